Source: an optimization exercise on an open RTL-to-GDS flow (aim: small area). Production flows keep margins and buffers that such runs may drop. At most, simulation tests tie the RTL to the original design; equivalence was not proved. Runs are listed by start time; runs that overlapped did not see each other's results, and the first one shown may already differ from the original design. Not every run is shown, and edits may drop behaviour that the tests do not exercise. No functional check of the RTL was part of runs 4 to 6. Power is estimated from default activity; no workload was simulated.

<file path="config.mk">
export PLATFORM = sky130hd
export DESIGN_NAME = register_file
export DESIGN_NICKNAME = register_file
export VERILOG_FILES = /design/flow/design.v
export SDC_FILE = /design/flow/constraint.sdc
export NUM_CORES = 8
export LEC_CHECK = 0
export CAP_MARGIN = 20
export CORE_MARGIN = 2
export CORE_UTILIZATION = 40
export SLEW_MARGIN = 20
</file>
<file path="constraint.sdc">
create_clock -name core_clock -period 8.0 [get_ports {clk}]
set_input_delay 1.6000 -clock core_clock [delete_from_list [all_inputs] [get_ports {clk}]]
set_output_delay 1.6000 -clock core_clock [all_outputs]
set_load 0.01 [all_outputs]
</file>
<file path="design.v">
package register_file_pkg;
  localparam int REG_COUNT = 32;
  localparam int ADDR_W = 5;
  typedef enum logic {S_IDLE, S_CLEARING} clr_state_t;
endpackage
module decoder_5_to_32
(
  input  logic [register_file_pkg::ADDR_W-1:0]    addr,
  input  logic                 en,
  output logic [register_file_pkg::REG_COUNT-1:0] sel
);
  always_comb sel = en ? register_file_pkg::REG_COUNT'(1) << addr : '0;
endmodule
module register_file
#(
  parameter int N = 32
) (
  input  logic              clk,
  input  logic              rst,
  input  logic              wr_ena,
  input  logic [register_file_pkg::ADDR_W-1:0] wr_addr,
  input  logic [N-1:0]      wr_data,
  input  logic [register_file_pkg::ADDR_W-1:0] rd_addr0,
  output logic [N-1:0]      rd_data0,
  input  logic [register_file_pkg::ADDR_W-1:0] rd_addr1,
  output logic [N-1:0]      rd_data1,
  input  logic              clear,
  output logic              busy
);
  logic [N-1:0] regs [1:register_file_pkg::REG_COUNT-1];
  register_file_pkg::clr_state_t state;
  logic [register_file_pkg::ADDR_W-1:0] clr_idx;
  logic [register_file_pkg::REG_COUNT-1:0] wr_sel;
  logic unused_sel0;
  decoder_5_to_32 u_dec (
    .addr(wr_addr),
    .en  (wr_ena && state == register_file_pkg::S_IDLE),
    .sel (wr_sel)
  );
  assign unused_sel0 = wr_sel[0];
  assign busy = state == register_file_pkg::S_CLEARING;
  always_ff @(posedge clk)
    if (rst) begin
      state <= register_file_pkg::S_IDLE;
      clr_idx <= '0;
    end else if (state == register_file_pkg::S_CLEARING) begin
      clr_idx <= clr_idx + 5'd1;
      if (clr_idx == register_file_pkg::ADDR_W'(register_file_pkg::REG_COUNT - 1)) state <= register_file_pkg::S_IDLE;
    end else if (clear) begin
      state <= register_file_pkg::S_CLEARING;
      clr_idx <= 5'd1;
    end
  always_ff @(posedge clk)
    for (int i = 1; i < register_file_pkg::REG_COUNT; i++)
      if (rst || (busy && clr_idx == register_file_pkg::ADDR_W'(i))) regs[i] <= '0;
      else if (wr_sel[i]) regs[i] <= wr_data;
  always_comb begin
    rd_data0 = rd_addr0 == '0 ? '0 : regs[rd_addr0];
    rd_data1 = rd_addr1 == '0 ? '0 : regs[rd_addr1];
  end
endmodule
</file>
<file path="run.sh">
#!/bin/bash
# synth_recipe.tcl (not shown) runs the flow's synth.tcl, then flattens the netlist and writes it again
# the make line also repeats each setting of config.mk as NAME=value (left out here)
make -C /OpenROAD-flow-scripts/flow DESIGN_CONFIG=/design/flow/config.mk WORK_HOME=/design/flow/orfs CLKGATE_MAP_FILE= SYNTH_SCRIPT=/design/flow/synth_recipe.tcl finish
</file>
==> impl_results.rst, run 1 <==
.. list-table::
   :header-rows: 1

   * - Metric
     - Value
   * - Run status
     - finished clean
   * - Worst path top cell family by delay
     - buffers and inverters
   * - Worst min-delay path class
     - flop to flop
   * - Final nets
     - 6421
   * - Clock root buffer master
     - sky130_fd_sc_hd__clkbuf_16
   * - Sequential share of the synthesized area
     - about 42%
   * - Number of antenna violations at the first check in global routing
     - 36
   * - Setup slack on the worst flop-to-flop path
     - about 4500 ps
   * - DP HPWL
     - 199 mm
   * - Number of placed I/O pins
     - 116
   * - Final Hold Vio Count
     - 0
   * - Via count of the first global-routing pass
     - 53.3k
   * - CTS tree
     - done
   * - Max stage delay cell, worst path
     - sky130_fd_sc_hd__clkdlybuf4s50_1
   * - Part of the cycle the worst path needs
     - 98.2%
   * - Setup_tns
     - 0 ps
   * - Crit path largest cell delay
     - 770 ps
   * - Relative slew margins
     - 15.4%
   * - CP required
     - 6400 ps
   * - Cell internal pwr
     - 0.00832 W
   * - Source-to-sink clock delay at the later pin of the worst-skew pair
     - 810 ps
   * - Layout Utilization
     - 47.2%
   * - Number of enable flip-flop cells after synthesis
     - 0
   * - Gate Count Post-Synth
     - 6471
   * - Number of synthesized register bits
     - 998
   * - Start-to-end type of the worst setup path
     - primary input to output port
   * - Worst Max-Slew Pin Slew
     - between 1000 and 1500 ps
   * - PwrDens
     - 210 mW/mm2
   * - Sw power
     - 0.00322 W
   * - Average wire per cell in the routed design
     - 43.9 um
   * - Number of buffers and inverters on the critical path
     - 6
   * - Switching share of total power
     - 27.9%
   * - Max IR drop VDD
     - 0.172 mV
   * - Post-cts sizing count
     - 0
   * - Unrepaired setup endpoints after global routing
     - false
   * - Cell with the most instances on the worst path
     - sky130_fd_sc_hd__buf_4
   * - Die Area
     - 0.121 mm2
   * - Starting DRC count in detailed routing
     - 15.8k
   * - Overall Global Routing Usage
     - 55.7%
   * - Yosys top cell area share
     - 42.4%
   * - Avg Inst Size Synth
     - approximately 7.3 um2
   * - Depth of the CTS H-tree
     - 3
   * - 1st-pass router iterations
     - 17
   * - Relative contribution of combinational cells to total power
     - under 10%
   * - Total detailed-routing wirelength
     - 353 mm
   * - CP Cell Sequence
     - clkdlybuf4s50_1, buf_4, or3b_1, nor2_4, buf_4, buf_4, a22oi_1, nand3_1, nor2_1, a31oi_1, buf_4, clkdlybuf4s50_1
   * - Combined area of all synthesized cells
     - 0.0472 mm2
   * - Sequential power share
     - 43.6%
   * - Post-DP Area
     - 0.0511 mm2
   * - TritonCTS sink count
     - 998
   * - Standard cell core area
     - 0.117 mm2
   * - Area delta synth->final
     - 16.7%
   * - GPL Wtd Cong
     - 1.06
   * - Main flop type after synthesis
     - sky130_fd_sc_hd__dfxtp_1
   * - Top cells by count, synth
     - 2165 x sky130_fd_sc_hd__nand2_1, 1138 x sky130_fd_sc_hd__a21oi_1, 998 x sky130_fd_sc_hd__dfxtp_1, 770 x sky130_fd_sc_hd__a22oi_1, 446 x sky130_fd_sc_hd__clkbuf_1
   * - Area taken by multi-input logic gates
     - 0.0256 mm2
   * - Post-route clock skew
     - between 40 and 50 ps
   * - Number of buffers inserted by port buffering
     - 115
   * - Sequential cell area
     - roughly 0.02 mm2
   * - Highest attainable clock frequency
     - 127 MHz
   * - Post-CTS Setup Bufs
     - 0
   * - Count of maximum capacitance violations
     - 0
   * - Min cycle time layout
     - 7860 ps
   * - Starting density of the core
     - 40.5%
   * - Residual antenna-violating net count after detailed routing
     - 0
   * - Clock-pin slew reported for the worst setup and hold paths after clock tree synthesis
     - 60 ps
   * - Final-layout fill cell count
     - about 12k
   * - Number of pins exceeding their max-slew limit in the final report
     - 0
   * - Pin count of the biggest net entering global routing
     - 37
   * - Vias per Instance
     - 7.64
   * - Async set or reset register ratio after synthesis
     - 0%
   * - Synth cell types
     - just over 60
   * - Die outline width
     - between 300 and 400 um
   * - Largest area contributor in the netlist
     - sky130_fd_sc_hd__dfxtp_1
   * - Biggest area contributors in the synthesized netlist
     - sky130_fd_sc_hd__dfxtp_1 42%, sky130_fd_sc_hd__nand2_1 17%, sky130_fd_sc_hd__a22oi_1 12%
   * - Die height
     - 347 um
   * - First-pass GRT wire length
     - 461 mm
   * - Design Area, Final
     - ~0.055 mm2
   * - Total setup violations reported at the end of the flow
     - 0
   * - Largest driver fanout on the critical path
     - 13
   * - Share of layout cells above drive strength 1
     - 10.2%
   * - Type of origin of the critical path
     - primary input
   * - Clock buffers created by TritonCTS
     - 113
   * - DRC violation count after routing
     - 0
   * - Proportion of power drawn by the clock network
     - between 40 and 50%
   * - Synth warn
     - 35
   * - Most common cell in the synthesized netlist
     - sky130_fd_sc_hd__nand2_1
   * - Worst Setup End Kind
     - output port
   * - Static leakage power
     - 17.6 nW
   * - Hold-fix buffer count after cts
     - 0
   * - Via total after detailed routing
     - 61.3k
   * - Std cell rows
     - 125
   * - Bufs on Longest Clock Path
     - 3
   * - GRT overflow
     - 0
   * - Crit path DAT
     - 6260 ps
-- worst paths after layout --
kind	endpoint	cells after the start	start
setup / recovery	rd_data0[19]	12	rd_addr0[2]
hold / removal	regs[27][20]	2	regs[27][20]
setup reg to reg	regs[1][12]	6	state
hold reg to reg	regs[27][20]	2	regs[27][20]
-- worst min-delay path, stage by stage (launching register included) --
cell and delay, ps:
sky130_fd_sc_hd__dfxtp_1 320, sky130_fd_sc_hd__nand2_1 60, sky130_fd_sc_hd__a21oi_1 50
-- routing by layer --
layer  up-vias  GRT usage (%)  part of all wire, %
met1     28585           66.5                   34
met2      7537           71.0                   36
met4        22           43.3                   10
met3      2586           32.9                   19
li1      22591              -                    -
met5         -           1.24                0.057
-- cell families after synthesis --
logic type / after synthesis / synth area share [%]
AOI/OAI and AO/OA: 2133 / 28.2
xor gates and xnor gates: 1 / 0.0186
adders and majority gates: 6 / 0.159
buffers and inverters: 634 / 5.61
DFF: 998 / 42.4
muxes: 17 / 0.371
and+or+nand+nor: 2682 / 23.3
-- cells in the final DEF (no fill, tap or decap), types with 9 or more instances in the layout --
cell / synthesis / routed
sky130_fd_sc_hd__nand2_1: 2165 / 2133
sky130_fd_sc_hd__a21oi_1: 1138 / 1138
sky130_fd_sc_hd__dfxtp_1: 998 / 998
sky130_fd_sc_hd__a22oi_1: 770 / 770
sky130_fd_sc_hd__buf_4: 21 / 268
sky130_fd_sc_hd__clkbuf_16: 0 / 115
sky130_fd_sc_hd__nand4_1: 108 / 108
sky130_fd_sc_hd__clkdlybuf4s50_1: 0 / 97
sky130_fd_sc_hd__nor2_4: 0 / 81
sky130_fd_sc_hd__nor2_1: 143 / 75
sky130_fd_sc_hd__nand3_1: 57 / 57
sky130_fd_sc_hd__nor3_1: 57 / 56
sky130_fd_sc_hd__diode_2: 0 / 46
sky130_fd_sc_hd__a31oi_1: 39 / 39
sky130_fd_sc_hd__a222oi_1: 38 / 38
sky130_fd_sc_hd__a221oi_1: 33 / 33
sky130_fd_sc_hd__a22o_1: 31 / 31
sky130_fd_sc_hd__o21bai_4: 0 / 29
sky130_fd_sc_hd__clkbuf_1: 446 / 28
sky130_fd_sc_hd__and3_1: 29 / 24
sky130_fd_sc_hd__buf_12: 0 / 24
sky130_fd_sc_hd__clkbuf_8: 0 / 21
sky130_fd_sc_hd__nand2_2: 0 / 20
sky130_fd_sc_hd__clkinv_2: 0 / 18
sky130_fd_sc_hd__buf_2: 148 / 16
sky130_fd_sc_hd__nor4_1: 16 / 14
sky130_fd_sc_hd__mux2i_1: 13 / 13
sky130_fd_sc_hd__nand2b_1: 12 / 12
sky130_fd_sc_hd__nor2b_1: 12 / 12
sky130_fd_sc_hd__o21ai_0: 12 / 12
sky130_fd_sc_hd__nand2_4: 0 / 12
sky130_fd_sc_hd__nand3b_1: 10 / 10
sky130_fd_sc_hd__bufinv_16: 0 / 10
sky130_fd_sc_hd__and2_1: 11 / 9
-- metrics by stage --
| stage | setup slack (ps) | power (W) | hold WS (ps) | cells |
|---|---|---|---|---|
| after detailed placement | 602 | 0.00597 | 459 | 7771 |
| final | 144 | 0.0115 | 472 | 8027 |
| after floorplan | 3290 | 0.00545 | 444 | 6471 |
| after global placement | 654 | 0.00597 | 456 | 7769 |
| after CTS | 612 | 0.0113 | 468 | 7979 |
| after global routing | 439 | 0.0116 | 487 | 7989 |
-- state kept, by name (all words and copies together) (netlist names) --
register	cells
regs	992
state	1
clr_idx	5
-- layout make-up --
| class | count | share of cell area, % |
|---|---|---|
| clock buffers | 164 | 5.94 |
| repair buffers | 406 | 6.46 |
| inverters | 6 | 0.0409 |
| clock inverters | 44 | 1.01 |
| well taps | 1524 | 3.46 |
| flip-flops and latches | 998 | 36.3 |
| diodes | 46 | 0.209 |
| multi-input cells | 4839 | 46.6 |
-- power groups by stage --
stage	Combinational, W	Sequential (W)	Clock (W)
5_1_grt	0.000878	0.00503	0.00569
2_1_floorplan	0.000330	0.00512	0
6_report	0.000939	0.00503	0.00557
3_5_place_dp	0.000831	0.00514	0
4_1_cts	0.000832	0.00503	0.00548
3_3_place_gp	0.000827	0.00514	0
==> inputs of run 2 (changes only) <==
==> design.v (replaced) <==
package register_file_pkg;
  localparam int REG_COUNT = 32;
  localparam int ADDR_W = 5;
  typedef enum logic {S_IDLE, S_CLEARING} clr_state_t;
endpackage
module decoder_5_to_32
(
  input  logic [register_file_pkg::ADDR_W-1:0]    addr,
  input  logic                 en,
  output logic [register_file_pkg::REG_COUNT-1:0] sel
);
  always_comb sel = en ? register_file_pkg::REG_COUNT'(1) << addr : '0;
endmodule
module rf_aoi222
(
  input  logic [2:0] sel,
  input  logic [2:0] d,
  output logic       y_n
);
  assign y_n = ~|(sel & d);
endmodule
module register_file
#(
  parameter int N = 32
) (
  input  logic              clk,
  input  logic              rst,
  input  logic              wr_ena,
  input  logic [register_file_pkg::ADDR_W-1:0] wr_addr,
  input  logic [N-1:0]      wr_data,
  input  logic [register_file_pkg::ADDR_W-1:0] rd_addr0,
  output logic [N-1:0]      rd_data0,
  input  logic [register_file_pkg::ADDR_W-1:0] rd_addr1,
  output logic [N-1:0]      rd_data1,
  input  logic              clear,
  output logic              busy
);
  localparam int RC = register_file_pkg::REG_COUNT;
  logic [N-1:0] regs [1:RC-1];
  logic [register_file_pkg::ADDR_W-1:0] clr_idx;
  logic [RC-1:0] row_sel, rd_sel0, rd_sel1;
  logic [register_file_pkg::ADDR_W-1:0] row_addr;
  logic [N-1:0] row_data;
  assign busy = |clr_idx;
  always_ff @(posedge clk)
    if (rst) clr_idx <= '0;
    else if (busy || clear) clr_idx <= clr_idx + 5'd1;
  assign row_addr = busy ? clr_idx : wr_addr;
  assign row_data = (rst || busy) ? '0 : wr_data;
  decoder_5_to_32 u_dec (.addr(row_addr), .en(busy || wr_ena), .sel(row_sel));
  always_ff @(posedge clk)
    for (int i = 1; i < RC; i++)
      if (rst || row_sel[i]) regs[i] <= row_data;
  decoder_5_to_32 u_rd0 (.addr(rd_addr0), .en(1'b1), .sel(rd_sel0));
  decoder_5_to_32 u_rd1 (.addr(rd_addr1), .en(1'b1), .sel(rd_sel1));
  for (genvar b = 0; b < N; b++) begin : g_bit
    logic [10:0] l0_n, l1_n;
    for (genvar g = 0; g < 10; g++) begin : g_leaf
      rf_aoi222 u_l0 (.sel(rd_sel0[3*g+3:3*g+1]),
                      .d({regs[3*g+3][b], regs[3*g+2][b], regs[3*g+1][b]}), .y_n(l0_n[g]));
      rf_aoi222 u_l1 (.sel(rd_sel1[3*g+3:3*g+1]),
                      .d({regs[3*g+3][b], regs[3*g+2][b], regs[3*g+1][b]}), .y_n(l1_n[g]));
    end
    assign l0_n[10] = ~(rd_sel0[31] & regs[31][b]);
    assign l1_n[10] = ~(rd_sel1[31] & regs[31][b]);
    assign rd_data0[b] = ~&l0_n;
    assign rd_data1[b] = ~&l1_n;
  end
endmodule
--- a/config.mk
+++ b/config.mk
@@ -10,2 +10,4 @@
 export CORE_UTILIZATION = 40
 export SLEW_MARGIN = 20
+export SYNTH_HIERARCHICAL = 1
+export SYNTH_MINIMUM_KEEP_SIZE = 0
==> run 2 against run 1 <==
  * Sequential power rose by 35%
  * Count of clock-buffer cells in the layout fell by 40
  * Global-route usage fell by 26 points
  * Total power rose by 9.1%
  * Synthesized area fell by 16%
  * Critical path depth fell by 4
  * Via count fell by 52%
  * Routed wire length fell by 56%
  * Critical path type unchanged
==> impl_results.rst, run 2 <==
.. list-table::
   :header-rows: 1

   * - Metric
     - Value
   * - Run status
     - finished clean
   * - Origin of the worst min-delay path
     - clr_idx[1]
   * - DRC violation count after routing
     - 0 (unchanged)
   * - Bufs on Longest Clock Path
     - 3 (unchanged)
   * - Worst Setup End Kind
     - output port
   * - Hold path cells
     - 3 (+1)
   * - Synth warn
     - 9 (-74%)
   * - Number of antenna violations at the first check in global routing
     - 7 (-81%)
   * - Area delta synth->final
     - 19.7%
   * - Relative slew margins
     - 22.8% (+7.4 points)
   * - Depth of the most critical reg-to-reg path
     - 8 (+2)
   * - Area taken by multi-input logic gates
     - 0.00997 mm2 (-61%)
   * - CTS tree
     - done
   * - Clock root buffer master
     - sky130_fd_sc_hd__clkbuf_16
   * - Commonest non-fill, non-tap cell in the layout
     - sky130_fd_sc_hd__edfxtp_1
   * - Combined area of all synthesized cells
     - 0.0394 mm2 (-16%)
   * - Final-layout fill cell count
     - 8170 (-29%)
   * - Worst min-delay path class
     - flop to flop
   * - Setup slack on the worst flop-to-flop path
     - 4600 ps (+80 ps)
   * - First-pass GRT wire length
     - 214 mm (-54%)
   * - GPL Wtd Cong
     - 0.903 (-15%)
   * - Max IR drop VDD
     - 0.171 mV (-0.72%)
   * - 1st-pass router iterations
     - 14 (-3)
   * - RR Startpoint
     - clr_idx[0]
   * - Number of flip-flops in the largest register
     - 992 (unchanged)
   * - Post-layout total power
     - 0.0126 W (+9.1%)
   * - Vias per Instance
     - 7.64 (about the same)
   * - Average wire per cell in the routed design
     - 40.2 um (-8.4%)
   * - Part of the cycle the worst path needs
     - 86.5% (-12 points)
   * - Total setup violations reported at the end of the flow
     - 0 (unchanged)
   * - Share of layout cells above drive strength 1
     - 14.8% (+4.6 points)
   * - Register with the most flip-flops
     - regs
   * - Pin count of the biggest net entering global routing
     - 38 (+2.7%)
   * - Largest driver fanout on the critical path
     - 18 (+5)
   * - Via count of the first global-routing pass
     - 28.6k (-46%)
   * - Number of buffers inserted by port buffering
     - 115 (unchanged)
   * - Number of pins exceeding their max-slew limit in the final report
     - 0 (unchanged)
   * - GRT overflow
     - 0 (unchanged)
   * - Overall Global Routing Usage
     - 29.5% (-26 points)
   * - Count of maximum capacitance violations
     - 0 (unchanged)
   * - Via total after detailed routing
     - 29.2k (-52%)
   * - End of the worst register-to-register path
     - regs[25][23]
   * - Die Area
     - 0.101 mm2 (-16%)
   * - Setup_tns
     - 0 ps (unchanged)
   * - Die outline width
     - 318 um (-8.5%)
   * - Largest registers
     - regs (992), clr_idx (5)
   * - Number of placed I/O pins
     - 116 (unchanged)
   * - Starting DRC count in detailed routing
     - 10.2k (-36%)
   * - Hold-fix buffer count after cts
     - 0 (unchanged)
   * - Crit path DAT
     - 5320 ps (-940 ps)
   * - Sequential cell area
     - 0.0299 mm2 (+50%)
   * - Std cell rows
     - 115 (-8.0%)
   * - CP required
     - 6400 ps (about the same)
   * - Depth of the CTS H-tree
     - 3 (unchanged)
   * - Starting density of the core
     - 40.2% (-0.25 points)
   * - Residual antenna-violating net count after detailed routing
     - 0 (unchanged)
   * - DP HPWL
     - 93.3 mm (-53%)
   * - Start-to-end type of the worst setup path
     - primary input to output port
   * - Post-CTS Setup Bufs
     - 0 (unchanged)
   * - Final Hold Vio Count
     - 0 (unchanged)
   * - Highest attainable clock frequency
     - 145 MHz (+14%)
   * - TritonCTS sink count
     - 997 (-0.10%)
   * - Post-route clock skew
     - 23.5 ps (-19.3 ps)
   * - PwrDens
     - 267 mW/mm2 (+27%)
   * - Unrepaired setup endpoints after global routing
     - false
   * - Die height
     - 318 um (-8.5%)
   * - Total detailed-routing wirelength
     - 154 mm (-56%)
   * - Post-cts sizing count
     - 0 (unchanged)
   * - Gate Count Post-Synth
     - 2138 (-67%)
   * - Min cycle time layout
     - 6920 ps (-937 ps)
   * - Avg Inst Size Synth
     - 18.4 um2 (+150%)
   * - Clock-pin slew reported for the worst setup and hold paths after clock tree synthesis
     - 60 ps (about the same)
   * - Clock buffers created by TritonCTS
     - 103 (-8.8%)
   * - Source-to-sink clock delay at the later pin of the worst-skew pair
     - 670 ps (-140 ps)
   * - Type of origin of the critical path
     - primary input
   * - Standard cell core area
     - 0.0980 mm2 (-16%)
   * - Static leakage power
     - 15.9 nW (-9.1%)
   * - Commonest cells after routing, fill and taps aside
     - 992 x sky130_fd_sc_hd__edfxtp_1, 640 x sky130_fd_sc_hd__a222oi_1, 131 x sky130_fd_sc_hd__nand4_1
   * - Worst Hold Endpoint
     - clr_idx[1]
   * - Worst Max-Slew Pin Slew
     - 1160 ps (-111 ps)
   * - Final nets
     - 2512 (-61%)
-- run 2: cell types whose count changed in the layout (fill, tap and decap cells not counted), sizes merged, moves of 61 or more --
cell,delta
a22oi,-770
dfxtp,-993
nor2,-61
a222oi,+602
edfxtp,+992
nand2,-2096
a2111o,+64
a21oi,-1137
buf,-201
-- run 2: area by class of cell --
cell class              instances  area share [%]
inverters                       3          0.0292
diodes                          2          0.0106
multi-input cells            1131            21.1
repair buffers                223            5.07
well taps                    1287            3.41
flip-flops and latches        997            63.3
clock buffers                 124            5.72
clock inverters                61            1.28
-- run 2: worst max-delay path by stage --
stage	from	endpoint	cells past startpoint	slack, ps
after floorplan	rd_addr0[0]	rd_data0[0]	5	2720
after global placement	rd_addr0[2]	rd_data0[5]	8	1160
after detailed placement	rd_addr0[2]	rd_data0[5]	8	1160
after CTS	rd_addr0[2]	rd_data0[5]	8	1150
after global routing	rd_addr0[2]	rd_data0[5]	8	970
final	rd_addr1[4]	rd_data1[27]	8	1080
-- run 2: per-layer routing --
metal  routed length [um]  up-vias  GRT usage [%]
li1                     -    11247              -
met3                26000      454           9.25
met4                 7330       10           13.0
met1                54400    14563           40.5
met2                66200     2964           43.1
met5                   79        -              0
-- run 2: per-stage QoR --
step | instances | utilization [%] | hold WS, ps | cell area [um2] | worst slack, ps
floorplan | 2153 | - | 565 | 39500 | 2720
global placement | 3639 | 44.7 | 601 | 43800 | 1160
detailed placement | 3639 | 44.7 | 617 | 43800 | 1160
CTS | 3824 | 48.1 | 625 | 47100 | 1150
global route | 3826 | 48.1 | 685 | 47200 | 972
finish | 3828 | 48.2 | 628 | 47200 | 1080
-- run 2: where the power goes --
| part | leakage (nW) | internal [W] | switching (W) |
|---|---|---|---|
| clock network | 1.62 | 0.00277 | 0.00201 |
| logic | 4.08 | 0.000265 | 0.000742 |
| registers | 10.2 | 0.00651 | 0.000297 |
-- run 2: critical path, cell delays in order --
cell                              delay [ps]
sky130_fd_sc_hd__clkdlybuf4s50_1         570
sky130_fd_sc_hd__nand2b_1                720
sky130_fd_sc_hd__nor2_4                  330
sky130_fd_sc_hd__buf_12                  280
sky130_fd_sc_hd__a222oi_1                490
sky130_fd_sc_hd__nand4_1                 350
sky130_fd_sc_hd__a2111o_1                410
sky130_fd_sc_hd__clkdlybuf4s50_1         490
==> inputs of run 3 (changes only) <==
--- a/design.v
+++ b/design.v
@@ -20,4 +20,14 @@
   assign y_n = ~|(sel & d);
 endmodule
+module rf_cell_next
+(
+  input  logic q,
+  input  logic wr,
+  input  logic keep,
+  input  logic d,
+  output logic q_next
+);
+  assign q_next = ~((q | wr) & (keep | d));
+endmodule
 module register_file
 #(
@@ -38,6 +48,8 @@
   localparam int RC = register_file_pkg::REG_COUNT;
   logic [N-1:0] regs [1:RC-1];
+  logic phase;
   logic [register_file_pkg::ADDR_W-1:0] clr_idx;
   logic [RC-1:0] row_sel, rd_sel0, rd_sel1;
+  logic [RC-1:1] row_wr, row_keep;
   logic [register_file_pkg::ADDR_W-1:0] row_addr;
   logic [N-1:0] row_data;
@@ -46,12 +58,23 @@
     if (rst) clr_idx <= '0;
     else if (busy || clear) clr_idx <= clr_idx + 5'd1;
+  always_ff @(posedge clk) phase <= ~phase;
   assign row_addr = busy ? clr_idx : wr_addr;
-  assign row_data = (rst || busy) ? '0 : wr_data;
+  assign row_data = ((rst || busy) ? '0 : wr_data) ^ {N{phase}};
   decoder_5_to_32 u_dec (.addr(row_addr), .en(busy || wr_ena), .sel(row_sel));
-  always_ff @(posedge clk)
-    for (int i = 1; i < RC; i++)
-      if (rst || row_sel[i]) regs[i] <= row_data;
+  for (genvar i = 1; i < RC; i++) begin : g_row
+    assign row_wr[i] = rst || row_sel[i];
+    assign row_keep[i] = ~row_wr[i];
+    for (genvar b = 0; b < N; b++) begin : g_bit
+      logic q_next;
+      rf_cell_next u_next (.q(regs[i][b]), .wr(row_wr[i]), .keep(row_keep[i]),
+                           .d(row_data[b]), .q_next(q_next));
+      always_ff @(posedge clk) regs[i][b] <= q_next;
+    end
+  end
   decoder_5_to_32 u_rd0 (.addr(rd_addr0), .en(1'b1), .sel(rd_sel0));
   decoder_5_to_32 u_rd1 (.addr(rd_addr1), .en(1'b1), .sel(rd_sel1));
+  logic ph0, ph1;
+  assign ph0 = phase && rd_addr0 != '0;
+  assign ph1 = phase && rd_addr1 != '0;
   for (genvar b = 0; b < N; b++) begin : g_bit
     logic [10:0] l0_n, l1_n;
@@ -64,6 +87,6 @@
     assign l0_n[10] = ~(rd_sel0[31] & regs[31][b]);
     assign l1_n[10] = ~(rd_sel1[31] & regs[31][b]);
-    assign rd_data0[b] = ~&l0_n;
-    assign rd_data1[b] = ~&l1_n;
+    assign rd_data0[b] = ~&l0_n ^ ph0;
+    assign rd_data1[b] = ~&l1_n ^ ph1;
   end
 endmodule
==> run 3 against run 2 <==
  * Final cell count is 28% higher
  * Synthesized cell count is 53% higher
  * Sequential share of layout area shrank 19 points
  * Count of clock-buffer cells in the layout is 37 higher
==> impl_results.rst, run 3 <==
.. list-table::
   :header-rows: 1

   * - Metric
     - Value
   * - Proportion of power drawn by the clock network
     - 37.4% (-0.6 points)
   * - Commonest cells after routing, fill and taps aside
     - 997 x sky130_fd_sc_hd__dfxtp_1, 992 x sky130_fd_sc_hd__o22ai_1, 640 x sky130_fd_sc_hd__a222oi_1
   * - Start point of the critical path
     - rd_addr1[0]
   * - Number of flip-flops in the largest register
     - 992 (unchanged)
   * - Overall Global Routing Usage
     - 36.2% (+6.7 points)
   * - Cell internal pwr
     - 0.00943 W (-1.2%)
   * - Pre-CTS worst setup slack
     - 765 ps (-399 ps)
   * - Share of layout cells above drive strength 1
     - 12.4% (-2.5 points)
   * - Total detailed-routing wirelength
     - 179 mm (+16%)
   * - Post-CTS Setup Bufs
     - 0 (unchanged)
   * - Worst min-delay path class
     - flop to flop
   * - Worst Setup End Kind
     - output port
   * - First-pass GRT wire length
     - 252 mm (+18%)
   * - Die Area
     - 0.0942 mm2 (-6.8%)
   * - Unrepaired setup endpoints after global routing
     - false
   * - Total setup violations reported at the end of the flow
     - 0 (unchanged)
   * - Die outline width
     - 307 um (-3.5%)
   * - Min cycle time layout
     - 7630 ps (+712 ps)
   * - Vias per Instance
     - 7.88 (+3.2%)
   * - Max IR drop VDD
     - 0.200 mV (+17%)
   * - Relative slew margins
     - 11.7% (-11 points)
   * - Met1 track utilization from global routing
     - 46.1% (+5.6 points)
   * - TritonCTS sink count
     - 998 (+0.10%)
   * - Type of origin of the critical path
     - primary input
   * - GRT met2 Usage
     - 51.1% (+7.9 points)
   * - Combined area of all synthesized cells
     - 0.0367 mm2 (-6.9%)
   * - Part of the cycle the worst path needs
     - 95.4% (+8.9 points)
   * - Avg Inst Size Synth
     - 11.2 um2 (-39%)
   * - Post-DP Area
     - 0.0410 mm2 (-6.4%)
   * - End of the worst register-to-register path
     - regs[21][15]
   * - PwrDens
     - 301 mW/mm2 (+13%)
   * - Worst Max-Slew Pin Slew
     - 1320 ps (+163 ps)
   * - Final-layout fill cell count
     - 8379 (+2.6%)
   * - Sw power
     - 0.00402 W (+32%)
   * - Worst Slack Setup Final
     - 369 ps (-712 ps)
   * - Met3 track demand over resource in global routing
     - 13.2% (+4.0 points)
   * - Average wire per cell in the routed design
     - 36.5 um (-9.2%)
   * - Starting density of the core
     - 40.2% (about the same)
   * - Standard cell core area
     - 0.0912 mm2 (-6.9%)
   * - Number of placed I/O pins
     - 116 (unchanged)
   * - Starting DRC count in detailed routing
     - 9498 (-6.5%)
   * - Count of maximum capacitance violations
     - 0 (unchanged)
   * - Via total after detailed routing
     - 38.7k (+32%)
   * - Post-cts sizing count
     - 0 (unchanged)
   * - Via count of the first global-routing pass
     - 35.8k (+25%)
   * - Die height
     - 307 um (-3.5%)
   * - Final nets
     - 3683 (+47%)
   * - Hold-fix buffer count after cts
     - 0 (unchanged)
   * - Start-to-end type of the worst setup path
     - primary input to output port
   * - Number of buffers inserted by port buffering
     - 115 (unchanged)
   * - Worst setup path endpoint
     - rd_data1[18]
   * - 1st-pass router iterations
     - 12 (-2)
   * - Clock root buffer master
     - sky130_fd_sc_hd__clkbuf_16
   * - Commonest non-fill, non-tap cell in the layout
     - sky130_fd_sc_hd__dfxtp_1
   * - Most utilized layer in the global route result
     - met2
   * - Final Hold Vio Count
     - 0 (unchanged)
   * - Register with the most flip-flops
     - regs
   * - Highest attainable clock frequency
     - 131 MHz (-9.3%)
   * - Source-to-sink clock delay at the later pin of the worst-skew pair
     - 720 ps (+50 ps)
   * - Number of antenna violations at the first check in global routing
     - 17 (+10)
   * - Residual antenna-violating net count after detailed routing
     - 0 (unchanged)
   * - CP required
     - 6400 ps (about the same)
   * - Gate Count Post-Synth
     - 3277 (+53%)
   * - RR Startpoint
     - clr_idx[0]
   * - Clock buffers created by TritonCTS
     - 103 (unchanged)
   * - Sequential power share
     - 47.8% (-6.3 points)
   * - GRT overflow
     - 0 (unchanged)
   * - Synth warn
     - 10 (+1)
   * - Area delta synth->final
     - 21.9%
   * - Run status
     - finished clean
   * - Bufs on Longest Clock Path
     - 3 (unchanged)
   * - GPL Wtd Cong
     - 1.03 (+14%)
   * - DP HPWL
     - 105 mm (+12%)
   * - Depth of the CTS H-tree
     - 3 (unchanged)
   * - Depth of the most critical reg-to-reg path
     - 11 (+3)
   * - Switching share of total power
     - 29.9% (+5.7 points)
   * - Static leakage power
     - 15.8 nW (-0.68%)
   * - Std cell rows
     - 111 (-3.5%)
   * - Setup slack on the worst flop-to-flop path
     - 3450 ps (-1150 ps)
   * - Number of pins exceeding their max-slew limit in the final report
     - 0 (unchanged)
   * - Clock-pin slew reported for the worst setup and hold paths after clock tree synthesis
     - 60 ps (about the same)
   * - Post-route clock skew
     - 32.5 ps (+9.02 ps)
   * - Pin count of the biggest net entering global routing
     - 69 (+82%)
   * - Crit path DAT
     - 6030 ps (+710 ps)
   * - Setup_tns
     - 0 ps (unchanged)
   * - CTS tree
     - done
   * - Largest registers
     - regs (992), clr_idx (5), phase (1)
   * - DRC violation count after routing
     - 0 (unchanged)
   * - Relative contribution of combinational cells to total power
     - 14.8% (+6.8 points)
   * - Largest driver fanout on the critical path
     - 32 (+14)
   * - Design Area, Final
     - 0.0447 mm2 (-5.2%)
## run 3: cell count changes in the layout (fill, tap and decap cells not counted), moves of 32 or more
cell	change
sky130_fd_sc_hd__edfxtp_1	-992
sky130_fd_sc_hd__inv_1	+34
sky130_fd_sc_hd__xnor2_2	+32
sky130_fd_sc_hd__dfxtp_1	+992
sky130_fd_sc_hd__o22ai_1	+992
sky130_fd_sc_hd__xor2_1	+64
sky130_fd_sc_hd__buf_4	+74
sky130_fd_sc_hd__a2111oi_0	+61
sky130_fd_sc_hd__clkbuf_8	+32
sky130_fd_sc_hd__nand3b_1	+32
sky130_fd_sc_hd__a2111o_1	-64
## run 3: through the flow
step	std cells	power (W)	hold slack, ps	utilization (%)
finish	4905	0.0135	464	49.0
global route	4902	0.0138	478	49.0
CTS	4894	0.0133	464	48.8
detailed placement	4704	0.00841	452	44.9
global placement	4704	0.00835	442	44.9
floorplan	3292	0.00738	435	-
## run 3: worst min-delay path by stage
stage | from | end | slack (ps) | cells past startpoint
3_5_place_dp | regs[31][27] | regs[31][27] | 450 | 1
2_1_floorplan | regs[31][10] | regs[31][10] | 440 | 1
3_3_place_gp | regs[31][20] | regs[31][20] | 440 | 1
5_1_grt | regs[29][3] | regs[29][3] | 480 | 1
4_1_cts | regs[31][30] | regs[31][30] | 460 | 1
6_report | regs[31][6] | regs[31][6] | 460 | 1
## run 3: critical path, cell delays in order
cell	delay, ps
sky130_fd_sc_hd__clkdlybuf4s50_1	800
sky130_fd_sc_hd__nand4bb_1	480
sky130_fd_sc_hd__nor2_4	320
sky130_fd_sc_hd__a222oi_1	560
sky130_fd_sc_hd__nand4_1	470
sky130_fd_sc_hd__a2111oi_0	810
sky130_fd_sc_hd__buf_4	270
sky130_fd_sc_hd__xor2_1	140
sky130_fd_sc_hd__clkdlybuf4s50_1	550
## run 3: per-layer routing
| metal | wire (um) | share of wire (%) |
|---|---|---|
| met1 | 65300 | 36 |
| met2 | 71900 | 40 |
| met3 | 27700 | 15 |
| met4 | 14100 | 7.9 |
| met5 | 173 | 0.097 |
## run 3: final cells by class
type                       count  area, um2  share of cell area (%)
clock buffer                 161       3180                    7.11
multi-input combinational   2222      17200                    38.3
inverter                      36        135                   0.302
sequential                   998      20000                    44.7
antenna                        4       10.0                  0.0224
timing repair buffer         269       2410                    5.39
clock inverter                29        368                   0.823
tap                         1186       1480                    3.32
## run 3: power groups by stage
stage	combinational, W	clock, W	sequential [W]
after floorplan	0.00105	0	0.00633
after global placement	0.00187	0	0.00647
after detailed placement	0.00192	0	0.00649
after CTS	0.00192	0.00502	0.00639
after global routing	0.00207	0.00522	0.00652
final	0.00200	0.00503	0.00643
==> inputs of run 4 (changes only) <==
--- a/design.v
+++ b/design.v
@@ -61,5 +61,5 @@
   assign row_addr = busy ? clr_idx : wr_addr;
   assign row_data = ((rst || busy) ? '0 : wr_data) ^ {N{phase}};
-  decoder_5_to_32 u_dec (.addr(row_addr), .en(busy || wr_ena), .sel(row_sel));
+  always_comb row_sel = (busy || wr_ena) ? RC'(1) << row_addr : '0;
   for (genvar i = 1; i < RC; i++) begin : g_row
     assign row_wr[i] = rst || row_sel[i];
@@ -72,6 +72,8 @@
     end
   end
-  decoder_5_to_32 u_rd0 (.addr(rd_addr0), .en(1'b1), .sel(rd_sel0));
-  decoder_5_to_32 u_rd1 (.addr(rd_addr1), .en(1'b1), .sel(rd_sel1));
+  always_comb begin
+    rd_sel0 = RC'(1) << rd_addr0;
+    rd_sel1 = RC'(1) << rd_addr1;
+  end
   logic ph0, ph1;
   assign ph0 = phase && rd_addr0 != '0;
==> flow/run.sh (new file) <==
#!/bin/bash
# Standard layout, with the port buffers made as the smallest buffer cell.
set -euo pipefail
bash standard.sh "BUFFER_PORTS_ARGS=-buffer_cell sky130_fd_sc_hd__buf_1" finish > standard.log 2>&1
==> standard.sh (new file) <==
#!/bin/bash
# synth_recipe.tcl (not shown) runs the flow's synth.tcl, then flattens the netlist and writes it again
# the make line also repeats each setting of config.mk as NAME=value (left out here)
make -C /OpenROAD-flow-scripts/flow DESIGN_CONFIG=/design/flow/config.mk WORK_HOME=/design/flow/orfs CLKGATE_MAP_FILE= SYNTH_SCRIPT=/design/flow/synth_recipe.tcl "${@:-finish}"
--- a/config.mk
+++ b/config.mk
@@ -9,4 +9,7 @@
 export CORE_MARGIN = 2
 export CORE_UTILIZATION = 40
+export CTS_BUF_LIST = sky130_fd_sc_hd__clkbuf_16
+export CTS_CLUSTER_DIAMETER = 150
+export CTS_CLUSTER_SIZE = 30
 export SLEW_MARGIN = 20
 export SYNTH_HIERARCHICAL = 1
removed: run.sh
==> run 4 against run 3 <==
  * Still clean on timing, DRC and antenna
  * Global-route usage shrank 0.40 points
  * Final cell count fell by 3.2%
  * Via count down 0.11%
  * Setup slack better by 710 ps
  * Combinational power is 61% higher
  * Register-to-register slack better by 640 ps
  * Non-clock buffer count increased by 34
  * Sequential power up 13%
  * Critical endpoint is now rd_data1[3]
==> impl_results.rst, run 4 <==
.. list-table::
   :header-rows: 1

   * - Metric
     - Value
   * - Run status
     - finished clean
   * - Pin count of the biggest net entering global routing
     - 41 (-41%)
   * - Number of flip-flops in the largest register
     - 992 (unchanged)
   * - Start-to-end type of the worst setup path
     - primary input to output port
   * - Layout Utilization
     - 46.4% (-2.6 points)
   * - Most utilized layer in the global route result
     - met2
   * - Number of enable flip-flop cells after synthesis
     - 0
   * - Source-to-sink clock delay at the later pin of the worst-skew pair
     - 650 ps (-70 ps)
   * - Unrepaired setup endpoints after global routing
     - false
   * - DRC violation count after routing
     - 0 (unchanged)
   * - Number of antenna violations at the first check in global routing
     - 6 (-11)
   * - Async set or reset register ratio after synthesis
     - 0%
   * - Type of origin of the critical path
     - primary input
   * - Hold path cells
     - 1 (unchanged)
   * - Max IR drop VDD
     - 0.196 mV (-1.9%)
   * - Final-layout fill cell count
     - 8531 (+1.8%)
   * - Overall Global Routing Usage
     - 35.8% (-0.40 points)
   * - Number of pins exceeding their max-slew limit in the final report
     - 0 (unchanged)
   * - Relative slew margins
     - 14.0% (+2.3 points)
   * - Starting density of the core
     - 40.4% (+0.22 points)
   * - GPL Wtd Cong
     - 0.939 (-9.0%)
   * - Sequential share of the synthesized area
     - 54.7%
   * - CTS tree
     - done
   * - Starting DRC count in detailed routing
     - 9094 (-4.3%)
   * - PwrDens
     - 311 mW/mm2 (+3.5%)
   * - End of the worst register-to-register path
     - regs[5][28]
   * - RR Startpoint
     - clr_idx[0]
   * - Residual antenna-violating net count after detailed routing
     - 0 (unchanged)
   * - Combined area of all synthesized cells
     - 0.0365 mm2 (-0.51%)
   * - DP HPWL
     - 108 mm (+3.2%)
   * - Depth of the CTS H-tree
     - 2 (-1)
   * - Number of placed I/O pins
     - 116 (unchanged)
   * - Number of buffers inserted by port buffering
     - 115 (unchanged)
   * - Met1 track utilization from global routing
     - 46.3% (+0.22 points)
   * - Total detailed-routing wirelength
     - 176 mm (-1.8%)
   * - Vias per Instance
     - 8.13 (+3.1%)
   * - Most common cell in the synthesized netlist
     - sky130_fd_sc_hd__dfxtp_1
   * - Avg Inst Size Synth
     - 11.2 um2 (about the same)
   * - Post-DP Area
     - 0.0407 mm2 (-0.74%)
   * - Setup slack on the worst flop-to-flop path
     - 4090 ps (+640 ps)
   * - Depth of the most critical reg-to-reg path
     - 8 (-3)
   * - Post-CTS Setup Bufs
     - 0 (unchanged)
   * - Worst Max-Slew Pin Slew
     - 1260 ps (-64.5 ps)
   * - Standard cell core area
     - 0.0903 mm2 (-1.1%)
   * - Total setup violations reported at the end of the flow
     - 0 (unchanged)
   * - Gate Count Post-Synth
     - 3261 (-0.49%)
   * - Commonest non-fill, non-tap cell in the layout
     - sky130_fd_sc_hd__dfxtp_1
   * - 1st-pass router iterations
     - 17 (+5)
   * - Worst slack on hold paths
     - 473 ps (+9.76 ps)
   * - Origin of the worst min-delay path
     - regs[31][14]
   * - Met3 track demand over resource in global routing
     - 11.9% (-1.3 points)
   * - Synth warn
     - 9 (-1)
   * - Design Area, Final
     - 0.0419 mm2 (-6.4%)
   * - Via count of the first global-routing pass
     - 35.9k (+0.23%)
   * - Die height
     - 306 um (-0.25%)
   * - Crit path DAT
     - 5320 ps (-710 ps)
   * - Average wire per cell in the routed design
     - 37.0 um (+1.4%)
   * - First-pass GRT wire length
     - 251 mm (-0.12%)
   * - Die outline width
     - 306 um (-0.25%)
   * - Setup_tns
     - 0 ps (unchanged)
   * - Top cells by count, synth
     - 998 x sky130_fd_sc_hd__dfxtp_1, 992 x sky130_fd_sc_hd__o22ai_1, 640 x sky130_fd_sc_hd__a222oi_1, 128 x sky130_fd_sc_hd__nand4_1, 100 x sky130_fd_sc_hd__nand2_1
   * - Biggest area contributors in the synthesized netlist
     - sky130_fd_sc_hd__dfxtp_1 55%, sky130_fd_sc_hd__a222oi_1 18%, sky130_fd_sc_hd__o22ai_1 17%
   * - Largest driver fanout on the critical path
     - 25 (-22%)
   * - Via total after detailed routing
     - 38.6k (-0.11%)
   * - CP required
     - 6400 ps (about the same)
   * - Final nets
     - 3620 (-1.7%)
   * - Clock-pin slew reported for the worst setup and hold paths after clock tree synthesis
     - 110 ps (+50 ps)
   * - Die Area
     - 0.0937 mm2 (-0.50%)
   * - Clock buffers created by TritonCTS
     - 39 (-62%)
   * - Bufs on Longest Clock Path
     - 3 (unchanged)
   * - Worst Hold Endpoint
     - regs[31][14]
   * - Post-cts sizing count
     - 0 (unchanged)
   * - Yosys top cell area share
     - 54.7%
   * - Post-route clock skew
     - 19.8 ps (-12.7 ps)
   * - Hold-fix buffer count after cts
     - 0 (unchanged)
   * - Highest attainable clock frequency
     - 144 MHz (+10%)
   * - Static leakage power
     - 14.4 nW (-8.9%)
   * - Commonest cells after routing, fill and taps aside
     - 997 x sky130_fd_sc_hd__dfxtp_1, 992 x sky130_fd_sc_hd__o22ai_1, 640 x sky130_fd_sc_hd__a222oi_1
   * - Final Hold Vio Count
     - 0 (unchanged)
   * - Largest registers
     - regs (992), clr_idx (5), phase (1)
   * - Std cell rows
     - 110 (-0.90%)
   * - Largest area contributor in the netlist
     - sky130_fd_sc_hd__dfxtp_1
   * - Worst min-delay path class
     - flop to flop
   * - TritonCTS sink count
     - 998 (unchanged)
   * - Area delta synth->final
     - 14.7%
   * - Share of layout cells above drive strength 1
     - 10.6% (-1.7 points)
   * - Number of synthesized register bits
     - 998
   * - Count of maximum capacitance violations
     - 0 (unchanged)
   * - Synth cell types
     - 40
   * - Main flop type after synthesis
     - sky130_fd_sc_hd__dfxtp_1
   * - GRT overflow
     - 0 (unchanged)
   * - Clock root buffer master
     - sky130_fd_sc_hd__clkbuf_16
   * - Register with the most flip-flops
     - regs
   * - Min cycle time layout
     - 6920 ps (-709 ps)
   * - GRT met2 Usage
     - 50.7% (-0.33 points)
   * - Worst Setup End Kind
     - output port
   * - Part of the cycle the worst path needs
     - 86.5% (-8.9 points)
-- run 4: changes by cell type in the layout (fill, tap and decap cells not counted), moves of 26 or more --
| cell | previous run | this run |
|---|---|---|
| sky130_fd_sc_hd__buf_1 | 0 | 114 |
| sky130_fd_sc_hd__clkdlybuf4s50_1 | 114 | 0 |
| sky130_fd_sc_hd__clkbuf_16 | 106 | 40 |
| sky130_fd_sc_hd__buf_4 | 147 | 184 |
| sky130_fd_sc_hd__clkbuf_8 | 32 | 0 |
| sky130_fd_sc_hd__or2_2 | 34 | 2 |
| sky130_fd_sc_hd__inv_1 | 36 | 5 |
| sky130_fd_sc_hd__nand2_1 | 69 | 100 |
| sky130_fd_sc_hd__a21oi_4 | 0 | 30 |
| sky130_fd_sc_hd__a21o_1 | 3 | 30 |
| sky130_fd_sc_hd__nand3b_1 | 32 | 6 |
-- run 4: routing by layer --
metal | share of wire [%] | routed length, um
met3 | 16 | 28400
met4 | 7.7 | 13600
met2 | 40 | 70900
met1 | 36 | 62900
met5 | 0.052 | 92
-- run 4: critical path: stages --
cell and delay [ps]:
sky130_fd_sc_hd__buf_1 220, sky130_fd_sc_hd__nand2b_1 710, sky130_fd_sc_hd__nor2_4 370, sky130_fd_sc_hd__buf_4 290
sky130_fd_sc_hd__a222oi_1 300, sky130_fd_sc_hd__nand4_1 390, sky130_fd_sc_hd__a2111oi_0 1060, sky130_fd_sc_hd__xor2_1 190
sky130_fd_sc_hd__buf_1 170
-- run 4: how the worst max path moves through the flow --
| stage | cells after the start | start | slack (ps) | endpoint |
|---|---|---|---|---|
| floorplan | 6 | rd_addr1[0] | 2570 | rd_data1[0] |
| global placement | 9 | rd_addr1[2] | 1360 | rd_data1[3] |
| detailed placement | 9 | rd_addr1[3] | 1350 | rd_data1[4] |
| CTS | 8 | rd_addr1[2] | 1330 | rd_data1[4] |
| global route | 9 | rd_addr1[2] | 1030 | rd_data1[6] |
| finish | 9 | rd_addr1[2] | 1080 | rd_data1[3] |
-- run 4: modules after synthesis, one instance, submodules excluded --
module,copies in the design,cell area [um2],cells
rf_cell_next,992,6.26,1
register_file,1,23900,1629
rf_aoi222,640,10.0,1
-- run 4: power breakdown --
part | total [W] | switching [W] | internal, W
clock network | 0.00252 | 0.00159 | 0.000923
registers | 0.00729 | 0.00102 | 0.00627
logic | 0.00323 | 0.00215 | 0.00108
-- run 4: final cells by class --
| class | count | area [um2] | share of cell area (%) |
|---|---|---|---|
| Antenna cell | 4 | 10.0 | 0.0239 |
| Clock buffer | 40 | 1000 | 2.39 |
| Clock inverter | 4 | 58.8 | 0.140 |
| Inverter | 4 | 15.0 | 0.0359 |
| Multi-Input combinational cell | 2221 | 17400 | 41.6 |
| Sequential cell | 998 | 20000 | 47.7 |
| Tap cell | 1176 | 1470 | 3.51 |
| Timing Repair Buffer | 303 | 1910 | 4.57 |
-- run 4: kinds of logic (layout without fill, tap and decap cells) --
family | after synthesis | after routing | synth area share [%]
simple gates | 345 | 345 | 4.75
compound gates | 1770 | 1770 | 37.4
flops | 998 | 998 | 54.7
buf+inv | 42 | 351 | 0.521
mux | 5 | 5 | 0.158
fa+ha+maj | 2 | 2 | 0.0685
xor+xnor | 99 | 99 | 2.38
other cells | 0 | 4 | 0
-- run 4: through the flow --
stage | cells | setup WS, ps | total power [W]
floorplan | 3261 | 2570 | 0.00889
global placement | 4699 | 1360 | 0.0104
detailed placement | 4699 | 1350 | 0.0104
CTS | 4743 | 1330 | 0.0129
global route | 4747 | 1030 | 0.0135
finish | 4750 | 1080 | 0.0130
==> inputs of run 5 (changes only) <==
--- a/config.mk
+++ b/config.mk
@@ -9,7 +9,7 @@
 export CORE_MARGIN = 2
 export CORE_UTILIZATION = 40
-export CTS_BUF_LIST = sky130_fd_sc_hd__clkbuf_16
-export CTS_CLUSTER_DIAMETER = 150
-export CTS_CLUSTER_SIZE = 30
+export CTS_BUF_LIST = sky130_fd_sc_hd__clkbuf_8
+export CTS_CLUSTER_DIAMETER = 100
+export CTS_CLUSTER_SIZE = 16
 export SLEW_MARGIN = 20
 export SYNTH_HIERARCHICAL = 1
==> run 5 against run 4 <==
  * Synthesized cell count unchanged
  * Die area unchanged
  * Routed wire length up 0.94%
  * Register-to-register slack about the same
  * Clock power about the same
  * Clock skew up 10 ps
  * Global-route usage up 0.33 points
  * Critical path depth unchanged
  * Hold slack worse by 2.5 ps
  * Non-clock buffer count up 1
  * Sequential share of layout area down 0.10 points
  * Critical path type unchanged
  * Largest power group unchanged
  * Highest routed layer unchanged
==> impl_results.rst, run 5 <==
.. list-table::
   :header-rows: 1

   * - Metric
     - Value
   * - Run status
     - finished clean
   * - Number of synthesized register bits
     - 998 (unchanged)
   * - Adder-cell share of the synthesized area
     - 0.0686% (unchanged)
   * - Top cells by count, synth
     - 998 x sky130_fd_sc_hd__dfxtp_1, 992 x sky130_fd_sc_hd__o22ai_1, 640 x sky130_fd_sc_hd__a222oi_1, 128 x sky130_fd_sc_hd__nand4_1, 100 x sky130_fd_sc_hd__nand2_1
   * - Yosys top cell area share
     - 54.7% (unchanged)
   * - Start-to-end type of the worst setup path
     - primary input to output port
   * - Complex-gate fraction of the synthesized area
     - 37.4% (unchanged)
   * - Commonest non-fill, non-tap cell in the layout
     - sky130_fd_sc_hd__dfxtp_1
   * - Commonest cells after routing, fill and taps aside
     - 997 x sky130_fd_sc_hd__dfxtp_1, 992 x sky130_fd_sc_hd__o22ai_1, 640 x sky130_fd_sc_hd__a222oi_1
   * - Setup slack on the worst flop-to-flop path
     - 4100 ps (about the same)
   * - Synth cell types
     - 40 (unchanged)
   * - CP Cell Sequence
     - buf_1, nand2b_1, nor2_4, buf_4, a222oi_1, nand4_1, a2111oi_0, xor2_1, buf_1
   * - Number of antenna violations at the first check in global routing
     - 7 (+1)
   * - Gate Count Post-Synth
     - 3261 (unchanged)
   * - Hold-fix buffer count after cts
     - 0 (unchanged)
   * - Synth warn
     - 9 (unchanged)
   * - Die height
     - 306 um (unchanged)
   * - Clock-pin slew reported for the worst setup and hold paths after clock tree synthesis
     - 110 ps (about the same)
   * - Worst Max-Slew Pin Slew
     - 1180 ps (-78.2 ps)
   * - Main flop type after synthesis
     - sky130_fd_sc_hd__dfxtp_1
   * - Source-to-sink clock delay at the later pin of the worst-skew pair
     - 750 ps (+100 ps)
   * - Via count of the first global-routing pass
     - 36.3k (+1.2%)
   * - Number of placed I/O pins
     - 116 (unchanged)
   * - 1st-pass router iterations
     - 14 (-3)
   * - Overall Global Routing Usage
     - 36.1% (+0.33 points)
   * - Die Area
     - 0.0937 mm2 (unchanged)
   * - Register with the most flip-flops
     - regs
   * - PwrDens
     - 312 mW/mm2 (about the same)
   * - Number of buffers inserted by port buffering
     - 115 (unchanged)
   * - Fraction of synthesized cell area in xor and xnor cells
     - 2.38% (unchanged)
   * - TritonCTS sink count
     - 998 (unchanged)
   * - Unrepaired setup endpoints after global routing
     - false
   * - Type of origin of the critical path
     - primary input
   * - Post-synthesis mux area share
     - 0.158% (unchanged)
   * - Highest attainable clock frequency
     - 147 MHz (+1.5%)
   * - Standard cell core area
     - 0.0903 mm2 (unchanged)
   * - Worst Setup End Kind
     - output port
   * - Post-CTS Setup Bufs
     - 0 (unchanged)
   * - Biggest area contributors in the synthesized netlist
     - sky130_fd_sc_hd__dfxtp_1 55%, sky130_fd_sc_hd__a222oi_1 18%, sky130_fd_sc_hd__o22ai_1 17%
   * - Starting density of the core
     - 40.4% (unchanged)
   * - GPL Wtd Cong
     - 0.939 (unchanged)
   * - Avg Inst Size Synth
     - 11.2 um2 (unchanged)
   * - Number of buffers and inverters on the critical path
     - 3 (unchanged)
   * - Count of maximum capacitance violations
     - 0 (unchanged)
   * - Total setup violations reported at the end of the flow
     - 0 (unchanged)
   * - Share of synthesized cell area in and, or, nand and nor gates
     - 4.75% (unchanged)
   * - Sequential share of the synthesized area
     - 54.7% (unchanged)
   * - Setup_tns
     - 0 ps (unchanged)
   * - Combined area of all synthesized cells
     - 0.0365 mm2 (unchanged)
   * - Max stage delay cell, worst path
     - sky130_fd_sc_hd__a2111oi_0
   * - DRC violation count after routing
     - 0 (unchanged)
   * - DP HPWL
     - 108 mm (unchanged)
   * - Residual antenna-violating net count after detailed routing
     - 0 (unchanged)
   * - Dominant combinational cell family by area after synthesis
     - compound AO/OA/AOI/OAI gates
   * - Depth of the CTS H-tree
     - 3 (+1)
   * - GRT overflow
     - 0 (unchanged)
   * - Max IR drop VDD
     - 0.190 mV (-3.0%)
   * - Final Hold Vio Count
     - 0 (unchanged)
   * - Post-route clock skew
     - 30.3 ps (+10.4 ps)
   * - Part of the cycle the worst path needs
     - 85.3% (-1.3 points)
   * - Cell total after placement
     - 4699 (unchanged)
   * - Worst min-delay path class
     - flop to flop
   * - Pin count of the biggest net entering global routing
     - 41 (unchanged)
   * - Final nets
     - 3655 (+0.97%)
   * - Largest registers
     - regs (992), clr_idx (5), phase (1)
   * - Largest driver fanout on the critical path
     - 25 (unchanged)
   * - CP required
     - 6400 ps (about the same)
   * - Average wire per cell in the routed design
     - 37.1 um (about the same)
   * - Static leakage power
     - 14.5 nW (+0.49%)
   * - Die outline width
     - 306 um (unchanged)
   * - Share of layout cells above drive strength 1
     - 11.7% (+1.0 points)
   * - Area delta synth->final
     - 14.9%
   * - Min cycle time layout
     - 6820 ps (-101 ps)
   * - Largest area contributor in the netlist
     - sky130_fd_sc_hd__dfxtp_1
   * - Post-cts sizing count
     - 0 (unchanged)
   * - Crit path DAT
     - 5220 ps (-100 ps)
   * - Crit path largest cell delay
     - 950 ps (-110 ps)
   * - Most common cell in the synthesized netlist
     - sky130_fd_sc_hd__dfxtp_1
   * - Worst path top cell family by delay
     - simple AND/OR/NAND/NOR gates
   * - Cell with the most instances on the worst path
     - sky130_fd_sc_hd__buf_1
   * - Bufs on Longest Clock Path
     - 3 (unchanged)
   * - Std cell rows
     - 110 (unchanged)
   * - Relative slew margins
     - 19.4% (+5.3 points)
   * - CTS tree
     - done
   * - Final standard cell count with taps included and fillers excluded
     - 4794 (+0.93%)
   * - Number of pins exceeding their max-slew limit in the final report
     - 0 (unchanged)
   * - Clock root buffer master
     - sky130_fd_sc_hd__clkbuf_8
   * - Vias per Instance
     - 8.12 (about the same)
   * - Clock buffers created by TritonCTS
     - 73 (+87%)
   * - Number of flip-flops in the largest register
     - 992 (unchanged)
   * - First-pass GRT wire length
     - 253 mm (+0.60%)
   * - Number of enable flip-flop cells after synthesis
     - 0 (unchanged)
   * - Async set or reset register ratio after synthesis
     - 0% (unchanged)
   * - Total detailed-routing wirelength
     - 178 mm (+0.94%)
   * - Via total after detailed routing
     - 38.9k (+0.85%)
   * - Starting DRC count in detailed routing
     - 9456 (+4.0%)
==> run 5: cell counts after synthesis <==
Identical to the previous run, type by type.
==> run 5: per-module statistics from Yosys (local to each module, per instance) <==
| module | cell area [um2] | cells inside | flops+latches | copies in the design |
|---|---|---|---|---|
| register_file | 23900 | 1629 | 998 | 1 |
| rf_aoi222 | 10.0 | 1 | 0 | 640 |
| rf_cell_next | 6.26 | 1 | 0 | 992 |
==> run 5: path summary, 6_finish.rpt <==
check | end | startpoint | cells past startpoint
setup / recovery | rd_data1[3] | rd_addr1[2] | 9
setup reg to reg | regs[5][17] | clr_idx[0] | 8
hold reg to reg | regs[31][0] | regs[31][0] | 1
hold / removal | regs[31][0] | regs[31][0] | 1
==> run 5: metal layers <==
metal | wire length, um | part of all wire [%] | track usage, %
met2 | 71400 | 40 | 51.0
met4 | 13800 | 7.8 | 23.8
met1 | 63300 | 36 | 46.5
met5 | 127 | 0.072 | 0.620
met3 | 29100 | 16 | 12.7
==> run 5: cell families (layout without fill, tap and decap cells) <==
kind of cell,Yosys count,count (layout)
flip-flops,998,998
other,0,5
adder cells (fa/ha/maj),2,2
buffers and inverters,42,394
multiplexers,5,5
AO/OA/AOI/OAI,1770,1770
AND/OR/NAND/NOR,345,345
XOR/XNOR,99,99
==> run 5: cell type report <==
cell class | instances | area [um2]
timing repair buffer | 304 | 1940
clock buffer | 75 | 1030
sequential | 998 | 20000
antenna | 5 | 12.5
fill | 8578 | 48300
multi-input combinational | 2221 | 17400
tap | 1176 | 1470
inverter | 4 | 15.0
clock inverter | 11 | 86.3
==> run 5: power by group <==
part | internal [W] | switching, W | leakage (nW)
logic | 0.00109 | 0.00216 | 5.50
registers | 0.00627 | 0.00102 | 8.42
clock network | 0.000865 | 0.00168 | 0.579
==> run 5: worst reg2reg max path: cells and delay by family, from the launching register on <==
kind                       cells  cell delay, ps
and+or+nand+nor                2            1150
AOI/OAI and AO/OA              2             900
buffers and inverters          2             600
muxes                          1             490
DFF                            1             370
adders and majority gates      1             260
==> run 5: per-stage QoR <==
stage	area [um2]	setup slack (ps)	total power (W)	utilization [%]	hold slack (ps)
floorplan	36500	2570	0.00889	-	435
global placement	40700	1360	0.0104	45.1	443
detailed placement	40700	1350	0.0104	45.1	453
CTS	41800	1340	0.0129	46.3	469
global route	41900	1030	0.0135	46.5	482
finish	42000	1180	0.0131	46.5	471
==> inputs of run 6 (changes only) <==
==> config.mk (replaced) <==
export PLATFORM = sky130hd
export DESIGN_NAME = register_file
export DESIGN_NICKNAME = register_file
export VERILOG_FILES = /design/flow/design.v
export SDC_FILE = /design/flow/constraint.sdc
export NUM_CORES = 8
export LEC_CHECK = 0
export CAP_MARGIN = 0
export CORE_MARGIN = 2
export CORE_UTILIZATION = 55
export CTS_BUF_LIST = sky130_fd_sc_hd__clkbuf_16
export CTS_CLUSTER_DIAMETER = 150
export CTS_CLUSTER_SIZE = 30
export SLEW_MARGIN = 0
export SYNTH_HIERARCHICAL = 1
export SYNTH_MINIMUM_KEEP_SIZE = 0
==> run 6 against run 5 <==
  * Still clean
  * Routed wire length is 9.1% higher
  * Synthesized area is the same
  * Count of clock-buffer cells in the layout fell by 35
  * Largest cell class unchanged
  * Largest power group unchanged
==> impl_results.rst, run 6 <==
.. list-table::
   :header-rows: 1

   * - Metric
     - Value
   * - Total detailed-routing wirelength
     - 194 mm (+9.1%)
   * - Largest area contributor in the netlist
     - sky130_fd_sc_hd__dfxtp_1
   * - Std cell rows
     - 94 (-15%)
   * - CTS tree
     - done
   * - Post-route clock skew
     - 36.7 ps (+6.47 ps)
   * - GRT overflow
     - 0 (unchanged)
   * - Crit path DAT
     - 5600 ps (+380 ps)
   * - Number of pins exceeding their max-slew limit in the final report
     - 0 (unchanged)
   * - Via count of the first global-routing pass
     - 38.5k (+5.9%)
   * - Hold-fix buffer count after cts
     - 0 (unchanged)
   * - Clock buffers created by TritonCTS
     - 39 (-47%)
   * - Main flop type after synthesis
     - sky130_fd_sc_hd__dfxtp_1
   * - Commonest cells after routing, fill and taps aside
     - 997 x sky130_fd_sc_hd__dfxtp_1, 992 x sky130_fd_sc_hd__o22ai_1, 640 x sky130_fd_sc_hd__a222oi_1
   * - Count of maximum capacitance violations
     - 0 (unchanged)
   * - Largest driver fanout on the critical path
     - 19 (-24%)
   * - Standard cell core area
     - 0.0657 mm2 (-27%)
   * - Via total after detailed routing
     - 41.2k (+5.8%)
   * - Residual antenna-violating net count after detailed routing
     - 0 (unchanged)
   * - Overall Global Routing Usage
     - 54.3% (+18 points)
   * - Avg Inst Size Synth
     - 11.2 um2 (unchanged)
   * - Number of enable flip-flop cells after synthesis
     - 0 (unchanged)
   * - Number of antenna violations at the first check in global routing
     - 13 (+6)
   * - TritonCTS sink count
     - 998 (unchanged)
   * - Start-to-end type of the worst setup path
     - primary input to output port
   * - Starting density of the core
     - 55.5% (+15 points)
   * - Relative slew margins
     - 9.34% (-10 points)
   * - Post-CTS Setup Bufs
     - 0 (unchanged)
   * - CP Cell Sequence
     - buf_1, nand2b_1, nor2_2, buf_4, a222oi_1, nand4_1, a2111oi_0, xor2_1, buf_1
   * - Worst Slack Setup Final
     - 797 ps (-382 ps)
   * - Depth of the CTS H-tree
     - 2 (-1)
   * - Synth warn
     - 9 (unchanged)
   * - Final Hold Vio Count
     - 0 (unchanged)
   * - Die outline width
     - 262 um (-15%)
   * - Die Area
     - 0.0684 mm2 (-27%)
   * - Type of origin of the critical path
     - primary input
   * - Clock root buffer master
     - sky130_fd_sc_hd__clkbuf_16
   * - Source-to-sink clock delay at the later pin of the worst-skew pair
     - 650 ps (-100 ps)
   * - Most common cell in the synthesized netlist
     - sky130_fd_sc_hd__dfxtp_1
   * - Largest registers
     - regs (992), clr_idx (5), phase (1)
   * - Min cycle time layout
     - 7200 ps (+382 ps)
   * - Clock-pin slew reported for the worst setup and hold paths after clock tree synthesis
     - 120 ps (about the same)
   * - Number of synthesized register bits
     - 998 (unchanged)
   * - Highest attainable clock frequency
     - 139 MHz (-5.3%)
   * - Vias per Instance
     - 9.27 (+14%)
   * - Sequential share of the synthesized area
     - 54.7% (unchanged)
   * - Unrepaired setup endpoints after global routing
     - false
   * - Worst Max-Slew Pin Slew
     - 1330 ps (+146 ps)
   * - Commonest non-fill, non-tap cell in the layout
     - sky130_fd_sc_hd__dfxtp_1
   * - Post-cts sizing count
     - 0 (unchanged)
   * - Synth cell types
     - 40 (unchanged)
   * - CP required
     - 6400 ps (about the same)
   * - Bufs on Longest Clock Path
     - 3 (unchanged)
   * - Number of buffers inserted by port buffering
     - 115 (unchanged)
   * - Combined area of all synthesized cells
     - 0.0365 mm2 (unchanged)
   * - Max stage delay cell, worst path
     - sky130_fd_sc_hd__a2111oi_0
   * - Max IR drop VDD
     - 0.255 mV (+34%)
   * - Run status
     - finished clean
   * - Share of layout cells above drive strength 1
     - 10.5% (-1.2 points)
   * - Starting DRC count in detailed routing
     - 11.0k (+17%)
   * - 1st-pass router iterations
     - 16 (+2)
   * - Area delta synth->final
     - 13.1%
   * - Number of placed I/O pins
     - 116 (unchanged)
   * - Number of flip-flops in the largest register
     - 992 (unchanged)
   * - Final-layout fill cell count
     - 5334 (-38%)
   * - Pin count of the biggest net entering global routing
     - 68 (+66%)
   * - Final nets
     - 3617 (-1.0%)
   * - DP HPWL
     - 113 mm (+4.6%)
   * - First-pass GRT wire length
     - 269 mm (+6.2%)
   * - Total setup violations reported at the end of the flow
     - 0 (unchanged)
   * - Part of the cycle the worst path needs
     - 90.0% (+4.8 points)
   * - Yosys top cell area share
     - 54.7% (unchanged)
   * - Worst Setup End Kind
     - output port
   * - Static leakage power
     - 14.4 nW (-0.74%)
   * - Gate Count Post-Synth
     - 3261 (unchanged)
   * - GPL Wtd Cong
     - 1.02 (+8.1%)
   * - Average wire per cell in the routed design
     - 43.6 um (+18%)
   * - Async set or reset register ratio after synthesis
     - 0% (unchanged)
   * - Register with the most flip-flops
     - regs
   * - Cell with the most instances on the worst path
     - sky130_fd_sc_hd__buf_1
   * - Biggest area contributors in the synthesized netlist
     - sky130_fd_sc_hd__dfxtp_1 55%, sky130_fd_sc_hd__a222oi_1 18%, sky130_fd_sc_hd__o22ai_1 17%
   * - Worst min-delay path class
     - flop to flop
   * - PwrDens
     - 320 mW/mm2 (+2.6%)
   * - Setup_tns
     - 0 ps (unchanged)
   * - Crit path largest cell delay
     - 1180 ps (+230 ps)
   * - Top cells by count, synth
     - 998 x sky130_fd_sc_hd__dfxtp_1, 992 x sky130_fd_sc_hd__o22ai_1, 640 x sky130_fd_sc_hd__a222oi_1, 128 x sky130_fd_sc_hd__nand4_1, 100 x sky130_fd_sc_hd__nand2_1
   * - Die height
     - 262 um (-15%)
   * - DRC violation count after routing
     - 0 (unchanged)
   * - Pre-CTS worst setup slack
     - 1090 ps (-262 ps)
run 6: cell count changes in the layout (fill, tap and decap cells not counted), moves of 5 or more:
cell | previous run | this run
sky130_fd_sc_hd__nor2_4 | 58 | 40
sky130_fd_sc_hd__a2111oi_0 | 53 | 59
sky130_fd_sc_hd__diode_2 | 5 | 10
sky130_fd_sc_hd__clkbuf_8 | 75 | 0
sky130_fd_sc_hd__clkbuf_16 | 0 | 40
sky130_fd_sc_hd__nor2_2 | 6 | 24
run 6: per-module statistics from Yosys (local to each module, per instance):
module / cells inside / times used / flip-flops and latches
rf_cell_next: 1 / 992 / 0
register_file: 1629 / 1 / 998
rf_aoi222: 1 / 640 / 0
run 6: final cells by class:
cell class | instances | area [um2] | share of cell area (%)
Multi-Input combinational cell | 2221 | 17300 | 41.9
Tap cell | 864 | 1080 | 2.62
Clock buffer | 40 | 1000 | 2.42
Inverter | 4 | 15.0 | 0.0364
Timing Repair Buffer | 300 | 1830 | 4.43
Clock inverter | 4 | 58.8 | 0.142
Sequential cell | 998 | 20000 | 48.4
Antenna cell | 10 | 25.0 | 0.0606
run 6: report_power, final:
group | leakage [nW] | switching (W) | internal (W) | total, W
Combinational | 5.45 | 0.00230 | 0.00107 | 0.00337
Clock | 0.521 | 0.00159 | 0.000922 | 0.00251
Sequential | 8.42 | 0.00105 | 0.00627 | 0.00731
run 6: cell families (layout without fill, tap and decap cells):
family | after synthesis | in the layout | synth area share, %
and+or+nand+nor | 345 | 345 | 4.75
other | 0 | 10 | 0
adders and majority gates | 2 | 2 | 0.0685
muxes | 5 | 5 | 0.158
buffers and inverters | 42 | 348 | 0.521
DFF | 998 | 998 | 54.7
xor gates and xnor gates | 99 | 99 | 2.38
AOI/OAI and AO/OA | 1770 | 1770 | 37.4
run 6: per-layer routing:
metal / GRT usage [%] / routed length, um / vias up
met5: 0.347 / 82 / -
met4: 42.1 / 20200 / 10
met3: 29.6 / 37500 / 1504
met2: 72.4 / 73900 / 4500
met1: 64.4 / 62200 / 19535
li1: - / - / 15639
run 6: critical path, delay by kind of cell:
| family | cells | cell delay [ps] |
|---|---|---|
| compound gates | 2 | 1560 |
| xor+xnor | 1 | 280 |
| buf+inv | 3 | 790 |
| simple gates | 3 | 1360 |
run 6: per-stage QoR:
step	hold WS (ps)	area, um2	power [W]	utilization, %	cells
after floorplan	435	36500	0.00889	-	3261
after global placement	443	40200	0.0103	61.1	4386
after detailed placement	454	40200	0.0105	61.1	4386
after CTS	470	41300	0.0129	62.7	4430
after global routing	485	41300	0.0135	62.8	4432
final	475	41300	0.0132	62.8	4441
run 6: path summary, 6_finish.rpt:
check                                  start           end  slack (ps)  cells after the start
worst max-delay path             rd_addr0[1]  rd_data0[14]         800                      9
worst min register to register  regs[31][20]  regs[31][20]         470                      1
worst max register to register    clr_idx[0]    regs[5][0]        3660                      8
worst min-delay path            regs[31][20]  regs[31][20]         470                      1
==> inputs of run 7 (changes only) <==
--- a/design.v
+++ b/design.v
@@ -11,4 +11,32 @@
 );
   always_comb sel = en ? register_file_pkg::REG_COUNT'(1) << addr : '0;
+endmodule
+module rf_rd_dec
+(
+  input  logic [register_file_pkg::ADDR_W-1:0]    addr,
+  output logic [register_file_pkg::REG_COUNT-1:1] sel
+);
+  always_comb
+    for (int i = 1; i < register_file_pkg::REG_COUNT; i++)
+      sel[i] = addr == register_file_pkg::ADDR_W'(i);
+endmodule
+module rf_row_drv
+(
+  input  logic sel,
+  input  logic rst,
+  output logic wr,
+  output logic keep
+);
+  assign wr = sel | rst;
+  assign keep = ~(sel | rst);
+endmodule
+module rf_col_drv
+(
+  input  logic data,
+  input  logic d1,
+  input  logic d0,
+  output logic d
+);
+  assign d = data ? d1 : d0;
 endmodule
 module rf_aoi222
@@ -50,8 +78,9 @@
   logic phase;
   logic [register_file_pkg::ADDR_W-1:0] clr_idx;
-  logic [RC-1:0] row_sel, rd_sel0, rd_sel1;
-  logic [RC-1:1] row_wr, row_keep;
+  logic [RC-1:0] row_sel;
+  logic [RC-1:1] rd_sel0, rd_sel1;
   logic [register_file_pkg::ADDR_W-1:0] row_addr;
   logic [N-1:0] row_data;
+  logic zero;
   assign busy = |clr_idx;
   always_ff @(posedge clk)
@@ -60,20 +89,22 @@
   always_ff @(posedge clk) phase <= ~phase;
   assign row_addr = busy ? clr_idx : wr_addr;
-  assign row_data = ((rst || busy) ? '0 : wr_data) ^ {N{phase}};
-  always_comb row_sel = (busy || wr_ena) ? RC'(1) << row_addr : '0;
+  assign zero = rst || busy;
+  decoder_5_to_32 u_dec (.addr(row_addr), .en(busy || wr_ena), .sel(row_sel));
+  logic col_d1;
+  assign col_d1 = ~(phase ^ zero);
+  for (genvar b = 0; b < N; b++) begin : g_col
+    rf_col_drv u_col (.data(wr_data[b]), .d1(col_d1), .d0(phase), .d(row_data[b]));
+  end
   for (genvar i = 1; i < RC; i++) begin : g_row
-    assign row_wr[i] = rst || row_sel[i];
-    assign row_keep[i] = ~row_wr[i];
+    logic wr, keep;
+    rf_row_drv u_drv (.sel(row_sel[i]), .rst(rst), .wr(wr), .keep(keep));
     for (genvar b = 0; b < N; b++) begin : g_bit
       logic q_next;
-      rf_cell_next u_next (.q(regs[i][b]), .wr(row_wr[i]), .keep(row_keep[i]),
-                           .d(row_data[b]), .q_next(q_next));
+      rf_cell_next u_next (.q(regs[i][b]), .wr(wr), .keep(keep), .d(row_data[b]), .q_next(q_next));
       always_ff @(posedge clk) regs[i][b] <= q_next;
     end
   end
-  always_comb begin
-    rd_sel0 = RC'(1) << rd_addr0;
-    rd_sel1 = RC'(1) << rd_addr1;
-  end
+  rf_rd_dec u_rd0 (.addr(rd_addr0), .sel(rd_sel0));
+  rf_rd_dec u_rd1 (.addr(rd_addr1), .sel(rd_sel1));
   logic ph0, ph1;
   assign ph0 = phase && rd_addr0 != '0;
--- a/config.mk
+++ b/config.mk
@@ -8,8 +8,8 @@
 export CAP_MARGIN = 0
 export CORE_MARGIN = 2
-export CORE_UTILIZATION = 55
+export CORE_UTILIZATION = 45
 export CTS_BUF_LIST = sky130_fd_sc_hd__clkbuf_16
-export CTS_CLUSTER_DIAMETER = 150
-export CTS_CLUSTER_SIZE = 30
+export CTS_CLUSTER_DIAMETER = 120
+export CTS_CLUSTER_SIZE = 25
 export SLEW_MARGIN = 0
 export SYNTH_HIERARCHICAL = 1
==> run 7 against run 6 <==
  * The layout now fails its checks (capacitance limit, slew limit)
  * Clock power grew 7%
  * Synthesized area rose by 0.21%
  * Global-route usage down 11 points
  * Maximum frequency is 1.5% lower
  * Critical endpoint is now rd_data0[26]
  * Largest cell class unchanged
==> impl_results.rst, run 7 <==
.. list-table::
   :header-rows: 1

   * - Metric
     - Value
   * - Max IR drop VDD
     - 0.174 mV (-32%)
   * - Run status
     - complete, but fails checks
   * - Final nets
     - 3530 (-2.4%)
   * - Starting density of the core
     - 45.4% (-10 points)
   * - 1st-pass router iterations
     - 19 (+3)
   * - Start point of the critical path
     - rd_addr0[3]
   * - Post-CTS Setup Bufs
     - 0 (unchanged)
   * - Final Hold Vio Count
     - 0 (unchanged)
   * - Worst slack on hold paths
     - 472 ps (-3.26 ps)
   * - Synth warn
     - 11 (+2)
   * - PwrDens
     - 281 mW/mm2 (-12%)
   * - Clock-pin slew reported for the worst setup and hold paths after clock tree synthesis
     - 100 ps (-20 ps)
   * - Source-to-sink clock delay at the later pin of the worst-skew pair
     - 660 ps (about the same)
   * - Clock buffers created by TritonCTS
     - 45 (+15%)
   * - Number of antenna repair diodes
     - 0 (-10)
   * - Hold-fix buffer count after cts
     - 0 (unchanged)
   * - Starting DRC count in detailed routing
     - 10.0k (-9.2%)
   * - Vias per Instance
     - 8.79 (-5.2%)
   * - Violated layout checks
     - capacitance limit, slew limit
   * - Via count of the first global-routing pass
     - 38.4k (-0.26%)
   * - Part of the cycle the worst path needs
     - 91.5% (+1.4 points)
   * - Overall Global Routing Usage
     - 43.7% (-11 points)
   * - Number of placed I/O pins
     - 116 (unchanged)
   * - Number of flip-flops in the largest register
     - 992 (unchanged)
   * - Largest registers
     - regs (992), clr_idx (5), phase (1)
   * - Commonest cells after routing, fill and taps aside
     - 998 x sky130_fd_sc_hd__dfxtp_1, 992 x sky130_fd_sc_hd__o22ai_1, 640 x sky130_fd_sc_hd__a222oi_1
   * - CP Cell Sequence
     - buf_1, nand2b_1, nor2_2, buf_4, a222oi_1, nand4_1, a2111oi_0, xor2_1, buf_1
   * - Worst path top cell family by delay
     - compound AO/OA/AOI/OAI gates
   * - Number of buffers inserted by port buffering
     - 115 (unchanged)
   * - Type of origin of the critical path
     - primary input
   * - Standard cell core area
     - 0.0805 mm2 (+23%)
   * - Post-layout total power
     - 0.0115 W (-13%)
   * - Area delta synth->final
     - 11.4%
   * - CTS tree
     - done
   * - Avg Inst Size Synth
     - 11.3 um2 (+1.1%)
   * - Average wire per cell in the routed design
     - 42.2 um (-3.4%)
   * - DP HPWL
     - 109 mm (-3.1%)
   * - Max stage delay cell, worst path
     - sky130_fd_sc_hd__a2111oi_0
   * - Crit path DAT
     - 5720 ps (+120 ps)
   * - Bufs on Longest Clock Path
     - 3 (unchanged)
   * - Via total after detailed routing
     - 39.9k (-3.2%)
   * - Combined area of all synthesized cells
     - 0.0366 mm2 (+0.21%)
   * - Number of antenna violations at the first check in global routing
     - 13 (unchanged)
   * - Largest driver fanout on the critical path
     - 24 (+5)
   * - Die Area
     - 0.0836 mm2 (+22%)
   * - Pin count of the biggest net entering global routing
     - 69 (+1.5%)
   * - Total detailed-routing wirelength
     - 191 mm (-1.2%)
   * - Share of layout cells above drive strength 1
     - 8.48% (-2.0 points)
   * - GRT overflow
     - 0 (unchanged)
   * - Unrepaired setup endpoints after global routing
     - false
   * - Cell with the most instances on the worst path
     - sky130_fd_sc_hd__buf_1
   * - Crit path largest cell delay
     - 1290 ps (+110 ps)
   * - GPL Wtd Cong
     - 0.954 (-6.1%)
   * - Number of pins exceeding their max-slew limit in the final report
     - 66 (+66)
   * - RR Startpoint
     - clr_idx[0]
   * - Post-cts sizing count
     - 0 (unchanged)
   * - Relative slew margins
     - -3.41% (-13 points)
   * - TritonCTS sink count
     - 998 (unchanged)
   * - Number of buffers and inverters on the critical path
     - 3 (unchanged)
   * - Gate Count Post-Synth
     - 3232 (-0.89%)
   * - Min cycle time layout
     - 7320 ps (+113 ps)
   * - Static leakage power
     - 13.8 nW (-3.9%)
   * - First-pass GRT wire length
     - 267 mm (-0.77%)
   * - Cell total after placement
     - 4490 (+2.4%)
   * - Clock root buffer master
     - sky130_fd_sc_hd__clkbuf_16
   * - Origin of the worst min-delay path
     - regs[31][20]
   * - Die height
     - 289 um (+11%)
   * - Residual antenna-violating net count after detailed routing
     - 0 (unchanged)
   * - DRC violation count after routing
     - 0 (unchanged)
   * - Layout Utilization
     - 50.6% (-12 points)
   * - Depth of the CTS H-tree
     - 2 (unchanged)
   * - Worst Setup End Kind
     - output port
   * - Final standard cell count with taps included and fillers excluded
     - 4539 (+2.2%)
   * - Worst Max-Slew Pin Slew
     - 1550 ps (+222 ps)
   * - Commonest non-fill, non-tap cell in the layout
     - sky130_fd_sc_hd__dfxtp_1
   * - Total setup violations reported at the end of the flow
     - 0 (unchanged)
   * - Setup_tns
     - 0 ps (unchanged)
   * - Worst min-delay path class
     - flop to flop
   * - Die outline width
     - 289 um (+11%)
   * - Highest attainable clock frequency
     - 137 MHz (-1.5%)
   * - Post-route clock skew
     - 28.8 ps (-7.98 ps)
   * - Register with the most flip-flops
     - regs
   * - Count of maximum capacitance violations
     - 3 (+3)
   * - Start-to-end type of the worst setup path
     - primary input to output port
   * - Std cell rows
     - 104 (+11%)
   * - CP required
     - 6400 ps (about the same)
==> run 7: cell types whose count changed in the layout (fill, tap and decap cells not counted), moves of 6 or more <==
| cell | delta |
|---|---|
| sky130_fd_sc_hd__nor2_1 | +8 |
| sky130_fd_sc_hd__a21o_1 | -26 |
| sky130_fd_sc_hd__or3b_4 | +6 |
| sky130_fd_sc_hd__mux2_4 | +32 |
| sky130_fd_sc_hd__buf_4 | -80 |
| sky130_fd_sc_hd__xnor2_2 | -31 |
| sky130_fd_sc_hd__diode_2 | -10 |
| sky130_fd_sc_hd__nand2_1 | -31 |
| sky130_fd_sc_hd__nor2_4 | +29 |
| sky130_fd_sc_hd__clkbuf_16 | +7 |
| sky130_fd_sc_hd__a21oi_4 | -30 |
| sky130_fd_sc_hd__or2_1 | +31 |
==> run 7: area by class of cell <==
cell class / instances / area, um2
sequential: 998 / 20000
timing repair buffer: 220 / 1220
fill: 7205 / 39800
clock inverter: 2 / 12.5
multi-input combinational: 2207 / 17000
tap: 1060 / 1330
clock buffer: 47 / 1180
inverter: 5 / 18.8
==> run 7: routing by layer <==
| layer | GRT usage [%] | vias to the layer above | part of all wire (%) |
|---|---|---|---|
| met4 | 30.2 | 18 | 8.4 |
| li1 | - | 15428 | - |
| met3 | 18.7 | 1181 | 18 |
| met2 | 63.0 | 4122 | 41 |
| met5 | 0.114 | - | 0.077 |
| met1 | 52.6 | 19140 | 33 |
==> run 7: power by group <==
part,internal [W],total (W),switching [W]
clock network,0.00106,0.00269,0.00164
logic,0.000713,0.00224,0.00153
registers,0.00584,0.00654,0.000700
==> run 7: worst paths after layout <==
path | slack [ps] | cells after the start | end
hold / removal | 470 | 1 | regs[31][20]
hold reg to reg | 470 | 1 | regs[31][20]
setup reg to reg | 4190 | 9 | regs[12][24]
setup / recovery | 680 | 9 | rd_data0[26]
==> run 7: worst reg2reg max path, stage by stage, from the launching register on <==
cell and delay [ps]:
sky130_fd_sc_hd__dfxtp_1 390, sky130_fd_sc_hd__inv_1 90, sky130_fd_sc_hd__ha_1 190, sky130_fd_sc_hd__nor4b_1 140
sky130_fd_sc_hd__buf_4 170, sky130_fd_sc_hd__o21ai_0 900, sky130_fd_sc_hd__nand4bb_1 370, sky130_fd_sc_hd__nor2_1 130
sky130_fd_sc_hd__nor2_4 1010, sky130_fd_sc_hd__o22ai_1 250
==> run 7: through the flow <==
stage	area (um2)	setup WS, ps
final	40800	684
after detailed placement	39600	992
after global placement	39600	892
after global routing	40800	773
after floorplan	36600	2630
after CTS	40700	987
==> inputs of run 8 (changes only) <==
--- a/config.mk
+++ b/config.mk
@@ -6,11 +6,11 @@
 export NUM_CORES = 8
 export LEC_CHECK = 0
-export CAP_MARGIN = 0
+export CAP_MARGIN = 20
 export CORE_MARGIN = 2
-export CORE_UTILIZATION = 45
+export CORE_UTILIZATION = 40
 export CTS_BUF_LIST = sky130_fd_sc_hd__clkbuf_16
 export CTS_CLUSTER_DIAMETER = 120
 export CTS_CLUSTER_SIZE = 25
-export SLEW_MARGIN = 0
+export SLEW_MARGIN = 20
 export SYNTH_HIERARCHICAL = 1
 export SYNTH_MINIMUM_KEEP_SIZE = 0
==> run 8 against run 7 <==
  * Now clean on timing, DRC and antenna
  * Clock power decreased by 3%
  * Final area increased by 1.2%
  * Flip-flop and latch count unchanged
  * Largest power group unchanged
==> impl_results.rst, run 8 <==
.. list-table::
   :header-rows: 1

   * - Metric
     - Value
   * - Overall Global Routing Usage
     - 33.4% (-10 points)
   * - Highest routed metal layer
     - met5
   * - Setup_tns
     - 0 ps (unchanged)
   * - Number of pins exceeding their max-slew limit in the final report
     - 0 (-100%)
   * - Die outline width
     - 306 um (+6.0%)
   * - Largest registers
     - regs (992), clr_idx (5), phase (1)
   * - Depth of the CTS H-tree
     - 2 (unchanged)
   * - Start point of the critical path
     - rd_addr1[4]
   * - Die Area
     - 0.0939 mm2 (+12%)
   * - Share of layout cells above drive strength 1
     - 9.32% (+0.84 points)
   * - Std cell rows
     - 110 (+5.8%)
   * - DP HPWL
     - 103 mm (-6.0%)
   * - Clock-pin slew reported for the worst setup and hold paths after clock tree synthesis
     - 100 ps (about the same)
   * - Average wire per cell in the routed design
     - 35.5 um (-16%)
   * - CTS tree
     - done
   * - Clock root buffer master
     - sky130_fd_sc_hd__clkbuf_16
   * - Worst min-delay path class
     - flop to flop
   * - Bufs on Longest Clock Path
     - 3 (unchanged)
   * - Final-layout fill cell count
     - 8474 (+18%)
   * - RR Startpoint
     - clr_idx[0]
   * - Part of the cycle the worst path needs
     - 91.1% (-0.34 points)
   * - Post-layout total power
     - 0.0113 W (-1.1%)
   * - Number of buffers inserted by port buffering
     - 115 (unchanged)
   * - CP required
     - 6400 ps (about the same)
   * - Origin of the worst min-delay path
     - regs[31][12]
   * - Unrepaired setup endpoints after global routing
     - false
   * - Routed metal-1 wirelength
     - 62.8 mm (-1.1%)
   * - Final nets
     - 3553 (+0.65%)
   * - Via total after detailed routing
     - 37.5k (-6.0%)
   * - Combined area of all synthesized cells
     - 0.0366 mm2 (unchanged)
   * - Setup slack on the worst flop-to-flop path
     - 3910 ps (-280 ps)
   * - Post-route clock skew
     - 18.3 ps (-10.5 ps)
   * - Run status
     - finished clean
   * - Start-to-end type of the worst setup path
     - primary input to output port
   * - Final Hold Vio Count
     - 0 (unchanged)
   * - PwrDens
     - 275 mW/mm2 (-2.2%)
   * - Vias per Instance
     - 8.01 (-8.8%)
   * - Commonest cells after routing, fill and taps aside
     - 997 x sky130_fd_sc_hd__dfxtp_1, 992 x sky130_fd_sc_hd__o22ai_1, 640 x sky130_fd_sc_hd__a222oi_1
   * - Avg Inst Size Synth
     - 11.3 um2 (unchanged)
   * - TritonCTS sink count
     - 998 (unchanged)
   * - Cell total after placement
     - 4624 (+3.0%)
   * - Crit path DAT
     - 5690 ps (-30 ps)
   * - Worst Slack Setup Final
     - 711 ps (+27.0 ps)
   * - Area delta synth->final
     - 12.8%
   * - DRC violation count after routing
     - 0 (unchanged)
   * - Relative slew margins
     - 13.4% (+17 points)
   * - Synth warn
     - 11 (unchanged)
   * - Number of placed I/O pins
     - 116 (unchanged)
   * - Standard cell core area
     - 0.0903 mm2 (+12%)
   * - Static leakage power
     - 14.0 nW (+1.0%)
   * - Post-cts sizing count
     - 0 (unchanged)
   * - Count of maximum capacitance violations
     - 0 (-3)
   * - Total detailed-routing wirelength
     - 166 mm (-13%)
   * - Worst Max-Slew Pin Slew
     - 1300 ps (-252 ps)
   * - Pin count of the biggest net entering global routing
     - 63 (-8.7%)
   * - Source-to-sink clock delay at the later pin of the worst-skew pair
     - 640 ps (-20 ps)
   * - Commonest non-fill, non-tap cell in the layout
     - sky130_fd_sc_hd__dfxtp_1
   * - First-pass GRT wire length
     - 238 mm (-11%)
   * - Clock buffers created by TritonCTS
     - 45 (unchanged)
   * - Pre-CTS worst setup slack
     - 1060 ps (+66.1 ps)
   * - GRT overflow
     - 0 (unchanged)
   * - Starting DRC count in detailed routing
     - 9811 (-2.2%)
   * - Residual antenna-violating net count after detailed routing
     - 0 (unchanged)
   * - Largest driver fanout on the critical path
     - 18 (-25%)
   * - Met2 Routed Length
     - 68.4 mm (-12%)
   * - Max IR drop VDD
     - 0.219 mV (+26%)
   * - GPL Wtd Cong
     - 1.01 (+5.8%)
   * - Gate Count Post-Synth
     - 3232 (unchanged)
   * - Met3 wirelength from detailed routing
     - 25.3 mm (-25%)
   * - Total setup violations reported at the end of the flow
     - 0 (unchanged)
   * - Final standard cell count with taps included and fillers excluded
     - 4679 (+3.1%)
   * - Hold-fix buffer count after cts
     - 0 (unchanged)
   * - Via count of the first global-routing pass
     - 33.6k (-12%)
   * - Number of flip-flops in the largest register
     - 992 (unchanged)
   * - Register with the most flip-flops
     - regs
   * - Starting density of the core
     - 40.5% (-4.9 points)
   * - Layout Utilization
     - 45.7% (-4.9 points)
   * - 1st-pass router iterations
     - 14 (-5)
   * - Worst Setup End Kind
     - output port
   * - Number of antenna violations at the first check in global routing
     - 6 (-7)
   * - Type of origin of the critical path
     - primary input
   * - Die height
     - 306 um (+6.0%)
   * - Min cycle time layout
     - 7290 ps (-27.0 ps)
   * - Highest attainable clock frequency
     - 137 MHz (+0.37%)
   * - Post-CTS Setup Bufs
     - 0 (unchanged)
[run 8: cell type report]
class	instances	area [um2]	area share, %
antenna	4	10.0	0.0243
clock inverter	1	3.75	0.00910
inverter	5	18.8	0.0455
tap	1176	1470	3.57
sequential	998	20000	48.4
timing repair buffer	243	1490	3.62
clock buffer	45	1130	2.73
multi-input combinational	2207	17100	41.6
[run 8: where the power goes]
part / internal (W) / switching [W]
combinational: 0.000763 / 0.00145
clock: 0.00101 / 0.00160
sequential: 0.00584 / 0.000688
[run 8: metal layers]
metal  up-vias  GRT usage (%)
met5         -              0
met4         2           15.3
met3       523           9.58
met2      3270           48.8
met1     18177           45.5
li1      15514              -
[run 8: final timing paths]
| kind | end | cells after the start |
|---|---|---|
| max reg2reg | regs[6][5] | 11 |
| max | rd_data1[11] | 9 |
| min reg2reg | regs[31][12] | 1 |
| min | regs[31][12] | 1 |
[run 8: stage by stage]
stage / cell area [um2] / hold WS (ps)
after floorplan: 36600 / 435
after global placement: 39900 / 447
after detailed placement: 40000 / 455
after CTS: 41100 / 471
after global routing: 41200 / 486
final: 41200 / 471
[run 8: worst max-delay path: stages]
cell	delay [ps]
sky130_fd_sc_hd__buf_1	310
sky130_fd_sc_hd__nand2b_1	820
sky130_fd_sc_hd__nor2_4	270
sky130_fd_sc_hd__buf_4	310
sky130_fd_sc_hd__a222oi_1	650
sky130_fd_sc_hd__nand4_1	290
sky130_fd_sc_hd__a2111oi_0	1020
sky130_fd_sc_hd__xor2_1	210
sky130_fd_sc_hd__buf_1	170
==> inputs of run 9 (changes only) <==
--- a/config.mk
+++ b/config.mk
@@ -6,5 +6,5 @@
 export NUM_CORES = 8
 export LEC_CHECK = 0
-export CAP_MARGIN = 20
+export CAP_MARGIN = 10
 export CORE_MARGIN = 2
 export CORE_UTILIZATION = 40
@@ -12,5 +12,6 @@
 export CTS_CLUSTER_DIAMETER = 120
 export CTS_CLUSTER_SIZE = 25
-export SLEW_MARGIN = 20
+export PLACE_DENSITY = 0.75
+export SLEW_MARGIN = 10
 export SYNTH_HIERARCHICAL = 1
 export SYNTH_MINIMUM_KEEP_SIZE = 0
==> run 9 against run 8 <==
  * The layout now fails its checks (capacitance limit, slew limit)
  * Core utilization down 0.34 points
  * First-iteration DRC count up 12%
  * Final area down 0.74%
  * Critical endpoint unchanged
  * Maximum frequency down 3.0%
  * Register-to-register slack better by 180 ps
  * Non-clock buffer count down 29
  * Combinational power down 2%
  * Flip-flop and latch count unchanged
  * Synthesized cell count unchanged
==> impl_results.rst, run 9 <==
.. list-table::
   :header-rows: 1

   * - Metric
     - Value
   * - Start-to-end type of the worst setup path
     - primary input to output port
   * - Gate Count Post-Synth
     - 3232 (unchanged)
   * - Avg Inst Size Synth
     - 11.3 um2 (unchanged)
   * - Area taken by multi-input logic gates
     - 0.0171 mm2 (-0.47%)
   * - Synth warn
     - 11 (unchanged)
   * - GRT overflow
     - 0 (unchanged)
   * - Via total after detailed routing
     - 39.2k (+4.6%)
   * - Largest registers
     - regs (992), clr_idx (5), phase (1)
   * - Commonest cells after routing, fill and taps aside
     - 998 x sky130_fd_sc_hd__dfxtp_1, 992 x sky130_fd_sc_hd__o22ai_1, 640 x sky130_fd_sc_hd__a222oi_1
   * - Max IR drop VDD
     - 0.176 mV (-20%)
   * - CTS tree
     - done
   * - Violated layout checks
     - capacitance limit, slew limit
   * - Std cell rows
     - 110 (unchanged)
   * - CP required
     - 6400 ps (about the same)
   * - Number of flip-flops in the largest register
     - 992 (unchanged)
   * - Bufs on Longest Clock Path
     - 3 (unchanged)
   * - TritonCTS sink count
     - 998 (unchanged)
   * - Layout Utilization
     - 45.3% (-0.34 points)
   * - Starting density of the core
     - 40.5% (unchanged)
   * - Overall Global Routing Usage
     - 33.3% (-0.17 points)
   * - Sequential cell area
     - 0.0200 mm2 (about the same)
   * - Average wire per cell in the routed design
     - 35.7 um (+0.52%)
   * - DRC violation count after routing
     - 0 (unchanged)
   * - Final-layout fill cell count
     - 8408 (-0.78%)
   * - Area delta synth->final
     - 11.9%
   * - Static leakage power
     - 13.8 nW (-1.1%)
   * - Post-CTS Setup Bufs
     - 0 (unchanged)
   * - Highest attainable clock frequency
     - 133 MHz (-3.0%)
   * - Pin count of the biggest net entering global routing
     - 69 (+9.5%)
   * - Combined area of all synthesized cells
     - 0.0366 mm2 (unchanged)
   * - Worst slack on hold paths
     - 469 ps (-2.43 ps)
   * - PwrDens
     - 277 mW/mm2 (+0.66%)
   * - Total detailed-routing wirelength
     - 166 mm (-0.12%)
   * - CP Cell Sequence
     - buf_1, nand2b_1, nor2_4, buf_4, a222oi_1, nand4_1, a2111oi_0, xor2_1, buf_1
   * - Starting DRC count in detailed routing
     - 11.0k (+12%)
   * - Type of origin of the critical path
     - primary input
   * - Final Hold Vio Count
     - 0 (unchanged)
   * - Crit path largest cell delay
     - 1090 ps (+70 ps)
   * - Cell with the most instances on the worst path
     - sky130_fd_sc_hd__buf_1
   * - Final nets
     - 3524 (-0.82%)
   * - Min cycle time layout
     - 7510 ps (+223 ps)
   * - Source-to-sink clock delay at the later pin of the worst-skew pair
     - 650 ps (about the same)
   * - Post-route clock skew
     - 24.5 ps (+6.24 ps)
   * - DP HPWL
     - 95.5 mm (-7.2%)
   * - Register with the most flip-flops
     - regs
   * - Die height
     - 306 um (unchanged)
   * - Number of antenna violations at the first check in global routing
     - 2 (-4)
   * - Number of pins exceeding their max-slew limit in the final report
     - 33 (+33)
   * - Residual antenna-violating net count after detailed routing
     - 0 (unchanged)
   * - Crit path DAT
     - 5910 ps (+220 ps)
   * - GPL Wtd Cong
     - 0.991 (-1.8%)
   * - Vias per Instance
     - 8.44 (+5.3%)
   * - Number of buffers and inverters on the critical path
     - 3 (unchanged)
   * - Unrepaired setup endpoints after global routing
     - false
   * - Setup_tns
     - 0 ps (unchanged)
   * - Depth of the CTS H-tree
     - 2 (unchanged)
   * - Largest driver fanout on the critical path
     - 17 (-1)
   * - Post-cts sizing count
     - 0 (unchanged)
   * - Post-DP Area
     - 0.0397 mm2 (-0.74%)
   * - Worst Setup End Kind
     - output port
   * - Die Area
     - 0.0939 mm2 (unchanged)
   * - Total setup violations reported at the end of the flow
     - 0 (unchanged)
   * - First-pass GRT wire length
     - 239 mm (+0.43%)
   * - Max stage delay cell, worst path
     - sky130_fd_sc_hd__a2111oi_0
   * - Number of placed I/O pins
     - 116 (unchanged)
   * - Worst path top cell family by delay
     - compound AO/OA/AOI/OAI gates
   * - Relative slew margins
     - -0.727% (-14 points)
   * - 1st-pass router iterations
     - 15 (+1)
   * - Die outline width
     - 306 um (unchanged)
   * - Share of layout cells above drive strength 1
     - 8.35% (-0.97 points)
   * - Worst Max-Slew Pin Slew
     - 1510 ps (+211 ps)
   * - Clock buffers created by TritonCTS
     - 45 (unchanged)
   * - Number of buffers inserted by port buffering
     - 115 (unchanged)
   * - Design Area, Final
     - 0.0409 mm2 (-0.74%)
   * - Clock root buffer master
     - sky130_fd_sc_hd__clkbuf_16
   * - Via count of the first global-routing pass
     - 36.0k (+7.1%)
   * - Worst min-delay path class
     - flop to flop
   * - Standard cell core area
     - 0.0903 mm2 (unchanged)
   * - Part of the cycle the worst path needs
     - 93.9% (+2.8 points)
   * - Number of antenna repair diodes
     - 0 (-4)
   * - Hold-fix buffer count after cts
     - 0 (unchanged)
   * - Run status
     - complete, but fails checks
   * - Count of maximum capacitance violations
     - 1 (+1)
   * - Clock-pin slew reported for the worst setup and hold paths after clock tree synthesis
     - 100 ps (about the same)
   * - Commonest non-fill, non-tap cell in the layout
     - sky130_fd_sc_hd__dfxtp_1
run 9: layout make-up:
class / instances / area share, %
repair buffers: 214 / 2.99
multi-input cells: 2207 / 41.7
well taps: 1176 / 3.59
clock buffers: 47 / 2.87
flip-flops and latches: 998 / 48.8
inverters: 5 / 0.0458
clock inverters: 2 / 0.0306
run 9: power breakdown:
group / switching, W / internal [W] / total (W)
registers: 0.000697 / 0.00584 / 0.00654
clock network: 0.00159 / 0.00105 / 0.00264
logic: 0.00144 / 0.000721 / 0.00216
total: 0.00372 / 0.00762 / 0.0113
run 9: per-stage QoR:
| step | total power [W] | cells | setup slack, ps |
|---|---|---|---|
| 3_5_place_dp | 0.00861 | 4597 | 1050 |
| 5_1_grt | 0.0116 | 4649 | 647 |
| 3_3_place_gp | 0.00851 | 4597 | 1050 |
| 6_report | 0.0113 | 4649 | 487 |
| 2_1_floorplan | 0.00764 | 3232 | 2630 |
| 4_1_cts | 0.0111 | 4646 | 1030 |
run 9: metal layers:
| metal | wire length (um) | track usage [%] | vias to the layer above |
|---|---|---|---|
| met5 | 21 | 0 | - |
| met4 | 13000 | 19.4 | 4 |
| met3 | 32500 | 13.6 | 1045 |
| met2 | 64300 | 45.9 | 4321 |
| met1 | 55900 | 43.3 | 18430 |
| li1 | - | - | 15425 |
run 9: final timing paths:
path	from	end	slack, ps	depth (start not counted)
setup reg to reg	clr_idx[0]	regs[27][0]	4090	11
setup / recovery	rd_addr1[4]	rd_data1[11]	490	9
hold / removal	regs[31][26]	regs[31][26]	470	1
hold reg to reg	regs[31][26]	regs[31][26]	470	1
run 9: worst reg2reg max path, delay by kind of cell (launching register included):
family                   cells  cell delay, ps
AO/OA/AOI/OAI                2             500
flip-flops                   1             350
buffers and inverters        3             860
AND/OR/NAND/NOR              5            1920
adder cells (fa/ha/maj)      1             140
==> inputs of run 10 (changes only) <==
--- a/config.mk
+++ b/config.mk
@@ -6,5 +6,5 @@
 export NUM_CORES = 8
 export LEC_CHECK = 0
-export CAP_MARGIN = 10
+export CAP_MARGIN = 20
 export CORE_MARGIN = 2
 export CORE_UTILIZATION = 40
@@ -12,6 +12,6 @@
 export CTS_CLUSTER_DIAMETER = 120
 export CTS_CLUSTER_SIZE = 25
-export PLACE_DENSITY = 0.75
-export SLEW_MARGIN = 10
+export PLACE_DENSITY = 0.7
+export SLEW_MARGIN = 20
 export SYNTH_HIERARCHICAL = 1
 export SYNTH_MINIMUM_KEEP_SIZE = 0
==> run 10 against run 9 <==
  * Now clean on timing, DRC and antenna
  * Register-to-register slack got worse by 270 ps
  * Final area up 0.29%
  * Core utilization up 0.13 points
  * Critical path type unchanged
==> impl_results.rst, run 10 <==
.. list-table::
   :header-rows: 1

   * - Metric
     - Value
   * - Met3 track demand over resource in global routing
     - 14.1% (+0.44 points)
   * - Starting DRC count in detailed routing
     - 9881 (-9.9%)
   * - Worst slack on hold paths
     - 474 ps (+4.49 ps)
   * - Most utilized layer in the global route result
     - met2
   * - Final Hold Vio Count
     - 0 (unchanged)
   * - Die Area
     - 0.0939 mm2 (unchanged)
   * - GRT overflow
     - 0 (unchanged)
   * - Number of antenna violations at the first check in global routing
     - 17 (+15)
   * - Std cell rows
     - 110 (unchanged)
   * - Max IR drop VDD
     - 0.206 mV (+17%)
   * - Post-route clock skew
     - 37.3 ps (+12.8 ps)
   * - Via total after detailed routing
     - 37.9k (-3.4%)
   * - DRC violation count after routing
     - 0 (unchanged)
   * - Number of flip-flops in the largest register
     - 992 (unchanged)
   * - Clock-pin slew reported for the worst setup and hold paths after clock tree synthesis
     - 100 ps (about the same)
   * - Clock root buffer master
     - sky130_fd_sc_hd__clkbuf_16
   * - Avg Inst Size Synth
     - 11.3 um2 (unchanged)
   * - Crit path DAT
     - 5510 ps (-400 ps)
   * - Post-layout total power
     - 0.0114 W (+0.19%)
   * - Cell total after placement
     - 4597 (unchanged)
   * - Share of layout cells above drive strength 1
     - 8.35% (about the same)
   * - Met1 track utilization from global routing
     - 42.4% (-0.90 points)
   * - Pin count of the biggest net entering global routing
     - 42 (-39%)
   * - Die height
     - 306 um (unchanged)
   * - Total detailed-routing wirelength
     - 168 mm (+1.2%)
   * - TritonCTS sink count
     - 998 (unchanged)
   * - Clock buffers created by TritonCTS
     - 45 (unchanged)
   * - Largest registers
     - regs (992), clr_idx (5), phase (1)
   * - Number of buffers inserted by port buffering
     - 115 (unchanged)
   * - Vias per Instance
     - 8.14 (-3.5%)
   * - Average wire per cell in the routed design
     - 36.1 um (+1.1%)
   * - Combined area of all synthesized cells
     - 0.0366 mm2 (unchanged)
   * - Residual antenna-violating net count after detailed routing
     - 0 (unchanged)
   * - DP HPWL
     - 100 mm (+4.9%)
   * - GRT met2 Usage
     - 47.2% (+1.3 points)
   * - Count of maximum capacitance violations
     - 0 (-1)
   * - PwrDens
     - 277 mW/mm2 (about the same)
   * - Highest attainable clock frequency
     - 141 MHz (+5.6%)
   * - Start-to-end type of the worst setup path
     - primary input to output port
   * - Via count of the first global-routing pass
     - 34.8k (-3.4%)
   * - Overall Global Routing Usage
     - 33.7% (+0.45 points)
   * - Number of placed I/O pins
     - 116 (unchanged)
   * - Unrepaired setup endpoints after global routing
     - false
   * - CTS tree
     - done
   * - Part of the cycle the worst path needs
     - 88.9% (-5.0 points)
   * - Setup_tns
     - 0 ps (unchanged)
   * - Register with the most flip-flops
     - regs
   * - Min cycle time layout
     - 7110 ps (-399 ps)
   * - Commonest non-fill, non-tap cell in the layout
     - sky130_fd_sc_hd__dfxtp_1
   * - Number of pins exceeding their max-slew limit in the final report
     - 0 (-100%)
   * - Worst Setup End Kind
     - output port
   * - First-pass GRT wire length
     - 239 mm (about the same)
   * - Area delta synth->final
     - 12.2%
   * - Bufs on Longest Clock Path
     - 3 (unchanged)
   * - Worst Max-Slew Pin Slew
     - 1310 ps (-202 ps)
   * - GPL Wtd Cong
     - 0.985 (-0.52%)
   * - Pre-CTS worst setup slack
     - 1120 ps (+65.3 ps)
   * - Largest driver fanout on the critical path
     - 32 (+15)
   * - Die outline width
     - 306 um (unchanged)
   * - Static leakage power
     - 13.9 nW (+0.27%)
   * - Final standard cell count with taps included and fillers excluded
     - 4654 (+0.11%)
   * - Starting density of the core
     - 40.5% (unchanged)
   * - Final nets
     - 3527 (+0.085%)
   * - Post-CTS Setup Bufs
     - 0 (unchanged)
   * - CP required
     - 6400 ps (about the same)
   * - Commonest cells after routing, fill and taps aside
     - 998 x sky130_fd_sc_hd__dfxtp_1, 992 x sky130_fd_sc_hd__o22ai_1, 640 x sky130_fd_sc_hd__a222oi_1
   * - Standard cell core area
     - 0.0903 mm2 (unchanged)
   * - Worst min-delay path class
     - flop to flop
   * - Source-to-sink clock delay at the later pin of the worst-skew pair
     - 660 ps (about the same)
   * - Depth of the CTS H-tree
     - 2 (unchanged)
   * - 1st-pass router iterations
     - 14 (-1)
   * - Total setup violations reported at the end of the flow
     - 0 (unchanged)
   * - Post-cts sizing count
     - 0 (unchanged)
   * - Relative slew margins
     - 12.8% (+13 points)
   * - Run status
     - finished clean
   * - Worst Slack Setup Final
     - 886 ps (+399 ps)
   * - Type of origin of the critical path
     - primary input
   * - Gate Count Post-Synth
     - 3232 (unchanged)
   * - Hold-fix buffer count after cts
     - 0 (unchanged)
   * - Synth warn
     - 11 (unchanged)
-- run 10: cell type report --
class	instances	area (um2)
clock inverter	3	50.0
fill	8447	49200
tap	1176	1470
antenna	3	7.51
inverter	5	18.8
timing repair buffer	217	1310
clock buffer	45	1130
sequential	998	20000
multi-input combinational	2207	17100
-- run 10: per-stage QoR --
stage                     util, %  cell area (um2)
after global routing         45.5            41000
after global placement       44.0            39700
after CTS                    45.3            40900
after detailed placement     44.0            39700
final                        45.5            41100
after floorplan                 -            36600
-- run 10: path summary, 6_finish.rpt --
| path | startpoint | end | slack, ps | cells after the start |
|---|---|---|---|---|
| worst min register to register | regs[26][25] | regs[26][25] | 470 | 1 |
| worst min-delay path | regs[26][25] | regs[26][25] | 470 | 1 |
| worst max register to register | clr_idx[0] | regs[15][9] | 3820 | 10 |
| worst max-delay path | rd_addr1[4] | rd_data1[17] | 890 | 8 |
-- run 10: report_power, final --
group / internal (W) / total, W / switching (W)
Combinational: 0.000727 / 0.00221 / 0.00149
Clock: 0.00102 / 0.00263 / 0.00161
Sequential: 0.00584 / 0.00651 / 0.000671
Total: 0.00759 / 0.0114 / 0.00377
-- run 10: layer usage --
layer / up-vias / wire length [um]
met5: - / 306
met4: 20 / 12400
met3: 646 / 29100
met2: 3552 / 66800
met1: 18250 / 59100
li1: 15428 / -
-- run 10: worst max-delay path, stage by stage --
cell and delay, ps:
sky130_fd_sc_hd__buf_1 370, sky130_fd_sc_hd__nand2b_1 780, sky130_fd_sc_hd__nor2_4 390, sky130_fd_sc_hd__a222oi_1 510
sky130_fd_sc_hd__nand4_1 350, sky130_fd_sc_hd__a2111oi_1 1120, sky130_fd_sc_hd__xor2_1 190, sky130_fd_sc_hd__buf_1 180
==> inputs of run 11 (changes only) <==
--- a/design.v
+++ b/design.v
@@ -82,17 +82,16 @@
   logic [register_file_pkg::ADDR_W-1:0] row_addr;
   logic [N-1:0] row_data;
-  logic zero;
   assign busy = |clr_idx;
   always_ff @(posedge clk)
     if (rst) clr_idx <= '0;
     else if (busy || clear) clr_idx <= clr_idx + 5'd1;
-  always_ff @(posedge clk) phase <= ~phase;
+  always_ff @(posedge clk) phase <= ~phase && !rst;
   assign row_addr = busy ? clr_idx : wr_addr;
-  assign zero = rst || busy;
   decoder_5_to_32 u_dec (.addr(row_addr), .en(busy || wr_ena), .sel(row_sel));
-  logic col_d1;
-  assign col_d1 = ~(phase ^ zero);
+  logic col_d1, col_d0;
+  assign col_d0 = phase || rst;
+  assign col_d1 = rst || (phase == busy);
   for (genvar b = 0; b < N; b++) begin : g_col
-    rf_col_drv u_col (.data(wr_data[b]), .d1(col_d1), .d0(phase), .d(row_data[b]));
+    rf_col_drv u_col (.data(wr_data[b]), .d1(col_d1), .d0(col_d0), .d(row_data[b]));
   end
   for (genvar i = 1; i < RC; i++) begin : g_row
--- a/config.mk
+++ b/config.mk
@@ -12,5 +12,4 @@
 export CTS_CLUSTER_DIAMETER = 120
 export CTS_CLUSTER_SIZE = 25
-export PLACE_DENSITY = 0.7
 export SLEW_MARGIN = 20
 export SYNTH_HIERARCHICAL = 1
==> run 11 against run 10 <==
  * Total power increased by 5.5%
  * Synthesized cell count barely moved
  * Synthesized area about the same
  * Routed wire length increased by 6.6%
  * Clock skew increased by 14 ps
  * Register-to-register slack gained 240 ps
  * Count of clock-buffer cells in the layout did not move
  * Sequential share of layout area fell by 0.39 points
  * Flip-flop and latch count is the same
  * Sequential power increased by 4.1%
==> impl_results.rst, run 11 <==
.. list-table::
   :header-rows: 1

   * - Metric
     - Value
   * - Run status
     - finished clean
   * - Total setup violations reported at the end of the flow
     - 0 (unchanged)
   * - Worst Max-Slew Pin Slew
     - 1340 ps (+33.0 ps)
   * - Largest registers
     - regs (992), clr_idx (5), phase (1)
   * - Sw power
     - 0.00411 W (+9.0%)
   * - Total detailed-routing wirelength
     - 179 mm (+6.6%)
   * - Proportion of power drawn by the clock network
     - 22.3% (-0.9 points)
   * - GRT met2 Usage
     - 50.1% (+2.9 points)
   * - Depth of the most critical reg-to-reg path
     - 9 (-1)
   * - Standard cell core area
     - 0.0903 mm2 (unchanged)
   * - Number of pins exceeding their max-slew limit in the final report
     - 0 (unchanged)
   * - Crit path largest cell delay
     - 1050 ps (-70 ps)
   * - Clock buffers created by TritonCTS
     - 45 (unchanged)
   * - DRC violation count after routing
     - 0 (unchanged)
   * - Part of the cycle the worst path needs
     - 89.7% (+0.76 points)
   * - Post-route clock skew
     - 51.2 ps (+14.0 ps)
   * - Number of antenna violations at the first check in global routing
     - 6 (-11)
   * - Most utilized layer in the global route result
     - met2
   * - Clock root buffer master
     - sky130_fd_sc_hd__clkbuf_16
   * - Min cycle time layout
     - 7170 ps (+61.1 ps)
   * - Synth warn
     - 11 (unchanged)
   * - Final Hold Vio Count
     - 0 (unchanged)
   * - Number of flip-flops in the largest register
     - 992 (unchanged)
   * - Max stage delay cell, worst path
     - sky130_fd_sc_hd__a2111oi_0
   * - Die height
     - 306 um (about the same)
   * - Area taken by multi-input logic gates
     - 0.0172 mm2 (+0.35%)
   * - Final nets
     - 3543 (+0.45%)
   * - Static leakage power
     - 14.1 nW (+1.8%)
   * - Via total after detailed routing
     - 38.0k (+0.34%)
   * - Type of origin of the critical path
     - primary input
   * - Post-cts sizing count
     - 0 (unchanged)
   * - Worst Setup End Kind
     - output port
   * - Origin of the worst min-delay path
     - regs[31][23]
   * - Source-to-sink clock delay at the later pin of the worst-skew pair
     - 680 ps (+20 ps)
   * - Count of maximum capacitance violations
     - 0 (unchanged)
   * - PwrDens
     - 289 mW/mm2 (+4.6%)
   * - Std cell rows
     - 110 (unchanged)
   * - Cell with the most instances on the worst path
     - sky130_fd_sc_hd__buf_1
   * - First-pass GRT wire length
     - 251 mm (+5.0%)
   * - CP Cell Sequence
     - buf_1, nand2b_1, nor2_4, buf_4, a222oi_1, nand4_1, a2111oi_0, xor2_1, buf_1
   * - Pin count of the biggest net entering global routing
     - 57 (+36%)
   * - Largest driver fanout on the critical path
     - 17 (-47%)
   * - CP required
     - 6400 ps (about the same)
   * - GPL Wtd Cong
     - 0.957 (-2.9%)
   * - Hold-fix buffer count after cts
     - 0 (unchanged)
   * - Sequential cell area
     - 0.0200 mm2 (unchanged)
   * - End of the worst register-to-register path
     - regs[1][14]
   * - Avg Inst Size Synth
     - 11.3 um2 (about the same)
   * - Relative contribution of combinational cells to total power
     - 21.1% (+1.6 points)
   * - Bufs on Longest Clock Path
     - 3 (unchanged)
   * - Met3 track demand over resource in global routing
     - 13.6% (-0.41 points)
   * - Met1 track utilization from global routing
     - 46.8% (+4.4 points)
   * - Area delta synth->final
     - 13.2%
   * - Via count of the first global-routing pass
     - 34.6k (-0.52%)
   * - Commonest cells after routing, fill and taps aside
     - 998 x sky130_fd_sc_hd__dfxtp_1, 992 x sky130_fd_sc_hd__o22ai_1, 640 x sky130_fd_sc_hd__a222oi_1
   * - Die outline width
     - 306 um (about the same)
   * - Highest attainable clock frequency
     - 139 MHz (-0.85%)
   * - Worst path top cell family by delay
     - compound AO/OA/AOI/OAI gates
   * - Starting density of the core
     - 40.5% (about the same)
   * - Final-layout fill cell count
     - 8499 (+0.62%)
   * - Worst Hold Endpoint
     - regs[31][23]
   * - Register with the most flip-flops
     - regs
   * - Average wire per cell in the routed design
     - 38.3 um (+6.1%)
   * - Overall Global Routing Usage
     - 36.0% (+2.3 points)
   * - Share of layout cells above drive strength 1
     - 8.79% (+0.45 points)
   * - Cell internal pwr
     - 0.00787 W (+3.7%)
   * - 1st-pass router iterations
     - 15 (+1)
   * - Switching share of total power
     - 34.3% (+1.1 points)
   * - Relative slew margins
     - 10.6% (-2.2 points)
   * - Start-to-end type of the worst setup path
     - primary input to output port
   * - Combined area of all synthesized cells
     - 0.0366 mm2 (about the same)
   * - Worst Slack Setup Final
     - 825 ps (-61.1 ps)
   * - Number of placed I/O pins
     - 116 (unchanged)
   * - Max IR drop VDD
     - 0.180 mV (-13%)
   * - RR Startpoint
     - clr_idx[0]
   * - Worst min-delay path class
     - flop to flop
   * - Gate Count Post-Synth
     - 3233 (+0.031%)
   * - Number of buffers and inverters on the critical path
     - 3 (+1)
   * - DP HPWL
     - 107 mm (+7.0%)
   * - Sequential power share
     - 56.6% (-0.7 points)
   * - Starting DRC count in detailed routing
     - 9251 (-6.4%)
   * - Pre-CTS worst setup slack
     - 1090 ps (-26.2 ps)
   * - Unrepaired setup endpoints after global routing
     - false
   * - Die Area
     - 0.0939 mm2 (about the same)
   * - GRT overflow
     - 0 (unchanged)
   * - TritonCTS sink count
     - 998 (unchanged)
   * - Setup slack on the worst flop-to-flop path
     - 4060 ps (+240 ps)
   * - Crit path DAT
     - 5570 ps (+60 ps)
   * - Depth of the CTS H-tree
     - 2 (unchanged)
   * - CTS tree
     - done
   * - Number of buffers inserted by port buffering
     - 115 (unchanged)
   * - Clock-pin slew reported for the worst setup and hold paths after clock tree synthesis
     - 100 ps (about the same)
   * - Hold path cells
     - 1 (unchanged)
   * - Setup_tns
     - 0 ps (unchanged)
   * - Residual antenna-violating net count after detailed routing
     - 0 (unchanged)
   * - Vias per Instance
     - 8.14 (about the same)
   * - Post-CTS Setup Bufs
     - 0 (unchanged)
   * - Commonest non-fill, non-tap cell in the layout
     - sky130_fd_sc_hd__dfxtp_1
[run 11: area by class of cell]
cell class                      instances  area share (%)
Multi-Input combinational cell       2208            41.4
Sequential cell                       998            48.3
Timing Repair Buffer                  232            3.78
Clock buffer                           45            2.72
Antenna cell                            6          0.0363
Inverter                                5          0.0453
Tap cell                             1176            3.55
Clock inverter                          4           0.160
[run 11: metal layers]
| metal | part of all wire (%) | up-vias |
|---|---|---|
| met5 | 0.047 | - |
| met4 | 7.7 | 10 |
| met3 | 16 | 628 |
| met2 | 39 | 3205 |
| met1 | 37 | 18721 |
| li1 | - | 15459 |
[run 11: worst reg2reg max path, stage by stage, from the launching register on]
cell                        delay, ps
sky130_fd_sc_hd__dfxtp_1          350
sky130_fd_sc_hd__inv_1            100
sky130_fd_sc_hd__ha_1             160
sky130_fd_sc_hd__nor4b_4          540
sky130_fd_sc_hd__o21ai_0          480
sky130_fd_sc_hd__nand4bb_1        490
sky130_fd_sc_hd__nor2_1           330
sky130_fd_sc_hd__or2_1            740
sky130_fd_sc_hd__buf_4            440
sky130_fd_sc_hd__o22ai_1          170
[run 11: worst max path at each step]
stage / slack, ps / end / cells after the start / start
2_1_floorplan: 2630 / rd_data0[0] / 7 / rd_addr0[4]
3_3_place_gp: 1110 / rd_data0[9] / 9 / rd_addr0[4]
3_5_place_dp: 1090 / rd_data0[9] / 9 / rd_addr0[4]
4_1_cts: 1090 / rd_data0[9] / 9 / rd_addr0[4]
5_1_grt: 840 / rd_data0[20] / 9 / rd_addr0[4]
6_report: 830 / rd_data0[1] / 9 / rd_addr0[4]
[run 11: power by group through the flow]
stage / sequential [W] / clock [W] / combinational (W)
after floorplan: 0.00663 / 0 / 0.00142
after global placement: 0.00681 / 0 / 0.00236
after detailed placement: 0.00683 / 0 / 0.00242
after CTS: 0.00672 / 0.00267 / 0.00242
after global routing: 0.00688 / 0.00283 / 0.00262
final: 0.00678 / 0.00267 / 0.00253
[run 11: per-stage QoR]
step	instances	instance area (um2)	util [%]	hold WS (ps)	total power, W
finish	4674	41400	45.8	474	0.0120
global route	4668	41400	45.8	485	0.0123
CTS	4658	41100	45.5	469	0.0118
detailed placement	4609	39900	44.2	455	0.00925
global placement	4605	39800	44.1	444	0.00918
floorplan	3233	36600	-	435	0.00805
==> inputs of run 12 (changes only) <==
--- a/config.mk
+++ b/config.mk
@@ -12,4 +12,5 @@
 export CTS_CLUSTER_DIAMETER = 120
 export CTS_CLUSTER_SIZE = 25
+export PLACE_DENSITY = 0.7
 export SLEW_MARGIN = 20
 export SYNTH_HIERARCHICAL = 1
==> run 12 against run 11 <==
  * Global-route usage down 1.4 points
  * Still clean
  * Sequential power about the same
  * Sequential share of layout area up 0.37 points
  * Synthesized cell count unchanged
  * Non-clock buffer count down 16
  * Via count up 1.1%
  * Final area down 0.76%
  * Flip-flop and latch count unchanged
  * Highest routed layer unchanged
  * Total power up 0.43%
==> impl_results.rst, run 12 <==
.. list-table::
   :header-rows: 1

   * - Metric
     - Value
   * - Post-CTS Setup Bufs
     - 0 (unchanged)
   * - Setup_tns
     - 0 ps (unchanged)
   * - Pre-CTS worst setup slack
     - 1430 ps (+336 ps)
   * - Setup slack on the worst flop-to-flop path
     - 3710 ps (-350 ps)
   * - Combined area of all synthesized cells
     - 0.0366 mm2 (unchanged)
   * - Pin count of the biggest net entering global routing
     - 45 (-21%)
   * - Register with the most flip-flops
     - regs
   * - Post-route clock skew
     - 78.0 ps (+26.8 ps)
   * - Total detailed-routing wirelength
     - 172 mm (-3.9%)
   * - Number of buffers inserted by port buffering
     - 115 (unchanged)
   * - Area delta synth->final
     - 12.3%
   * - Part of the cycle the worst path needs
     - 87.9% (-1.8 points)
   * - Final Hold Vio Count
     - 0 (unchanged)
   * - Clock-pin slew reported for the worst setup and hold paths after clock tree synthesis
     - 100 ps (about the same)
   * - DP HPWL
     - 102 mm (-4.8%)
   * - Bufs on Longest Clock Path
     - 3 (unchanged)
   * - Largest registers
     - regs (992), clr_idx (5), phase (1)
   * - Via total after detailed routing
     - 38.4k (+1.1%)
   * - Largest driver fanout on the critical path
     - 32 (+15)
   * - Post-DP Area
     - 0.0396 mm2 (-0.68%)
   * - Overall Global Routing Usage
     - 34.7% (-1.4 points)
   * - Source-to-sink clock delay at the later pin of the worst-skew pair
     - 700 ps (+20 ps)
   * - Residual antenna-violating net count after detailed routing
     - 0 (unchanged)
   * - Number of pins exceeding their max-slew limit in the final report
     - 0 (unchanged)
   * - Worst min-delay path class
     - flop to flop
   * - Start-to-end type of the worst setup path
     - primary input to output port
   * - Commonest cells after routing, fill and taps aside
     - 998 x sky130_fd_sc_hd__dfxtp_1, 992 x sky130_fd_sc_hd__o22ai_1, 640 x sky130_fd_sc_hd__a222oi_1
   * - Crit path DAT
     - 5430 ps (-140 ps)
   * - Design Area, Final
     - 0.0411 mm2 (-0.76%)
   * - Number of placed I/O pins
     - 116 (unchanged)
   * - Static leakage power
     - 14.0 nW (-0.73%)
   * - Post-cts sizing count
     - 0 (unchanged)
   * - Starting density of the core
     - 40.5% (unchanged)
   * - Std cell rows
     - 110 (unchanged)
   * - Avg Inst Size Synth
     - 11.3 um2 (unchanged)
   * - Type of origin of the critical path
     - primary input
   * - GRT overflow
     - 0 (unchanged)
   * - Gate Count Post-Synth
     - 3233 (unchanged)
   * - Clock root buffer master
     - sky130_fd_sc_hd__clkbuf_16
   * - Die Area
     - 0.0939 mm2 (unchanged)
   * - Depth of the CTS H-tree
     - 2 (unchanged)
   * - Number of antenna violations at the first check in global routing
     - 23 (+17)
   * - Commonest non-fill, non-tap cell in the layout
     - sky130_fd_sc_hd__dfxtp_1
   * - Final nets
     - 3528 (-0.42%)
   * - Via count of the first global-routing pass
     - 35.2k (+1.7%)
   * - Clock buffers created by TritonCTS
     - 46 (+2.2%)
   * - Depth of the most critical reg-to-reg path
     - 9 (unchanged)
   * - Die height
     - 306 um (unchanged)
   * - Relative slew margins
     - 14.4% (+3.8 points)
   * - Worst Slack Setup Final
     - 970 ps (+145 ps)
   * - PwrDens
     - 293 mW/mm2 (+1.2%)
   * - GPL Wtd Cong
     - 0.989 (+3.3%)
   * - Hold-fix buffer count after cts
     - 0 (unchanged)
   * - Synth warn
     - 11 (unchanged)
   * - Unrepaired setup endpoints after global routing
     - false
   * - TritonCTS sink count
     - 998 (unchanged)
   * - Standard cell core area
     - 0.0903 mm2 (unchanged)
   * - Min cycle time layout
     - 7030 ps (-145 ps)
   * - Worst Max-Slew Pin Slew
     - 1280 ps (-57.3 ps)
   * - CTS tree
     - done
   * - CP required
     - 6400 ps (about the same)
   * - Highest attainable clock frequency
     - 142 MHz (+2.1%)
   * - Share of layout cells above drive strength 1
     - 8.48% (-0.31 points)
   * - Average wire per cell in the routed design
     - 36.9 um (-3.7%)
   * - Run status
     - finished clean
   * - First-pass GRT wire length
     - 245 mm (-2.3%)
   * - Count of maximum capacitance violations
     - 0 (unchanged)
   * - DRC violation count after routing
     - 0 (unchanged)
   * - Total setup violations reported at the end of the flow
     - 0 (unchanged)
   * - Hold path cells
     - 1 (unchanged)
   * - Die outline width
     - 306 um (unchanged)
   * - Starting DRC count in detailed routing
     - 11.1k (+20%)
   * - Worst Setup End Kind
     - output port
   * - Number of flip-flops in the largest register
     - 992 (unchanged)
   * - Max IR drop VDD
     - 0.186 mV (+3.7%)
   * - Vias per Instance
     - 8.25 (+1.4%)
   * - Final-layout fill cell count
     - 8405 (-1.1%)
   * - 1st-pass router iterations
     - 17 (+2)
==> run 12: through the flow <==
step                std cells  util, %  hold WS (ps)  power, W
global route             4655     45.5           487    0.0124
detailed placement       4598     43.9           455   0.00922
CTS                      4650     45.3           469    0.0118
finish                   4661     45.5           476    0.0120
global placement         4598     43.9           444   0.00911
floorplan                3233        -           435   0.00805
==> run 12: final timing paths <==
| kind | startpoint | endpoint |
|---|---|---|
| min reg2reg | regs[31][4] | regs[31][4] |
| max | rd_addr1[3] | rd_data1[4] |
| min | regs[31][4] | regs[31][4] |
| max reg2reg | clr_idx[0] | regs[17][20] |
==> run 12: layout make-up <==
| cell class | instances | area (um2) | share of cell area (%) |
|---|---|---|---|
| inverters | 5 | 18.8 | 0.0457 |
| well taps | 1176 | 1470 | 3.58 |
| flip-flops and latches | 998 | 20000 | 48.6 |
| clock inverters | 5 | 87.6 | 0.213 |
| repair buffers | 216 | 1290 | 3.15 |
| multi-input cells | 2208 | 17000 | 41.5 |
| diodes | 6 | 15.0 | 0.0366 |
| clock buffers | 47 | 1180 | 2.86 |
==> run 12: worst max-delay path: stages <==
cell                        delay (ps)
sky130_fd_sc_hd__buf_1             150
sky130_fd_sc_hd__nand2b_1          740
sky130_fd_sc_hd__nor2_4            440
sky130_fd_sc_hd__a222oi_1          510
sky130_fd_sc_hd__nand4_1           490
sky130_fd_sc_hd__a2111oi_0        1120
sky130_fd_sc_hd__xor2_1            190
sky130_fd_sc_hd__buf_1             160
==> run 12: report_power, final <==
group	internal (W)	switching [W]	total [W]
combinational	0.000846	0.00165	0.00249
sequential	0.00598	0.000822	0.00680
clock	0.00108	0.00166	0.00273
==> run 12: layer usage <==
layer	GRT usage (%)	routed length, um	vias up	part of all wire [%]
met2	48.6	68800	3624	40
met5	0.724	278	-	0.16
li1	-	-	15440	-
met4	20.8	13000	32	7.6
met3	14.0	29900	805	17
met1	44.4	59800	18541	35
==> inputs of run 13 (changes only) <==
==> flow/run.sh (replaced) <==
#!/bin/bash
# Standard layout, with the port buffers made as the smallest buffer cell and
# a clock tree of small buffers in small clusters, without dummy loads.
set -euo pipefail
bash standard.sh \
  "BUFFER_PORTS_ARGS=-buffer_cell sky130_fd_sc_hd__buf_1" \
  "CTS_ARGS=-sink_clustering_enable -repair_clock_nets -sink_clustering_size 10 -sink_clustering_max_diameter 45 -buf_list sky130_fd_sc_hd__clkbuf_4 -dont_use_dummy_load" \
  finish > standard.log 2>&1
--- a/config.mk
+++ b/config.mk
@@ -9,7 +9,4 @@
 export CORE_MARGIN = 2
 export CORE_UTILIZATION = 40
-export CTS_BUF_LIST = sky130_fd_sc_hd__clkbuf_16
-export CTS_CLUSTER_DIAMETER = 120
-export CTS_CLUSTER_SIZE = 25
 export PLACE_DENSITY = 0.7
 export SLEW_MARGIN = 20
==> run 13 against run 12 <==
  * Routed wire length rose by 0.72%
  * Sequential power barely moved
  * Critical path depth did not move
  * Clock skew rose by 62 ps
  * Sequential share of layout area rose by 0.45 points
  * Total power fell by 3.6%
  * Still clean
  * First-iteration DRC count fell by 0.43%
  * Setup slack improved by 170 ps
==> impl_results.rst, run 13 <==
.. list-table::
   :header-rows: 1

   * - Metric
     - Value
   * - Run status
     - finished clean
   * - Number of antenna violations at the first check in global routing
     - 23 (unchanged)
   * - Unrepaired setup endpoints after global routing
     - false
   * - Number of pins exceeding their max-slew limit in the final report
     - 0 (unchanged)
   * - Largest driver fanout on the critical path
     - 32 (unchanged)
   * - Die Area
     - 0.0939 mm2 (unchanged)
   * - Via count of the first global-routing pass
     - 35.5k (+0.99%)
   * - Number of buffers inserted by port buffering
     - 115 (unchanged)
   * - Start-to-end type of the worst setup path
     - primary input to output port
   * - Worst Setup End Kind
     - output port
   * - Synth warn
     - 11 (unchanged)
   * - Number of flip-flops in the largest register
     - 992 (unchanged)
   * - Type of origin of the critical path
     - primary input
   * - Average wire per cell in the routed design
     - 36.6 um (-0.77%)
   * - Combined area of all synthesized cells
     - 0.0366 mm2 (unchanged)
   * - Worst min-delay path class
     - flop to flop
   * - Setup_tns
     - 0 ps (unchanged)
   * - Total detailed-routing wirelength
     - 173 mm (+0.72%)
   * - CP required
     - 6400 ps (about the same)
   * - Standard cell core area
     - 0.0903 mm2 (unchanged)
   * - Area delta synth->final
     - 11.3%
   * - PwrDens
     - 285 mW/mm2 (-2.7%)
   * - End of the worst register-to-register path
     - regs[17][20]
   * - Count of maximum capacitance violations
     - 0 (unchanged)
   * - Max stage delay cell, worst path
     - sky130_fd_sc_hd__a2111oi_0
   * - Highest attainable clock frequency
     - 146 MHz (+2.5%)
   * - Number of placed I/O pins
     - 116 (unchanged)
   * - Starting DRC count in detailed routing
     - 11.1k (-0.43%)
   * - Worst Slack Setup Final
     - 1140 ps (+174 ps)
   * - Share of layout cells above drive strength 1
     - 10.1% (+1.7 points)
   * - Hold-fix buffer count after cts
     - 0 (unchanged)
   * - Gate Count Post-Synth
     - 3233 (unchanged)
   * - Hold path cells
     - 1 (unchanged)
   * - Pre-CTS worst setup slack
     - 1430 ps (unchanged)
   * - Part of the cycle the worst path needs
     - 85.7% (-2.2 points)
   * - DRC violation count after routing
     - 0 (unchanged)
   * - Commonest cells after routing, fill and taps aside
     - 998 x sky130_fd_sc_hd__dfxtp_1, 992 x sky130_fd_sc_hd__o22ai_1, 640 x sky130_fd_sc_hd__a222oi_1
   * - Post-layout total power
     - 0.0116 W (-3.6%)
   * - Vias per Instance
     - 8.22 (-0.39%)
   * - Crit path DAT
     - 5260 ps (-170 ps)
   * - GPL Wtd Cong
     - 0.989 (unchanged)
   * - Std cell rows
     - 110 (unchanged)
   * - Relative slew margins
     - 13.0% (-1.4 points)
   * - Total setup violations reported at the end of the flow
     - 0 (unchanged)
   * - Residual antenna-violating net count after detailed routing
     - 0 (unchanged)
   * - Commonest non-fill, non-tap cell in the layout
     - sky130_fd_sc_hd__dfxtp_1
   * - Origin of the worst min-delay path
     - regs[2][17]
   * - Post-CTS Setup Bufs
     - 0 (unchanged)
   * - TritonCTS sink count
     - 998 (unchanged)
   * - Clock root buffer master
     - sky130_fd_sc_hd__clkbuf_4
   * - Bufs on Longest Clock Path
     - 3 (unchanged)
   * - Die outline width
     - 306 um (unchanged)
   * - Source-to-sink clock delay at the later pin of the worst-skew pair
     - 1070 ps (+370 ps)
   * - Max IR drop VDD
     - 0.112 mV (-40%)
   * - Overall Global Routing Usage
     - 35.0% (+0.35 points)
   * - Cell with the most instances on the worst path
     - sky130_fd_sc_hd__buf_1
   * - First-pass GRT wire length
     - 247 mm (+0.76%)
   * - GRT overflow
     - 0 (unchanged)
   * - Crit path largest cell delay
     - 950 ps (-170 ps)
   * - Setup slack on the worst flop-to-flop path
     - 3720 ps (about the same)
   * - Die height
     - 306 um (unchanged)
   * - Avg Inst Size Synth
     - 11.3 um2 (unchanged)
   * - CP Cell Sequence
     - buf_1, nand2b_1, nor2_4, a222oi_1, nand4_1, a2111oi_0, xor2_1, buf_1
   * - Register with the most flip-flops
     - regs
   * - CTS tree
     - done
   * - Depth of the most critical reg-to-reg path
     - 9 (unchanged)
   * - Final-layout fill cell count
     - 8527 (+1.5%)
   * - Worst Hold Endpoint
     - regs[2][17]
   * - RR Startpoint
     - clr_idx[0]
   * - Clock buffers created by TritonCTS
     - 116 (+150%)
   * - Final Hold Vio Count
     - 0 (unchanged)
   * - Pin count of the biggest net entering global routing
     - 45 (unchanged)
   * - Post-route clock skew
     - 140 ps (+62.0 ps)
   * - Largest registers
     - regs (992), clr_idx (5), phase (1)
   * - Min cycle time layout
     - 6860 ps (-174 ps)
   * - Post-cts sizing count
     - 0 (unchanged)
   * - 1st-pass router iterations
     - 15 (-2)
   * - DP HPWL
     - 102 mm (unchanged)
   * - Final nets
     - 3598 (+2.0%)
   * - Worst Max-Slew Pin Slew
     - 1300 ps (+20.7 ps)
   * - Clock-pin slew reported for the worst setup and hold paths after clock tree synthesis
     - 100 ps (about the same)
   * - Starting density of the core
     - 40.5% (unchanged)
   * - Static leakage power
     - 13.9 nW (-0.60%)
   * - Depth of the CTS H-tree
     - 3 (+1)
   * - Via total after detailed routing
     - 38.9k (+1.1%)
run 13: power breakdown:
group	internal (W)	total, W	switching, W
registers	0.00598	0.00681	0.000823
clock network	0.000660	0.00230	0.00164
logic	0.000846	0.00250	0.00165
run 13: cell type report:
class | count | area (um2) | area share (%)
clock buffer | 116 | 871 | 2.14
multi-input combinational | 2208 | 17000 | 41.9
tap | 1176 | 1470 | 3.62
antenna | 12 | 30.0 | 0.0738
timing repair buffer | 216 | 1290 | 3.18
sequential | 998 | 20000 | 49.1
inverter | 5 | 18.8 | 0.0461
run 13: worst max path at each step:
stage | endpoint | slack (ps) | from
2_1_floorplan | rd_data0[0] | 2630 | rd_addr0[4]
3_3_place_gp | rd_data1[0] | 1450 | rd_addr1[3]
3_5_place_dp | rd_data1[7] | 1430 | rd_addr1[3]
4_1_cts | rd_data1[7] | 1420 | rd_addr1[3]
5_1_grt | rd_data1[6] | 1110 | rd_addr1[3]
6_report | rd_data1[6] | 1140 | rd_addr1[3]
run 13: metal layers:
metal	part of all wire (%)	track usage [%]
met5	0.30	2.74
met4	7.4	19.8
met3	17	14.0
met2	40	49.3
met1	36	45.0
run 13: stage by stage:
step | util [%] | std cells | hold slack [ps] | area (um2)
finish | 45.1 | 4731 | 473 | 40700
global route | 45.1 | 4725 | 489 | 40700
global placement | 43.9 | 4598 | 444 | 39600
floorplan | - | 3233 | 435 | 36600
CTS | 44.9 | 4714 | 468 | 40500
detailed placement | 43.9 | 4598 | 455 | 39600
run 13: worst max-delay path, delay by kind of cell:
family / cells / cell delay [ps]
AOI/OAI and AO/OA: 2 / 1400
xor gates and xnor gates: 1 / 200
and+or+nand+nor: 3 / 1710
buffers and inverters: 2 / 320
==> inputs of run 14 (changes only) <==
==> flow/run.sh (replaced) <==
#!/bin/bash
# Standard layout, with the port buffers made as the smallest buffer cell and
# a clock tree of small buffers in small clusters, without dummy loads.
set -euo pipefail
bash standard.sh \
  "BUFFER_PORTS_ARGS=-buffer_cell sky130_fd_sc_hd__buf_1" \
  "CTS_ARGS=-sink_clustering_enable -repair_clock_nets -sink_clustering_size 9 -sink_clustering_max_diameter 45 -buf_list sky130_fd_sc_hd__clkbuf_4 -dont_use_dummy_load" \
  finish > standard.log 2>&1
==> run 14 against run 13 <==
  * Still clean
  * Routed wire length increased by 0.19%
  * Synthesized cell count is the same
  * Clock power grew 7%
  * Die area is the same
  * Hold slack better by 0.80 ps
  * Critical path type unchanged
==> impl_results.rst, run 14 <==
.. list-table::
   :header-rows: 1

   * - Metric
     - Value
   * - Run status
     - finished clean
   * - Clock buffers created by TritonCTS
     - 134 (+16%)
   * - Design Area, Final
     - 0.0408 mm2 (+0.28%)
   * - CTS tree
     - done
   * - Hold-fix buffer count after cts
     - 0 (unchanged)
   * - Commonest non-fill, non-tap cell in the layout
     - sky130_fd_sc_hd__dfxtp_1
   * - Part of the cycle the worst path needs
     - 89.3% (+3.6 points)
   * - Post-cts sizing count
     - 0 (unchanged)
   * - Total detailed-routing wirelength
     - 173 mm (+0.19%)
   * - Number of flip-flops in the largest register
     - 992 (unchanged)
   * - Source-to-sink clock delay at the later pin of the worst-skew pair
     - 1130 ps (+60 ps)
   * - Count of maximum capacitance violations
     - 0 (unchanged)
   * - Number of placed I/O pins
     - 116 (unchanged)
   * - Post-route clock skew
     - 134 ps (-5.56 ps)
   * - Standard cell core area
     - 0.0903 mm2 (unchanged)
   * - 1st-pass router iterations
     - 14 (-1)
   * - Residual antenna-violating net count after detailed routing
     - 0 (unchanged)
   * - Start point of the critical path
     - rd_addr1[3]
   * - Combined area of all synthesized cells
     - 0.0366 mm2 (unchanged)
   * - Largest driver fanout on the critical path
     - 32 (unchanged)
   * - Starting density of the core
     - 40.5% (unchanged)
   * - Worst setup path endpoint
     - rd_data1[4]
   * - Std cell rows
     - 110 (unchanged)
   * - First-pass GRT wire length
     - 247 mm (-0.14%)
   * - Start-to-end type of the worst setup path
     - primary input to output port
   * - TritonCTS sink count
     - 998 (unchanged)
   * - Overall Global Routing Usage
     - 35.1% (+0.046 points)
   * - Average wire per cell in the routed design
     - 36.5 um (-0.23%)
   * - Worst slack on hold paths
     - 474 ps (+0.800 ps)
   * - Clock root buffer master
     - sky130_fd_sc_hd__clkbuf_4
   * - Crit path DAT
     - 5540 ps (+280 ps)
   * - Vias per Instance
     - 8.24 (+0.36%)
   * - Avg Inst Size Synth
     - 11.3 um2 (unchanged)
   * - Pin count of the biggest net entering global routing
     - 45 (unchanged)
   * - Synth warn
     - 11 (unchanged)
   * - Die Area
     - 0.0939 mm2 (unchanged)
   * - Highest attainable clock frequency
     - 140 MHz (-4.0%)
   * - Register with the most flip-flops
     - regs
   * - Final-layout fill cell count
     - 8508 (-0.22%)
   * - Number of pins exceeding their max-slew limit in the final report
     - 0 (unchanged)
   * - Die height
     - 306 um (unchanged)
   * - Relative slew margins
     - 14.8% (+1.8 points)
   * - CP required
     - 6400 ps (about the same)
   * - Post-CTS Setup Bufs
     - 0 (unchanged)
   * - Final nets
     - 3615 (+0.47%)
   * - Min cycle time layout
     - 7140 ps (+287 ps)
   * - DP HPWL
     - 102 mm (unchanged)
   * - Commonest cells after routing, fill and taps aside
     - 998 x sky130_fd_sc_hd__dfxtp_1, 992 x sky130_fd_sc_hd__o22ai_1, 640 x sky130_fd_sc_hd__a222oi_1
   * - GPL Wtd Cong
     - 0.989 (unchanged)
   * - Number of buffers inserted by port buffering
     - 115 (unchanged)
   * - Setup_tns
     - 0 ps (unchanged)
   * - Gate Count Post-Synth
     - 3233 (unchanged)
   * - Share of layout cells above drive strength 1
     - 10.6% (+0.43 points)
   * - Type of origin of the critical path
     - primary input
   * - Starting DRC count in detailed routing
     - 11.2k (+1.5%)
   * - Worst Max-Slew Pin Slew
     - 1270 ps (-27.2 ps)
   * - Setup slack on the worst flop-to-flop path
     - 3710 ps (about the same)
   * - PwrDens
     - 288 mW/mm2 (+1.0%)
   * - Clock-pin slew reported for the worst setup and hold paths after clock tree synthesis
     - 90 ps (about the same)
   * - GRT overflow
     - 0 (unchanged)
   * - DRC violation count after routing
     - 0 (unchanged)
   * - End of the worst register-to-register path
     - regs[17][22]
   * - Area delta synth->final
     - 11.6%
   * - Via count of the first global-routing pass
     - 35.8k (+0.79%)
   * - Bufs on Longest Clock Path
     - 3 (unchanged)
   * - Static leakage power
     - 14.0 nW (+0.50%)
   * - Final Hold Vio Count
     - 0 (unchanged)
   * - RR Startpoint
     - clr_idx[0]
   * - Total setup violations reported at the end of the flow
     - 0 (unchanged)
   * - Worst min-delay path class
     - flop to flop
   * - Die outline width
     - 306 um (unchanged)
   * - Via total after detailed routing
     - 39.2k (+0.78%)
   * - Worst Setup End Kind
     - output port
   * - Depth of the CTS H-tree
     - 4 (+1)
   * - Depth of the most critical reg-to-reg path
     - 9 (unchanged)
   * - Max IR drop VDD
     - 0.140 mV (+25%)
   * - Post-DP Area
     - 0.0396 mm2 (unchanged)
   * - Largest registers
     - regs (992), clr_idx (5), phase (1)
   * - Unrepaired setup endpoints after global routing
     - false
   * - Number of antenna violations at the first check in global routing
     - 27 (+17%)
run 14: routing by layer:
metal	vias up	track usage [%]	wire, um
li1	15641	-	-
met2	3809	48.5	68300
met4	38	22.9	14200
met1	18769	43.7	59700
met5	-	1.03	368
met3	914	15.7	30800
run 14: layout make-up:
type / count / area [um2] / share of cell area [%]
Clock buffer: 134 / 1010 / 2.46
Multi-Input combinational cell: 2208 / 17000 / 41.7
Antenna cell: 15 / 37.5 / 0.0920
Tap cell: 1176 / 1470 / 3.61
Timing Repair Buffer: 215 / 1270 / 3.10
Inverter: 5 / 18.8 / 0.0460
Sequential cell: 998 / 20000 / 49.0
run 14: critical path, stage by stage:
cell and delay [ps]:
sky130_fd_sc_hd__buf_1 170, sky130_fd_sc_hd__nand2b_1 730, sky130_fd_sc_hd__nor2_4 420, sky130_fd_sc_hd__a222oi_1 480
sky130_fd_sc_hd__nand4_1 600, sky130_fd_sc_hd__a2111oi_0 1150, sky130_fd_sc_hd__xor2_1 190, sky130_fd_sc_hd__buf_1 170
run 14: per-stage QoR:
step / instances / total power, W / setup WS (ps) / utilization [%]
5_1_grt: 4739 / 0.0121 / 909 / 45.2
3_5_place_dp: 4598 / 0.00922 / 1430 / 43.9
6_report: 4751 / 0.0118 / 857 / 45.2
3_3_place_gp: 4598 / 0.00911 / 1450 / 43.9
4_1_cts: 4732 / 0.0115 / 1400 / 45.0
2_1_floorplan: 3233 / 0.00805 / 2630 / -
run 14: worst min-delay path by stage:
stage                       startpoint           end  slack, ps  cells past startpoint
after floorplan            regs[31][0]   regs[31][0]        440                      1
after CTS                 regs[31][29]  regs[31][29]        470                      1
after global routing       regs[20][5]   regs[20][5]        490                      1
after global placement    regs[31][12]  regs[31][12]        440                      1
final                      regs[2][17]   regs[2][17]        470                      1
after detailed placement  regs[31][14]  regs[31][14]        450                      1
run 14: report_power, final:
part / total (W) / switching (W) / internal (W) / leakage, nW
combinational: 0.00249 / 0.00165 / 0.000843 / 4.97
clock: 0.00245 / 0.00168 / 0.000771 / 0.617
sequential: 0.00681 / 0.000824 / 0.00598 / 8.40
total: 0.0118 / 0.00415 / 0.00760 / 14.0

==> re-timing with driven ports <==
No port has a modelled driver above. Below, the same layouts with a new extraction and two added sets of constraints.
Step 1 sets driving cells, clkbuf_16 on the clock port and buf_2 on the other inputs (assumed; they add their load-dependent delay and slew).
Step 2 times the ports against the registers' clock, not the clock port: input delays grow and output delays shrink by t, the midpoint of the rising clock arrivals with the driver on.
a / b / c = no drivers / after step 1 / after step 2; a / b = the first two.
run	t, ns	setup WS [ns]	worst slew at a driven data input, ns
run 1	0.868	0.144 / 0.121 / 0.121	0.16
run 2	0.732	1.081 / 1.050 / 1.050	0.07
run 3	0.766	0.369 / 0.344 / 0.344	0.14
run 4	0.708	1.077 / 1.048 / 1.048	0.10
run 5	0.799	1.179 / 1.149 / 1.149	0.10
run 6	0.707	0.797 / 0.748 / 0.748	0.21
run 7	0.718	0.684 / 0.661 / 0.661	0.05
run 8	0.698	0.711 / 0.686 / 0.686	0.15
run 9	0.705	0.487 / 0.466 / 0.466	0.06
run 10	0.712	0.886 / 0.858 / 0.858	0.18
run 11	0.724	0.825 / 0.791 / 0.791	0.08
run 12	0.734	0.970 / 0.886 / 0.886	0.11
run 13	1.059	1.144 / 1.059 / 1.059	0.11
run 14	1.122	0.857 / 0.771 / 0.771	0.11
For run 14, which loses most, drivers alone change the setup slack by -0.086 ns; drivers and shift together by -0.086 ns.
